Source: an optimization exercise on an open RTL-to-GDS flow (aim: a short achievable clock period and few clock cycles). Production flows keep margins and buffers that such runs may drop. At most, simulation tests tie the RTL to the original design; equivalence was not proved. Order is by start time. A run may have started before the one above it ended, and the first run may already hold edits. Some runs may be left out. An edit can pass the tests and still lose a function that they never use. Function not checked in runs 1, 2, 4 to 6, 8 and 11: the RTL went through the layout flow alone. No activity file was given, so power comes from the tool's default toggle rates.

**flow/design.v**
```verilog
`default_nettype none
package rv_pkg;
  localparam int XLEN = 32;
  localparam int PC_W = 8;      
  typedef logic [XLEN-1:0] word_t;
  typedef logic [4:0]      reg_addr_t;
  typedef logic [PC_W-1:0] pc_t;
  localparam logic [6:0] OPC_OP     = 7'b0110011;
  localparam logic [6:0] OPC_OP_IMM = 7'b0010011;
  localparam logic [6:0] OPC_LOAD   = 7'b0000011;
  localparam logic [6:0] OPC_STORE  = 7'b0100011;
  localparam logic [6:0] OPC_BRANCH = 7'b1100011;
  localparam logic [6:0] OPC_LUI    = 7'b0110111;
endpackage
`default_nettype wire
`timescale 1ns/10ps
`default_nettype none
module rv_alu (
  input  rv_pkg::word_t a,
  input  rv_pkg::word_t b,
  input  logic          sub,
  input  logic          arith,      
  input  logic          sel_add,
  input  logic          sel_sll,
  input  logic          sel_sr,
  input  logic          sel_slt,
  input  logic          sel_sltu,
  input  logic          sel_xor,
  input  logic          sel_or,
  input  logic          sel_and,
  input  logic          sel_b,
  output rv_pkg::word_t y
);
  logic [32:0] sum_x;
  rv_pkg::word_t sum;
  logic        carry;
  logic        lt_s;
  logic        lt_u;
  logic [4:0]  shamt;
  rv_pkg::word_t sll;
  rv_pkg::word_t sr;
  logic [32:0] sr_x;
  assign sum_x = {1'b0, a} + {1'b0, b ^ {32{sub}}} + {32'b0, sub};
  assign sum   = sum_x[31:0];
  assign carry = sum_x[32];
  assign lt_u  = !carry;
  assign lt_s  = (a[31] ^ b[31]) ? a[31] : sum[31];
  assign shamt = b[4:0];
  assign sll   = a << shamt;
  assign sr_x  = $unsigned($signed({arith & a[31], a}) >>> shamt);
  assign sr    = sr_x[31:0];
  assign y = ({32{sel_add}}  & sum)
           | ({32{sel_sll}}  & sll)
           | ({32{sel_sr}}   & sr)
           | ({32{sel_xor}}  & (a ^ b))
           | ({32{sel_or}}   & (a | b))
           | ({32{sel_and}}  & (a & b))
           | ({32{sel_b}}    & b)
           | {31'b0, (sel_slt & lt_s) | (sel_sltu & lt_u)};
endmodule
`default_nettype wire
`timescale 1ns/10ps
`default_nettype none
module rv_regfile (
  input  logic              clk,
  input  rv_pkg::reg_addr_t rs1,
  input  rv_pkg::reg_addr_t rs2,
  output rv_pkg::word_t     rs1_data,
  output rv_pkg::word_t     rs2_data,
  input  logic              wr_en,      
  input  rv_pkg::reg_addr_t wr_addr,
  input  rv_pkg::word_t     wr_data
);
  rv_pkg::word_t regs [1:31];
  rv_pkg::word_t rd1;
  rv_pkg::word_t rd2;
  always_ff @(posedge clk)
  begin
    if (wr_en)
      regs[wr_addr] <= wr_data;
  end
  assign rd1 = (rs1 == '0) ? '0 : regs[rs1];
  assign rd2 = (rs2 == '0) ? '0 : regs[rs2];
  assign rs1_data = (wr_en && (wr_addr == rs1)) ? wr_data : rd1;
  assign rs2_data = (wr_en && (wr_addr == rs2)) ? wr_data : rd2;
endmodule
`default_nettype wire
`timescale 1ns/10ps
`default_nettype none
module rv_fetch (
  input  logic          clk,
  input  logic          arst_n,
  input  logic          redirect,      
  input  rv_pkg::pc_t   redirect_pc,
  input  logic          kill,          
  input  logic          upd_en,        
  input  rv_pkg::pc_t   upd_pc,
  input  logic          upd_taken,
  output rv_pkg::word_t imem_addr,
  input  rv_pkg::word_t imem_data,
  output logic          if_valid,
  output rv_pkg::pc_t   if_pc,
  output rv_pkg::word_t if_instr,
  output logic          if_pred,       
  output rv_pkg::pc_t   if_target
);
  rv_pkg::pc_t pc;
  rv_pkg::pc_t pc_next;
  rv_pkg::pc_t target;
  logic [255:0] seen;
  logic [255:0] last;
  logic        is_branch;
  logic        same_regs;
  logic [2:0]  f3;
  logic        stat_pred;
  logic        pred;
  assign imem_addr = {22'b0, pc, 2'b00};
  assign target    = pc + {imem_data[29:25], imem_data[11:9]};
  assign is_branch = (imem_data[6:0] == rv_pkg::OPC_BRANCH);
  assign same_regs = (imem_data[19:15] == imem_data[24:20]);
  assign f3        = imem_data[14:12];
  always_comb
  begin
    if (imem_data[31])
      stat_pred = 1'b1;
    else if (same_regs)
      stat_pred = (f3 == 3'b000) || (f3[2] && f3[0]);
    else
      stat_pred = f3[0];
  end
  assign pred = seen[pc] ? last[pc] : stat_pred;
  always_comb
  begin
    if (redirect)
      pc_next = redirect_pc;
    else if (is_branch && pred)
      pc_next = target;
    else
      pc_next = pc + 1'b1;
  end
  always_ff @(posedge clk or negedge arst_n)
  begin
    if (!arst_n)
    begin
      pc       <= '0;
      if_valid <= 1'b0;
      seen     <= '0;
    end
    else
    begin
      pc       <= pc_next;
      if_valid <= !kill;
      if (upd_en)
        seen[upd_pc] <= 1'b1;
    end
  end
  always_ff @(posedge clk)
  begin
    if (upd_en)
      last[upd_pc] <= upd_taken;
    if_pc     <= pc;
    if_instr  <= imem_data;
    if_pred   <= is_branch && pred;
    if_target <= target;
  end
endmodule
`default_nettype wire
`timescale 1ns/10ps
`default_nettype none
module rv_decode (
  input  rv_pkg::word_t instr,
  output logic          wen,
  output logic          is_load,
  output logic          is_store,
  output logic          is_branch,
  output logic          is_stop,
  output logic          use_imm,
  output rv_pkg::word_t imm,
  output logic          sub,
  output logic          arith,
  output logic          sel_add,
  output logic          sel_sll,
  output logic          sel_sr,
  output logic          sel_slt,
  output logic          sel_sltu,
  output logic          sel_xor,
  output logic          sel_or,
  output logic          sel_and,
  output logic          sel_b
);
  logic [6:0] opcode;
  logic [2:0] funct3;
  logic       alt;
  logic       is_op;
  logic       is_opimm;
  logic       is_lui;
  logic       alu_fn;     
  assign opcode = instr[6:0];
  assign funct3 = instr[14:12];
  assign alt    = instr[30];
  assign is_op     = (opcode == rv_pkg::OPC_OP);
  assign is_opimm  = (opcode == rv_pkg::OPC_OP_IMM);
  assign is_lui    = (opcode == rv_pkg::OPC_LUI);
  assign is_load   = (opcode == rv_pkg::OPC_LOAD);
  assign is_store  = (opcode == rv_pkg::OPC_STORE);
  assign is_branch = (opcode == rv_pkg::OPC_BRANCH);
  assign is_stop   = (instr == '0);
  assign alu_fn    = is_op || is_opimm;
  assign wen     = (alu_fn || is_load || is_lui) && (instr[11:7] != '0);
  assign use_imm = !is_op;
  always_comb
  begin
    if (is_store)
      imm = {{20{instr[31]}}, instr[31:25], instr[11:7]};
    else if (is_lui)
      imm = {instr[31:12], 12'b0};
    else
      imm = {{20{instr[31]}}, instr[31:20]};
  end
  assign sel_add  = is_load || is_store || (alu_fn && (funct3 == 3'b000));
  assign sub      = (is_op && (funct3 == 3'b000) && alt) ||
                    (alu_fn && (funct3[2:1] == 2'b01));
  assign sel_sll  = alu_fn && (funct3 == 3'b001);
  assign sel_slt  = alu_fn && (funct3 == 3'b010);
  assign sel_sltu = alu_fn && (funct3 == 3'b011);
  assign sel_xor  = alu_fn && (funct3 == 3'b100);
  assign sel_sr   = alu_fn && (funct3 == 3'b101);
  assign arith    = alt;
  assign sel_or   = alu_fn && (funct3 == 3'b110);
  assign sel_and  = alu_fn && (funct3 == 3'b111);
  assign sel_b    = is_lui;
endmodule
`default_nettype wire
`timescale 1ns/10ps
`default_nettype none
module rv_execute (
  input  rv_pkg::word_t rs1_data,
  input  rv_pkg::word_t rs2_data,
  input  logic          fa_alu,        
  input  logic          fa_ld,         
  input  logic          fb_alu,
  input  logic          fb_ld,
  input  rv_pkg::word_t mem_result,
  input  rv_pkg::word_t dmem_rdata,
  input  logic          use_imm,
  input  rv_pkg::word_t imm,
  input  logic          sub,
  input  logic          arith,
  input  logic          sel_add,
  input  logic          sel_sll,
  input  logic          sel_sr,
  input  logic          sel_slt,
  input  logic          sel_sltu,
  input  logic          sel_xor,
  input  logic          sel_or,
  input  logic          sel_and,
  input  logic          sel_b,
  input  logic          br_lt,         
  input  logic          br_unsigned,   
  input  logic          br_inv,        
  input  logic          br_flip,       
  output rv_pkg::word_t result,
  output rv_pkg::word_t store_data,
  output logic          taken,
  output logic          wrong          
);
  rv_pkg::word_t op_a;
  rv_pkg::word_t op_b;
  rv_pkg::word_t a_rf;
  rv_pkg::word_t b_rf;
  logic  eq;
  logic  lt_u;
  logic  lt;
  logic  cond;
  assign a_rf = fa_alu ? mem_result : rs1_data;
  assign b_rf = fb_alu ? mem_result : rs2_data;
  assign op_a = fa_ld ? dmem_rdata : a_rf;
  assign op_b = fb_ld ? dmem_rdata : b_rf;
  assign store_data = op_b;
  rv_alu i_alu (
    .a        (op_a),
    .b        (use_imm ? imm : op_b),
    .sub, .arith, .sel_add, .sel_sll, .sel_sr, .sel_slt, .sel_sltu,
    .sel_xor, .sel_or, .sel_and, .sel_b,
    .y        (result)
  );
  assign eq   = (op_a == op_b);
  assign lt_u = (op_a < op_b);
  assign lt   = (!br_unsigned && (op_a[31] ^ op_b[31])) ? op_a[31] : lt_u;
  assign cond = br_lt ? lt : eq;
  assign taken = cond ^ br_inv;
  assign wrong = cond ^ br_flip;
endmodule
`default_nettype wire
`timescale 1ns/10ps
`default_nettype none
module rv_memwb (
  input  logic          m_load,
  input  logic          m_store,
  input  rv_pkg::word_t m_result,
  input  rv_pkg::word_t m_wdata,
  output rv_pkg::word_t dmem_addr,
  output rv_pkg::word_t dmem_wdata,
  output logic          dmem_wr_en,
  output logic          dmem_rd_en,
  input  rv_pkg::word_t dmem_rdata,
  output rv_pkg::word_t wb_data
);
  assign dmem_addr  = m_result;      
  assign dmem_wdata = m_wdata;
  assign dmem_wr_en = m_store;
  assign dmem_rd_en = m_load;
  assign wb_data    = m_load ? dmem_rdata : m_result;
endmodule
`default_nettype wire
`timescale 1ns/10ps
`default_nettype none
module rv_core (
  input  logic          clk,
  input  logic          arst_n,
  output rv_pkg::word_t imem_addr,
  input  rv_pkg::word_t imem_data,
  output rv_pkg::word_t dmem_addr,
  output rv_pkg::word_t dmem_wdata,
  output logic          dmem_wr_en,
  output logic          dmem_rd_en,
  input  rv_pkg::word_t dmem_rdata,
  output logic          halt
);
  logic              if_valid;
  rv_pkg::pc_t       if_pc;
  rv_pkg::word_t     if_instr;
  logic              if_pred;
  rv_pkg::pc_t       if_target;
  rv_pkg::reg_addr_t rs1;
  rv_pkg::reg_addr_t rs2;
  rv_pkg::word_t     rs1_data;
  rv_pkg::word_t     rs2_data;
  logic              d_wen, d_load, d_store, d_branch, d_stop, d_use_imm;
  rv_pkg::word_t     d_imm;
  logic              d_sub, d_arith, d_add, d_sll, d_sr, d_slt, d_sltu;
  logic              d_xor, d_or, d_and, d_b;
  logic              e_valid;
  logic              e_wen, e_load, e_store, e_branch, e_stop, e_use_imm;
  rv_pkg::reg_addr_t e_rd;
  rv_pkg::word_t     e_imm;
  logic              e_sub, e_arith, e_add, e_sll, e_sr, e_slt, e_sltu;
  logic              e_xor, e_or, e_and, e_b;
  logic              e_br_lt, e_br_unsigned, e_br_inv, e_br_flip;
  rv_pkg::pc_t       e_pc;
  rv_pkg::pc_t       e_alt_pc;
  rv_pkg::word_t     e_rs1_data;
  rv_pkg::word_t     e_rs2_data;
  logic              e_fa_alu, e_fa_ld, e_fb_alu, e_fb_ld;
  rv_pkg::word_t     x_result;
  rv_pkg::word_t     x_store_data;
  logic              x_taken;
  logic              x_wrong;
  logic              mispredict;
  logic              e_act;         
  logic              e_fwd;         
  logic              kill;
  logic              m_wen, m_load, m_store;
  rv_pkg::reg_addr_t m_rd;
  rv_pkg::word_t     m_result;
  rv_pkg::word_t     m_wdata;
  rv_pkg::word_t     wb_data;
  assign e_act      = e_valid;
  assign mispredict = e_valid && e_branch && x_wrong;
  assign kill       = mispredict || (e_valid && e_stop) || halt;
  rv_fetch i_fetch (
    .clk, .arst_n,
    .redirect    (mispredict),
    .redirect_pc (e_alt_pc),
    .kill,
    .upd_en      (e_valid && e_branch),
    .upd_pc      (e_pc),
    .upd_taken   (x_taken),
    .imem_addr, .imem_data,
    .if_valid, .if_pc, .if_instr, .if_pred, .if_target
  );
  assign rs1 = if_instr[19:15];
  assign rs2 = if_instr[24:20];
  rv_decode i_decode (
    .instr     (if_instr),
    .wen       (d_wen),
    .is_load   (d_load),
    .is_store  (d_store),
    .is_branch (d_branch),
    .is_stop   (d_stop),
    .use_imm   (d_use_imm),
    .imm       (d_imm),
    .sub       (d_sub),
    .arith     (d_arith),
    .sel_add   (d_add),
    .sel_sll   (d_sll),
    .sel_sr    (d_sr),
    .sel_slt   (d_slt),
    .sel_sltu  (d_sltu),
    .sel_xor   (d_xor),
    .sel_or    (d_or),
    .sel_and   (d_and),
    .sel_b     (d_b)
  );
  rv_regfile i_regfile (
    .clk, .rs1, .rs2, .rs1_data, .rs2_data,
    .wr_en (m_wen), .wr_addr (m_rd), .wr_data (wb_data)
  );
  assign e_fwd = e_valid && e_wen;
  always_ff @(posedge clk or negedge arst_n)
  begin
    if (!arst_n)
    begin
      e_valid <= 1'b0;
      halt    <= 1'b0;
    end
    else
    begin
      e_valid <= if_valid && !kill;
      if ((e_valid && e_stop) ||
          (if_valid && d_stop && !kill && !(e_valid && (e_load || e_store))))
        halt <= 1'b1;
    end
  end
  always_ff @(posedge clk)
  begin
    e_wen         <= d_wen;
    e_load        <= d_load;
    e_store       <= d_store;
    e_branch      <= d_branch;
    e_stop        <= d_stop;
    e_use_imm     <= d_use_imm;
    e_rd          <= if_instr[11:7];
    e_imm         <= d_imm;
    e_sub         <= d_sub;
    e_arith       <= d_arith;
    e_add         <= d_add;
    e_sll         <= d_sll;
    e_sr          <= d_sr;
    e_slt         <= d_slt;
    e_sltu        <= d_sltu;
    e_xor         <= d_xor;
    e_or          <= d_or;
    e_and         <= d_and;
    e_b           <= d_b;
    e_br_lt       <= if_instr[14];
    e_br_unsigned <= if_instr[13];
    e_br_inv      <= if_instr[12];
    e_br_flip     <= if_instr[12] ^ if_pred;
    e_pc          <= if_pc;
    e_alt_pc      <= if_pred ? (if_pc + 1'b1) : if_target;
    e_rs1_data    <= rs1_data;
    e_rs2_data    <= rs2_data;
    e_fa_alu      <= e_fwd && !e_load && (e_rd == rs1);
    e_fa_ld       <= e_fwd &&  e_load && (e_rd == rs1);
    e_fb_alu      <= e_fwd && !e_load && (e_rd == rs2);
    e_fb_ld       <= e_fwd &&  e_load && (e_rd == rs2);
  end
  rv_execute i_execute (
    .rs1_data    (e_rs1_data),
    .rs2_data    (e_rs2_data),
    .fa_alu      (e_fa_alu),
    .fa_ld       (e_fa_ld),
    .fb_alu      (e_fb_alu),
    .fb_ld       (e_fb_ld),
    .mem_result  (m_result),
    .dmem_rdata,
    .use_imm     (e_use_imm),
    .imm         (e_imm),
    .sub         (e_sub),
    .arith       (e_arith),
    .sel_add     (e_add),
    .sel_sll     (e_sll),
    .sel_sr      (e_sr),
    .sel_slt     (e_slt),
    .sel_sltu    (e_sltu),
    .sel_xor     (e_xor),
    .sel_or      (e_or),
    .sel_and     (e_and),
    .sel_b       (e_b),
    .br_lt       (e_br_lt),
    .br_unsigned (e_br_unsigned),
    .br_inv      (e_br_inv),
    .br_flip     (e_br_flip),
    .result      (x_result),
    .store_data  (x_store_data),
    .taken       (x_taken),
    .wrong       (x_wrong)
  );
  always_ff @(posedge clk or negedge arst_n)
  begin
    if (!arst_n)
    begin
      m_wen   <= 1'b0;
      m_load  <= 1'b0;
      m_store <= 1'b0;
    end
    else
    begin
      m_wen   <= e_valid && e_wen;
      m_load  <= e_valid && e_load;
      m_store <= e_valid && e_store;
    end
  end
  always_ff @(posedge clk)
  begin
    m_rd     <= e_rd;
    m_result <= x_result;
    m_wdata  <= x_store_data;
  end
  rv_memwb i_memwb (
    .m_load     (m_load),
    .m_store    (m_store),
    .m_result   (m_result),
    .m_wdata    (m_wdata),
    .dmem_addr, .dmem_wdata, .dmem_wr_en, .dmem_rd_en, .dmem_rdata,
    .wb_data
  );
endmodule
`default_nettype wire
```
**flow/run.sh**
```bash
#!/bin/bash
# synth_recipe.tcl (not shown) runs the flow's synth.tcl, then flattens the netlist and writes it again
# the make line also repeats each setting of config.mk as NAME=value (left out here)
make -C /OpenROAD-flow-scripts/flow DESIGN_CONFIG=/design/flow/config.mk WORK_HOME=/design/flow/orfs CLKGATE_MAP_FILE= SYNTH_SCRIPT=/design/flow/synth_recipe.tcl finish
```
**flow/config.mk**
```make
export PLATFORM = sky130hd
export DESIGN_NAME = rv_core
export DESIGN_NICKNAME = rv_core
export VERILOG_FILES = /design/flow/design.v
export SDC_FILE = /design/flow/constraint.sdc
export NUM_CORES = 4
export LEC_CHECK = 0
export ABC_CLOCK_PERIOD_IN_PS = 2500
export CAP_MARGIN = 20
export CORE_MARGIN = 2
export CORE_UTILIZATION = 40
export SETUP_SLACK_MARGIN = 5.0
export SLEW_MARGIN = 20
export TNS_END_PERCENT = 100
```
**flow/constraint.sdc**
```tcl
create_clock -name core_clock -period 8.0 [get_ports {clk}]
set_input_delay 1.6000 -clock core_clock [delete_from_list [all_inputs] [get_ports {clk}]]
set_output_delay 1.6000 -clock core_clock [all_outputs]
set_load 0.01 [all_outputs]
```
==> flow_summary.json, run 1 <==
{
  "num_rows": 172,
  "pin_count": 165,
  "cap_violations": 0,
  "fin_skew_ns": 0.0500,
  "r2r_slack_ns": 3.93,
  "cts_tree": "built",
  "drt_first_iter_violations": 9350,
  "min_path_type": "reg2reg",
  "num-fill-cells": 18800,
  "synth_area_sq_um": 88100,
  "syn_inst": 6531,
  "htreeDepth": 4,
  "synth.avg_cell_area_sq_um": 13.5,
  "io_buffers": 140,
  "grt_pass1_wl_mm": 464,
  "ys_ff_latch": 1778,
  "power_density_nw_per_um2": 244,
  "cp.required_ns": 8.64,
  "arrival_ns": 4.78,
  "final_max_slew_viol_count": 0,
  "synth.distinct_cells": 85,
  "rr_startpoint": "e_fb_alu",
  "final_net_count": 7053,
  "synthXorXnorAreaFrac_pct": 1.03,
  "end_kind": "flop",
  "post-route-period-util_pct": 51.7,
  "critPathLaunchType": "primary input",
  "status": "no timing/DRC/antenna violations",
  "synth_compound_area_share_pct": 12.9,
  "synth-edff-count": 1248,
  "async_flop_share_pct": 15.2,
  "synth.area.mux_share_pct": 19.7,
  "routedWlPerCell_microns": 33.6,
  "layout-drive-gt1-share_pct": 31.4,
  "min_period_ns": 4.14,
  "setup_violations": 0,
  "hold_end": "e_rd[2]",
  "synth_comb_area_leader": "multiplexers",
  "rr_endpoint": "m_result[17]",
  "relSlewSlack_pct": 9.21,
  "area_growth_pct": 20.8,
  "initial_core_util_pct": 40.2,
  "min_from": "i_fetch.if_instr[9]",
  "clockBufferDepth": 3,
  "cts_inserted_buffers": 186,
  "antenna_found_initial": 37,
  "via_per_inst": 6.50,
  "path_class": "in2reg",
  "synth_area_leaders": "edfxtp_1 (43%), mux4_2 (14%), dfrtp_1 (7.7%)",
  "seq_area_frac_synth_pct": 56.1,
  "die_area_sq_um": 224000,
  "firstDrtPassIters": 6,
  "clock_latency_ns": 0.85,
  "rsz0062_at_grt": "true",
  "worstMarginPinSlew_ns": 1.36,
  "vias": 64300,
  "place_hpwl_mm": 200,
  "grt_pass1_vias": 62700,
  "irDropWorstVdd_uv": 205,
  "cts_hold_buf": 0,
  "tns_ns": 0,
  "drt_wl_total_mm": 332,
  "synth_fa_ha_area_share_pct": 2.05,
  "drc": 0,
  "synthSimpleGateAreaFrac_pct": 4.83,
  "path_clk_slew_ns": 0.06,
  "fp.coreArea_sq_um": 219000,
  "reg2reg_depth": 18,
  "path_max_fanout": 3,
  "ys.flop_type": "edfxtp_1",
  "p_leak_nw": 37.2,
  "cts_sinks": 1778,
  "yosysWarningCount": 4,
  "clock-root-buffer": "clkbuf_16",
  "utilization_pct": 48.5,
  "dieWidth_microns": 473,
  "chipHeight_microns": 473,
  "track_usage_pct": 28.8,
  "gp_congestion": 0.971,
  "yosysTopAreaCell": "edfxtp_1",
  "hold_viol_final": 0,
  "grt_max_degree": 178,
  "gr-total-overflow": 0,
  "synth_top_cell_area_share_pct": 42.6,
  "whs_path_depth": 0,
  "antenna_left": 0,
  "timing.fmax_mhz": 242
}
## power breakdown
part	switching (mW)	total, mW	internal [mW]
sequential	0.284	10.3	10.0
clock	3.81	8.68	4.87
combinational	4.52	6.95	2.43
## cells by family (layout without fill, tap and decap cells)
group           after synthesis  after routing
compound gates             1777           1777
xor+xnor                    104            104
fa+ha+maj                   143            143
buf+inv                     695           1127
flops                      1778           1778
mux                        1062           1062
other cells                   1             44
simple gates                971            984
## sequential cells by signal, summed over array words and instances, names as in the netlist, 5 cells and up
name and flops:
i_regfile.regs 992, i_fetch.last 256, i_fetch.seen 256, e_imm 32, e_rs1_data 32, e_rs2_data 32
i_fetch.if_instr 32, m_result 32, m_wdata 32, e_alt_pc 8, e_pc 8, i_fetch.if_pc 8
i_fetch.if_target 8, i_fetch.pc 8, e_rd 5, m_rd 5
## through the flow
stage / std cells / hold WS (ns) / cell area, sq um / setup slack, ns / power, mW
6_report: 9890 / 0.371 / 106000 / 3.86 / 25.9
3_5_place_dp: 9187 / 0.359 / 92600 / 1.75 / 15.5
3_3_place_gp: 9187 / 0.367 / 92600 / 1.83 / 15.5
2_1_floorplan: 6554 / 0.343 / 88300 / 3.18 / 13.5
4_1_cts: 9776 / 0.369 / 104000 / 4.02 / 25.2
5_1_grt: 9885 / 0.377 / 106000 / 3.84 / 26.5
## placed cells by master (no fill, tap or decap), drive strengths merged, types with 30 or more instances in the layout
cell and n:
edfxtp 1248, o21ai 535, mux4 530, buf 529
nand2 458, mux2i 450, a21oi 364, clkbuf 278
dfrtp 270, nor2 261, dfxtp 260, o21bai 198
inv 165, ha 141, a21o 115, a31oi 84
a221oi 82, mux2 82, xnor2 69, clkinv 66
o32ai 65, o221ai 60, o21a 59, nand3 51
nor2b 46, a211oi 43, xor2 35, a22oi 34
nor3 34, o211ai 33, clkdlybuf4s50 30
## worst max-delay path: stages
cell and delay [ns]:
buf_4 0.11, nand2_2 0.06, o21a_4 0.14, o21a_4 0.25
xnor2_2 0.14, ha_2 0.23, a21o_1 0.18, a21o_1 0.21
a21oi_4 0.19, o211ai_1 0.11, buf_4 0.18, a41oi_4 0.25
buf_4 0.16, o21ai_2 0.07, a21boi_2 0.22, o21ai_2 0.10
xnor2_1 0.14, o211ai_1 0.41
## area by class of cell
class	count	area [sq um]	share of cell area [%]
flip-flops and latches	1778	49600	46.7
multi-input cells	4094	39800	37.4
repair buffers	616	6530	6.14
clock buffers	259	5230	4.91
well taps	2871	3590	3.38
clock inverters	84	801	0.753
inverters	166	682	0.641
diodes	20	50.0	0.0471
repair inverters	2	12.5	0.0118
## repair_timing
item | CTS | global route
setup endpoints to repair | 1272 | 852
pin swaps | 139 | 174
gates cloned | 21 | 20
gates resized for setup | 1111 | 563
hold endpoints to repair | 0 | 0
setup buffers | 225 | 74
## synthesized netlist by cell type, types with 8 or more instances
cell type  number
or3_1          17
a211oi_1       42
o21ai_0       529
buf_4          33
a21o_1        115
nand2_1       448
nand3b_1       12
and3_1         11
nand4_1        21
a21oi_1       364
ha_1          141
o21bai_1      198
clkbuf_1      344
mux4_2        530
and2_1         21
xor2_1         35
o32ai_1        65
nor4_1         11
mux2_2         80
o2111ai_1       8
mux2i_1       449
nor2b_1        45
a211o_1         8
edfxtp_1     1248
o221ai_1       60
a221oi_1       82
buf_6          11
a22oi_1        34
nor2_1        261
buf_1          81
xnor2_1        69
nand3_1        51
a31oi_1        84
a221o_1        16
nand2b_1       16
nor3_1         34
dfrtp_1       270
dfxtp_1       260
inv_1         159
o21a_1         59
buf_2          59
o22ai_1        18
o211ai_1       33
## layer usage
layer / share of wire (%) / vias up / track usage, % / wire (microns)
met5: 0.0033 / - / 0 / 11
met4: 5.9 / 2 / 14.3 / 19700
met3: 11 / 906 / 6.32 / 37000
met2: 45 / 4184 / 44.1 / 150000
met1: 38 / 32900 / 38.7 / 126000
li1: - / 26200 / - / -
## worst max-delay path by stage
stage,depth (start not counted),from,endpoint
after floorplan,18,dmem_rdata[2],m_result[30]
after global placement,13,dmem_rdata[31],i_fetch.last[0]
after detailed placement,13,dmem_rdata[31],i_fetch.last[116]
after CTS,16,dmem_rdata[0],m_result[30]
after global routing,18,dmem_rdata[3],m_result[17]
final,18,dmem_rdata[3],m_result[17]
==> inputs of run 2 (changes only) <==
--- a/flow/design.v
+++ b/flow/design.v
@@ -32,5 +32,5 @@
   output rv_pkg::word_t y
 );
-  logic [32:0] sum_x;
+  rv_pkg::word_t bx;
   rv_pkg::word_t sum;
   logic        carry;
@@ -41,7 +41,12 @@
   rv_pkg::word_t sr;
   logic [32:0] sr_x;
-  assign sum_x = {1'b0, a} + {1'b0, b ^ {32{sub}}} + {32'b0, sub};
-  assign sum   = sum_x[31:0];
-  assign carry = sum_x[32];
+  assign bx = b ^ {32{sub}};
+  rv_add i_add (
+    .a    (a),
+    .b    (bx),
+    .cin  (sub),
+    .sum  (sum),
+    .cout (carry)
+  );
   assign lt_u  = !carry;
   assign lt_s  = (a[31] ^ b[31]) ? a[31] : sum[31];
@@ -59,4 +64,36 @@
            | {31'b0, (sel_slt & lt_s) | (sel_sltu & lt_u)};
 endmodule
+module rv_add (
+  input  rv_pkg::word_t a,
+  input  rv_pkg::word_t b,
+  input  logic          cin,
+  output rv_pkg::word_t sum,
+  output logic          cout
+);
+  logic [31:0] g [0:5];
+  logic [31:0] p [0:5];
+  logic [31:0] hp;
+  assign hp   = a ^ b;
+  assign g[0] = (a & b) | {31'b0, hp[0] & cin};
+  assign p[0] = {hp[31:1], 1'b0};
+  for (genvar k = 0; k < 5; k++)
+  begin : g_lvl
+    for (genvar i = 0; i < 32; i++)
+    begin : g_bit
+      if (i >= (1 << k))
+      begin : g_op
+        assign g[k+1][i] = g[k][i] | (p[k][i] & g[k][i - (1 << k)]);
+        assign p[k+1][i] = p[k][i] & p[k][i - (1 << k)];
+      end
+      else
+      begin : g_pass
+        assign g[k+1][i] = g[k][i];
+        assign p[k+1][i] = p[k][i];
+      end
+    end
+  end
+  assign sum  = hp ^ {g[5][30:0], cin};
+  assign cout = g[5][31];
+endmodule
 `default_nettype wire
 `timescale 1ns/10ps
@@ -93,5 +130,5 @@
   input  logic          redirect,      
   input  rv_pkg::pc_t   redirect_pc,
-  input  logic          kill,          
+  input  logic          hold,          
   input  logic          upd_en,        
   input  rv_pkg::pc_t   upd_pc,
@@ -99,14 +136,13 @@
   output rv_pkg::word_t imem_addr,
   input  rv_pkg::word_t imem_data,
-  output logic          if_valid,
-  output rv_pkg::pc_t   if_pc,
-  output rv_pkg::word_t if_instr,
-  output logic          if_pred,       
-  output rv_pkg::pc_t   if_target
+  output rv_pkg::pc_t   pc,
+  output logic          pred,          
+  output rv_pkg::pc_t   target
 );
-  rv_pkg::pc_t pc;
   rv_pkg::pc_t pc_next;
-  rv_pkg::pc_t target;
   logic [255:0] seen;
+  logic        u_en;          
+  rv_pkg::pc_t u_pc;
+  logic        u_taken;
   logic [255:0] last;
   logic        is_branch;
@@ -114,5 +150,4 @@
   logic [2:0]  f3;
   logic        stat_pred;
-  logic        pred;
   assign imem_addr = {22'b0, pc, 2'b00};
   assign target    = pc + {imem_data[29:25], imem_data[11:9]};
@@ -129,10 +164,12 @@
       stat_pred = f3[0];
   end
-  assign pred = seen[pc] ? last[pc] : stat_pred;
+  assign pred = is_branch && (seen[pc] ? last[pc] : stat_pred);
   always_comb
   begin
     if (redirect)
       pc_next = redirect_pc;
-    else if (is_branch && pred)
+    else if (hold)
+      pc_next = pc;
+    else if (pred)
       pc_next = target;
     else
@@ -143,24 +180,22 @@
     if (!arst_n)
     begin
-      pc       <= '0;
-      if_valid <= 1'b0;
-      seen     <= '0;
+      pc   <= '0;
+      seen <= '0;
+      u_en <= 1'b0;
     end
     else
     begin
-      pc       <= pc_next;
-      if_valid <= !kill;
-      if (upd_en)
-        seen[upd_pc] <= 1'b1;
+      pc   <= pc_next;
+      u_en <= upd_en;
+      if (u_en)
+        seen[u_pc] <= 1'b1;
     end
   end
   always_ff @(posedge clk)
   begin
-    if (upd_en)
-      last[upd_pc] <= upd_taken;
-    if_pc     <= pc;
-    if_instr  <= imem_data;
-    if_pred   <= is_branch && pred;
-    if_target <= target;
+    u_pc    <= upd_pc;
+    u_taken <= upd_taken;
+    if (u_en)
+      last[u_pc] <= u_taken;
   end
 endmodule
@@ -176,4 +211,6 @@
   output logic          is_stop,
   output logic          use_imm,
+  output logic          alu_rs1,      
+  output logic          alu_rs2,      
   output rv_pkg::word_t imm,
   output logic          sub,
@@ -209,4 +246,6 @@
   assign wen     = (alu_fn || is_load || is_lui) && (instr[11:7] != '0);
   assign use_imm = !is_op;
+  assign alu_rs1 = alu_fn || is_load || is_store;
+  assign alu_rs2 = is_op;
   always_comb
   begin
@@ -237,12 +276,13 @@
   input  rv_pkg::word_t rs1_data,
   input  rv_pkg::word_t rs2_data,
+  input  rv_pkg::word_t bop_data,      
   input  logic          fa_alu,        
-  input  logic          fa_ld,         
-  input  logic          fb_alu,
-  input  logic          fb_ld,
+  input  logic          fb_alu,        
+  input  logic          ca_alu,        
+  input  logic          ca_ld,         
+  input  logic          cb_alu,
+  input  logic          cb_ld,
   input  rv_pkg::word_t mem_result,
   input  rv_pkg::word_t dmem_rdata,
-  input  logic          use_imm,
-  input  rv_pkg::word_t imm,
   input  logic          sub,
   input  logic          arith,
@@ -265,4 +305,6 @@
   output logic          wrong          
 );
+  rv_pkg::word_t alu_a;
+  rv_pkg::word_t alu_b;
   rv_pkg::word_t op_a;
   rv_pkg::word_t op_b;
@@ -273,12 +315,14 @@
   logic  lt;
   logic  cond;
-  assign a_rf = fa_alu ? mem_result : rs1_data;
-  assign b_rf = fb_alu ? mem_result : rs2_data;
-  assign op_a = fa_ld ? dmem_rdata : a_rf;
-  assign op_b = fb_ld ? dmem_rdata : b_rf;
+  assign alu_a = fa_alu ? mem_result : rs1_data;
+  assign alu_b = fb_alu ? mem_result : bop_data;
+  assign a_rf = ca_alu ? mem_result : rs1_data;
+  assign b_rf = cb_alu ? mem_result : rs2_data;
+  assign op_a = ca_ld ? dmem_rdata : a_rf;
+  assign op_b = cb_ld ? dmem_rdata : b_rf;
   assign store_data = op_b;
   rv_alu i_alu (
-    .a        (op_a),
-    .b        (use_imm ? imm : op_b),
+    .a        (alu_a),
+    .b        (alu_b),
     .sub, .arith, .sel_add, .sel_sll, .sel_sr, .sel_slt, .sel_sltu,
     .sel_xor, .sel_or, .sel_and, .sel_b,
@@ -328,14 +372,15 @@
   output logic          halt
 );
-  logic              if_valid;
-  rv_pkg::pc_t       if_pc;
-  rv_pkg::word_t     if_instr;
-  logic              if_pred;
-  rv_pkg::pc_t       if_target;
+  rv_pkg::pc_t       pc;
+  logic              f_pred;
+  rv_pkg::pc_t       f_target;
   rv_pkg::reg_addr_t rs1;
   rv_pkg::reg_addr_t rs2;
+  rv_pkg::reg_addr_t rd;
   rv_pkg::word_t     rs1_data;
   rv_pkg::word_t     rs2_data;
   logic              d_wen, d_load, d_store, d_branch, d_stop, d_use_imm;
+  logic              d_alu_rs1, d_alu_rs2;
+  logic              stall;
   rv_pkg::word_t     d_imm;
   logic              d_sub, d_arith, d_add, d_sll, d_sr, d_slt, d_sltu;
@@ -352,5 +397,6 @@
   rv_pkg::word_t     e_rs1_data;
   rv_pkg::word_t     e_rs2_data;
-  logic              e_fa_alu, e_fa_ld, e_fb_alu, e_fb_ld;
+  rv_pkg::word_t     e_bop_data;
+  logic              e_fa_alu, e_fb_alu, e_ca_alu, e_ca_ld, e_cb_alu, e_cb_ld;
   rv_pkg::word_t     x_result;
   rv_pkg::word_t     x_store_data;
@@ -358,5 +404,4 @@
   logic              x_wrong;
   logic              mispredict;
-  logic              e_act;         
   logic              e_fwd;         
   logic              kill;
@@ -366,5 +411,4 @@
   rv_pkg::word_t     m_wdata;
   rv_pkg::word_t     wb_data;
-  assign e_act      = e_valid;
   assign mispredict = e_valid && e_branch && x_wrong;
   assign kill       = mispredict || (e_valid && e_stop) || halt;
@@ -373,15 +417,18 @@
     .redirect    (mispredict),
     .redirect_pc (e_alt_pc),
-    .kill,
+    .hold        (stall),
     .upd_en      (e_valid && e_branch),
     .upd_pc      (e_pc),
     .upd_taken   (x_taken),
     .imem_addr, .imem_data,
-    .if_valid, .if_pc, .if_instr, .if_pred, .if_target
+    .pc,
+    .pred        (f_pred),
+    .target      (f_target)
   );
-  assign rs1 = if_instr[19:15];
-  assign rs2 = if_instr[24:20];
+  assign rs1 = imem_data[19:15];
+  assign rs2 = imem_data[24:20];
+  assign rd  = imem_data[11:7];
   rv_decode i_decode (
-    .instr     (if_instr),
+    .instr     (imem_data),
     .wen       (d_wen),
     .is_load   (d_load),
@@ -390,4 +437,6 @@
     .is_stop   (d_stop),
     .use_imm   (d_use_imm),
+    .alu_rs1   (d_alu_rs1),
+    .alu_rs2   (d_alu_rs2),
     .imm       (d_imm),
     .sub       (d_sub),
@@ -408,4 +457,6 @@
   );
   assign e_fwd = e_valid && e_wen;
+  assign stall = e_fwd && e_load &&
+                 ((d_alu_rs1 && (e_rd == rs1)) || (d_alu_rs2 && (e_rd == rs2)));
   always_ff @(posedge clk or negedge arst_n)
   begin
@@ -417,7 +468,7 @@
     else
     begin
-      e_valid <= if_valid && !kill;
+      e_valid <= !kill && !stall;
       if ((e_valid && e_stop) ||
-          (if_valid && d_stop && !kill && !(e_valid && (e_load || e_store))))
+          (d_stop && !kill && !(e_valid && (e_load || e_store))))
         halt <= 1'b1;
     end
@@ -431,5 +482,5 @@
     e_stop        <= d_stop;
     e_use_imm     <= d_use_imm;
-    e_rd          <= if_instr[11:7];
+    e_rd          <= rd;
     e_imm         <= d_imm;
     e_sub         <= d_sub;
@@ -444,28 +495,32 @@
     e_and         <= d_and;
     e_b           <= d_b;
-    e_br_lt       <= if_instr[14];
-    e_br_unsigned <= if_instr[13];
-    e_br_inv      <= if_instr[12];
-    e_br_flip     <= if_instr[12] ^ if_pred;
-    e_pc          <= if_pc;
-    e_alt_pc      <= if_pred ? (if_pc + 1'b1) : if_target;
+    e_br_lt       <= imem_data[14];
+    e_br_unsigned <= imem_data[13];
+    e_br_inv      <= imem_data[12];
+    e_br_flip     <= imem_data[12] ^ f_pred;
+    e_pc          <= pc;
+    e_alt_pc      <= f_pred ? (pc + 1'b1) : f_target;
     e_rs1_data    <= rs1_data;
     e_rs2_data    <= rs2_data;
+    e_bop_data    <= d_use_imm ? d_imm : rs2_data;
     e_fa_alu      <= e_fwd && !e_load && (e_rd == rs1);
-    e_fa_ld       <= e_fwd &&  e_load && (e_rd == rs1);
-    e_fb_alu      <= e_fwd && !e_load && (e_rd == rs2);
-    e_fb_ld       <= e_fwd &&  e_load && (e_rd == rs2);
+    e_fb_alu      <= e_fwd && !e_load && (e_rd == rs2) && !d_use_imm;
+    e_ca_alu      <= e_fwd && !e_load && (e_rd == rs1);
+    e_ca_ld       <= e_fwd &&  e_load && (e_rd == rs1);
+    e_cb_alu      <= e_fwd && !e_load && (e_rd == rs2);
+    e_cb_ld       <= e_fwd &&  e_load && (e_rd == rs2);
   end
   rv_execute i_execute (
     .rs1_data    (e_rs1_data),
     .rs2_data    (e_rs2_data),
+    .bop_data    (e_bop_data),
     .fa_alu      (e_fa_alu),
-    .fa_ld       (e_fa_ld),
     .fb_alu      (e_fb_alu),
-    .fb_ld       (e_fb_ld),
+    .ca_alu      (e_ca_alu),
+    .ca_ld       (e_ca_ld),
+    .cb_alu      (e_cb_alu),
+    .cb_ld       (e_cb_ld),
     .mem_result  (m_result),
-    .dmem_rdata,
-    .use_imm     (e_use_imm),
-    .imm         (e_imm),
+    .dmem_rdata  (dmem_rdata),
     .sub         (e_sub),
     .arith       (e_arith),
--- a/flow/config.mk
+++ b/flow/config.mk
@@ -7,8 +7,8 @@
 export LEC_CHECK = 0
 export ABC_CLOCK_PERIOD_IN_PS = 2500
-export CAP_MARGIN = 20
+export CAP_MARGIN = 40
 export CORE_MARGIN = 2
 export CORE_UTILIZATION = 40
 export SETUP_SLACK_MARGIN = 5.0
-export SLEW_MARGIN = 20
+export SLEW_MARGIN = 40
 export TNS_END_PERCENT = 100
==> flow_summary.json, run 2 <==
{
  "synth_area_sq_um": 87300,
  "critPathLaunchType": "flop",
  "power_density_nw_per_um2": 236,
  "status": "no timing/DRC/antenna violations",
  "relSlewSlack_pct": 33.9,
  "path_max_fanout": 6,
  "synth_common_cells": "edfxtp_1 (1248), o21ai_0 (570), mux4_2 (556)",
  "post-route-period-util_pct": 49.2,
  "synth-edff-count": 1248,
  "place_hpwl_mm": 197,
  "end_kind": "flop",
  "met1_length_mm": 124,
  "arrival_ns": 4.67,
  "num-fill-cells": 18200,
  "clock-root-buffer": "clkbuf_16",
  "clockBufferDepth": 3,
  "max_stage_delay_ns": 0.42,
  "pin_count": 165,
  "gp_congestion": 0.960,
  "rr_endpoint": "i_fetch.pc[7]",
  "yosysMostFrequentCell": "edfxtp_1",
  "synth.area.mux_share_pct": 21.6,
  "firstDrtPassIters": 7,
  "slowest_stage": "dfxtp_4",
  "initial_core_util_pct": 40.2,
  "synthSimpleGateAreaFrac_pct": 4.27,
  "tns_ns": 0,
  "regMostFlops": "i_regfile.regs",
  "drt_wl_total_mm": 330,
  "synthXorXnorAreaFrac_pct": 1.04,
  "synth_top_cell_area_share_pct": 42.9,
  "cts_sinks": 1738,
  "final_max_slew_viol_count": 0,
  "final_net_count": 6870,
  "final_cell_mix": "edfxtp_1 (1248), mux4_2 (556), o21ai_0 (533), mux2i_1 (334), a21oi_1 (300)",
  "cp.required_ns": 8.74,
  "grt_pass1_vias": 60700,
  "r2r_slack_ns": 4.06,
  "path_class": "reg2reg",
  "yosysWarningCount": 7,
  "crit_path_cell_trace": "buf_6, buf_12, mux2i_2, inv_2, mux2_2, ha_1, o21a_1, o211ai_1, a221o_1, a31o_4, and4b_2, or3_4, buf_4, o41ai_2",
  "top_layer_used": "met5",
  "die_area_sq_um": 222000,
  "synth_comb_area_leader": "multiplexers",
  "dp.cells": 8970,
  "route.met3.wl_mm": 33.0,
  "final_cells": 9692,
  "synth.avg_cell_area_sq_um": 13.8,
  "largest_reg_flops": 992,
  "ys_ff_latch": 1738,
  "yosysTopAreaCell": "edfxtp_1",
  "path_clk_slew_ns": 0.06,
  "cap_violations": 0,
  "syn_inst": 6346,
  "finalInstanceArea_sq_um": 108000,
  "track_usage_pct": 28.7,
  "wl_met2_mm": 156,
  "crit_family": "compound AO/OA/AOI/OAI gates",
  "fp.coreArea_sq_um": 217000,
  "min_from": "e_pc[2]",
  "worstMarginPinSlew_ns": 0.964,
  "dieWidth_microns": 471,
  "synth_area_leaders": "edfxtp_1 (43%), mux4_2 (14%), dfrtp_1 (7.7%)",
  "via_per_inst": 6.43,
  "rsz0062_at_grt": "true",
  "timing.fmax_mhz": 254,
  "vias": 62300,
  "htreeDepth": 4,
  "async_flop_share_pct": 15.5,
  "seq_area_frac_synth_pct": 55.7,
  "synth_fa_ha_area_share_pct": 2.05,
  "ys.flop_type": "edfxtp_1",
  "fin_skew_ns": 0.0616,
  "chipHeight_microns": 471,
  "min_path_type": "reg2reg",
  "layout-drive-gt1-share_pct": 33.1,
  "hold_viol_final": 0,
  "rr_startpoint": "e_ca_alu",
  "cts_inserted_buffers": 185,
  "min_period_ns": 3.94,
  "synth.distinct_cells": 85,
  "synth_compound_area_share_pct": 12.0,
  "area_growth_pct": 23.3,
  "io_buffers": 140,
  "antenna_found_initial": 29,
  "irDropWorstVdd_uv": 202,
  "routedWlPerCell_microns": 34.1,
  "p_leak_nw": 38.5,
  "grt_max_degree": 106,
  "place_area_sq_um": 92900,
  "cts_tree": "built",
  "final_common_cell": "edfxtp_1",
  "grt_pass1_wl_mm": 458,
  "setup_violations": 0,
  "num_rows": 171,
  "gr-total-overflow": 0,
  "antenna_left": 0,
  "clock_latency_ns": 0.87,
  "reg2reg_depth": 14,
  "drt_first_iter_violations": 8269,
  "hold_end": "i_fetch.u_pc[2]",
  "cp_num_buf_inv": 4,
  "cp.depth": 14,
  "reg.largest.list": "i_regfile.regs: 992 flops, i_fetch.last: 256 flops, i_fetch.seen: 256 flops",
  "whs_path_depth": 0,
  "drc": 0
}
-- run 2: layout make-up --
type                    instances  area, sq um  share of cell area, %
clock inverters                97         1130                   1.05
well taps                    2854         3570                   3.32
multi-input cells            3936        40100                   37.2
repair inverters                1         7.51                0.00698
repair buffers                638         8150                   7.58
flip-flops and latches       1738        48800                   45.3
inverters                     162          664                  0.617
diodes                         18         45.0                 0.0419
clock buffers                 248         5170                   4.80
-- run 2: report_power, final --
part	internal (mW)	total, mW	switching [mW]	leakage, nW
Clock	5.09	8.92	3.83	3.07
Sequential	9.77	10.0	0.230	17.3
Combinational	2.59	6.48	3.90	18.1
-- run 2: what timing repair did --
item	in CTS	in global routing
setup endpoints to repair	758	478
pin swaps	73	121
setup buffers	187	97
resized for setup	969	281
hold buffers	0	0
cloned	54	15
-- run 2: worst max path at each step --
stage / slack [ns] / endpoint / startpoint
6_report: 4.06 / i_fetch.pc[7] / e_ca_alu
5_1_grt: 3.98 / i_fetch.pc[5] / e_ca_alu
4_1_cts: 4.12 / i_fetch.pc[3] / e_ca_alu
3_5_place_dp: 2.76 / i_fetch.pc[6] / dmem_rdata[29]
3_3_place_gp: 2.45 / i_fetch.pc[3] / dmem_rdata[29]
2_1_floorplan: 3.82 / i_fetch.pc[3] / dmem_rdata[31]
-- run 2: cells by family after synthesis --
kind of cell,after synthesis
buffers and inverters,698
adder cells (fa/ha/maj),142
flip-flops,1738
AO/OA/AOI/OAI,1658
multiplexers,1164
other,1
XOR/XNOR,104
AND/OR/NAND/NOR,841
-- run 2: stage by stage --
stage / hold slack (ns) / setup slack (ns) / util [%] / power (mW)
4_1_cts: 0.325 / 4.12 / 48.4 / 24.9
2_1_floorplan: 0.310 / 3.82 / - / 13.1
3_5_place_dp: 0.316 / 2.76 / 42.8 / 14.8
3_3_place_gp: 0.311 / 2.45 / 42.6 / 14.7
5_1_grt: 0.332 / 3.98 / 49.6 / 26.1
6_report: 0.325 / 4.06 / 49.6 / 25.4
-- run 2: metal layers --
metal / vias to the layer above / track usage, %
met3: 762 / 6.29
met5: - / 0
li1: 25600 / -
met2: 3683 / 45.9
met1: 32300 / 37.2
met4: 6 / 13.7
==> inputs of run 3 (changes only) <==
--- a/flow/design.v
+++ b/flow/design.v
@@ -32,5 +32,5 @@
   output rv_pkg::word_t y
 );
-  rv_pkg::word_t bx;
+  logic [32:0] sum_x;
   rv_pkg::word_t sum;
   logic        carry;
@@ -41,12 +41,7 @@
   rv_pkg::word_t sr;
   logic [32:0] sr_x;
-  assign bx = b ^ {32{sub}};
-  rv_add i_add (
-    .a    (a),
-    .b    (bx),
-    .cin  (sub),
-    .sum  (sum),
-    .cout (carry)
-  );
+  assign sum_x = {1'b0, a} + {1'b0, b ^ {32{sub}}} + {32'b0, sub};
+  assign sum   = sum_x[31:0];
+  assign carry = sum_x[32];
   assign lt_u  = !carry;
   assign lt_s  = (a[31] ^ b[31]) ? a[31] : sum[31];
@@ -64,36 +59,4 @@
            | {31'b0, (sel_slt & lt_s) | (sel_sltu & lt_u)};
 endmodule
-module rv_add (
-  input  rv_pkg::word_t a,
-  input  rv_pkg::word_t b,
-  input  logic          cin,
-  output rv_pkg::word_t sum,
-  output logic          cout
-);
-  logic [31:0] g [0:5];
-  logic [31:0] p [0:5];
-  logic [31:0] hp;
-  assign hp   = a ^ b;
-  assign g[0] = (a & b) | {31'b0, hp[0] & cin};
-  assign p[0] = {hp[31:1], 1'b0};
-  for (genvar k = 0; k < 5; k++)
-  begin : g_lvl
-    for (genvar i = 0; i < 32; i++)
-    begin : g_bit
-      if (i >= (1 << k))
-      begin : g_op
-        assign g[k+1][i] = g[k][i] | (p[k][i] & g[k][i - (1 << k)]);
-        assign p[k+1][i] = p[k][i] & p[k][i - (1 << k)];
-      end
-      else
-      begin : g_pass
-        assign g[k+1][i] = g[k][i];
-        assign p[k+1][i] = p[k][i];
-      end
-    end
-  end
-  assign sum  = hp ^ {g[5][30:0], cin};
-  assign cout = g[5][31];
-endmodule
 `default_nettype wire
 `timescale 1ns/10ps
@@ -130,5 +93,4 @@
   input  logic          redirect,      
   input  rv_pkg::pc_t   redirect_pc,
-  input  logic          hold,          
   input  logic          upd_en,        
   input  rv_pkg::pc_t   upd_pc,
@@ -169,6 +131,4 @@
     if (redirect)
       pc_next = redirect_pc;
-    else if (hold)
-      pc_next = pc;
     else if (pred)
       pc_next = target;
@@ -211,6 +171,4 @@
   output logic          is_stop,
   output logic          use_imm,
-  output logic          alu_rs1,      
-  output logic          alu_rs2,      
   output rv_pkg::word_t imm,
   output logic          sub,
@@ -246,6 +204,4 @@
   assign wen     = (alu_fn || is_load || is_lui) && (instr[11:7] != '0);
   assign use_imm = !is_op;
-  assign alu_rs1 = alu_fn || is_load || is_store;
-  assign alu_rs2 = is_op;
   always_comb
   begin
@@ -276,13 +232,12 @@
   input  rv_pkg::word_t rs1_data,
   input  rv_pkg::word_t rs2_data,
-  input  rv_pkg::word_t bop_data,      
   input  logic          fa_alu,        
-  input  logic          fb_alu,        
-  input  logic          ca_alu,        
-  input  logic          ca_ld,         
-  input  logic          cb_alu,
-  input  logic          cb_ld,
+  input  logic          fa_ld,         
+  input  logic          fb_alu,
+  input  logic          fb_ld,
   input  rv_pkg::word_t mem_result,
   input  rv_pkg::word_t dmem_rdata,
+  input  logic          use_imm,
+  input  rv_pkg::word_t imm,
   input  logic          sub,
   input  logic          arith,
@@ -305,6 +260,4 @@
   output logic          wrong          
 );
-  rv_pkg::word_t alu_a;
-  rv_pkg::word_t alu_b;
   rv_pkg::word_t op_a;
   rv_pkg::word_t op_b;
@@ -315,14 +268,12 @@
   logic  lt;
   logic  cond;
-  assign alu_a = fa_alu ? mem_result : rs1_data;
-  assign alu_b = fb_alu ? mem_result : bop_data;
-  assign a_rf = ca_alu ? mem_result : rs1_data;
-  assign b_rf = cb_alu ? mem_result : rs2_data;
-  assign op_a = ca_ld ? dmem_rdata : a_rf;
-  assign op_b = cb_ld ? dmem_rdata : b_rf;
+  assign a_rf = fa_alu ? mem_result : rs1_data;
+  assign b_rf = fb_alu ? mem_result : rs2_data;
+  assign op_a = fa_ld ? dmem_rdata : a_rf;
+  assign op_b = fb_ld ? dmem_rdata : b_rf;
   assign store_data = op_b;
   rv_alu i_alu (
-    .a        (alu_a),
-    .b        (alu_b),
+    .a        (op_a),
+    .b        (use_imm ? imm : op_b),
     .sub, .arith, .sel_add, .sel_sll, .sel_sr, .sel_slt, .sel_sltu,
     .sel_xor, .sel_or, .sel_and, .sel_b,
@@ -381,6 +332,4 @@
   rv_pkg::word_t     rs2_data;
   logic              d_wen, d_load, d_store, d_branch, d_stop, d_use_imm;
-  logic              d_alu_rs1, d_alu_rs2;
-  logic              stall;
   rv_pkg::word_t     d_imm;
   logic              d_sub, d_arith, d_add, d_sll, d_sr, d_slt, d_sltu;
@@ -397,6 +346,5 @@
   rv_pkg::word_t     e_rs1_data;
   rv_pkg::word_t     e_rs2_data;
-  rv_pkg::word_t     e_bop_data;
-  logic              e_fa_alu, e_fb_alu, e_ca_alu, e_ca_ld, e_cb_alu, e_cb_ld;
+  logic              e_fa_alu, e_fa_ld, e_fb_alu, e_fb_ld;
   rv_pkg::word_t     x_result;
   rv_pkg::word_t     x_store_data;
@@ -417,5 +365,4 @@
     .redirect    (mispredict),
     .redirect_pc (e_alt_pc),
-    .hold        (stall),
     .upd_en      (e_valid && e_branch),
     .upd_pc      (e_pc),
@@ -437,6 +384,4 @@
     .is_stop   (d_stop),
     .use_imm   (d_use_imm),
-    .alu_rs1   (d_alu_rs1),
-    .alu_rs2   (d_alu_rs2),
     .imm       (d_imm),
     .sub       (d_sub),
@@ -457,6 +402,4 @@
   );
   assign e_fwd = e_valid && e_wen;
-  assign stall = e_fwd && e_load &&
-                 ((d_alu_rs1 && (e_rd == rs1)) || (d_alu_rs2 && (e_rd == rs2)));
   always_ff @(posedge clk or negedge arst_n)
   begin
@@ -468,5 +411,5 @@
     else
     begin
-      e_valid <= !kill && !stall;
+      e_valid <= !kill;
       if ((e_valid && e_stop) ||
           (d_stop && !kill && !(e_valid && (e_load || e_store))))
@@ -503,24 +446,20 @@
     e_rs1_data    <= rs1_data;
     e_rs2_data    <= rs2_data;
-    e_bop_data    <= d_use_imm ? d_imm : rs2_data;
     e_fa_alu      <= e_fwd && !e_load && (e_rd == rs1);
-    e_fb_alu      <= e_fwd && !e_load && (e_rd == rs2) && !d_use_imm;
-    e_ca_alu      <= e_fwd && !e_load && (e_rd == rs1);
-    e_ca_ld       <= e_fwd &&  e_load && (e_rd == rs1);
-    e_cb_alu      <= e_fwd && !e_load && (e_rd == rs2);
-    e_cb_ld       <= e_fwd &&  e_load && (e_rd == rs2);
+    e_fa_ld       <= e_fwd &&  e_load && (e_rd == rs1);
+    e_fb_alu      <= e_fwd && !e_load && (e_rd == rs2);
+    e_fb_ld       <= e_fwd &&  e_load && (e_rd == rs2);
   end
   rv_execute i_execute (
     .rs1_data    (e_rs1_data),
     .rs2_data    (e_rs2_data),
-    .bop_data    (e_bop_data),
     .fa_alu      (e_fa_alu),
+    .fa_ld       (e_fa_ld),
     .fb_alu      (e_fb_alu),
-    .ca_alu      (e_ca_alu),
-    .ca_ld       (e_ca_ld),
-    .cb_alu      (e_cb_alu),
-    .cb_ld       (e_cb_ld),
+    .fb_ld       (e_fb_ld),
     .mem_result  (m_result),
     .dmem_rdata  (dmem_rdata),
+    .use_imm     (e_use_imm),
+    .imm         (e_imm),
     .sub         (e_sub),
     .arith       (e_arith),
==> flow_summary.json, run 3 <==
{
  "status": "no timing/DRC/antenna violations",
  "firstDrtPassIters": 6,
  "final_cells": 9723,
  "hold_viol_final": 0,
  "seq_area_frac_synth_pct": 55.8,
  "pin_count": 165,
  "async_flop_share_pct": 15.5,
  "final_common_cell": "edfxtp_1",
  "yosysWarningCount": 4,
  "yosysTopAreaCell": "edfxtp_1",
  "io_buffers": 140,
  "synth-edff-count": 1248,
  "comb_power_share_pct": 24.2,
  "antenna_left": 0,
  "setup_violations": 0,
  "gr-total-overflow": 0,
  "track_usage_pct": 28.8,
  "end_kind": "flop",
  "synth_top_cell_area_share_pct": 43.0,
  "critPathLaunchType": "primary input",
  "largest_reg_flops": 992,
  "initial_core_util_pct": 40.2,
  "path_class": "in2reg",
  "path_clk_slew_ns": 0.06,
  "tns_ns": 0,
  "grt_pass1_vias": 61000,
  "chipHeight_microns": 471,
  "yosysMostFrequentCell": "edfxtp_1",
  "cp.required_ns": 8.70,
  "rr_startpoint": "e_fb_alu",
  "clkPwrFrac_pct": 35.9,
  "reg.largest.list": "i_regfile.regs: 992 flops, i_fetch.last: 256 flops, i_fetch.seen: 256 flops",
  "final_net_count": 6898,
  "cp-startpoint": "dmem_rdata[0]",
  "regMostFlops": "i_regfile.regs",
  "drc": 0,
  "place_area_sq_um": 92500,
  "dieWidth_microns": 471,
  "cts_inserted_buffers": 190,
  "power_density_nw_per_um2": 235,
  "finalInstanceArea_sq_um": 106000,
  "ys_ff_latch": 1738,
  "cts_sinks": 1738,
  "timing.fmax_mhz": 254,
  "via_per_inst": 6.50,
  "synth.avg_cell_area_sq_um": 13.7,
  "final_max_slew_viol_count": 0,
  "htreeDepth": 4,
  "synth_area_sq_um": 87100,
  "num_rows": 171,
  "post-route-period-util_pct": 49.1,
  "place_ws_ns": 1.84,
  "ys.flop_type": "edfxtp_1",
  "p_sw_share_pct": 31.5,
  "arrival_ns": 4.63,
  "worstMarginPinSlew_ns": 0.992,
  "rr_endpoint": "i_fetch.pc[4]",
  "drt_first_iter_violations": 8926,
  "min_period_ns": 3.93,
  "fin_skew_ns": 0.0619,
  "switchingPower_mw": 7.82,
  "path_max_fanout": 4,
  "relSlewSlack_pct": 32.0,
  "p_leak_nw": 36.3,
  "dp.cells": 9030,
  "p_int_mw": 17.0,
  "p_seq_share_pct": 39.9,
  "gp_congestion": 0.991,
  "min_path_type": "reg2reg",
  "r2r_slack_ns": 4.08,
  "cp-endpoint": "m_result[30]",
  "drt_wl_total_mm": 328,
  "grt_pass1_wl_mm": 459,
  "final_cell_mix": "edfxtp_1 (1248), o21ai_0 (536), mux4_2 (529), mux2i_1 (393), nand2_1 (293)",
  "reg2reg_depth": 19,
  "cts_tree": "built",
  "synth.distinct_cells": 86,
  "layout-drive-gt1-share_pct": 31.4,
  "finalPower_mw": 24.9,
  "rsz0062_at_grt": "true",
  "syn_inst": 6380,
  "irDropWorstVdd_uv": 237,
  "fp.coreArea_sq_um": 217000,
  "num-fill-cells": 18400,
  "antenna_found_initial": 24,
  "routedWlPerCell_microns": 33.7,
  "clock-root-buffer": "clkbuf_16",
  "clock_latency_ns": 0.87,
  "synth_common_cells": "edfxtp_1 (1248), o21ai_0 (575), mux4_2 (528)",
  "synth_area_leaders": "edfxtp_1 (43%), mux4_2 (14%), dfrtp_1 (7.8%)",
  "grt_max_degree": 146,
  "vias": 63200,
  "die_area_sq_um": 221000,
  "layout_setup_ws_ns": 4.07,
  "cap_violations": 0,
  "place_hpwl_mm": 196,
  "area_growth_pct": 21.4,
  "clockBufferDepth": 3
}
[run 3: cell count changes after synthesis, sizes merged, moves of 13 or more]
| cell | delta |
|---|---|
| a21o | +39 |
| a21oi | -25 |
| a22oi | +19 |
| clkbuf | -18 |
| mux2 | -33 |
| mux4 | -25 |
| nand2 | +35 |
| nand2b | -13 |
| nor2 | +22 |
| nor3 | -24 |
| o21ai | +13 |
| o221ai | +24 |
| o22ai | -30 |
[run 3: repair_timing]
item / CTS / global route
setup buffers: 184 / 76
gates resized for setup: 1017 / 222
hold buffers: 0 / 0
cloned: 44 / 8
setup endpoints to repair: 687 / 419
pin swaps: 113 / 83
[run 3: layer usage]
layer | share of wire, % | GRT usage, %
met1 | 39 | 39.2
met5 | 0.029 | 0
met2 | 45 | 43.5
met4 | 5.0 | 12.8
met3 | 11 | 7.09
[run 3: layout make-up]
cell class                 count  area [sq um]  area share, %
sequential                  1738         48800           46.2
timing repair inverter         2          11.3         0.0107
inverter                     160           674          0.638
timing repair buffer         611          7410           7.01
tap                         2854          3570           3.38
multi-input combinational   3982         38800           36.7
antenna                       16          40.0         0.0379
clock inverter               106          1080           1.02
clock buffer                 254          5270           4.98
[run 3: cell families after synthesis]
family                   count (synthesis)  share of synthesized area [%]
AO/OA/AOI/OAI                         1711                           12.6
XOR/XNOR                               105                           1.06
adder cells (fa/ha/maj)                147                           2.13
buffers and inverters                  686                           3.36
flip-flops                            1738                           55.8
multiplexers                          1110                           20.6
other                                    1                        0.00431
AND/OR/NAND/NOR                        882                           4.40
[run 3: worst max-delay path, cell delays in order]
cell	delay, ns
buf_8	0.09
nand2b_4	0.12
o211ai_2	0.09
buf_6	0.15
and2_4	0.18
inv_8	0.06
nand2_4	0.04
a21boi_4	0.14
fa_2	0.42
nor2b_4	0.19
o21bai_4	0.08
a21oi_2	0.18
o221ai_4	0.15
o21ai_4	0.31
a2111oi_4	0.15
o31ai_4	0.26
buf_4	0.17
xnor2_2	0.10
o2111ai_1	0.14
[run 3: how the worst min path moves through the flow]
stage	slack, ns	depth (start not counted)	endpoint	start
after global routing	0.33	0	i_fetch.u_pc[3]	e_pc[3]
after detailed placement	0.31	0	i_fetch.u_pc[0]	e_pc[0]
final	0.33	0	i_fetch.u_pc[3]	e_pc[3]
after floorplan	0.31	0	i_fetch.u_pc[0]	e_pc[0]
after CTS	0.33	0	i_fetch.u_pc[5]	e_pc[5]
after global placement	0.31	0	i_fetch.u_pc[0]	e_pc[0]
[run 3: power by group through the flow]
stage	combinational [mW]	sequential [mW]	clock [mW]
6_report	6.03	9.92	8.93
5_1_grt	6.21	9.92	9.38
4_1_cts	5.53	9.90	9.01
3_5_place_dp	4.52	10.2	0
3_3_place_gp	4.45	10.2	0
2_1_floorplan	2.96	10.0	0
[run 3: per-stage QoR]
step / utilization [%] / hold slack [ns]
floorplan: - / 0.310
global placement: 42.5 / 0.311
detailed placement: 42.7 / 0.312
CTS: 47.9 / 0.325
global route: 48.8 / 0.331
finish: 48.8 / 0.326
Testbench counts for the RTL of run 3, summed over its fixed seeds: cycles 40,498.
==> inputs of run 4 (changes only) <==
==> flow/design.v (replaced) <==
`default_nettype none
package rv_pkg;
  localparam int XLEN = 32;
  localparam int PC_W = 8;      
  typedef logic [XLEN-1:0] word_t;
  typedef logic [4:0]      reg_addr_t;
  typedef logic [PC_W-1:0] pc_t;
  localparam logic [6:0] OPC_OP     = 7'b0110011;
  localparam logic [6:0] OPC_OP_IMM = 7'b0010011;
  localparam logic [6:0] OPC_LOAD   = 7'b0000011;
  localparam logic [6:0] OPC_STORE  = 7'b0100011;
  localparam logic [6:0] OPC_BRANCH = 7'b1100011;
  localparam logic [6:0] OPC_LUI    = 7'b0110111;
endpackage
`default_nettype wire
`timescale 1ns/10ps
`default_nettype none
module rv_alu (
  input  rv_pkg::word_t add_a,
  input  rv_pkg::word_t add_b,
  input  logic          sub,
  input  logic          slt_signed,
  input  rv_pkg::word_t log_a,
  input  rv_pkg::word_t log_b,
  input  logic          sel_xor,
  input  logic          sel_or,
  input  logic          sel_and,
  input  logic          sel_b,
  input  rv_pkg::word_t sh_a,
  input  logic [4:0]    sh_b,
  input  logic          sh_left,
  input  logic          arith,      
  output rv_pkg::word_t sum,
  output logic          slt,
  output rv_pkg::word_t log_y,
  output rv_pkg::word_t sh_y
);
  logic        carry;
  logic [32:0] sr_x;
  rv_add i_add (
    .a    (add_a),
    .b    (add_b ^ {32{sub}}),
    .cin  (sub),
    .sum  (sum),
    .cout (carry)
  );
  assign slt = slt_signed ? ((add_a[31] ^ add_b[31]) ? add_a[31] : sum[31]) : !carry;
  assign log_y = ({32{sel_xor}} & (log_a ^ log_b))
               | ({32{sel_or}}  & (log_a | log_b))
               | ({32{sel_and}} & (log_a & log_b))
               | ({32{sel_b}}   & log_b);
  assign sr_x  = $unsigned($signed({arith & sh_a[31], sh_a}) >>> sh_b);
  assign sh_y  = sh_left ? (sh_a << sh_b) : sr_x[31:0];
endmodule
module rv_add (
  input  rv_pkg::word_t a,
  input  rv_pkg::word_t b,
  input  logic          cin,
  output rv_pkg::word_t sum,
  output logic          cout
);
  logic [31:0] g [0:5];
  logic [31:0] p [0:5];
  logic [31:0] hp;
  assign hp   = a ^ b;
  assign g[0] = (a & b) | {31'b0, hp[0] & cin};
  assign p[0] = {hp[31:1], 1'b0};
  for (genvar k = 0; k < 5; k++)
  begin : g_lvl
    for (genvar i = 0; i < 32; i++)
    begin : g_bit
      if (i >= (1 << k))
      begin : g_op
        assign g[k+1][i] = g[k][i] | (p[k][i] & g[k][i - (1 << k)]);
        assign p[k+1][i] = p[k][i] & p[k][i - (1 << k)];
      end
      else
      begin : g_pass
        assign g[k+1][i] = g[k][i];
        assign p[k+1][i] = p[k][i];
      end
    end
  end
  assign sum  = hp ^ {g[5][30:0], cin};
  assign cout = g[5][31];
endmodule
`default_nettype wire
`timescale 1ns/10ps
`default_nettype none
module rv_regfile (
  input  logic              clk,
  input  rv_pkg::reg_addr_t rs1,
  input  rv_pkg::reg_addr_t rs2,
  output rv_pkg::word_t     rs1_data,
  output rv_pkg::word_t     rs2_data,
  input  logic              wr_en,      
  input  rv_pkg::reg_addr_t wr_addr,
  input  rv_pkg::word_t     wr_data
);
  rv_pkg::word_t regs [1:31];
  rv_pkg::word_t rd1;
  rv_pkg::word_t rd2;
  always_ff @(posedge clk)
  begin
    if (wr_en)
      regs[wr_addr] <= wr_data;
  end
  assign rd1 = (rs1 == '0) ? '0 : regs[rs1];
  assign rd2 = (rs2 == '0) ? '0 : regs[rs2];
  assign rs1_data = (wr_en && (wr_addr == rs1)) ? wr_data : rd1;
  assign rs2_data = (wr_en && (wr_addr == rs2)) ? wr_data : rd2;
endmodule
`default_nettype wire
`timescale 1ns/10ps
`default_nettype none
module rv_fetch (
  input  logic          clk,
  input  logic          arst_n,
  input  logic          redirect,      
  input  rv_pkg::pc_t   redirect_pc,
  input  logic          halted,        
  input  logic          upd_en,        
  input  rv_pkg::pc_t   upd_pc,
  input  logic          upd_taken,
  output rv_pkg::word_t imem_addr,
  input  rv_pkg::word_t imem_data,
  output rv_pkg::pc_t   pc,
  output logic          pred,          
  output rv_pkg::pc_t   target
);
  rv_pkg::pc_t pc_next;
  rv_pkg::pc_t pc_out;        
  logic [255:0] seen;
  logic        u_en;          
  rv_pkg::pc_t u_pc;
  logic        u_taken;
  logic [255:0] last;
  logic        is_branch;
  logic        same_regs;
  logic [2:0]  f3;
  logic        stat_pred;
  assign imem_addr = {22'b0, pc_out, 2'b00};
  assign target    = pc + {imem_data[29:25], imem_data[11:9]};
  assign is_branch = (imem_data[6:0] == rv_pkg::OPC_BRANCH);
  assign same_regs = (imem_data[19:15] == imem_data[24:20]);
  assign f3        = imem_data[14:12];
  always_comb
  begin
    if (imem_data[31])
      stat_pred = 1'b1;
    else if (same_regs)
      stat_pred = (f3 == 3'b000) || (f3[2] && f3[0]);
    else
      stat_pred = f3[0];
  end
  assign pred = is_branch && (seen[pc] ? last[pc] : stat_pred);
  always_comb
  begin
    if (redirect)
      pc_next = redirect_pc;
    else if (pred)
      pc_next = target;
    else
      pc_next = pc + 1'b1;
  end
  always_ff @(posedge clk or negedge arst_n)
  begin
    if (!arst_n)
    begin
      pc     <= '0;
      pc_out <= '0;
      seen   <= '0;
      u_en <= 1'b0;
    end
    else
    begin
      pc   <= pc_next;
      if (!halted)
        pc_out <= pc_next;
      u_en <= upd_en;
      if (u_en)
        seen[u_pc] <= 1'b1;
    end
  end
  always_ff @(posedge clk)
  begin
    u_pc    <= upd_pc;
    u_taken <= upd_taken;
    if (u_en)
      last[u_pc] <= u_taken;
  end
endmodule
`default_nettype wire
`timescale 1ns/10ps
`default_nettype none
module rv_decode (
  input  rv_pkg::word_t instr,
  output logic          wen,
  output logic          is_load,
  output logic          is_store,
  output logic          is_branch,
  output logic          is_stop,
  output logic          use_imm,
  output rv_pkg::word_t imm,
  output logic          u_add,        
  output logic          u_log,        
  output logic          u_sh,         
  output logic          u_slt,        
  output logic          sub,
  output logic          slt_signed,
  output logic          sel_xor,
  output logic          sel_or,
  output logic          sel_and,
  output logic          sel_b,
  output logic          sh_left,
  output logic          arith
);
  logic [6:0] opcode;
  logic [2:0] funct3;
  logic       alt;
  logic       is_op;
  logic       is_opimm;
  logic       is_lui;
  logic       alu_fn;     
  assign opcode = instr[6:0];
  assign funct3 = instr[14:12];
  assign alt    = instr[30];
  assign is_op     = (opcode == rv_pkg::OPC_OP);
  assign is_opimm  = (opcode == rv_pkg::OPC_OP_IMM);
  assign is_lui    = (opcode == rv_pkg::OPC_LUI);
  assign is_load   = (opcode == rv_pkg::OPC_LOAD);
  assign is_store  = (opcode == rv_pkg::OPC_STORE);
  assign is_branch = (opcode == rv_pkg::OPC_BRANCH);
  assign is_stop   = (instr == '0);
  assign alu_fn    = is_op || is_opimm;
  assign wen     = (alu_fn || is_load || is_lui) && (instr[11:7] != '0);
  assign use_imm = !is_op;
  always_comb
  begin
    if (is_store)
      imm = {{20{instr[31]}}, instr[31:25], instr[11:7]};
    else if (is_lui)
      imm = {instr[31:12], 12'b0};
    else
      imm = {{20{instr[31]}}, instr[31:20]};
  end
  assign u_add      = is_load || is_store || (alu_fn && (funct3 == 3'b000));
  assign u_slt      = alu_fn && (funct3[2:1] == 2'b01);
  assign u_log      = is_lui || (alu_fn && funct3[2] && (funct3 != 3'b101));
  assign u_sh       = alu_fn && (funct3[1:0] == 2'b01);
  assign sub        = (is_op && (funct3 == 3'b000) && alt) || u_slt;
  assign slt_signed = !funct3[0];
  assign sel_xor    = (funct3 == 3'b100) && !is_lui;
  assign sel_or     = (funct3 == 3'b110) && !is_lui;
  assign sel_and    = (funct3 == 3'b111) && !is_lui;
  assign sel_b      = is_lui;
  assign sh_left    = !funct3[2];
  assign arith      = alt;
endmodule
`default_nettype wire
`timescale 1ns/10ps
`default_nettype none
module rv_opsel (
  input  logic [6:0]    sel,     
  input  rv_pkg::word_t sum,
  input  rv_pkg::word_t log_y,
  input  rv_pkg::word_t sh_y,
  input  logic          slt,
  input  rv_pkg::word_t ld,
  input  rv_pkg::word_t rf,
  input  rv_pkg::word_t imm,
  output rv_pkg::word_t y
);
  assign y = ({32{sel[0]}} & sum)
           | ({32{sel[1]}} & log_y)
           | ({32{sel[2]}} & sh_y)
           | {31'b0, sel[3] & slt}
           | ({32{sel[4]}} & ld)
           | ({32{sel[5]}} & rf)
           | ({32{sel[6]}} & imm);
endmodule
module rv_execute (
  input  rv_pkg::word_t a,
  input  rv_pkg::word_t b,
  input  logic          br_lt,         
  input  logic          br_unsigned,   
  input  logic          br_inv,        
  input  logic          br_flip,       
  output logic          taken,
  output logic          wrong
);
  logic eq;
  logic lt;
  logic cond;
  logic [31:0] ax;
  logic [31:0] bx;
  assign ax   = {a[31] ^ !br_unsigned, a[30:0]};
  assign bx   = {b[31] ^ !br_unsigned, b[30:0]};
  assign eq   = (a == b);
  assign lt   = (ax < bx);
  assign cond = br_lt ? lt : eq;
  assign taken = cond ^ br_inv;
  assign wrong = cond ^ br_flip;
endmodule
`default_nettype wire
`timescale 1ns/10ps
`default_nettype none
module rv_memwb (
  input  logic [4:0]    m_kind,     
  input  rv_pkg::word_t m_sum,
  input  rv_pkg::word_t m_log,
  input  rv_pkg::word_t m_sh,
  input  logic          m_slt,
  input  rv_pkg::word_t dmem_rdata,
  output rv_pkg::word_t wb_data
);
  assign wb_data = ({32{m_kind[0]}} & m_sum)
                 | ({32{m_kind[1]}} & m_log)
                 | ({32{m_kind[2]}} & m_sh)
                 | {31'b0, m_kind[3] & m_slt}
                 | ({32{m_kind[4]}} & dmem_rdata);
endmodule
`default_nettype wire
`timescale 1ns/10ps
`default_nettype none
module rv_core (
  input  logic          clk,
  input  logic          arst_n,
  output rv_pkg::word_t imem_addr,
  input  rv_pkg::word_t imem_data,
  output rv_pkg::word_t dmem_addr,
  output rv_pkg::word_t dmem_wdata,
  output logic          dmem_wr_en,
  output logic          dmem_rd_en,
  input  rv_pkg::word_t dmem_rdata,
  output logic          halt
);
  rv_pkg::pc_t       pc;
  logic              f_pred;
  rv_pkg::pc_t       f_target;
  rv_pkg::reg_addr_t rs1;
  rv_pkg::reg_addr_t rs2;
  rv_pkg::reg_addr_t rd;
  rv_pkg::word_t     rs1_data;
  rv_pkg::word_t     rs2_data;
  logic              d_wen, d_load, d_store, d_branch, d_stop, d_use_imm;
  rv_pkg::word_t     d_imm;
  logic              d_add, d_log, d_sh, d_slt;
  logic              d_sub, d_slt_signed, d_xor, d_or, d_and, d_b, d_sh_left, d_arith;
  logic [4:0]        d_kind;       
  logic [4:0]        hit1;         
  logic [4:0]        hit2;
  logic              rf1;          
  logic              rf2;
  logic              e_valid;
  logic              e_wen, e_load, e_store, e_branch, e_stop;
  rv_pkg::reg_addr_t e_rd;
  logic [4:0]        e_kind;
  rv_pkg::word_t     e_imm;
  logic              e_sub, e_slt_signed, e_xor, e_or, e_and, e_b, e_sh_left, e_arith;
  logic              e_br_lt, e_br_unsigned, e_br_inv, e_br_flip;
  rv_pkg::pc_t       e_pc;
  rv_pkg::pc_t       e_alt_pc;
  rv_pkg::word_t     e_rs1_data;
  rv_pkg::word_t     e_rs2_data;
  logic [6:0]        s_add_a, s_add_b, s_log_a, s_log_b, s_sh_a, s_sh_b, s_cmp_a, s_cmp_b;
  rv_pkg::word_t     add_a, add_b, log_a, log_b, sh_a, sh_b, cmp_a, cmp_b;
  rv_pkg::word_t     x_sum, x_log, x_sh;
  logic              x_slt;
  logic              x_taken;
  logic              x_wrong;
  logic              mispredict;
  logic              kill;
  logic              m_wen;
  rv_pkg::reg_addr_t m_rd;
  logic [4:0]        m_kind;
  rv_pkg::word_t     m_sum, m_log, m_sh;
  logic              m_slt;
  rv_pkg::word_t     m_addr;       
  rv_pkg::word_t     m_wdata;
  logic              m_rd_en;
  logic              m_wr_en;
  rv_pkg::word_t     wb_data;
  assign mispredict = e_valid && e_branch && x_wrong;
  assign kill       = mispredict || (e_valid && e_stop) || halt;
  rv_fetch i_fetch (
    .clk, .arst_n,
    .redirect    (mispredict),
    .redirect_pc (e_alt_pc),
    .halted      (halt),
    .upd_en      (e_valid && e_branch),
    .upd_pc      (e_pc),
    .upd_taken   (x_taken),
    .imem_addr, .imem_data,
    .pc,
    .pred        (f_pred),
    .target      (f_target)
  );
  assign rs1 = imem_data[19:15];
  assign rs2 = imem_data[24:20];
  assign rd  = imem_data[11:7];
  rv_decode i_decode (
    .instr      (imem_data),
    .wen        (d_wen),
    .is_load    (d_load),
    .is_store   (d_store),
    .is_branch  (d_branch),
    .is_stop    (d_stop),
    .use_imm    (d_use_imm),
    .imm        (d_imm),
    .u_add      (d_add),
    .u_log      (d_log),
    .u_sh       (d_sh),
    .u_slt      (d_slt),
    .sub        (d_sub),
    .slt_signed (d_slt_signed),
    .sel_xor    (d_xor),
    .sel_or     (d_or),
    .sel_and    (d_and),
    .sel_b      (d_b),
    .sh_left    (d_sh_left),
    .arith      (d_arith)
  );
  rv_regfile i_regfile (
    .clk, .rs1, .rs2, .rs1_data, .rs2_data,
    .wr_en (m_wen), .wr_addr (m_rd), .wr_data (wb_data)
  );
  assign d_kind = {d_load, d_slt, d_sh, d_log, d_add && !d_load};
  assign hit1   = (e_valid && e_wen && (e_rd == rs1)) ? e_kind : 5'b0;
  assign hit2   = (e_valid && e_wen && (e_rd == rs2)) ? e_kind : 5'b0;
  assign rf1    = (hit1 == 5'b0);
  assign rf2    = (hit2 == 5'b0);
  always_ff @(posedge clk or negedge arst_n)
  begin
    if (!arst_n)
    begin
      e_valid <= 1'b0;
      halt    <= 1'b0;
    end
    else
    begin
      e_valid <= !kill;
      if ((e_valid && e_stop) ||
          (d_stop && !kill && !(e_valid && (e_load || e_store))))
        halt <= 1'b1;
    end
  end
  always_ff @(posedge clk)
  begin
    e_wen         <= d_wen;
    e_load        <= d_load;
    e_store       <= d_store;
    e_branch      <= d_branch;
    e_stop        <= d_stop;
    e_rd          <= rd;
    e_kind        <= d_kind;
    e_imm         <= d_imm;
    e_sub         <= d_sub;
    e_slt_signed  <= d_slt_signed;
    e_xor         <= d_xor;
    e_or          <= d_or;
    e_and         <= d_and;
    e_b           <= d_b;
    e_sh_left     <= d_sh_left;
    e_arith       <= d_arith;
    e_br_lt       <= imem_data[14];
    e_br_unsigned <= imem_data[13];
    e_br_inv      <= imem_data[12];
    e_br_flip     <= imem_data[12] ^ f_pred;
    e_pc          <= pc;
    e_alt_pc      <= f_pred ? (pc + 1'b1) : f_target;
    e_rs1_data    <= rs1_data;
    e_rs2_data    <= rs2_data;
    s_add_a <= {1'b0, rf1, hit1} & {7{d_add || d_slt}};
    s_add_b <= (d_use_imm ? 7'b1000000 : {1'b0, rf2, hit2}) & {7{d_add || d_slt}};
    s_log_a <= {1'b0, rf1, hit1} & {7{d_log}};
    s_log_b <= (d_use_imm ? 7'b1000000 : {1'b0, rf2, hit2}) & {7{d_log}};
    s_sh_a  <= {1'b0, rf1, hit1} & {7{d_sh}};
    s_sh_b  <= (d_use_imm ? 7'b1000000 : {1'b0, rf2, hit2}) & {7{d_sh}};
    s_cmp_a <= {1'b0, rf1, hit1} & {7{d_branch}};
    s_cmp_b <= {1'b0, rf2, hit2} & {7{d_branch || d_store}};
  end
  rv_opsel i_sel_add_a (.sel (s_add_a), .sum (m_sum), .log_y (m_log), .sh_y (m_sh), .slt (m_slt),
                        .ld (dmem_rdata), .rf (e_rs1_data), .imm (e_imm), .y (add_a));
  rv_opsel i_sel_add_b (.sel (s_add_b), .sum (m_sum), .log_y (m_log), .sh_y (m_sh), .slt (m_slt),
                        .ld (dmem_rdata), .rf (e_rs2_data), .imm (e_imm), .y (add_b));
  rv_opsel i_sel_log_a (.sel (s_log_a), .sum (m_sum), .log_y (m_log), .sh_y (m_sh), .slt (m_slt),
                        .ld (dmem_rdata), .rf (e_rs1_data), .imm (e_imm), .y (log_a));
  rv_opsel i_sel_log_b (.sel (s_log_b), .sum (m_sum), .log_y (m_log), .sh_y (m_sh), .slt (m_slt),
                        .ld (dmem_rdata), .rf (e_rs2_data), .imm (e_imm), .y (log_b));
  rv_opsel i_sel_sh_a  (.sel (s_sh_a),  .sum (m_sum), .log_y (m_log), .sh_y (m_sh), .slt (m_slt),
                        .ld (dmem_rdata), .rf (e_rs1_data), .imm (e_imm), .y (sh_a));
  rv_opsel i_sel_sh_b  (.sel (s_sh_b),  .sum (m_sum), .log_y (m_log), .sh_y (m_sh), .slt (m_slt),
                        .ld (dmem_rdata), .rf (e_rs2_data), .imm (e_imm), .y (sh_b));
  rv_opsel i_sel_cmp_a (.sel (s_cmp_a), .sum (m_sum), .log_y (m_log), .sh_y (m_sh), .slt (m_slt),
                        .ld (dmem_rdata), .rf (e_rs1_data), .imm (e_imm), .y (cmp_a));
  rv_opsel i_sel_cmp_b (.sel (s_cmp_b), .sum (m_sum), .log_y (m_log), .sh_y (m_sh), .slt (m_slt),
                        .ld (dmem_rdata), .rf (e_rs2_data), .imm (e_imm), .y (cmp_b));
  rv_alu i_alu (
    .add_a, .add_b,
    .sub        (e_sub),
    .slt_signed (e_slt_signed),
    .log_a, .log_b,
    .sel_xor    (e_xor),
    .sel_or     (e_or),
    .sel_and    (e_and),
    .sel_b      (e_b),
    .sh_a,
    .sh_b       (sh_b[4:0]),
    .sh_left    (e_sh_left),
    .arith      (e_arith),
    .sum        (x_sum),
    .slt        (x_slt),
    .log_y      (x_log),
    .sh_y       (x_sh)
  );
  rv_execute i_execute (
    .a           (cmp_a),
    .b           (cmp_b),
    .br_lt       (e_br_lt),
    .br_unsigned (e_br_unsigned),
    .br_inv      (e_br_inv),
    .br_flip     (e_br_flip),
    .taken       (x_taken),
    .wrong       (x_wrong)
  );
  always_ff @(posedge clk or negedge arst_n)
  begin
    if (!arst_n)
    begin
      m_wen   <= 1'b0;
      m_rd_en <= 1'b0;
      m_wr_en <= 1'b0;
    end
    else
    begin
      m_wen   <= e_valid && e_wen;
      m_rd_en <= e_valid && e_load;
      m_wr_en <= e_valid && e_store;
    end
  end
  always_ff @(posedge clk)
  begin
    m_rd   <= e_rd;
    m_kind <= e_kind;
    m_sum  <= x_sum;
    m_log  <= x_log;
    m_sh   <= x_sh;
    m_slt  <= x_slt;
    if (e_load || e_store)
      m_addr <= x_sum;
    if (e_store)
      m_wdata <= cmp_b;
  end
  assign dmem_addr  = m_addr;
  assign dmem_wdata = m_wdata;
  assign dmem_rd_en = m_rd_en;
  assign dmem_wr_en = m_wr_en;
  rv_memwb i_memwb (
    .m_kind, .m_sum, .m_log, .m_sh, .m_slt, .dmem_rdata, .wb_data
  );
endmodule
`default_nettype wire
==> flow_summary.json, run 4 <==
{
  "status": "no timing/DRC/antenna violations",
  "antenna_left": 0,
  "cts_hold_buf": 0,
  "initial_core_util_pct": 40.2,
  "path_class": "in2reg",
  "power_density_nw_per_um2": 225,
  "min_from": "e_pc[0]",
  "drt_first_iter_violations": 12000,
  "synth.distinct_cells": 71,
  "via_per_inst": 6.77,
  "area_growth_pct": 24.7,
  "rr_endpoint": "i_fetch.pc_out[2]",
  "synthSimpleGateAreaFrac_pct": 5.88,
  "synth_common_cells": "edfxtp_1 (1312), o21ai_0 (555), mux4_2 (544)",
  "synth_top_cell_area_share_pct": 41.1,
  "layout_setup_ws_ns": 4.01,
  "timing.fmax_mhz": 251,
  "cp.required_ns": 8.78,
  "path_clk_slew_ns": 0.07,
  "relSlewSlack_pct": 32.6,
  "critPathLaunchType": "primary input",
  "routedWlPerCell_microns": 34.2,
  "layout-drive-gt1-share_pct": 35.1,
  "antenna_found_initial": 28,
  "seq_area_frac_synth_pct": 54.8,
  "yosysMostFrequentCell": "edfxtp_1",
  "fin_skew_ns": 0.0773,
  "grt_pass1_vias": 72100,
  "place_ws_ns": 2.35,
  "drt_wl_total_mm": 377,
  "utilization_pct": 50.2,
  "synthXorXnorAreaFrac_pct": 1.02,
  "htreeDepth": 4,
  "final_max_slew_viol_count": 0,
  "irDropWorstVdd_uv": 201,
  "synth_compound_area_share_pct": 14.5,
  "path_max_fanout": 3,
  "fp.coreArea_sq_um": 238000,
  "min_period_ns": 3.99,
  "gr-total-overflow": 0,
  "end_kind": "flop",
  "largest_reg_flops": 992,
  "vias": 74600,
  "synth.area.mux_share_pct": 18.0,
  "ys_ff_latch": 1895,
  "final_cell_mix": "edfxtp_1 (1312), mux4_2 (544), nand2_1 (481), a22oi_1 (377), dfxtp_1 (274)",
  "num_rows": 179,
  "drc": 0,
  "p_leak_nw": 43.9,
  "synth.avg_cell_area_sq_um": 12.9,
  "firstDrtPassIters": 14,
  "synth_comb_area_leader": "multiplexers",
  "reg2reg_depth": 13,
  "reg.largest.list": "i_regfile.regs: 992 flops, i_fetch.last: 256 flops, i_fetch.seen: 256 flops",
  "hold_end": "i_fetch.u_pc[0]",
  "setup_violations": 0,
  "synth_area_sq_um": 95800,
  "async_flop_share_pct": 14.7,
  "place_hpwl_mm": 211,
  "clock-root-buffer": "clkbuf_16",
  "worstMarginPinSlew_ns": 1.01,
  "cts_inserted_buffers": 202,
  "cap_violations": 0,
  "syn_inst": 7424,
  "clock_latency_ns": 0.89,
  "gp_congestion": 0.947,
  "dieWidth_microns": 493,
  "yosysTopAreaCell": "edfxtp_1",
  "cts_sinks": 1895,
  "synth_area_leaders": "edfxtp_1 (41%), mux4_2 (13%), dfrtp_1 (7.3%)",
  "clockBufferDepth": 3,
  "final_net_count": 7869,
  "chipHeight_microns": 493,
  "track_usage_pct": 29.5,
  "regMostFlops": "i_regfile.regs",
  "grt_pass1_wl_mm": 525,
  "post-route-period-util_pct": 49.8,
  "cts_tree": "built",
  "io_buffers": 140,
  "rsz0062_at_grt": "true",
  "synth_fa_ha_area_share_pct": 1.87,
  "arrival_ns": 4.77,
  "r2r_slack_ns": 4.06,
  "pin_count": 165,
  "hold_viol_final": 0,
  "yosysWarningCount": 7,
  "final_common_cell": "edfxtp_1",
  "rr_startpoint": "i_fetch.pc[0]",
  "grt_max_degree": 84,
  "tns_ns": 0,
  "die_area_sq_um": 243000,
  "synth-edff-count": 1312,
  "whs_path_depth": 0,
  "min_path_type": "reg2reg",
  "ys.flop_type": "edfxtp_1"
}
## run 4: changes by cell type after synthesis, sizes merged, moves of 50 or more
cell,previous run,this run
a21oi,314,259
dfxtp,220,305
edfxtp,1248,1312
nand4,22,72
a22oi,36,401
clkbuf,348,527
a222oi,0,127
nand2,336,542
mux2i,433,325
## run 4: worst max-delay path by stage
stage	cells after the start	slack [ns]	start	endpoint
floorplan	14	3.48	dmem_rdata[6]	m_addr[29]
global placement	12	2.38	dmem_rdata[25]	i_fetch.pc_out[3]
detailed placement	14	2.35	dmem_rdata[0]	m_slt
global route	15	3.98	dmem_rdata[0]	m_slt
CTS	15	4.18	dmem_rdata[0]	m_slt
finish	15	4.01	dmem_rdata[0]	m_slt
## run 4: kinds of logic (layout without fill, tap and decap cells)
kind of cell	after synthesis	count (layout)
muxes	1022	1022
xor gates and xnor gates	112	112
DFF	1895	1895
and+or+nand+nor	1269	1308
buffers and inverters	934	1280
AOI/OAI and AO/OA	2049	2049
other	1	42
adders and majority gates	142	142
## run 4: metrics by stage
| stage | power (mW) | instance area [sq um] | cells | hold WS (ns) |
|---|---|---|---|---|
| after CTS | 25.8 | 115000 | 10900 | 0.281 |
| final | 26.9 | 119000 | 11000 | 0.277 |
| after floorplan | 13.2 | 98200 | 7447 | 0.310 |
| after detailed placement | 14.3 | 101000 | 10200 | 0.312 |
| after global routing | 27.4 | 119000 | 11000 | 0.283 |
| after global placement | 14.3 | 101000 | 10200 | 0.310 |
## run 4: cell type report
type | count | area, sq um
multi-input combinational | 4657 | 46300
sequential | 1895 | 52600
antenna | 18 | 45.0
fill | 19700 | 119000
inverter | 184 | 691
timing repair buffer | 722 | 8890
clock inverter | 86 | 1160
clock buffer | 288 | 5830
tap | 3167 | 3960
## run 4: per-layer routing
layer / up-vias / part of all wire, % / global-route usage [%]
met5: - / 0.037 / 0
met4: 16 / 4.9 / 11.6
met3: 1221 / 14 / 10.2
met2: 5724 / 43 / 42.9
met1: 37800 / 38 / 40.5
li1: 29800 / - / -
## run 4: power by group
group / total (mW) / leakage [nW] / internal, mW / switching (mW)
clock: 9.85 / 3.40 / 5.68 / 4.17
combinational: 6.19 / 21.3 / 2.43 / 3.76
sequential: 10.8 / 19.2 / 10.5 / 0.294
## run 4: repair_timing
item                                     CTS  global route
gates cloned                              75            22
gates resized for setup                 1527           779
endpoints found under the setup margin   939           753
pin swaps                                127           173
setup buffers                            220           114
## run 4: worst max-delay path, cell delays in order
cell and delay (ns):
buf_12 0.10, a222oi_1 0.46, nand4b_1 0.18, o21a_1 0.16
fa_2 0.38, a211oi_4 0.28, o21ai_2 0.11, a211oi_4 0.26
buf_6 0.16, o21ai_4 0.11, a211oi_4 0.32, o21bai_2 0.13
a21o_1 0.21, a211oi_2 0.18, a21o_1 0.11
==> inputs of run 5 (changes only) <==
--- a/flow/design.v
+++ b/flow/design.v
@@ -119,4 +119,5 @@
   input  logic          redirect,      
   input  rv_pkg::pc_t   redirect_pc,
+  input  logic          hold,          
   input  logic          halted,        
   input  logic          upd_en,        
@@ -159,4 +160,6 @@
     if (redirect)
       pc_next = redirect_pc;
+    else if (hold)
+      pc_next = pc;
     else if (pred)
       pc_next = target;
@@ -202,4 +205,6 @@
   output logic          is_stop,
   output logic          use_imm,
+  output logic          alu_rs1,      
+  output logic          alu_rs2,      
   output rv_pkg::word_t imm,
   output logic          u_add,        
@@ -236,4 +241,6 @@
   assign wen     = (alu_fn || is_load || is_lui) && (instr[11:7] != '0);
   assign use_imm = !is_op;
+  assign alu_rs1 = alu_fn || is_load || is_store;
+  assign alu_rs2 = is_op;
   always_comb
   begin
@@ -245,5 +252,5 @@
       imm = {{20{instr[31]}}, instr[31:20]};
   end
-  assign u_add      = is_load || is_store || (alu_fn && (funct3 == 3'b000));
+  assign u_add      = alu_fn && (funct3 == 3'b000);
   assign u_slt      = alu_fn && (funct3[2:1] == 2'b01);
   assign u_log      = is_lui || (alu_fn && funct3[2] && (funct3 != 3'b101));
@@ -345,4 +352,6 @@
   rv_pkg::word_t     rs2_data;
   logic              d_wen, d_load, d_store, d_branch, d_stop, d_use_imm;
+  logic              d_alu_rs1, d_alu_rs2;
+  logic              stall;
   rv_pkg::word_t     d_imm;
   logic              d_add, d_log, d_sh, d_slt;
@@ -365,5 +374,7 @@
   rv_pkg::word_t     e_rs2_data;
   logic [6:0]        s_add_a, s_add_b, s_log_a, s_log_b, s_sh_a, s_sh_b, s_cmp_a, s_cmp_b;
-  rv_pkg::word_t     add_a, add_b, log_a, log_b, sh_a, sh_b, cmp_a, cmp_b;
+  logic [6:0]        s_adr_a;
+  rv_pkg::word_t     add_a, add_b, log_a, log_b, sh_a, sh_b, cmp_a, cmp_b, adr_a;
+  rv_pkg::word_t     x_addr;
   rv_pkg::word_t     x_sum, x_log, x_sh;
   logic              x_slt;
@@ -388,4 +399,5 @@
     .redirect    (mispredict),
     .redirect_pc (e_alt_pc),
+    .hold        (stall),
     .halted      (halt),
     .upd_en      (e_valid && e_branch),
@@ -408,4 +420,6 @@
     .is_stop    (d_stop),
     .use_imm    (d_use_imm),
+    .alu_rs1    (d_alu_rs1),
+    .alu_rs2    (d_alu_rs2),
     .imm        (d_imm),
     .u_add      (d_add),
@@ -426,9 +440,10 @@
     .wr_en (m_wen), .wr_addr (m_rd), .wr_data (wb_data)
   );
-  assign d_kind = {d_load, d_slt, d_sh, d_log, d_add && !d_load};
+  assign d_kind = {d_load, d_slt, d_sh, d_log, d_add};
   assign hit1   = (e_valid && e_wen && (e_rd == rs1)) ? e_kind : 5'b0;
   assign hit2   = (e_valid && e_wen && (e_rd == rs2)) ? e_kind : 5'b0;
   assign rf1    = (hit1 == 5'b0);
   assign rf2    = (hit2 == 5'b0);
+  assign stall  = (hit1[4] && d_alu_rs1) || (hit2[4] && d_alu_rs2);
   always_ff @(posedge clk or negedge arst_n)
   begin
@@ -440,5 +455,5 @@
     else
     begin
-      e_valid <= !kill;
+      e_valid <= !kill && !stall;
       if ((e_valid && e_stop) ||
           (d_stop && !kill && !(e_valid && (e_load || e_store))))
@@ -480,21 +495,31 @@
     s_cmp_a <= {1'b0, rf1, hit1} & {7{d_branch}};
     s_cmp_b <= {1'b0, rf2, hit2} & {7{d_branch || d_store}};
+    s_adr_a <= {1'b0, rf1, hit1} & {7{d_load || d_store}};
   end
   rv_opsel i_sel_add_a (.sel (s_add_a), .sum (m_sum), .log_y (m_log), .sh_y (m_sh), .slt (m_slt),
-                        .ld (dmem_rdata), .rf (e_rs1_data), .imm (e_imm), .y (add_a));
+                        .ld ('0), .rf (e_rs1_data), .imm (e_imm), .y (add_a));
   rv_opsel i_sel_add_b (.sel (s_add_b), .sum (m_sum), .log_y (m_log), .sh_y (m_sh), .slt (m_slt),
-                        .ld (dmem_rdata), .rf (e_rs2_data), .imm (e_imm), .y (add_b));
+                        .ld ('0), .rf (e_rs2_data), .imm (e_imm), .y (add_b));
   rv_opsel i_sel_log_a (.sel (s_log_a), .sum (m_sum), .log_y (m_log), .sh_y (m_sh), .slt (m_slt),
-                        .ld (dmem_rdata), .rf (e_rs1_data), .imm (e_imm), .y (log_a));
+                        .ld ('0), .rf (e_rs1_data), .imm (e_imm), .y (log_a));
   rv_opsel i_sel_log_b (.sel (s_log_b), .sum (m_sum), .log_y (m_log), .sh_y (m_sh), .slt (m_slt),
-                        .ld (dmem_rdata), .rf (e_rs2_data), .imm (e_imm), .y (log_b));
+                        .ld ('0), .rf (e_rs2_data), .imm (e_imm), .y (log_b));
   rv_opsel i_sel_sh_a  (.sel (s_sh_a),  .sum (m_sum), .log_y (m_log), .sh_y (m_sh), .slt (m_slt),
-                        .ld (dmem_rdata), .rf (e_rs1_data), .imm (e_imm), .y (sh_a));
+                        .ld ('0), .rf (e_rs1_data), .imm (e_imm), .y (sh_a));
   rv_opsel i_sel_sh_b  (.sel (s_sh_b),  .sum (m_sum), .log_y (m_log), .sh_y (m_sh), .slt (m_slt),
-                        .ld (dmem_rdata), .rf (e_rs2_data), .imm (e_imm), .y (sh_b));
+                        .ld ('0), .rf (e_rs2_data), .imm (e_imm), .y (sh_b));
+  rv_opsel i_sel_adr_a (.sel (s_adr_a), .sum (m_sum), .log_y (m_log), .sh_y (m_sh), .slt (m_slt),
+                        .ld ('0), .rf (e_rs1_data), .imm (e_imm), .y (adr_a));
   rv_opsel i_sel_cmp_a (.sel (s_cmp_a), .sum (m_sum), .log_y (m_log), .sh_y (m_sh), .slt (m_slt),
                         .ld (dmem_rdata), .rf (e_rs1_data), .imm (e_imm), .y (cmp_a));
   rv_opsel i_sel_cmp_b (.sel (s_cmp_b), .sum (m_sum), .log_y (m_log), .sh_y (m_sh), .slt (m_slt),
                         .ld (dmem_rdata), .rf (e_rs2_data), .imm (e_imm), .y (cmp_b));
+  rv_add i_adr (
+    .a    (adr_a),
+    .b    (e_imm),
+    .cin  (1'b0),
+    .sum  (x_addr),
+    .cout ()
+  );
   rv_alu i_alu (
     .add_a, .add_b,
@@ -548,6 +573,5 @@
     m_sh   <= x_sh;
     m_slt  <= x_slt;
-    if (e_load || e_store)
-      m_addr <= x_sum;
+    m_addr <= x_addr;
     if (e_store)
       m_wdata <= cmp_b;
==> flow_summary.json, run 5 <==
{
  "antenna_found_initial": 33,
  "synth.avg_cell_area_sq_um": 12.7,
  "via_per_inst": 6.70,
  "end_kind": "flop",
  "cts_inserted_buffers": 203,
  "path_max_fanout": 8,
  "critPathLaunchType": "flop",
  "grt_pass1_vias": 72000,
  "largest_reg_flops": 992,
  "hold_viol_final": 0,
  "final_max_slew_viol_count": 0,
  "finalPower_mw": 25.9,
  "place_hpwl_mm": 226,
  "ys.flop_type": "edfxtp_1",
  "synth_compound_area_share_pct": 15.4,
  "status": "no timing/DRC/antenna violations",
  "grt_pass1_wl_mm": 522,
  "rsz0062_at_grt": "true",
  "layout-drive-gt1-share_pct": 29.5,
  "syn_inst": 7639,
  "final_cell_mix": "edfxtp_1 (1280), nand2_1 (554), mux4_2 (551), o21ai_0 (437), a22oi_1 (358)",
  "final_net_count": 8071,
  "post-route-period-util_pct": 50.8,
  "synth_top_cell_area_share_pct": 39.6,
  "num-fill-cells": 20600,
  "clockBufferDepth": 3,
  "seq_area_frac_synth_pct": 53.7,
  "grt_max_degree": 99,
  "track_usage_pct": 29.2,
  "worstMarginPinSlew_ns": 0.948,
  "cts_hold_buf": 0,
  "path_clk_slew_ns": 0.06,
  "fin_skew_ns": 0.0731,
  "timing.fmax_mhz": 246,
  "synth_area_leaders": "edfxtp_1 (40%), mux4_2 (13%), dfrtp_1 (7.2%)",
  "cts_tree": "built",
  "synthXorXnorAreaFrac_pct": 1.20,
  "async_flop_share_pct": 14.7,
  "yosysMostFrequentCell": "edfxtp_1",
  "dieWidth_microns": 496,
  "htreeDepth": 4,
  "io_buffers": 140,
  "initial_core_util_pct": 40.3,
  "tns_ns": 0,
  "firstDrtPassIters": 13,
  "yosysWarningCount": 7,
  "synth_common_cells": "edfxtp_1 (1280), nand2_1 (617), o21ai_0 (559)",
  "max_stage_delay_ns": 0.55,
  "num_rows": 180,
  "min_period_ns": 4.06,
  "drc": 0,
  "cts_sinks": 1894,
  "path_class": "reg2reg",
  "slowest_stage": "a22oi_2",
  "routedWlPerCell_microns": 34.2,
  "reg.largest.list": "i_regfile.regs: 992 flops, i_fetch.last: 256 flops, i_fetch.seen: 256 flops",
  "fp.coreArea_sq_um": 241000,
  "crit_path_cell_trace": "buf_12, buf_12, buf_6, buf_16, buf_6, mux4_2, mux2i_1, o221ai_2, a2111oi_4, a31o_4, nand4b_1, a22oi_2, buf_4, nand2_4, mux2_4, a31oi_4",
  "synth_fa_ha_area_share_pct": 2.26,
  "synth-edff-count": 1280,
  "vias": 75100,
  "drt_wl_total_mm": 383,
  "arrival_ns": 4.87,
  "cp.required_ns": 8.81,
  "gp_congestion": 0.966,
  "min_path_type": "reg2reg",
  "yosysTopAreaCell": "edfxtp_1",
  "power_density_nw_per_um2": 221,
  "chipHeight_microns": 496,
  "gr-total-overflow": 0,
  "clock-root-buffer": "clkbuf_16",
  "ys_ff_latch": 1894,
  "synthSimpleGateAreaFrac_pct": 6.19,
  "cap_violations": 0,
  "pin_count": 165,
  "synth_area_sq_um": 97000,
  "setup_violations": 0,
  "p_leak_nw": 44.3,
  "synth_comb_area_leader": "multiplexers",
  "antenna_left": 0,
  "area_growth_pct": 21.0,
  "die_area_sq_um": 246000,
  "regMostFlops": "i_regfile.regs",
  "clock_latency_ns": 0.91,
  "drt_first_iter_violations": 12000,
  "final_common_cell": "edfxtp_1",
  "relSlewSlack_pct": 36.8,
  "irDropWorstVdd_uv": 247,
  "synth.distinct_cells": 83,
  "synth.area.mux_share_pct": 17.4
}
-- run 5: cell types whose count changed in the layout (fill, tap and decap cells not counted), sizes merged, moves of 33 or more --
cell and delta:
nor2 +33, nand3 -82, buf -74, mux2i -39, nand2 +64, a21oi +50
-- run 5: metal layers --
| metal | track usage, % | vias up | part of all wire, % |
|---|---|---|---|
| met5 | 0.405 | - | 0.045 |
| met4 | 14.3 | 12 | 5.9 |
| met3 | 7.54 | 1084 | 12 |
| li1 | - | 30400 | - |
| met1 | 39.3 | 38400 | 38 |
| met2 | 44.0 | 5226 | 44 |
-- run 5: path summary, 6_finish.rpt --
kind / startpoint / to / slack (ns) / cells past startpoint
worst max-delay path: i_fetch.pc[0] / i_fetch.pc_out[5] / 3.94 / 16
worst min-delay path: e_pc[5] / i_fetch.u_pc[5] / 0.33 / 0
worst max register to register: i_fetch.pc[0] / i_fetch.pc_out[5] / 3.94 / 16
worst min register to register: e_pc[5] / i_fetch.u_pc[5] / 0.33 / 0
max in group asynchronous: arst_n / i_fetch.seen[116] / 6.03 / 3
min in group asynchronous: arst_n / i_fetch.seen[106] / 0.56 / 1
-- run 5: power breakdown --
| group | switching, mW | internal [mW] |
|---|---|---|
| sequential | 0.387 | 10.5 |
| combinational | 3.17 | 1.92 |
| clock | 4.24 | 5.69 |
-- run 5: area by class of cell --
type	count	area (sq um)	area share, %
clock buffers	276	5640	4.81
well taps	3185	3990	3.40
diodes	22	55.1	0.0469
clock inverters	107	1370	1.17
repair inverters	2	10.0	0.00853
inverters	202	777	0.662
flip-flops and latches	1894	52400	44.6
repair buffers	674	7840	6.69
multi-input cells	4855	45300	38.6
-- run 5: through the flow --
step	cells	cell area, sq um	hold WS (ns)	utilization, %	setup slack (ns)
after floorplan	7662	98800	0.310	-	3.94
after global placement	10400	102000	0.310	42.4	2.14
after detailed placement	10500	102000	0.312	42.5	2.18
after CTS	11000	113000	0.325	47.0	4.06
after global routing	11200	117000	0.332	48.7	3.86
final	11200	117000	0.326	48.7	3.94
-- run 5: what timing repair did --
action / CTS / global route
setup buffers: 162 / 113
setup endpoints to repair: 827 / 535
pin swaps: 177 / 136
cloned: 26 / 43
gates resized for setup: 878 / 579
-- run 5: worst max-delay path: cells and delay by family, from the launching register on --
kind | cells | cell delay (ns)
simple gates | 2 | 0.45
compound gates | 5 | 1.36
mux | 3 | 0.76
flops | 1 | 0.49
buf+inv | 6 | 0.88
-- run 5: cell families (layout without fill, tap and decap cells) --
group | count (synthesis) | in the layout
AOI/OAI and AO/OA | 2183 | 2184
muxes | 981 | 981
buffers and inverters | 920 | 1261
DFF | 1894 | 1894
xor gates and xnor gates | 133 | 133
adders and majority gates | 173 | 173
other | 1 | 46
and+or+nand+nor | 1354 | 1360
==> inputs of run 6 (changes only) <==
--- a/flow/design.v
+++ b/flow/design.v
@@ -20,4 +20,6 @@
   input  rv_pkg::word_t add_b,
   input  logic          sub,
+  input  rv_pkg::word_t slt_a,
+  input  rv_pkg::word_t slt_b,
   input  logic          slt_signed,
   input  rv_pkg::word_t log_a,
@@ -36,14 +38,20 @@
   output rv_pkg::word_t sh_y
 );
-  logic        carry;
   logic [32:0] sr_x;
+  logic        slt_eq;
   rv_add i_add (
     .a    (add_a),
-    .b    (add_b ^ {32{sub}}),
-    .cin  (sub),
+    .b    (add_b),
+    .sub  (sub),
     .sum  (sum),
-    .cout (carry)
+    .cout ()
+  );
+  rv_cmp i_slt (
+    .a        (slt_a),
+    .b        (slt_b),
+    .signed_c (slt_signed),
+    .lt       (slt),
+    .eq       (slt_eq)
   );
-  assign slt = slt_signed ? ((add_a[31] ^ add_b[31]) ? add_a[31] : sum[31]) : !carry;
   assign log_y = ({32{sel_xor}} & (log_a ^ log_b))
                | ({32{sel_or}}  & (log_a | log_b))
@@ -56,5 +64,5 @@
   input  rv_pkg::word_t a,
   input  rv_pkg::word_t b,
-  input  logic          cin,
+  input  logic          sub,
   output rv_pkg::word_t sum,
   output logic          cout
@@ -63,6 +71,10 @@
   logic [31:0] p [0:5];
   logic [31:0] hp;
-  assign hp   = a ^ b;
-  assign g[0] = (a & b) | {31'b0, hp[0] & cin};
+  logic [31:0] bx;
+  logic        g0;
+  assign bx   = b ^ {32{sub}};
+  assign hp   = a ^ bx;
+  assign g0   = sub ? (a[0] | !b[0]) : (a[0] & b[0]);
+  assign g[0] = {a[31:1] & bx[31:1], g0};
   assign p[0] = {hp[31:1], 1'b0};
   for (genvar k = 0; k < 5; k++)
@@ -82,7 +94,33 @@
     end
   end
-  assign sum  = hp ^ {g[5][30:0], cin};
+  assign sum  = hp ^ {g[5][30:0], sub};
   assign cout = g[5][31];
 endmodule
+module rv_cmp (
+  input  rv_pkg::word_t a,
+  input  rv_pkg::word_t b,
+  input  logic          signed_c,
+  output logic          lt,
+  output logic          eq
+);
+  logic [31:0] l [0:5];
+  logic [31:0] e [0:5];
+  rv_pkg::word_t ax;
+  assign ax   = {a[31] ^ signed_c, a[30:0]};
+  assign l[0] = ~ax & {b[31] ^ signed_c, b[30:0]};
+  assign e[0] = ~(a ^ b);
+  for (genvar k = 0; k < 5; k++)
+  begin : g_lvl
+    for (genvar i = 0; i < (32 >> (k + 1)); i++)
+    begin : g_node
+      assign l[k+1][i] = l[k][2*i+1] | (e[k][2*i+1] & l[k][2*i]);
+      assign e[k+1][i] = e[k][2*i+1] & e[k][2*i];
+    end
+    assign l[k+1][31:(32 >> (k + 1))] = '0;
+    assign e[k+1][31:(32 >> (k + 1))] = '0;
+  end
+  assign lt = l[5][0];
+  assign eq = e[5][0];
+endmodule
 `default_nettype wire
 `timescale 1ns/10ps
@@ -117,5 +155,7 @@
   input  logic          clk,
   input  logic          arst_n,
-  input  logic          redirect,      
+  input  logic          cond,          
+  input  logic          mis_if1,       
+  input  logic          mis_if0,       
   input  rv_pkg::pc_t   redirect_pc,
   input  logic          hold,          
@@ -130,16 +170,34 @@
   output rv_pkg::pc_t   target
 );
-  rv_pkg::pc_t pc_next;
-  rv_pkg::pc_t pc_out;        
+  rv_pkg::pc_t  pc_seq;
+  rv_pkg::pc_t  pc_out;       
   logic [255:0] seen;
-  logic        u_en;          
-  rv_pkg::pc_t u_pc;
-  logic        u_taken;
   logic [255:0] last;
-  logic        is_branch;
-  logic        same_regs;
-  logic [2:0]  f3;
-  logic        stat_pred;
+  logic         u_en;         
+  rv_pkg::pc_t  u_pc;
+  logic         u_taken;
+  logic         is_branch;
+  logic         same_regs;
+  logic [2:0]   f3;
+  logic         stat_pred;
+  logic         dyn_seen;     
+  logic         dyn_last;
+  logic [1:0]   lk_seq;       
+  logic [1:0]   lk_alt;
+  logic [1:0]   lk_hold;
+  logic         s_hold;       
+  logic         s_target;     
+  logic         s_seq;
+  rv_pkg::pc_t  pc_norm;
+  rv_pkg::pc_t  out_norm;
+  rv_pkg::pc_t  pc_n1;
+  rv_pkg::pc_t  pc_n0;
+  rv_pkg::pc_t  out_n1;
+  rv_pkg::pc_t  out_n0;
+  logic [1:0]   dyn_norm;
+  logic [1:0]   dyn_n1;
+  logic [1:0]   dyn_n0;
   assign imem_addr = {22'b0, pc_out, 2'b00};
+  assign pc_seq    = pc + 1'b1;
   assign target    = pc + {imem_data[29:25], imem_data[11:9]};
   assign is_branch = (imem_data[6:0] == rv_pkg::OPC_BRANCH);
@@ -155,31 +213,40 @@
       stat_pred = f3[0];
   end
-  assign pred = is_branch && (seen[pc] ? last[pc] : stat_pred);
-  always_comb
-  begin
-    if (redirect)
-      pc_next = redirect_pc;
-    else if (hold)
-      pc_next = pc;
-    else if (pred)
-      pc_next = target;
-    else
-      pc_next = pc + 1'b1;
-  end
+  assign pred = is_branch && (dyn_seen ? dyn_last : stat_pred);
+  assign s_hold   = hold;
+  assign s_target = !hold && pred;
+  assign s_seq    = !hold && !pred;
+  assign lk_seq  = {seen[pc_seq], last[pc_seq]};
+  assign lk_alt  = {seen[redirect_pc], last[redirect_pc]};
+  assign lk_hold = {seen[pc], last[pc]};
+  assign pc_norm  = ({8{s_hold}}   & pc)
+                  | ({8{s_target}} & target)
+                  | ({8{s_seq}}    & pc_seq);
+  assign out_norm = halted ? pc_out : ({8{s_hold}}   & pc_out)
+                                    | ({8{s_target}} & target)
+                                    | ({8{s_seq}}    & pc_seq);
+  assign dyn_norm = ({2{s_hold}} & lk_hold) | ({2{s_seq}} & lk_seq);
+  assign pc_n1  = mis_if1 ? redirect_pc : pc_norm;
+  assign pc_n0  = mis_if0 ? redirect_pc : pc_norm;
+  assign out_n1 = (mis_if1 && !halted) ? redirect_pc : out_norm;
+  assign out_n0 = (mis_if0 && !halted) ? redirect_pc : out_norm;
+  assign dyn_n1 = mis_if1 ? lk_alt : dyn_norm;
+  assign dyn_n0 = mis_if0 ? lk_alt : dyn_norm;
   always_ff @(posedge clk or negedge arst_n)
   begin
     if (!arst_n)
     begin
-      pc     <= '0;
-      pc_out <= '0;
-      seen   <= '0;
-      u_en <= 1'b0;
+      pc       <= '0;
+      pc_out   <= '0;
+      seen     <= '0;
+      u_en     <= 1'b0;
+      dyn_seen <= 1'b0;
     end
     else
     begin
-      pc   <= pc_next;
-      if (!halted)
-        pc_out <= pc_next;
-      u_en <= upd_en;
+      pc       <= cond ? pc_n1 : pc_n0;
+      pc_out   <= cond ? out_n1 : out_n0;
+      dyn_seen <= cond ? dyn_n1[1] : dyn_n0[1];
+      u_en     <= upd_en;
       if (u_en)
         seen[u_pc] <= 1'b1;
@@ -188,6 +255,7 @@
   always_ff @(posedge clk)
   begin
-    u_pc    <= upd_pc;
-    u_taken <= upd_taken;
+    dyn_last <= cond ? dyn_n1[0] : dyn_n0[0];
+    u_pc     <= upd_pc;
+    u_taken  <= upd_taken;
     if (u_en)
       last[u_pc] <= u_taken;
@@ -293,20 +361,18 @@
   input  logic          br_unsigned,   
   input  logic          br_inv,        
-  input  logic          br_flip,       
   output logic          taken,
-  output logic          wrong
+  output logic          cond           
 );
   logic eq;
   logic lt;
-  logic cond;
-  logic [31:0] ax;
-  logic [31:0] bx;
-  assign ax   = {a[31] ^ !br_unsigned, a[30:0]};
-  assign bx   = {b[31] ^ !br_unsigned, b[30:0]};
-  assign eq   = (a == b);
-  assign lt   = (ax < bx);
+  rv_cmp i_cmp (
+    .a        (a),
+    .b        (b),
+    .signed_c (!br_unsigned),
+    .lt       (lt),
+    .eq       (eq)
+  );
   assign cond = br_lt ? lt : eq;
   assign taken = cond ^ br_inv;
-  assign wrong = cond ^ br_flip;
 endmodule
 `default_nettype wire
@@ -374,13 +440,22 @@
   rv_pkg::word_t     e_rs2_data;
   logic [6:0]        s_add_a, s_add_b, s_log_a, s_log_b, s_sh_a, s_sh_b, s_cmp_a, s_cmp_b;
-  logic [6:0]        s_adr_a;
+  logic [6:0]        s_adr_a, s_slt_a, s_slt_b;
   rv_pkg::word_t     add_a, add_b, log_a, log_b, sh_a, sh_b, cmp_a, cmp_b, adr_a;
   rv_pkg::word_t     x_addr;
+  rv_pkg::word_t     slt_a, slt_b;
   rv_pkg::word_t     x_sum, x_log, x_sh;
   logic              x_slt;
   logic              x_taken;
-  logic              x_wrong;
+  logic              x_cond;
+  logic              e_vb;         
+  logic              mis_if1;      
+  logic              mis_if0;
   logic              mispredict;
-  logic              kill;
+  logic              kill_if1;
+  logic              kill_if0;
+  logic              e_next1;      
+  logic              e_next0;
+  logic              halt_if1;
+  logic              halt_if0;
   logic              m_wen;
   rv_pkg::reg_addr_t m_rd;
@@ -393,9 +468,15 @@
   logic              m_wr_en;
   rv_pkg::word_t     wb_data;
-  assign mispredict = e_valid && e_branch && x_wrong;
-  assign kill       = mispredict || (e_valid && e_stop) || halt;
+  assign e_vb       = e_valid && e_branch;
+  assign mis_if1    = e_vb && !e_br_flip;
+  assign mis_if0    = e_vb && e_br_flip;
+  assign mispredict = x_cond ? mis_if1 : mis_if0;
+  assign kill_if1   = mis_if1 || (e_valid && e_stop) || halt;
+  assign kill_if0   = mis_if0 || (e_valid && e_stop) || halt;
   rv_fetch i_fetch (
     .clk, .arst_n,
-    .redirect    (mispredict),
+    .cond        (x_cond),
+    .mis_if1,
+    .mis_if0,
     .redirect_pc (e_alt_pc),
     .hold        (stall),
@@ -446,4 +527,10 @@
   assign rf2    = (hit2 == 5'b0);
   assign stall  = (hit1[4] && d_alu_rs1) || (hit2[4] && d_alu_rs2);
+  assign e_next1 = !kill_if1 && !stall;
+  assign e_next0 = !kill_if0 && !stall;
+  assign halt_if1 = halt || (e_valid && e_stop) ||
+                    (d_stop && !kill_if1 && !(e_valid && (e_load || e_store)));
+  assign halt_if0 = halt || (e_valid && e_stop) ||
+                    (d_stop && !kill_if0 && !(e_valid && (e_load || e_store)));
   always_ff @(posedge clk or negedge arst_n)
   begin
@@ -455,8 +542,6 @@
     else
     begin
-      e_valid <= !kill && !stall;
-      if ((e_valid && e_stop) ||
-          (d_stop && !kill && !(e_valid && (e_load || e_store))))
-        halt <= 1'b1;
+      e_valid <= x_cond ? e_next1 : e_next0;
+      halt    <= x_cond ? halt_if1 : halt_if0;
     end
   end
@@ -487,6 +572,8 @@
     e_rs1_data    <= rs1_data;
     e_rs2_data    <= rs2_data;
-    s_add_a <= {1'b0, rf1, hit1} & {7{d_add || d_slt}};
-    s_add_b <= (d_use_imm ? 7'b1000000 : {1'b0, rf2, hit2}) & {7{d_add || d_slt}};
+    s_add_a <= {1'b0, rf1, hit1} & {7{d_add}};
+    s_add_b <= (d_use_imm ? 7'b1000000 : {1'b0, rf2, hit2}) & {7{d_add}};
+    s_slt_a <= {1'b0, rf1, hit1} & {7{d_slt}};
+    s_slt_b <= (d_use_imm ? 7'b1000000 : {1'b0, rf2, hit2}) & {7{d_slt}};
     s_log_a <= {1'b0, rf1, hit1} & {7{d_log}};
     s_log_b <= (d_use_imm ? 7'b1000000 : {1'b0, rf2, hit2}) & {7{d_log}};
@@ -509,4 +596,8 @@
   rv_opsel i_sel_sh_b  (.sel (s_sh_b),  .sum (m_sum), .log_y (m_log), .sh_y (m_sh), .slt (m_slt),
                         .ld ('0), .rf (e_rs2_data), .imm (e_imm), .y (sh_b));
+  rv_opsel i_sel_slt_a (.sel (s_slt_a), .sum (m_sum), .log_y (m_log), .sh_y (m_sh), .slt (m_slt),
+                        .ld ('0), .rf (e_rs1_data), .imm (e_imm), .y (slt_a));
+  rv_opsel i_sel_slt_b (.sel (s_slt_b), .sum (m_sum), .log_y (m_log), .sh_y (m_sh), .slt (m_slt),
+                        .ld ('0), .rf (e_rs2_data), .imm (e_imm), .y (slt_b));
   rv_opsel i_sel_adr_a (.sel (s_adr_a), .sum (m_sum), .log_y (m_log), .sh_y (m_sh), .slt (m_slt),
                         .ld ('0), .rf (e_rs1_data), .imm (e_imm), .y (adr_a));
@@ -518,5 +609,5 @@
     .a    (adr_a),
     .b    (e_imm),
-    .cin  (1'b0),
+    .sub  (1'b0),
     .sum  (x_addr),
     .cout ()
@@ -525,4 +616,5 @@
     .add_a, .add_b,
     .sub        (e_sub),
+    .slt_a, .slt_b,
     .slt_signed (e_slt_signed),
     .log_a, .log_b,
@@ -546,7 +638,6 @@
     .br_unsigned (e_br_unsigned),
     .br_inv      (e_br_inv),
-    .br_flip     (e_br_flip),
     .taken       (x_taken),
-    .wrong       (x_wrong)
+    .cond        (x_cond)
   );
   always_ff @(posedge clk or negedge arst_n)
--- a/flow/config.mk
+++ b/flow/config.mk
@@ -12,3 +12,5 @@
 export SETUP_SLACK_MARGIN = 5.0
 export SLEW_MARGIN = 40
+export SYNTH_HIERARCHICAL = 1
+export SYNTH_MINIMUM_KEEP_SIZE = 0
 export TNS_END_PERCENT = 100
==> flow_summary.json, run 6 <==
{
  "post-route-period-util_pct": 50.3,
  "pin_count": 165,
  "gp_congestion": 1.01,
  "clockBufferDepth": 4,
  "chipHeight_microns": 535,
  "critPathLaunchType": "primary input",
  "p_sw_share_pct": 33.7,
  "clock-root-buffer": "clkbuf_16",
  "worstMarginPinSlew_ns": 0.970,
  "power_density_nw_per_um2": 216,
  "layout-drive-gt1-share_pct": 29.0,
  "routedWlPerCell_microns": 35.2,
  "largest_reg_flops": 992,
  "drt_wl_total_mm": 473,
  "dieWidth_microns": 535,
  "antenna_left": 0,
  "final_common_cell": "edfxtp_1",
  "path_clk_slew_ns": 0.06,
  "p_seq_share_pct": 38.8,
  "cts_sinks": 1916,
  "arrival_ns": 4.76,
  "final_net_count": 9757,
  "place_hpwl_mm": 291,
  "switchingPower_mw": 9.71,
  "antenna_found_initial": 45,
  "via_per_inst": 6.90,
  "io_buffers": 140,
  "grt_max_degree": 151,
  "die_area_sq_um": 286000,
  "syn_inst": 9004,
  "regMostFlops": "i_regfile.regs",
  "fp.coreArea_sq_um": 280000,
  "area_growth_pct": 18.5,
  "comb_power_share_pct": 25.4,
  "min_from": "e_pc[2]",
  "grt_pass1_vias": 88900,
  "synth_area_sq_um": 113000,
  "path_max_fanout": 5,
  "synth.avg_cell_area_sq_um": 12.5,
  "min_path_type": "reg2reg",
  "final_max_slew_viol_count": 0,
  "cp.required_ns": 8.74,
  "tns_ns": 0,
  "cp-startpoint": "dmem_rdata[7]",
  "fin_skew_ns": 0.177,
  "final_cell_mix": "edfxtp_1 (1280), a22oi_1 (1082), mux4_2 (878), o21ai_0 (537), buf_4 (362)",
  "min_period_ns": 4.02,
  "clock_latency_ns": 1.00,
  "whs_path_depth": 0,
  "drt_first_iter_violations": 14700,
  "drc": 0,
  "status": "no timing/DRC/antenna violations",
  "hold_viol_final": 0,
  "grt_pass1_wl_mm": 660,
  "initial_core_util_pct": 40.3,
  "holdWs_ns": 0.326,
  "firstDrtPassIters": 9,
  "track_usage_pct": 31.6,
  "relSlewSlack_pct": 35.3,
  "rr_startpoint": "s_cmp_a[2]",
  "reg.largest.list": "i_regfile.regs: 992 flops, i_fetch.last: 256 flops, i_fetch.seen: 256 flops",
  "reg2reg_depth": 16,
  "num_rows": 194,
  "end_kind": "flop",
  "gr-total-overflow": 0,
  "yosysWarningCount": 16,
  "htreeDepth": 4,
  "rsz0062_at_grt": "true",
  "p_leak_nw": 48.7,
  "cts_inserted_buffers": 216,
  "cap_violations": 0,
  "irDropWorstVdd_uv": 296,
  "p_int_mw": 19.1,
  "cts_tree": "built",
  "timing.fmax_mhz": 249,
  "clkPwrFrac_pct": 35.8,
  "path_class": "in2reg",
  "setup_violations": 0,
  "vias": 92600
}
-- run 6: metrics by stage --
step / instance area (sq um) / worst slack, ns / instances / power, mW / utilization (%)
final: 134000 / 3.98 / 13400 / 28.8 / 47.7
after global routing: 134000 / 3.98 / 13400 / 29.4 / 47.7
after CTS: 131000 / 4.24 / 13300 / 28.2 / 46.7
after detailed placement: 119000 / 2.23 / 12700 / 17.6 / 42.6
after global placement: 119000 / 2.18 / 12700 / 17.5 / 42.5
after floorplan: 115000 / 3.88 / 9323 / 15.0 / -
-- run 6: what timing repair did --
item	4_1_cts	5_1_grt
gates resized for setup	996	367
cloned	16	16
endpoints found under the setup margin	827	440
pin swaps	188	138
setup buffers	197	79
hold buffers	0	0
-- run 6: layer usage --
layer / global-route usage [%] / part of all wire (%) / vias up
met2: 46.7 / 44 / 7032
li1: - / - / 37100
met4: 17.1 / 6.6 / 18
met3: 8.61 / 13 / 1438
met5: 0 / 0.022 / -
met1: 42.3 / 37 / 47100
-- run 6: worst max-delay path, stage by stage --
cell and delay, ns:
buf_8 0.10, a22oi_2 0.18, nand3_1 0.13, inv_2 0.09
ha_4 0.21, a21oi_2 0.14, o21ai_2 0.09, a221oi_2 0.35
o211ai_1 0.32, a21o_1 0.27, mux2_4 0.35, mux2i_4 0.25
buf_6 0.17, nor2_1 0.27, a21oi_2 0.05, o22a_1 0.16
-- run 6: layout make-up --
| class | instances | area, sq um |
|---|---|---|
| Antenna cell | 30 | 75.1 |
| Timing Repair inverter | 1 | 6.26 |
| Tap cell | 3724 | 4660 |
| Clock inverter | 90 | 1070 |
| Timing Repair Buffer | 757 | 8080 |
| Clock buffer | 313 | 6170 |
| Multi-Input combinational cell | 6397 | 60000 |
| Inverter | 194 | 772 |
| Fill cell | 24300 | 146000 |
| Sequential cell | 1916 | 52800 |
-- run 6: power groups by stage --
| stage | clock, mW | sequential (mW) | combinational (mW) |
|---|---|---|---|
| after floorplan | 0 | 11.1 | 3.86 |
| after global placement | 0 | 11.4 | 6.15 |
| after detailed placement | 0 | 11.4 | 6.22 |
| after CTS | 10.4 | 11.1 | 6.74 |
| after global routing | 10.7 | 11.2 | 7.46 |
| final | 10.3 | 11.2 | 7.31 |
-- run 6: path summary, 6_finish.rpt --
check | end | slack (ns)
max in group asynchronous | i_fetch.seen[76] | 6.04
min | i_fetch.u_pc[2] | 0.33
min reg2reg | i_fetch.u_pc[2] | 0.33
max | i_fetch.pc_out[5] | 3.98
max reg2reg | i_fetch.pc_out[5] | 4.01
min in group asynchronous | i_fetch.seen[121] | 0.70
==> inputs of run 7 (changes only) <==
--- a/flow/design.v
+++ b/flow/design.v
@@ -155,7 +155,5 @@
   input  logic          clk,
   input  logic          arst_n,
-  input  logic          cond,          
-  input  logic          mis_if1,       
-  input  logic          mis_if0,       
+  input  logic          redirect,      
   input  rv_pkg::pc_t   redirect_pc,
   input  logic          hold,          
@@ -186,16 +184,8 @@
   logic [1:0]   lk_alt;
   logic [1:0]   lk_hold;
-  logic         s_hold;       
-  logic         s_target;     
+  logic         s_redirect;   
+  logic         s_hold;
+  logic         s_target;
   logic         s_seq;
-  rv_pkg::pc_t  pc_norm;
-  rv_pkg::pc_t  out_norm;
-  rv_pkg::pc_t  pc_n1;
-  rv_pkg::pc_t  pc_n0;
-  rv_pkg::pc_t  out_n1;
-  rv_pkg::pc_t  out_n0;
-  logic [1:0]   dyn_norm;
-  logic [1:0]   dyn_n1;
-  logic [1:0]   dyn_n0;
   assign imem_addr = {22'b0, pc_out, 2'b00};
   assign pc_seq    = pc + 1'b1;
@@ -214,23 +204,11 @@
   end
   assign pred = is_branch && (dyn_seen ? dyn_last : stat_pred);
-  assign s_hold   = hold;
-  assign s_target = !hold && pred;
-  assign s_seq    = !hold && !pred;
+  assign s_redirect = redirect;
+  assign s_hold     = !redirect && hold;
+  assign s_target   = !redirect && !hold && pred;
+  assign s_seq      = !redirect && !hold && !pred;
   assign lk_seq  = {seen[pc_seq], last[pc_seq]};
   assign lk_alt  = {seen[redirect_pc], last[redirect_pc]};
   assign lk_hold = {seen[pc], last[pc]};
-  assign pc_norm  = ({8{s_hold}}   & pc)
-                  | ({8{s_target}} & target)
-                  | ({8{s_seq}}    & pc_seq);
-  assign out_norm = halted ? pc_out : ({8{s_hold}}   & pc_out)
-                                    | ({8{s_target}} & target)
-                                    | ({8{s_seq}}    & pc_seq);
-  assign dyn_norm = ({2{s_hold}} & lk_hold) | ({2{s_seq}} & lk_seq);
-  assign pc_n1  = mis_if1 ? redirect_pc : pc_norm;
-  assign pc_n0  = mis_if0 ? redirect_pc : pc_norm;
-  assign out_n1 = (mis_if1 && !halted) ? redirect_pc : out_norm;
-  assign out_n0 = (mis_if0 && !halted) ? redirect_pc : out_norm;
-  assign dyn_n1 = mis_if1 ? lk_alt : dyn_norm;
-  assign dyn_n0 = mis_if0 ? lk_alt : dyn_norm;
   always_ff @(posedge clk or negedge arst_n)
   begin
@@ -245,7 +223,13 @@
     else
     begin
-      pc       <= cond ? pc_n1 : pc_n0;
-      pc_out   <= cond ? out_n1 : out_n0;
-      dyn_seen <= cond ? dyn_n1[1] : dyn_n0[1];
+      pc <= ({8{s_redirect}} & redirect_pc)
+          | ({8{s_hold}}     & pc)
+          | ({8{s_target}}   & target)
+          | ({8{s_seq}}      & pc_seq);
+      pc_out <= ({8{s_redirect && !halted}} & redirect_pc)
+              | ({8{s_hold || halted}}      & pc_out)
+              | ({8{s_target && !halted}}   & target)
+              | ({8{s_seq && !halted}}      & pc_seq);
+      dyn_seen <= (s_redirect & lk_alt[1]) | (s_hold & lk_hold[1]) | (s_seq & lk_seq[1]);
       u_en     <= upd_en;
       if (u_en)
@@ -255,5 +239,5 @@
   always_ff @(posedge clk)
   begin
-    dyn_last <= cond ? dyn_n1[0] : dyn_n0[0];
+    dyn_last <= (s_redirect & lk_alt[0]) | (s_hold & lk_hold[0]) | (s_seq & lk_seq[0]);
     u_pc     <= upd_pc;
     u_taken  <= upd_taken;
@@ -448,14 +432,8 @@
   logic              x_taken;
   logic              x_cond;
-  logic              e_vb;         
-  logic              mis_if1;      
-  logic              mis_if0;
-  logic              mispredict;
-  logic              kill_if1;
-  logic              kill_if0;
-  logic              e_next1;      
-  logic              e_next0;
-  logic              halt_if1;
-  logic              halt_if0;
+  logic              e_live;       
+  logic              r_mis;        
+  rv_pkg::pc_t       r_alt;        
+  logic              kill;
   logic              m_wen;
   rv_pkg::reg_addr_t m_rd;
@@ -468,19 +446,13 @@
   logic              m_wr_en;
   rv_pkg::word_t     wb_data;
-  assign e_vb       = e_valid && e_branch;
-  assign mis_if1    = e_vb && !e_br_flip;
-  assign mis_if0    = e_vb && e_br_flip;
-  assign mispredict = x_cond ? mis_if1 : mis_if0;
-  assign kill_if1   = mis_if1 || (e_valid && e_stop) || halt;
-  assign kill_if0   = mis_if0 || (e_valid && e_stop) || halt;
+  assign e_live = e_valid && !r_mis;
+  assign kill   = r_mis || (e_live && e_stop) || halt;
   rv_fetch i_fetch (
     .clk, .arst_n,
-    .cond        (x_cond),
-    .mis_if1,
-    .mis_if0,
-    .redirect_pc (e_alt_pc),
+    .redirect    (r_mis),
+    .redirect_pc (r_alt),
     .hold        (stall),
     .halted      (halt),
-    .upd_en      (e_valid && e_branch),
+    .upd_en      (e_live && e_branch),
     .upd_pc      (e_pc),
     .upd_taken   (x_taken),
@@ -527,10 +499,4 @@
   assign rf2    = (hit2 == 5'b0);
   assign stall  = (hit1[4] && d_alu_rs1) || (hit2[4] && d_alu_rs2);
-  assign e_next1 = !kill_if1 && !stall;
-  assign e_next0 = !kill_if0 && !stall;
-  assign halt_if1 = halt || (e_valid && e_stop) ||
-                    (d_stop && !kill_if1 && !(e_valid && (e_load || e_store)));
-  assign halt_if0 = halt || (e_valid && e_stop) ||
-                    (d_stop && !kill_if0 && !(e_valid && (e_load || e_store)));
   always_ff @(posedge clk or negedge arst_n)
   begin
@@ -539,9 +505,13 @@
       e_valid <= 1'b0;
       halt    <= 1'b0;
+      r_mis   <= 1'b0;
     end
     else
     begin
-      e_valid <= x_cond ? e_next1 : e_next0;
-      halt    <= x_cond ? halt_if1 : halt_if0;
+      e_valid <= !kill && !stall;
+      if ((e_live && e_stop) ||
+          (d_stop && !kill && !(e_live && (e_load || e_store || e_branch))))
+        halt <= 1'b1;
+      r_mis   <= e_live && e_branch && (x_cond ^ e_br_flip);
     end
   end
@@ -651,11 +621,12 @@
     else
     begin
-      m_wen   <= e_valid && e_wen;
-      m_rd_en <= e_valid && e_load;
-      m_wr_en <= e_valid && e_store;
+      m_wen   <= e_live && e_wen;
+      m_rd_en <= e_live && e_load;
+      m_wr_en <= e_live && e_store;
     end
   end
   always_ff @(posedge clk)
   begin
+    r_alt  <= e_alt_pc;
     m_rd   <= e_rd;
     m_kind <= e_kind;
==> flow_summary.json, run 7 <==
{
  "status": "no timing/DRC/antenna violations",
  "die_area_sq_um": 289000,
  "clockBufferDepth": 4,
  "slowest_stage": "dfrtp_4",
  "clock-root-buffer": "clkbuf_16",
  "holdWs_ns": 0.325,
  "grt_pass1_wl_mm": 672,
  "track_usage_pct": 32.0,
  "min_path_type": "reg2reg",
  "critPathLaunchType": "flop",
  "crit_path_cell_trace": "buf_12, buf_4, nand2_4, buf_6, buf_4, o221ai_1, o22ai_1, nor3_2, o31ai_1, or3_1, nand3_1, or4_1",
  "relSlewSlack_pct": 37.4,
  "yosysWarningCount": 16,
  "power_density_nw_per_um2": 223,
  "min_period_ns": 3.48,
  "cts_hold_buf": 0,
  "cts_sinks": 1925,
  "final_common_cell": "edfxtp_1",
  "dp.cells": 12900,
  "drt_wl_total_mm": 479,
  "place_area_sq_um": 120000,
  "place_ws_ns": 2.54,
  "path_class": "reg2reg",
  "cap_violations": 0,
  "path_clk_slew_ns": 0.06,
  "post-route-period-util_pct": 43.5,
  "final_max_slew_viol_count": 0,
  "end_kind": "flop",
  "syn_inst": 9247,
  "initial_core_util_pct": 40.3,
  "largest_reg_flops": 992,
  "vias": 94500,
  "firstDrtPassIters": 7,
  "hold_viol_final": 0,
  "num_rows": 195,
  "arrival_ns": 4.24,
  "regMostFlops": "i_regfile.regs",
  "fp.coreArea_sq_um": 283000,
  "place_hpwl_mm": 297,
  "min_from": "e_pc[2]",
  "synth.avg_cell_area_sq_um": 12.3,
  "io_buffers": 140,
  "p_leak_nw": 50.0,
  "rr_endpoint": "i_fetch.dyn_last",
  "antenna_left": 0,
  "finalInstanceArea_sq_um": 136000,
  "irDropWorstVdd_uv": 243,
  "synth_area_sq_um": 114000,
  "grt_max_degree": 153,
  "max_stage_delay_ns": 0.54,
  "crit_family": "buffers and inverters",
  "cp_num_buf_inv": 4,
  "layout_setup_ws_ns": 4.52,
  "r2r_slack_ns": 4.52,
  "area_growth_pct": 19.4,
  "num-fill-cells": 24500,
  "reg.largest.list": "i_regfile.regs: 992 flops, i_fetch.last: 256 flops, i_fetch.seen: 256 flops",
  "drt_first_iter_violations": 15100,
  "routedWlPerCell_microns": 34.9,
  "path_max_fanout": 11,
  "cts_tree": "built",
  "drc": 0,
  "rr_startpoint": "i_fetch.pc[1]",
  "via_per_inst": 6.89,
  "layout-drive-gt1-share_pct": 29.4,
  "finalPower_mw": 30.2,
  "worstMarginPinSlew_ns": 0.939,
  "grt_pass1_vias": 91200,
  "path_common_cell": "buf_4",
  "final_net_count": 10100,
  "tns_ns": 0,
  "setup_violations": 0,
  "gp_congestion": 0.978,
  "fin_skew_ns": 0.157,
  "htreeDepth": 4,
  "cp.required_ns": 8.76,
  "clock_latency_ns": 0.99,
  "pin_count": 165,
  "timing.fmax_mhz": 287,
  "utilization_pct": 48.1,
  "chipHeight_microns": 537,
  "rsz0062_at_grt": "true",
  "gr-total-overflow": 0,
  "whs_path_depth": 0,
  "dieWidth_microns": 537,
  "hold_end": "i_fetch.u_pc[2]",
  "cts_inserted_buffers": 218,
  "final_cell_mix": "edfxtp_1 (1280), a22oi_1 (1026), mux4_2 (819), o21ai_0 (544), buf_4 (455)",
  "antenna_found_initial": 19,
  "reg2reg_depth": 12,
  "final_cells": 13700
}
==> run 7: layer usage <==
| layer | share of wire, % | up-vias | track usage [%] |
|---|---|---|---|
| met2 | 43 | 7291 | 47.2 |
| met5 | 0.014 | - | 0 |
| li1 | - | 38000 | - |
| met1 | 36 | 47700 | 42.0 |
| met3 | 14 | 1516 | 9.36 |
| met4 | 6.7 | 10 | 18.1 |
==> run 7: area by class of cell <==
type                       count  area, sq um  share of cell area (%)
clock buffer                 285         6130                    4.51
timing repair inverter         1         6.26                 0.00461
multi-input combinational   6613        60800                    44.8
timing repair buffer         833         9250                    6.81
inverter                     195          782                   0.576
sequential                  1925        53000                    39.0
tap                         3743         4680                    3.45
clock inverter               119         1140                   0.839
antenna                       10         25.0                  0.0184
==> run 7: worst max path at each step <==
stage,start,to,cells past startpoint
6_report,i_fetch.pc[1],i_fetch.dyn_last,12
3_3_place_gp,imem_data[0],i_fetch.dyn_seen,15
5_1_grt,i_fetch.pc[0],i_fetch.dyn_last,12
2_1_floorplan,imem_data[19],i_fetch.dyn_last,13
4_1_cts,i_fetch.pc[1],i_fetch.dyn_last,10
3_5_place_dp,imem_data[0],i_fetch.dyn_seen,15
==> run 7: what timing repair did <==
action                                  in CTS  in global routing
endpoints found under the setup margin    1303                435
cloned                                      33                 18
setup buffers                              223                127
resized for setup                         1099                352
pin swaps                                  158                148
==> run 7: where the power goes <==
group	switching, mW	total, mW	internal, mW
clock network	4.49	10.4	5.89
registers	0.527	11.3	10.8
logic	5.67	8.57	2.90
total	10.7	30.2	19.5
Testbench counts for the RTL of run 7, summed over its fixed seeds: cycles 42,962.
==> inputs of run 8 (changes only) <==
--- a/flow/design.v
+++ b/flow/design.v
@@ -97,4 +97,33 @@
   assign cout = g[5][31];
 endmodule
+module rv_add_addr (
+  input  rv_pkg::word_t a,
+  input  rv_pkg::word_t b,
+  output rv_pkg::word_t sum
+);
+  logic [31:0] g [0:5];
+  logic [31:0] p [0:5];
+  logic [31:0] hp;
+  assign hp   = a ^ b;
+  assign g[0] = a & b;
+  assign p[0] = {hp[31:1], 1'b0};
+  for (genvar k = 0; k < 5; k++)
+  begin : g_lvl
+    for (genvar i = 0; i < 32; i++)
+    begin : g_bit
+      if (i >= (1 << k))
+      begin : g_op
+        assign g[k+1][i] = g[k][i] | (p[k][i] & g[k][i - (1 << k)]);
+        assign p[k+1][i] = p[k][i] & p[k][i - (1 << k)];
+      end
+      else
+      begin : g_pass
+        assign g[k+1][i] = g[k][i];
+        assign p[k+1][i] = p[k][i];
+      end
+    end
+  end
+  assign sum = hp ^ {g[5][30:0], 1'b0};
+endmodule
 module rv_cmp (
   input  rv_pkg::word_t a,
@@ -162,4 +191,7 @@
   input  rv_pkg::pc_t   upd_pc,
   input  logic          upd_taken,
+  input  logic          fz_ok,         
+  input  rv_pkg::reg_addr_t fz_rd,     
+  input  logic          fz_zero,       
   output rv_pkg::word_t imem_addr,
   input  rv_pkg::word_t imem_data,
@@ -172,11 +204,9 @@
   logic [255:0] seen;
   logic [255:0] last;
-  logic         u_en;         
-  rv_pkg::pc_t  u_pc;
-  logic         u_taken;
   logic         is_branch;
   logic         same_regs;
   logic [2:0]   f3;
   logic         stat_pred;
+  logic         fuse;         
   logic         dyn_seen;     
   logic         dyn_last;
@@ -184,8 +214,12 @@
   logic [1:0]   lk_alt;
   logic [1:0]   lk_hold;
-  logic         s_redirect;   
-  logic         s_hold;
-  logic         s_target;
-  logic         s_seq;
+  logic [255:0] seen_r;
+  logic [255:0] last_r;
+  rv_pkg::pc_t  pc_pred;      
+  rv_pkg::pc_t  pc_nopred;    
+  rv_pkg::pc_t  out_pred;
+  rv_pkg::pc_t  out_nopred;
+  logic [1:0]   dyn_pred;
+  logic [1:0]   dyn_nopred;
   assign imem_addr = {22'b0, pc_out, 2'b00};
   assign pc_seq    = pc + 1'b1;
@@ -203,10 +237,16 @@
       stat_pred = f3[0];
   end
-  assign pred = is_branch && (dyn_seen ? dyn_last : stat_pred);
-  assign s_redirect = redirect;
-  assign s_hold     = !redirect && hold;
-  assign s_target   = !redirect && !hold && pred;
-  assign s_seq      = !redirect && !hold && !pred;
-  assign lk_seq  = {seen[pc_seq], last[pc_seq]};
+  assign fuse = fz_ok && (f3[2:1] == 2'b00) &&
+                (imem_data[19:15] == fz_rd) && (imem_data[24:20] == 5'd0);
+  assign pred = is_branch && (fuse ? (fz_zero ^ f3[0]) : (dyn_seen ? dyn_last : stat_pred));
+  assign pc_nopred  = redirect ? redirect_pc : (hold ? pc : pc_seq);
+  assign out_nopred = halted ? pc_out : (redirect ? redirect_pc : (hold ? pc_out : pc_seq));
+  assign out_pred   = halted ? pc_out : (redirect ? redirect_pc : (hold ? pc_out : target));
+  assign pc_pred    = redirect ? redirect_pc : (hold ? pc : target);
+  assign dyn_nopred = redirect ? lk_alt : (hold ? lk_hold : lk_seq);
+  assign dyn_pred   = redirect ? lk_alt : (hold ? lk_hold : 2'b00);
+  assign seen_r  = {seen[0], seen[255:1]};
+  assign last_r  = {last[0], last[255:1]};
+  assign lk_seq  = {seen_r[pc], last_r[pc]};
   assign lk_alt  = {seen[redirect_pc], last[redirect_pc]};
   assign lk_hold = {seen[pc], last[pc]};
@@ -218,30 +258,20 @@
       pc_out   <= '0;
       seen     <= '0;
-      u_en     <= 1'b0;
       dyn_seen <= 1'b0;
     end
     else
     begin
-      pc <= ({8{s_redirect}} & redirect_pc)
-          | ({8{s_hold}}     & pc)
-          | ({8{s_target}}   & target)
-          | ({8{s_seq}}      & pc_seq);
-      pc_out <= ({8{s_redirect && !halted}} & redirect_pc)
-              | ({8{s_hold || halted}}      & pc_out)
-              | ({8{s_target && !halted}}   & target)
-              | ({8{s_seq && !halted}}      & pc_seq);
-      dyn_seen <= (s_redirect & lk_alt[1]) | (s_hold & lk_hold[1]) | (s_seq & lk_seq[1]);
-      u_en     <= upd_en;
-      if (u_en)
-        seen[u_pc] <= 1'b1;
+      pc       <= pred ? pc_pred : pc_nopred;
+      pc_out   <= pred ? out_pred : out_nopred;
+      dyn_seen <= pred ? dyn_pred[1] : dyn_nopred[1];
+      if (upd_en)
+        seen[upd_pc] <= 1'b1;
     end
   end
   always_ff @(posedge clk)
   begin
-    dyn_last <= (s_redirect & lk_alt[0]) | (s_hold & lk_hold[0]) | (s_seq & lk_seq[0]);
-    u_pc     <= upd_pc;
-    u_taken  <= upd_taken;
-    if (u_en)
-      last[u_pc] <= u_taken;
+    dyn_last <= pred ? dyn_pred[0] : dyn_nopred[0];
+    if (upd_en)
+      last[upd_pc] <= upd_taken;
   end
 endmodule
@@ -321,9 +351,7 @@
 `default_nettype none
 module rv_opsel (
-  input  logic [6:0]    sel,     
+  input  logic [4:0]    sel,     
   input  rv_pkg::word_t sum,
-  input  rv_pkg::word_t log_y,
-  input  rv_pkg::word_t sh_y,
-  input  logic          slt,
+  input  rv_pkg::word_t oth,
   input  rv_pkg::word_t ld,
   input  rv_pkg::word_t rf,
@@ -332,22 +360,16 @@
 );
   assign y = ({32{sel[0]}} & sum)
-           | ({32{sel[1]}} & log_y)
-           | ({32{sel[2]}} & sh_y)
-           | {31'b0, sel[3] & slt}
-           | ({32{sel[4]}} & ld)
-           | ({32{sel[5]}} & rf)
-           | ({32{sel[6]}} & imm);
+           | ({32{sel[1]}} & oth)
+           | ({32{sel[2]}} & ld)
+           | ({32{sel[3]}} & rf)
+           | ({32{sel[4]}} & imm);
 endmodule
 module rv_execute (
   input  rv_pkg::word_t a,
   input  rv_pkg::word_t b,
-  input  logic          br_lt,         
   input  logic          br_unsigned,   
-  input  logic          br_inv,        
-  output logic          taken,
-  output logic          cond           
+  output logic          lt,
+  output logic          eq
 );
-  logic eq;
-  logic lt;
   rv_cmp i_cmp (
     .a        (a),
@@ -357,6 +379,4 @@
     .eq       (eq)
   );
-  assign cond = br_lt ? lt : eq;
-  assign taken = cond ^ br_inv;
 endmodule
 `default_nettype wire
@@ -364,17 +384,13 @@
 `default_nettype none
 module rv_memwb (
-  input  logic [4:0]    m_kind,     
+  input  logic [2:0]    m_kind,     
   input  rv_pkg::word_t m_sum,
-  input  rv_pkg::word_t m_log,
-  input  rv_pkg::word_t m_sh,
-  input  logic          m_slt,
+  input  rv_pkg::word_t m_oth,
   input  rv_pkg::word_t dmem_rdata,
   output rv_pkg::word_t wb_data
 );
   assign wb_data = ({32{m_kind[0]}} & m_sum)
-                 | ({32{m_kind[1]}} & m_log)
-                 | ({32{m_kind[2]}} & m_sh)
-                 | {31'b0, m_kind[3] & m_slt}
-                 | ({32{m_kind[4]}} & dmem_rdata);
+                 | ({32{m_kind[1]}} & m_oth)
+                 | ({32{m_kind[2]}} & dmem_rdata);
 endmodule
 `default_nettype wire
@@ -407,7 +423,7 @@
   logic              d_add, d_log, d_sh, d_slt;
   logic              d_sub, d_slt_signed, d_xor, d_or, d_and, d_b, d_sh_left, d_arith;
-  logic [4:0]        d_kind;       
-  logic [4:0]        hit1;         
-  logic [4:0]        hit2;
+  logic [2:0]        d_kind;       
+  logic [2:0]        hit1;         
+  logic [2:0]        hit2;
   logic              rf1;          
   logic              rf2;
@@ -415,5 +431,6 @@
   logic              e_wen, e_load, e_store, e_branch, e_stop;
   rv_pkg::reg_addr_t e_rd;
-  logic [4:0]        e_kind;
+  logic [2:0]        e_kind;
+  logic [2:0]        e_unit;       
   rv_pkg::word_t     e_imm;
   logic              e_sub, e_slt_signed, e_xor, e_or, e_and, e_b, e_sh_left, e_arith;
@@ -423,22 +440,27 @@
   rv_pkg::word_t     e_rs1_data;
   rv_pkg::word_t     e_rs2_data;
-  logic [6:0]        s_add_a, s_add_b, s_log_a, s_log_b, s_sh_a, s_sh_b, s_cmp_a, s_cmp_b;
-  logic [6:0]        s_adr_a, s_slt_a, s_slt_b;
+  logic              e_addi;       
+  rv_pkg::word_t     e_nimm;       
+  logic [12:0]       d_nimm;
+  logic [4:0]        s_add_a, s_add_b, s_log_a, s_log_b, s_sh_a, s_sh_b, s_cmp_a, s_cmp_b;
+  logic [4:0]        s_adr_a, s_slt_a, s_slt_b;
   rv_pkg::word_t     add_a, add_b, log_a, log_b, sh_a, sh_b, cmp_a, cmp_b, adr_a;
   rv_pkg::word_t     x_addr;
   rv_pkg::word_t     slt_a, slt_b;
-  rv_pkg::word_t     x_sum, x_log, x_sh;
+  rv_pkg::word_t     x_sum, x_log, x_sh, x_oth;
   logic              x_slt;
-  logic              x_taken;
-  logic              x_cond;
+  logic              x_lt;
+  logic              x_eq;
   logic              e_live;       
+  logic              r_vb, r_lt, r_eq, r_br_lt, r_br_inv, r_br_flip;
+  rv_pkg::pc_t       r_pc;
+  rv_pkg::pc_t       r_alt;
+  logic              r_cond;
   logic              r_mis;        
-  rv_pkg::pc_t       r_alt;        
   logic              kill;
   logic              m_wen;
   rv_pkg::reg_addr_t m_rd;
-  logic [4:0]        m_kind;
-  rv_pkg::word_t     m_sum, m_log, m_sh;
-  logic              m_slt;
+  logic [2:0]        m_kind;
+  rv_pkg::word_t     m_sum, m_oth;
   rv_pkg::word_t     m_addr;       
   rv_pkg::word_t     m_wdata;
@@ -446,4 +468,6 @@
   logic              m_wr_en;
   rv_pkg::word_t     wb_data;
+  assign r_cond = r_br_lt ? r_lt : r_eq;
+  assign r_mis  = r_vb && (r_cond ^ r_br_flip);
   assign e_live = e_valid && !r_mis;
   assign kill   = r_mis || (e_live && e_stop) || halt;
@@ -454,7 +478,10 @@
     .hold        (stall),
     .halted      (halt),
-    .upd_en      (e_live && e_branch),
-    .upd_pc      (e_pc),
-    .upd_taken   (x_taken),
+    .upd_en      (r_vb),
+    .upd_pc      (r_pc),
+    .upd_taken   (r_cond ^ r_br_inv),
+    .fz_ok       (e_valid && e_addi && s_add_a[3]),
+    .fz_rd       (e_rd),
+    .fz_zero     (e_rs1_data == e_nimm),
     .imem_addr, .imem_data,
     .pc,
@@ -493,10 +520,11 @@
     .wr_en (m_wen), .wr_addr (m_rd), .wr_data (wb_data)
   );
-  assign d_kind = {d_load, d_slt, d_sh, d_log, d_add};
-  assign hit1   = (e_valid && e_wen && (e_rd == rs1)) ? e_kind : 5'b0;
-  assign hit2   = (e_valid && e_wen && (e_rd == rs2)) ? e_kind : 5'b0;
-  assign rf1    = (hit1 == 5'b0);
-  assign rf2    = (hit2 == 5'b0);
-  assign stall  = (hit1[4] && d_alu_rs1) || (hit2[4] && d_alu_rs2);
+  assign d_kind = {d_load, d_slt || d_sh || d_log, d_add};
+  assign hit1   = (e_valid && e_wen && (e_rd == rs1)) ? e_kind : 3'b0;
+  assign hit2   = (e_valid && e_wen && (e_rd == rs2)) ? e_kind : 3'b0;
+  assign rf1    = (hit1 == 3'b0);
+  assign rf2    = (hit2 == 3'b0);
+  assign d_nimm = 13'd0 - {d_imm[11], d_imm[11:0]};
+  assign stall  = (hit1[2] && d_alu_rs1) || (hit2[2] && d_alu_rs2);
   always_ff @(posedge clk or negedge arst_n)
   begin
@@ -505,5 +533,5 @@
       e_valid <= 1'b0;
       halt    <= 1'b0;
-      r_mis   <= 1'b0;
+      r_vb    <= 1'b0;
     end
     else
@@ -513,5 +541,5 @@
           (d_stop && !kill && !(e_live && (e_load || e_store || e_branch))))
         halt <= 1'b1;
-      r_mis   <= e_live && e_branch && (x_cond ^ e_br_flip);
+      r_vb    <= e_live && e_branch;
     end
   end
@@ -525,4 +553,5 @@
     e_rd          <= rd;
     e_kind        <= d_kind;
+    e_unit        <= {d_slt, d_sh, d_log};
     e_imm         <= d_imm;
     e_sub         <= d_sub;
@@ -541,45 +570,45 @@
     e_alt_pc      <= f_pred ? (pc + 1'b1) : f_target;
     e_rs1_data    <= rs1_data;
+    e_addi        <= d_add && d_use_imm && d_wen;
+    e_nimm        <= {{19{d_nimm[12]}}, d_nimm};
     e_rs2_data    <= rs2_data;
-    s_add_a <= {1'b0, rf1, hit1} & {7{d_add}};
-    s_add_b <= (d_use_imm ? 7'b1000000 : {1'b0, rf2, hit2}) & {7{d_add}};
-    s_slt_a <= {1'b0, rf1, hit1} & {7{d_slt}};
-    s_slt_b <= (d_use_imm ? 7'b1000000 : {1'b0, rf2, hit2}) & {7{d_slt}};
-    s_log_a <= {1'b0, rf1, hit1} & {7{d_log}};
-    s_log_b <= (d_use_imm ? 7'b1000000 : {1'b0, rf2, hit2}) & {7{d_log}};
-    s_sh_a  <= {1'b0, rf1, hit1} & {7{d_sh}};
-    s_sh_b  <= (d_use_imm ? 7'b1000000 : {1'b0, rf2, hit2}) & {7{d_sh}};
-    s_cmp_a <= {1'b0, rf1, hit1} & {7{d_branch}};
-    s_cmp_b <= {1'b0, rf2, hit2} & {7{d_branch || d_store}};
-    s_adr_a <= {1'b0, rf1, hit1} & {7{d_load || d_store}};
+    s_add_a <= {1'b0, rf1, hit1} & {5{d_add}};
+    s_add_b <= (d_use_imm ? 5'b10000 : {1'b0, rf2, hit2}) & {5{d_add}};
+    s_slt_a <= {1'b0, rf1, hit1} & {5{d_slt}};
+    s_slt_b <= (d_use_imm ? 5'b10000 : {1'b0, rf2, hit2}) & {5{d_slt}};
+    s_log_a <= {1'b0, rf1, hit1} & {5{d_log}};
+    s_log_b <= (d_use_imm ? 5'b10000 : {1'b0, rf2, hit2}) & {5{d_log}};
+    s_sh_a  <= {1'b0, rf1, hit1} & {5{d_sh}};
+    s_sh_b  <= (d_use_imm ? 5'b10000 : {1'b0, rf2, hit2}) & {5{d_sh}};
+    s_cmp_a <= {1'b0, rf1, hit1} & {5{d_branch}};
+    s_cmp_b <= {1'b0, rf2, hit2} & {5{d_branch || d_store}};
+    s_adr_a <= {1'b0, rf1, hit1} & {5{d_load || d_store}};
   end
-  rv_opsel i_sel_add_a (.sel (s_add_a), .sum (m_sum), .log_y (m_log), .sh_y (m_sh), .slt (m_slt),
+  rv_opsel i_sel_add_a (.sel (s_add_a), .sum (m_sum), .oth (m_oth),
                         .ld ('0), .rf (e_rs1_data), .imm (e_imm), .y (add_a));
-  rv_opsel i_sel_add_b (.sel (s_add_b), .sum (m_sum), .log_y (m_log), .sh_y (m_sh), .slt (m_slt),
+  rv_opsel i_sel_add_b (.sel (s_add_b), .sum (m_sum), .oth (m_oth),
                         .ld ('0), .rf (e_rs2_data), .imm (e_imm), .y (add_b));
-  rv_opsel i_sel_log_a (.sel (s_log_a), .sum (m_sum), .log_y (m_log), .sh_y (m_sh), .slt (m_slt),
+  rv_opsel i_sel_log_a (.sel (s_log_a), .sum (m_sum), .oth (m_oth),
                         .ld ('0), .rf (e_rs1_data), .imm (e_imm), .y (log_a));
-  rv_opsel i_sel_log_b (.sel (s_log_b), .sum (m_sum), .log_y (m_log), .sh_y (m_sh), .slt (m_slt),
+  rv_opsel i_sel_log_b (.sel (s_log_b), .sum (m_sum), .oth (m_oth),
                         .ld ('0), .rf (e_rs2_data), .imm (e_imm), .y (log_b));
-  rv_opsel i_sel_sh_a  (.sel (s_sh_a),  .sum (m_sum), .log_y (m_log), .sh_y (m_sh), .slt (m_slt),
+  rv_opsel i_sel_sh_a  (.sel (s_sh_a),  .sum (m_sum), .oth (m_oth),
                         .ld ('0), .rf (e_rs1_data), .imm (e_imm), .y (sh_a));
-  rv_opsel i_sel_sh_b  (.sel (s_sh_b),  .sum (m_sum), .log_y (m_log), .sh_y (m_sh), .slt (m_slt),
+  rv_opsel i_sel_sh_b  (.sel (s_sh_b),  .sum (m_sum), .oth (m_oth),
                         .ld ('0), .rf (e_rs2_data), .imm (e_imm), .y (sh_b));
-  rv_opsel i_sel_slt_a (.sel (s_slt_a), .sum (m_sum), .log_y (m_log), .sh_y (m_sh), .slt (m_slt),
+  rv_opsel i_sel_slt_a (.sel (s_slt_a), .sum (m_sum), .oth (m_oth),
                         .ld ('0), .rf (e_rs1_data), .imm (e_imm), .y (slt_a));
-  rv_opsel i_sel_slt_b (.sel (s_slt_b), .sum (m_sum), .log_y (m_log), .sh_y (m_sh), .slt (m_slt),
+  rv_opsel i_sel_slt_b (.sel (s_slt_b), .sum (m_sum), .oth (m_oth),
                         .ld ('0), .rf (e_rs2_data), .imm (e_imm), .y (slt_b));
-  rv_opsel i_sel_adr_a (.sel (s_adr_a), .sum (m_sum), .log_y (m_log), .sh_y (m_sh), .slt (m_slt),
+  rv_opsel i_sel_adr_a (.sel (s_adr_a), .sum (m_sum), .oth (m_oth),
                         .ld ('0), .rf (e_rs1_data), .imm (e_imm), .y (adr_a));
-  rv_opsel i_sel_cmp_a (.sel (s_cmp_a), .sum (m_sum), .log_y (m_log), .sh_y (m_sh), .slt (m_slt),
+  rv_opsel i_sel_cmp_a (.sel (s_cmp_a), .sum (m_sum), .oth (m_oth),
                         .ld (dmem_rdata), .rf (e_rs1_data), .imm (e_imm), .y (cmp_a));
-  rv_opsel i_sel_cmp_b (.sel (s_cmp_b), .sum (m_sum), .log_y (m_log), .sh_y (m_sh), .slt (m_slt),
+  rv_opsel i_sel_cmp_b (.sel (s_cmp_b), .sum (m_sum), .oth (m_oth),
                         .ld (dmem_rdata), .rf (e_rs2_data), .imm (e_imm), .y (cmp_b));
-  rv_add i_adr (
+  rv_add_addr i_adr (
     .a    (adr_a),
     .b    (e_imm),
-    .sub  (1'b0),
-    .sum  (x_addr),
-    .cout ()
+    .sum  (x_addr)
   );
   rv_alu i_alu (
@@ -605,10 +634,11 @@
     .a           (cmp_a),
     .b           (cmp_b),
-    .br_lt       (e_br_lt),
     .br_unsigned (e_br_unsigned),
-    .br_inv      (e_br_inv),
-    .taken       (x_taken),
-    .cond        (x_cond)
+    .lt          (x_lt),
+    .eq          (x_eq)
   );
+  assign x_oth = ({32{e_unit[0]}} & x_log)
+               | ({32{e_unit[1]}} & x_sh)
+               | {31'b0, e_unit[2] & x_slt};
   always_ff @(posedge clk or negedge arst_n)
   begin
@@ -628,14 +658,17 @@
   always_ff @(posedge clk)
   begin
-    r_alt  <= e_alt_pc;
+    r_alt     <= e_alt_pc;
+    r_pc      <= e_pc;
+    r_lt      <= x_lt;
+    r_eq      <= x_eq;
+    r_br_lt   <= e_br_lt;
+    r_br_inv  <= e_br_inv;
+    r_br_flip <= e_br_flip;
     m_rd   <= e_rd;
     m_kind <= e_kind;
     m_sum  <= x_sum;
-    m_log  <= x_log;
-    m_sh   <= x_sh;
-    m_slt  <= x_slt;
+    m_oth  <= x_oth;
     m_addr <= x_addr;
-    if (e_store)
-      m_wdata <= cmp_b;
+    m_wdata <= cmp_b;
   end
   assign dmem_addr  = m_addr;
@@ -644,5 +677,5 @@
   assign dmem_wr_en = m_wr_en;
   rv_memwb i_memwb (
-    .m_kind, .m_sum, .m_log, .m_sh, .m_slt, .dmem_rdata, .wb_data
+    .m_kind, .m_sum, .m_oth, .dmem_rdata, .wb_data
   );
 endmodule
==> flow_summary.json, run 8 <==
{
  "relSlewSlack_pct": 34.0,
  "worstMarginPinSlew_ns": 0.991,
  "max_stage_delay_ns": 0.58,
  "area_growth_pct": 18.9,
  "power_density_nw_per_um2": 230,
  "synth_area_sq_um": 111000,
  "irDropWorstVdd_uv": 219,
  "rr_endpoint": "i_fetch.dyn_seen",
  "htreeDepth": 4,
  "cts_inserted_buffers": 215,
  "yosysWarningCount": 19,
  "status": "no timing/DRC/antenna violations",
  "p_leak_nw": 45.3,
  "hold_viol_final": 0,
  "fin_skew_ns": 0.118,
  "cts_hold_buf": 0,
  "end_kind": "flop",
  "regMostFlops": "i_regfile.regs",
  "hold_end": "r_alt[1]",
  "largest_reg_flops": 992,
  "clock_latency_ns": 0.95,
  "num_rows": 193,
  "grt_pass1_wl_mm": 637,
  "routedWlPerCell_microns": 34.3,
  "grt_pass1_vias": 87100,
  "r2r_slack_ns": 4.58,
  "reg2reg_depth": 10,
  "place_hpwl_mm": 281,
  "pin_count": 165,
  "antenna_left": 0,
  "path_max_fanout": 7,
  "min_from": "e_alt_pc[1]",
  "syn_inst": 8808,
  "final_max_slew_viol_count": 0,
  "rr_startpoint": "i_fetch.pc[2]",
  "crit_path_cell_trace": "clkbuf_4, xnor2_2, o2111ai_4, nor4_4, o21a_4, nor2b_4, o2111ai_1, or4_1, a32oi_2, a2111oi_2",
  "slowest_stage": "or4_1",
  "path_class": "in2reg",
  "initial_core_util_pct": 40.2,
  "cts_sinks": 1885,
  "clockBufferDepth": 4,
  "fp.coreArea_sq_um": 276000,
  "synth.avg_cell_area_sq_um": 12.6,
  "post-route-period-util_pct": 43.2,
  "tns_ns": 0,
  "path_clk_slew_ns": 0.06,
  "gr-total-overflow": 0,
  "layout-drive-gt1-share_pct": 29.4,
  "io_buffers": 140,
  "finalInstanceArea_sq_um": 132000,
  "finalPower_mw": 30.4,
  "grt_max_degree": 113,
  "critPathLaunchType": "primary input",
  "cp.required_ns": 8.68,
  "die_area_sq_um": 282000,
  "setup_violations": 0,
  "cts_tree": "built",
  "drc": 0,
  "drt_first_iter_violations": 16100,
  "cap_violations": 0,
  "min_path_type": "reg2reg",
  "drt_wl_total_mm": 454,
  "track_usage_pct": 31.0,
  "dieWidth_microns": 531,
  "via_per_inst": 6.84,
  "reg.largest.list": "i_regfile.regs: 992 flops, i_fetch.last: 256 flops, i_fetch.seen: 256 flops",
  "clock-root-buffer": "clkbuf_16",
  "final_common_cell": "edfxtp_1",
  "vias": 90600,
  "timing.fmax_mhz": 289,
  "place_area_sq_um": 117000,
  "final_net_count": 9624,
  "whs_path_depth": 0,
  "chipHeight_microns": 531,
  "antenna_found_initial": 20,
  "arrival_ns": 4.14,
  "firstDrtPassIters": 13,
  "rsz0062_at_grt": "true",
  "final_cell_mix": "edfxtp_1 (1248), mux4_2 (786), nand2_1 (689), o21ai_0 (506), a22oi_1 (416)",
  "gp_congestion": 0.988,
  "min_period_ns": 3.46
}
-- run 8: worst max-delay path: cells and delay by family --
kind	cells	cell delay (ns)
AND/OR/NAND/NOR	3	1.11
AO/OA/AOI/OAI	5	0.99
buffers and inverters	1	0.21
XOR/XNOR	1	0.21
-- run 8: what timing repair did --
action                      CTS  global route
resized for setup          1072           429
setup endpoints to repair  1154           516
hold endpoints to repair      0             0
gates cloned                 28            21
pin swaps                   182           211
setup buffers               183           117
-- run 8: worst max path at each step --
stage / startpoint / to / slack, ns / cells after the start
CTS: i_fetch.pc[2] / i_fetch.dyn_seen / 4.53 / 9
floorplan: r_vb / i_fetch.dyn_last / 4.13 / 10
global route: imem_data[18] / i_fetch.dyn_seen / 4.53 / 10
detailed placement: imem_data[18] / i_fetch.dyn_seen / 2.41 / 12
finish: imem_data[18] / i_fetch.dyn_seen / 4.54 / 10
global placement: imem_data[18] / i_fetch.pc_out[0] / 2.40 / 9
-- run 8: stage by stage --
step                      std cells  hold slack [ns]  setup WS [ns]  utilization, %
after floorplan                9126            0.310           4.13               -
after global placement        12500            0.310           2.40            42.2
after detailed placement      12500            0.312           2.41            42.3
after CTS                     13100            0.325           4.53            46.7
after global routing          13200            0.329           4.53            47.8
final                         13200            0.324           4.54            47.8
-- run 8: layout make-up --
class / instances / area [sq um]
fill: 24200 / 144000
multi-input combinational: 6239 / 58800
sequential: 1885 / 51900
timing repair buffer: 784 / 8570
clock buffer: 281 / 5970
tap: 3705 / 4640
clock inverter: 111 / 1200
inverter: 222 / 901
timing repair inverter: 4 / 31.3
antenna: 11 / 27.5
-- run 8: per-layer routing --
layer	vias up	routed length [microns]	track usage [%]
met4	10	33000	18.9
met1	45700	165000	40.8
met2	6916	196000	45.8
li1	36400	-	-
met5	-	70	0
met3	1486	60000	8.31
-- run 8: where the power goes --
part | internal, mW | switching, mW
clock network | 5.96 | 4.26
registers | 10.6 | 0.575
logic | 3.31 | 5.69
total | 19.9 | 10.5
==> inputs of run 9 (changes only) <==
--- a/flow/design.v
+++ b/flow/design.v
@@ -97,33 +97,4 @@
   assign cout = g[5][31];
 endmodule
-module rv_add_addr (
-  input  rv_pkg::word_t a,
-  input  rv_pkg::word_t b,
-  output rv_pkg::word_t sum
-);
-  logic [31:0] g [0:5];
-  logic [31:0] p [0:5];
-  logic [31:0] hp;
-  assign hp   = a ^ b;
-  assign g[0] = a & b;
-  assign p[0] = {hp[31:1], 1'b0};
-  for (genvar k = 0; k < 5; k++)
-  begin : g_lvl
-    for (genvar i = 0; i < 32; i++)
-    begin : g_bit
-      if (i >= (1 << k))
-      begin : g_op
-        assign g[k+1][i] = g[k][i] | (p[k][i] & g[k][i - (1 << k)]);
-        assign p[k+1][i] = p[k][i] & p[k][i - (1 << k)];
-      end
-      else
-      begin : g_pass
-        assign g[k+1][i] = g[k][i];
-        assign p[k+1][i] = p[k][i];
-      end
-    end
-  end
-  assign sum = hp ^ {g[5][30:0], 1'b0};
-endmodule
 module rv_cmp (
   input  rv_pkg::word_t a,
@@ -191,7 +162,4 @@
   input  rv_pkg::pc_t   upd_pc,
   input  logic          upd_taken,
-  input  logic          fz_ok,         
-  input  rv_pkg::reg_addr_t fz_rd,     
-  input  logic          fz_zero,       
   output rv_pkg::word_t imem_addr,
   input  rv_pkg::word_t imem_data,
@@ -208,5 +176,4 @@
   logic [2:0]   f3;
   logic         stat_pred;
-  logic         fuse;         
   logic         dyn_seen;     
   logic         dyn_last;
@@ -237,7 +204,5 @@
       stat_pred = f3[0];
   end
-  assign fuse = fz_ok && (f3[2:1] == 2'b00) &&
-                (imem_data[19:15] == fz_rd) && (imem_data[24:20] == 5'd0);
-  assign pred = is_branch && (fuse ? (fz_zero ^ f3[0]) : (dyn_seen ? dyn_last : stat_pred));
+  assign pred = is_branch && (dyn_seen ? dyn_last : stat_pred);
   assign pc_nopred  = redirect ? redirect_pc : (hold ? pc : pc_seq);
   assign out_nopred = halted ? pc_out : (redirect ? redirect_pc : (hold ? pc_out : pc_seq));
@@ -351,7 +316,9 @@
 `default_nettype none
 module rv_opsel (
-  input  logic [4:0]    sel,     
+  input  logic [6:0]    sel,     
   input  rv_pkg::word_t sum,
-  input  rv_pkg::word_t oth,
+  input  rv_pkg::word_t log_y,
+  input  rv_pkg::word_t sh_y,
+  input  logic          slt,
   input  rv_pkg::word_t ld,
   input  rv_pkg::word_t rf,
@@ -360,8 +327,10 @@
 );
   assign y = ({32{sel[0]}} & sum)
-           | ({32{sel[1]}} & oth)
-           | ({32{sel[2]}} & ld)
-           | ({32{sel[3]}} & rf)
-           | ({32{sel[4]}} & imm);
+           | ({32{sel[1]}} & log_y)
+           | ({32{sel[2]}} & sh_y)
+           | {31'b0, sel[3] & slt}
+           | ({32{sel[4]}} & ld)
+           | ({32{sel[5]}} & rf)
+           | ({32{sel[6]}} & imm);
 endmodule
 module rv_execute (
@@ -384,13 +353,17 @@
 `default_nettype none
 module rv_memwb (
-  input  logic [2:0]    m_kind,     
+  input  logic [4:0]    m_kind,     
   input  rv_pkg::word_t m_sum,
-  input  rv_pkg::word_t m_oth,
+  input  rv_pkg::word_t m_log,
+  input  rv_pkg::word_t m_sh,
+  input  logic          m_slt,
   input  rv_pkg::word_t dmem_rdata,
   output rv_pkg::word_t wb_data
 );
   assign wb_data = ({32{m_kind[0]}} & m_sum)
-                 | ({32{m_kind[1]}} & m_oth)
-                 | ({32{m_kind[2]}} & dmem_rdata);
+                 | ({32{m_kind[1]}} & m_log)
+                 | ({32{m_kind[2]}} & m_sh)
+                 | {31'b0, m_kind[3] & m_slt}
+                 | ({32{m_kind[4]}} & dmem_rdata);
 endmodule
 `default_nettype wire
@@ -423,7 +396,7 @@
   logic              d_add, d_log, d_sh, d_slt;
   logic              d_sub, d_slt_signed, d_xor, d_or, d_and, d_b, d_sh_left, d_arith;
-  logic [2:0]        d_kind;       
-  logic [2:0]        hit1;         
-  logic [2:0]        hit2;
+  logic [4:0]        d_kind;       
+  logic [4:0]        hit1;         
+  logic [4:0]        hit2;
   logic              rf1;          
   logic              rf2;
@@ -431,6 +404,5 @@
   logic              e_wen, e_load, e_store, e_branch, e_stop;
   rv_pkg::reg_addr_t e_rd;
-  logic [2:0]        e_kind;
-  logic [2:0]        e_unit;       
+  logic [4:0]        e_kind;
   rv_pkg::word_t     e_imm;
   logic              e_sub, e_slt_signed, e_xor, e_or, e_and, e_b, e_sh_left, e_arith;
@@ -440,13 +412,10 @@
   rv_pkg::word_t     e_rs1_data;
   rv_pkg::word_t     e_rs2_data;
-  logic              e_addi;       
-  rv_pkg::word_t     e_nimm;       
-  logic [12:0]       d_nimm;
-  logic [4:0]        s_add_a, s_add_b, s_log_a, s_log_b, s_sh_a, s_sh_b, s_cmp_a, s_cmp_b;
-  logic [4:0]        s_adr_a, s_slt_a, s_slt_b;
+  logic [6:0]        s_add_a, s_add_b, s_log_a, s_log_b, s_sh_a, s_sh_b, s_cmp_a, s_cmp_b;
+  logic [6:0]        s_adr_a, s_slt_a, s_slt_b;
   rv_pkg::word_t     add_a, add_b, log_a, log_b, sh_a, sh_b, cmp_a, cmp_b, adr_a;
   rv_pkg::word_t     x_addr;
   rv_pkg::word_t     slt_a, slt_b;
-  rv_pkg::word_t     x_sum, x_log, x_sh, x_oth;
+  rv_pkg::word_t     x_sum, x_log, x_sh;
   logic              x_slt;
   logic              x_lt;
@@ -461,6 +430,7 @@
   logic              m_wen;
   rv_pkg::reg_addr_t m_rd;
-  logic [2:0]        m_kind;
-  rv_pkg::word_t     m_sum, m_oth;
+  logic [4:0]        m_kind;
+  rv_pkg::word_t     m_sum, m_log, m_sh;
+  logic              m_slt;
   rv_pkg::word_t     m_addr;       
   rv_pkg::word_t     m_wdata;
@@ -481,7 +451,4 @@
     .upd_pc      (r_pc),
     .upd_taken   (r_cond ^ r_br_inv),
-    .fz_ok       (e_valid && e_addi && s_add_a[3]),
-    .fz_rd       (e_rd),
-    .fz_zero     (e_rs1_data == e_nimm),
     .imem_addr, .imem_data,
     .pc,
@@ -520,11 +487,10 @@
     .wr_en (m_wen), .wr_addr (m_rd), .wr_data (wb_data)
   );
-  assign d_kind = {d_load, d_slt || d_sh || d_log, d_add};
-  assign hit1   = (e_valid && e_wen && (e_rd == rs1)) ? e_kind : 3'b0;
-  assign hit2   = (e_valid && e_wen && (e_rd == rs2)) ? e_kind : 3'b0;
-  assign rf1    = (hit1 == 3'b0);
-  assign rf2    = (hit2 == 3'b0);
-  assign d_nimm = 13'd0 - {d_imm[11], d_imm[11:0]};
-  assign stall  = (hit1[2] && d_alu_rs1) || (hit2[2] && d_alu_rs2);
+  assign d_kind = {d_load, d_slt, d_sh, d_log, d_add};
+  assign hit1   = (e_valid && e_wen && (e_rd == rs1)) ? e_kind : 5'b0;
+  assign hit2   = (e_valid && e_wen && (e_rd == rs2)) ? e_kind : 5'b0;
+  assign rf1    = (hit1 == 5'b0);
+  assign rf2    = (hit2 == 5'b0);
+  assign stall  = (hit1[4] && d_alu_rs1) || (hit2[4] && d_alu_rs2);
   always_ff @(posedge clk or negedge arst_n)
   begin
@@ -553,5 +519,4 @@
     e_rd          <= rd;
     e_kind        <= d_kind;
-    e_unit        <= {d_slt, d_sh, d_log};
     e_imm         <= d_imm;
     e_sub         <= d_sub;
@@ -570,45 +535,45 @@
     e_alt_pc      <= f_pred ? (pc + 1'b1) : f_target;
     e_rs1_data    <= rs1_data;
-    e_addi        <= d_add && d_use_imm && d_wen;
-    e_nimm        <= {{19{d_nimm[12]}}, d_nimm};
     e_rs2_data    <= rs2_data;
-    s_add_a <= {1'b0, rf1, hit1} & {5{d_add}};
-    s_add_b <= (d_use_imm ? 5'b10000 : {1'b0, rf2, hit2}) & {5{d_add}};
-    s_slt_a <= {1'b0, rf1, hit1} & {5{d_slt}};
-    s_slt_b <= (d_use_imm ? 5'b10000 : {1'b0, rf2, hit2}) & {5{d_slt}};
-    s_log_a <= {1'b0, rf1, hit1} & {5{d_log}};
-    s_log_b <= (d_use_imm ? 5'b10000 : {1'b0, rf2, hit2}) & {5{d_log}};
-    s_sh_a  <= {1'b0, rf1, hit1} & {5{d_sh}};
-    s_sh_b  <= (d_use_imm ? 5'b10000 : {1'b0, rf2, hit2}) & {5{d_sh}};
-    s_cmp_a <= {1'b0, rf1, hit1} & {5{d_branch}};
-    s_cmp_b <= {1'b0, rf2, hit2} & {5{d_branch || d_store}};
-    s_adr_a <= {1'b0, rf1, hit1} & {5{d_load || d_store}};
+    s_add_a <= {1'b0, rf1, hit1} & {7{d_add}};
+    s_add_b <= (d_use_imm ? 7'b1000000 : {1'b0, rf2, hit2}) & {7{d_add}};
+    s_slt_a <= {1'b0, rf1, hit1} & {7{d_slt}};
+    s_slt_b <= (d_use_imm ? 7'b1000000 : {1'b0, rf2, hit2}) & {7{d_slt}};
+    s_log_a <= {1'b0, rf1, hit1} & {7{d_log}};
+    s_log_b <= (d_use_imm ? 7'b1000000 : {1'b0, rf2, hit2}) & {7{d_log}};
+    s_sh_a  <= {1'b0, rf1, hit1} & {7{d_sh}};
+    s_sh_b  <= (d_use_imm ? 7'b1000000 : {1'b0, rf2, hit2}) & {7{d_sh}};
+    s_cmp_a <= {1'b0, rf1, hit1} & {7{d_branch}};
+    s_cmp_b <= {1'b0, rf2, hit2} & {7{d_branch || d_store}};
+    s_adr_a <= {1'b0, rf1, hit1} & {7{d_load || d_store}};
   end
-  rv_opsel i_sel_add_a (.sel (s_add_a), .sum (m_sum), .oth (m_oth),
+  rv_opsel i_sel_add_a (.sel (s_add_a), .sum (m_sum), .log_y (m_log), .sh_y (m_sh), .slt (m_slt),
                         .ld ('0), .rf (e_rs1_data), .imm (e_imm), .y (add_a));
-  rv_opsel i_sel_add_b (.sel (s_add_b), .sum (m_sum), .oth (m_oth),
+  rv_opsel i_sel_add_b (.sel (s_add_b), .sum (m_sum), .log_y (m_log), .sh_y (m_sh), .slt (m_slt),
                         .ld ('0), .rf (e_rs2_data), .imm (e_imm), .y (add_b));
-  rv_opsel i_sel_log_a (.sel (s_log_a), .sum (m_sum), .oth (m_oth),
+  rv_opsel i_sel_log_a (.sel (s_log_a), .sum (m_sum), .log_y (m_log), .sh_y (m_sh), .slt (m_slt),
                         .ld ('0), .rf (e_rs1_data), .imm (e_imm), .y (log_a));
-  rv_opsel i_sel_log_b (.sel (s_log_b), .sum (m_sum), .oth (m_oth),
+  rv_opsel i_sel_log_b (.sel (s_log_b), .sum (m_sum), .log_y (m_log), .sh_y (m_sh), .slt (m_slt),
                         .ld ('0), .rf (e_rs2_data), .imm (e_imm), .y (log_b));
-  rv_opsel i_sel_sh_a  (.sel (s_sh_a),  .sum (m_sum), .oth (m_oth),
+  rv_opsel i_sel_sh_a  (.sel (s_sh_a),  .sum (m_sum), .log_y (m_log), .sh_y (m_sh), .slt (m_slt),
                         .ld ('0), .rf (e_rs1_data), .imm (e_imm), .y (sh_a));
-  rv_opsel i_sel_sh_b  (.sel (s_sh_b),  .sum (m_sum), .oth (m_oth),
+  rv_opsel i_sel_sh_b  (.sel (s_sh_b),  .sum (m_sum), .log_y (m_log), .sh_y (m_sh), .slt (m_slt),
                         .ld ('0), .rf (e_rs2_data), .imm (e_imm), .y (sh_b));
-  rv_opsel i_sel_slt_a (.sel (s_slt_a), .sum (m_sum), .oth (m_oth),
+  rv_opsel i_sel_slt_a (.sel (s_slt_a), .sum (m_sum), .log_y (m_log), .sh_y (m_sh), .slt (m_slt),
                         .ld ('0), .rf (e_rs1_data), .imm (e_imm), .y (slt_a));
-  rv_opsel i_sel_slt_b (.sel (s_slt_b), .sum (m_sum), .oth (m_oth),
+  rv_opsel i_sel_slt_b (.sel (s_slt_b), .sum (m_sum), .log_y (m_log), .sh_y (m_sh), .slt (m_slt),
                         .ld ('0), .rf (e_rs2_data), .imm (e_imm), .y (slt_b));
-  rv_opsel i_sel_adr_a (.sel (s_adr_a), .sum (m_sum), .oth (m_oth),
+  rv_opsel i_sel_adr_a (.sel (s_adr_a), .sum (m_sum), .log_y (m_log), .sh_y (m_sh), .slt (m_slt),
                         .ld ('0), .rf (e_rs1_data), .imm (e_imm), .y (adr_a));
-  rv_opsel i_sel_cmp_a (.sel (s_cmp_a), .sum (m_sum), .oth (m_oth),
+  rv_opsel i_sel_cmp_a (.sel (s_cmp_a), .sum (m_sum), .log_y (m_log), .sh_y (m_sh), .slt (m_slt),
                         .ld (dmem_rdata), .rf (e_rs1_data), .imm (e_imm), .y (cmp_a));
-  rv_opsel i_sel_cmp_b (.sel (s_cmp_b), .sum (m_sum), .oth (m_oth),
+  rv_opsel i_sel_cmp_b (.sel (s_cmp_b), .sum (m_sum), .log_y (m_log), .sh_y (m_sh), .slt (m_slt),
                         .ld (dmem_rdata), .rf (e_rs2_data), .imm (e_imm), .y (cmp_b));
-  rv_add_addr i_adr (
+  rv_add i_adr (
     .a    (adr_a),
     .b    (e_imm),
-    .sum  (x_addr)
+    .sub  (1'b0),
+    .sum  (x_addr),
+    .cout ()
   );
   rv_alu i_alu (
@@ -638,7 +603,4 @@
     .eq          (x_eq)
   );
-  assign x_oth = ({32{e_unit[0]}} & x_log)
-               | ({32{e_unit[1]}} & x_sh)
-               | {31'b0, e_unit[2] & x_slt};
   always_ff @(posedge clk or negedge arst_n)
   begin
@@ -668,7 +630,10 @@
     m_kind <= e_kind;
     m_sum  <= x_sum;
-    m_oth  <= x_oth;
+    m_log  <= x_log;
+    m_sh   <= x_sh;
+    m_slt  <= x_slt;
     m_addr <= x_addr;
-    m_wdata <= cmp_b;
+    if (e_store)
+      m_wdata <= cmp_b;
   end
   assign dmem_addr  = m_addr;
@@ -677,5 +642,5 @@
   assign dmem_wr_en = m_wr_en;
   rv_memwb i_memwb (
-    .m_kind, .m_sum, .m_oth, .dmem_rdata, .wb_data
+    .m_kind, .m_sum, .m_log, .m_sh, .m_slt, .dmem_rdata, .wb_data
   );
 endmodule
==> flow_summary.json, run 9 <==
{
  "htreeDepth": 4,
  "setup_violations": 0,
  "die_area_sq_um": 287000,
  "r2r_slack_ns": 4.67,
  "final_cell_mix": "edfxtp_1 (1280), a22oi_1 (1083), mux4_2 (847), o21ai_0 (541), buf_4 (424)",
  "path_class": "reg2reg",
  "track_usage_pct": 32.3,
  "cts_inserted_buffers": 215,
  "max_stage_delay_ns": 0.50,
  "place_hpwl_mm": 299,
  "vias": 94100,
  "clock-root-buffer": "clkbuf_16",
  "min_path_type": "reg2reg",
  "p_leak_nw": 45.5,
  "largest_reg_flops": 992,
  "crit_family": "compound AO/OA/AOI/OAI gates",
  "clockBufferDepth": 4,
  "cp.required_ns": 8.71,
  "via_per_inst": 6.94,
  "cts_sinks": 1928,
  "gp_congestion": 0.986,
  "cap_violations": 0,
  "regMostFlops": "i_regfile.regs",
  "drt_wl_total_mm": 484,
  "grt_pass1_wl_mm": 674,
  "area_growth_pct": 18.6,
  "routedWlPerCell_microns": 35.7,
  "min_period_ns": 3.33,
  "path_clk_slew_ns": 0.06,
  "dieWidth_microns": 536,
  "cts_tree": "built",
  "rsz0062_at_grt": "true",
  "yosysWarningCount": 16,
  "finalPower_mw": 30.4,
  "multi_input_area_sq_um": 60100,
  "met2_usage_pct": 47.2,
  "final_common_cell": "edfxtp_1",
  "drt_first_iter_violations": 15300,
  "arrival_ns": 4.04,
  "layout-drive-gt1-share_pct": 28.8,
  "grt_max_degree": 101,
  "post-route-period-util_pct": 41.6,
  "power_density_nw_per_um2": 226,
  "num_rows": 195,
  "grt_pass1_vias": 90500,
  "num-fill-cells": 24800,
  "drc": 0,
  "clock_latency_ns": 0.98,
  "busiest_layer": "met2",
  "use_met3_pct": 9.61,
  "io_buffers": 140,
  "fp.coreArea_sq_um": 282000,
  "timing.fmax_mhz": 300,
  "initial_core_util_pct": 40.2,
  "final_max_slew_viol_count": 0,
  "antenna_found_initial": 25,
  "critPathLaunchType": "flop",
  "synth_area_sq_um": 113000,
  "grt_use_met1_pct": 42.0,
  "slowest_stage": "a221o_2",
  "pin_count": 165,
  "worstMarginPinSlew_ns": 0.975,
  "syn_inst": 9129,
  "final_net_count": 9883,
  "chipHeight_microns": 536,
  "path_max_fanout": 7,
  "synth.avg_cell_area_sq_um": 12.4,
  "end_kind": "flop",
  "status": "no timing/DRC/antenna violations",
  "gr-total-overflow": 0,
  "tns_ns": 0,
  "crit_path_cell_trace": "buf_4, a22oi_2, nand3_4, buf_6, buf_16, buf_12, mux2i_1, a221o_2, a21oi_4, a21oi_2, o211ai_1",
  "regArea_sq_um": 53000,
  "irDropWorstVdd_uv": 228,
  "hold_viol_final": 0,
  "cp_num_buf_inv": 4,
  "utilization_pct": 47.6,
  "firstDrtPassIters": 9,
  "antenna_left": 0,
  "relSlewSlack_pct": 34.5,
  "fin_skew_ns": 0.124,
  "reg.largest.list": "i_regfile.regs: 992 flops, i_fetch.last: 256 flops, i_fetch.seen: 256 flops"
}
run 9: area by class of cell:
type	instances	area share, %
multi-input combinational	6504	44.7
timing repair buffer	770	6.30
clock inverter	120	0.894
inverter	190	0.561
tap	3743	3.49
antenna	19	0.0354
clock buffer	281	4.49
sequential	1928	39.5
run 9: metal layers:
metal  part of all wire (%)  wire length [microns]
met4                    7.4                  36000
met1                     36                 174000
met3                     14                  66200
met5                  0.015                     73
met2                     43                 208000
run 9: timing repair:
item / 4_1_cts / 5_1_grt
gates resized for setup: 932 / 440
hold buffers: 0 / 0
setup buffers: 147 / 120
endpoints found under the setup margin: 1276 / 498
pin swaps: 86 / 132
gates cloned: 31 / 20
run 9: power by group:
part           total, mW  internal (mW)  switching [mW]
combinational       8.61           3.09            5.52
sequential          11.4           10.8           0.558
clock               10.3           5.89            4.45
total               30.4           19.8            10.5
run 9: worst reg2reg max path, delay by kind of cell, from the launching register on:
family / cells / cell delay, ns
flip-flops: 1 / 0.30
buffers and inverters: 4 / 0.71
AO/OA/AOI/OAI: 5 / 1.72
multiplexers: 1 / 0.11
AND/OR/NAND/NOR: 1 / 0.33
run 9: worst paths after layout:
path | start | endpoint | cells past startpoint
worst min register to register | e_alt_pc[0] | r_alt[0] | 0
min in group asynchronous | arst_n | i_fetch.seen[198] | 1
worst max register to register | e_rs2_data[1] | m_sh[17] | 11
worst max-delay path | e_rs2_data[1] | m_sh[17] | 11
max in group asynchronous | arst_n | i_fetch.pc[2] | 3
worst min-delay path | e_alt_pc[0] | r_alt[0] | 0
run 9: stage by stage:
stage          hold slack, ns  worst slack, ns  cell area (sq um)  instances
3_5_place_dp            0.312             2.90             120000      12800
5_1_grt                 0.328             4.66             134000      13500
2_1_floorplan           0.310             4.47             115000       9448
4_1_cts                 0.323             4.71             131000      13400
3_3_place_gp            0.311             2.70             119000      12800
6_report                0.324             4.67             134000      13600
Testbench counts for the RTL of run 9, summed over its fixed seeds: cycles 42,962.
==> inputs of run 10 (changes only) <==
--- a/flow/design.v
+++ b/flow/design.v
@@ -30,5 +30,5 @@
   input  logic          sel_b,
   input  rv_pkg::word_t sh_a,
-  input  logic [4:0]    sh_b,
+  input  logic [19:0]   sh_b,       
   input  logic          sh_left,
   input  logic          arith,      
@@ -38,5 +38,4 @@
   output rv_pkg::word_t sh_y
 );
-  logic [32:0] sr_x;
   logic        slt_eq;
   rv_add i_add (
@@ -58,6 +57,12 @@
                | ({32{sel_and}} & (log_a & log_b))
                | ({32{sel_b}}   & log_b);
-  assign sr_x  = $unsigned($signed({arith & sh_a[31], sh_a}) >>> sh_b);
-  assign sh_y  = sh_left ? (sh_a << sh_b) : sr_x[31:0];
+  for (genvar k = 0; k < 4; k++)
+  begin : g_sh
+    logic [32:0]   srk;
+    rv_pkg::word_t slk;
+    assign srk = $unsigned($signed({arith & sh_a[31], sh_a}) >>> sh_b[5*k +: 5]);
+    assign slk = sh_a << sh_b[5*k +: 5];
+    assign sh_y[8*k +: 8] = sh_left ? slk[8*k +: 8] : srk[8*k +: 8];
+  end
 endmodule
 module rv_add (
@@ -97,4 +102,33 @@
   assign cout = g[5][31];
 endmodule
+module rv_add_addr (
+  input  rv_pkg::word_t a,
+  input  rv_pkg::word_t b,
+  output rv_pkg::word_t sum
+);
+  logic [31:0] g [0:5];
+  logic [31:0] p [0:5];
+  logic [31:0] hp;
+  assign hp   = a ^ b;
+  assign g[0] = a & b;
+  assign p[0] = {hp[31:1], 1'b0};
+  for (genvar k = 0; k < 5; k++)
+  begin : g_lvl
+    for (genvar i = 0; i < 32; i++)
+    begin : g_bit
+      if (i >= (1 << k))
+      begin : g_op
+        assign g[k+1][i] = g[k][i] | (p[k][i] & g[k][i - (1 << k)]);
+        assign p[k+1][i] = p[k][i] & p[k][i - (1 << k)];
+      end
+      else
+      begin : g_pass
+        assign g[k+1][i] = g[k][i];
+        assign p[k+1][i] = p[k][i];
+      end
+    end
+  end
+  assign sum = hp ^ {g[5][30:0], 1'b0};
+endmodule
 module rv_cmp (
   input  rv_pkg::word_t a,
@@ -157,4 +191,6 @@
   input  logic          redirect,      
   input  rv_pkg::pc_t   redirect_pc,
+  input  logic          redirect2,     
+  input  rv_pkg::pc_t   redirect2_pc,
   input  logic          hold,          
   input  logic          halted,        
@@ -189,4 +225,7 @@
   logic [1:0]   dyn_pred;
   logic [1:0]   dyn_nopred;
+  rv_pkg::pc_t  pc_redir;
+  logic [1:0]   lk_redir;
+  logic         any_redir;
   assign imem_addr = {22'b0, pc_out, 2'b00};
   assign pc_seq    = pc + 1'b1;
@@ -205,10 +244,13 @@
   end
   assign pred = is_branch && (dyn_seen ? dyn_last : stat_pred);
-  assign pc_nopred  = redirect ? redirect_pc : (hold ? pc : pc_seq);
-  assign out_nopred = halted ? pc_out : (redirect ? redirect_pc : (hold ? pc_out : pc_seq));
-  assign out_pred   = halted ? pc_out : (redirect ? redirect_pc : (hold ? pc_out : target));
-  assign pc_pred    = redirect ? redirect_pc : (hold ? pc : target);
-  assign dyn_nopred = redirect ? lk_alt : (hold ? lk_hold : lk_seq);
-  assign dyn_pred   = redirect ? lk_alt : (hold ? lk_hold : 2'b00);
+  assign pc_redir   = redirect ? redirect_pc : redirect2_pc;
+  assign lk_redir   = redirect ? lk_alt : 2'b00;
+  assign any_redir  = redirect || redirect2;
+  assign pc_nopred  = any_redir ? pc_redir : (hold ? pc : pc_seq);
+  assign out_nopred = halted ? pc_out : (any_redir ? pc_redir : (hold ? pc_out : pc_seq));
+  assign out_pred   = halted ? pc_out : (any_redir ? pc_redir : (hold ? pc_out : target));
+  assign pc_pred    = any_redir ? pc_redir : (hold ? pc : target);
+  assign dyn_nopred = any_redir ? lk_redir : (hold ? lk_hold : lk_seq);
+  assign dyn_pred   = any_redir ? lk_redir : (hold ? lk_hold : 2'b00);
   assign seen_r  = {seen[0], seen[255:1]};
   assign last_r  = {last[0], last[255:1]};
@@ -414,5 +456,6 @@
   logic [6:0]        s_add_a, s_add_b, s_log_a, s_log_b, s_sh_a, s_sh_b, s_cmp_a, s_cmp_b;
   logic [6:0]        s_adr_a, s_slt_a, s_slt_b;
-  rv_pkg::word_t     add_a, add_b, log_a, log_b, sh_a, sh_b, cmp_a, cmp_b, adr_a;
+  rv_pkg::word_t     add_a, add_b, log_a, log_b, sh_a, cmp_a, cmp_b, adr_a;
+  rv_pkg::word_t     sh_b [0:3];
   rv_pkg::word_t     x_addr;
   rv_pkg::word_t     slt_a, slt_b;
@@ -427,4 +470,12 @@
   logic              r_cond;
   logic              r_mis;        
+  logic              r_upd;        
+  logic              fuse;
+  logic              fz_zero;      
+  logic              e_addi;       
+  rv_pkg::word_t     e_nimm;       
+  logic [12:0]       d_nimm;
+  logic              e_fzm;        
+  logic              fz_redirect;
   logic              kill;
   logic              m_wen;
@@ -441,12 +492,15 @@
   assign r_mis  = r_vb && (r_cond ^ r_br_flip);
   assign e_live = e_valid && !r_mis;
-  assign kill   = r_mis || (e_live && e_stop) || halt;
+  assign fz_redirect = e_valid && e_fzm;
+  assign kill   = r_mis || fz_redirect || (e_live && e_stop) || halt;
   rv_fetch i_fetch (
     .clk, .arst_n,
     .redirect    (r_mis),
     .redirect_pc (r_alt),
+    .redirect2   (fz_redirect),
+    .redirect2_pc (e_alt_pc),
     .hold        (stall),
     .halted      (halt),
-    .upd_en      (r_vb),
+    .upd_en      (r_upd),
     .upd_pc      (r_pc),
     .upd_taken   (r_cond ^ r_br_inv),
@@ -492,4 +546,8 @@
   assign rf1    = (hit1 == 5'b0);
   assign rf2    = (hit2 == 5'b0);
+  assign d_nimm = 13'd0 - {d_imm[11], d_imm[11:0]};
+  assign fz_zero = (e_rs1_data == e_nimm);
+  assign fuse   = e_valid && e_addi && s_add_a[5] && d_branch && (imem_data[14:13] == 2'b00) &&
+                  (rs1 == e_rd) && (rs2 == 5'd0);
   assign stall  = (hit1[4] && d_alu_rs1) || (hit2[4] && d_alu_rs2);
   always_ff @(posedge clk or negedge arst_n)
@@ -500,4 +558,5 @@
       halt    <= 1'b0;
       r_vb    <= 1'b0;
+      r_upd   <= 1'b0;
     end
     else
@@ -507,5 +566,6 @@
           (d_stop && !kill && !(e_live && (e_load || e_store || e_branch))))
         halt <= 1'b1;
-      r_vb    <= e_live && e_branch;
+      r_vb    <= e_live && e_branch && !e_fzm;
+      r_upd   <= e_live && e_branch;
     end
   end
@@ -535,4 +595,7 @@
     e_alt_pc      <= f_pred ? (pc + 1'b1) : f_target;
     e_rs1_data    <= rs1_data;
+    e_addi        <= d_add && d_use_imm && d_wen;
+    e_nimm        <= {{19{d_nimm[12]}}, d_nimm};
+    e_fzm         <= fuse && ((fz_zero ^ imem_data[12]) != f_pred);
     e_rs2_data    <= rs2_data;
     s_add_a <= {1'b0, rf1, hit1} & {7{d_add}};
@@ -558,6 +621,9 @@
   rv_opsel i_sel_sh_a  (.sel (s_sh_a),  .sum (m_sum), .log_y (m_log), .sh_y (m_sh), .slt (m_slt),
                         .ld ('0), .rf (e_rs1_data), .imm (e_imm), .y (sh_a));
-  rv_opsel i_sel_sh_b  (.sel (s_sh_b),  .sum (m_sum), .log_y (m_log), .sh_y (m_sh), .slt (m_slt),
-                        .ld ('0), .rf (e_rs2_data), .imm (e_imm), .y (sh_b));
+  for (genvar k = 0; k < 4; k++)
+  begin : g_sel_sh_b
+    rv_opsel i_sel_sh_b (.sel (s_sh_b), .sum (m_sum), .log_y (m_log), .sh_y (m_sh), .slt (m_slt),
+                         .ld ('0), .rf (e_rs2_data), .imm (e_imm), .y (sh_b[k]));
+  end
   rv_opsel i_sel_slt_a (.sel (s_slt_a), .sum (m_sum), .log_y (m_log), .sh_y (m_sh), .slt (m_slt),
                         .ld ('0), .rf (e_rs1_data), .imm (e_imm), .y (slt_a));
@@ -570,10 +636,8 @@
   rv_opsel i_sel_cmp_b (.sel (s_cmp_b), .sum (m_sum), .log_y (m_log), .sh_y (m_sh), .slt (m_slt),
                         .ld (dmem_rdata), .rf (e_rs2_data), .imm (e_imm), .y (cmp_b));
-  rv_add i_adr (
+  rv_add_addr i_adr (
     .a    (adr_a),
     .b    (e_imm),
-    .sub  (1'b0),
-    .sum  (x_addr),
-    .cout ()
+    .sum  (x_addr)
   );
   rv_alu i_alu (
@@ -588,5 +652,5 @@
     .sel_b      (e_b),
     .sh_a,
-    .sh_b       (sh_b[4:0]),
+    .sh_b       ({sh_b[3][4:0], sh_b[2][4:0], sh_b[1][4:0], sh_b[0][4:0]}),
     .sh_left    (e_sh_left),
     .arith      (e_arith),
@@ -634,6 +698,5 @@
     m_slt  <= x_slt;
     m_addr <= x_addr;
-    if (e_store)
-      m_wdata <= cmp_b;
+    m_wdata <= cmp_b;
   end
   assign dmem_addr  = m_addr;
==> flow_summary.json, run 10 <==
{
  "pin_count": 165,
  "firstDrtPassIters": 13,
  "grt_pass1_vias": 92600,
  "p_int_mw": 19.9,
  "layout-drive-gt1-share_pct": 27.8,
  "place_area_sq_um": 123000,
  "reg.largest.list": "i_regfile.regs: 992 flops, i_fetch.last: 256 flops, i_fetch.seen: 256 flops",
  "chipHeight_microns": 544,
  "die_area_sq_um": 296000,
  "routedWlPerCell_microns": 36.0,
  "cap_violations": 0,
  "setup_violations": 0,
  "power_density_nw_per_um2": 221,
  "io_buffers": 140,
  "path_class": "reg2reg",
  "cts_tree": "built",
  "p_sw_share_pct": 34.1,
  "drt_wl_total_mm": 500,
  "place_hpwl_mm": 301,
  "clock_latency_ns": 0.95,
  "critPathLaunchType": "flop",
  "path_clk_slew_ns": 0.07,
  "htreeDepth": 4,
  "irDropWorstVdd_uv": 245,
  "hold_viol_final": 0,
  "p_seq_share_pct": 38.3,
  "cts_inserted_buffers": 215,
  "cp.required_ns": 8.81,
  "drc": 0,
  "vias": 97000,
  "num_rows": 198,
  "antenna_found_initial": 24,
  "relSlewSlack_pct": 27.7,
  "r2r_slack_ns": 4.70,
  "grt_pass1_wl_mm": 692,
  "fin_skew_ns": 0.127,
  "status": "no timing/DRC/antenna violations",
  "whs_path_depth": 0,
  "reg2reg_depth": 13,
  "grt_max_degree": 151,
  "final_cell_mix": "edfxtp_1 (1248), a22oi_1 (1135), mux4_2 (910), o21ai_0 (563), buf_4 (395)",
  "dieWidth_microns": 544,
  "clock-root-buffer": "clkbuf_16",
  "min_path_type": "reg2reg",
  "gr-total-overflow": 0,
  "drt_first_iter_violations": 16400,
  "clkPwrFrac_pct": 34.3,
  "rr_startpoint": "s_add_b[0]",
  "yosysWarningCount": 20,
  "min_from": "e_pc[0]",
  "arrival_ns": 4.10,
  "gp_congestion": 1.02,
  "fp.coreArea_sq_um": 291000,
  "cp-startpoint": "s_add_b[0]",
  "p_leak_nw": 50.4,
  "largest_reg_flops": 992,
  "tns_ns": 0,
  "finalInstanceArea_sq_um": 137000,
  "min_period_ns": 3.30,
  "final_net_count": 10100,
  "timing.fmax_mhz": 303,
  "track_usage_pct": 32.3,
  "end_kind": "flop",
  "switchingPower_mw": 10.3,
  "hold_end": "r_pc[0]",
  "rsz0062_at_grt": "true",
  "antenna_left": 0,
  "cts_sinks": 1943,
  "comb_power_share_pct": 27.4,
  "initial_core_util_pct": 40.2,
  "regMostFlops": "i_regfile.regs",
  "synth.avg_cell_area_sq_um": 12.3,
  "clockBufferDepth": 4,
  "path_max_fanout": 7,
  "final_common_cell": "edfxtp_1",
  "area_growth_pct": 17.0,
  "rr_endpoint": "m_sum[31]",
  "final_max_slew_viol_count": 0,
  "cts_hold_buf": 0,
  "post-route-period-util_pct": 41.2,
  "via_per_inst": 6.98,
  "synth_area_sq_um": 117000,
  "worstMarginPinSlew_ns": 1.08,
  "syn_inst": 9462
}
[run 10: final cells by class]
class,count,area (sq um)
clock buffers,313,6290
diodes,15,37.5
well taps,3900,4880
fillers,25500,154000
inverters,190,723
repair buffers,710,7740
flip-flops and latches,1943,53100
multi-input cells,6743,62800
clock inverters,90,961
[run 10: per-layer routing]
layer	part of all wire (%)	GRT usage (%)	vias up
li1	-	-	38500
met1	36	42.1	48700
met2	42	46.4	7909
met3	15	10.8	1819
met4	7.5	19.9	10
met5	0.015	0.130	-
[run 10: how the worst max path moves through the flow]
stage	end	slack, ns	cells after the start
2_1_floorplan	e_nimm[10]	4.42	8
3_3_place_gp	e_fzm	2.58	8
3_5_place_dp	i_fetch.pc_out[0]	2.93	12
4_1_cts	i_fetch.dyn_last	4.67	9
5_1_grt	m_sum[28]	4.67	12
6_report	m_sum[31]	4.70	13
[run 10: worst max-delay path, cell delays in order, from the launching register on]
cell and delay [ns]:
dfxtp_4 0.36, buf_8 0.12, buf_12 0.13, a22oi_2 0.19, nand3_2 0.16, xor2_4 0.21
ha_4 0.32, nand2_4 0.06, nor4_4 0.50, o2111ai_4 0.29, and3_4 0.31, o21bai_4 0.19
nand4_1 0.10, and3_1 0.18
[run 10: power by group through the flow]
stage          clock network (mW)  registers (mW)  logic (mW)
2_1_floorplan                   0            11.3        4.49
3_3_place_gp                    0            11.8        6.65
3_5_place_dp                    0            11.8        6.74
4_1_cts                      10.4            11.5        7.41
5_1_grt                      10.8            11.5        8.46
6_report                     10.3            11.5        8.27
[run 10: timing repair]
item | in CTS | in global routing
setup endpoints to repair | 1093 | 390
hold endpoints to repair | 0 | 0
setup buffers | 120 | 79
resized for setup | 950 | 304
cloned | 20 | 19
pin swaps | 76 | 115
[run 10: stage by stage]
| stage | utilization (%) | setup slack, ns | std cells | total power [mW] | hold slack (ns) |
|---|---|---|---|---|---|
| detailed placement | 42.4 | 2.93 | 13200 | 18.5 | 0.312 |
| floorplan | - | 4.42 | 9795 | 15.8 | 0.310 |
| CTS | 46.1 | 4.67 | 13800 | 29.3 | 0.325 |
| global placement | 42.2 | 2.58 | 13200 | 18.4 | 0.311 |
| global route | 47.0 | 4.67 | 13900 | 30.8 | 0.336 |
| finish | 47.0 | 4.70 | 13900 | 30.2 | 0.324 |
Testbench counts for the RTL of run 10, summed over its fixed seeds: cycles 42,332.
==> inputs of run 11 (changes only) <==
--- a/flow/design.v
+++ b/flow/design.v
@@ -89,6 +89,12 @@
       if (i >= (1 << k))
       begin : g_op
-        assign g[k+1][i] = g[k][i] | (p[k][i] & g[k][i - (1 << k)]);
-        assign p[k+1][i] = p[k][i] & p[k][i - (1 << k)];
+        rv_pg i_pg (
+          .g_hi (g[k][i]),
+          .p_hi (p[k][i]),
+          .g_lo (g[k][i - (1 << k)]),
+          .p_lo (p[k][i - (1 << k)]),
+          .g    (g[k+1][i]),
+          .p    (p[k+1][i])
+        );
       end
       else
@@ -119,6 +125,12 @@
       if (i >= (1 << k))
       begin : g_op
-        assign g[k+1][i] = g[k][i] | (p[k][i] & g[k][i - (1 << k)]);
-        assign p[k+1][i] = p[k][i] & p[k][i - (1 << k)];
+        rv_pg i_pg (
+          .g_hi (g[k][i]),
+          .p_hi (p[k][i]),
+          .g_lo (g[k][i - (1 << k)]),
+          .p_lo (p[k][i - (1 << k)]),
+          .g    (g[k+1][i]),
+          .p    (p[k+1][i])
+        );
       end
       else
@@ -131,4 +143,15 @@
   assign sum = hp ^ {g[5][30:0], 1'b0};
 endmodule
+module rv_pg (
+  input  logic g_hi,
+  input  logic p_hi,
+  input  logic g_lo,
+  input  logic p_lo,
+  output logic g,
+  output logic p
+);
+  assign g = g_hi | (p_hi & g_lo);
+  assign p = p_hi & p_lo;
+endmodule
 module rv_cmp (
   input  rv_pkg::word_t a,
@@ -148,6 +171,12 @@
     for (genvar i = 0; i < (32 >> (k + 1)); i++)
     begin : g_node
-      assign l[k+1][i] = l[k][2*i+1] | (e[k][2*i+1] & l[k][2*i]);
-      assign e[k+1][i] = e[k][2*i+1] & e[k][2*i];
+      rv_pg i_pg (
+        .g_hi (l[k][2*i+1]),
+        .p_hi (e[k][2*i+1]),
+        .g_lo (l[k][2*i]),
+        .p_lo (e[k][2*i]),
+        .g    (l[k+1][i]),
+        .p    (e[k+1][i])
+      );
     end
     assign l[k+1][31:(32 >> (k + 1))] = '0;
@@ -229,4 +258,12 @@
   logic         any_redir;
   assign imem_addr = {22'b0, pc_out, 2'b00};
+  for (genvar b = 0; b < 8; b++)
+  begin : g_bank
+    rv_bht_bank #(.BANK (b)) i_bank (
+      .clk, .arst_n, .upd_en, .upd_pc, .upd_taken,
+      .seen (seen[32*b +: 32]),
+      .last (last[32*b +: 32])
+    );
+  end
   assign pc_seq    = pc + 1'b1;
   assign target    = pc + {imem_data[29:25], imem_data[11:9]};
@@ -264,5 +301,4 @@
       pc       <= '0;
       pc_out   <= '0;
-      seen     <= '0;
       dyn_seen <= 1'b0;
     end
@@ -272,6 +308,4 @@
       pc_out   <= pred ? out_pred : out_nopred;
       dyn_seen <= pred ? dyn_pred[1] : dyn_nopred[1];
-      if (upd_en)
-        seen[upd_pc] <= 1'b1;
     end
   end
@@ -279,6 +313,40 @@
   begin
     dyn_last <= pred ? dyn_pred[0] : dyn_nopred[0];
-    if (upd_en)
-      last[upd_pc] <= upd_taken;
+  end
+endmodule
+module rv_bht_bank #(
+  parameter int BANK = 0
+) (
+  input  logic        clk,
+  input  logic        arst_n,
+  input  logic        upd_en,
+  input  rv_pkg::pc_t upd_pc,
+  input  logic        upd_taken,
+  output logic [31:0] seen,
+  output logic [31:0] last
+);
+  logic       u_en;
+  logic [4:0] u_idx;
+  logic       u_taken;
+  always_ff @(posedge clk or negedge arst_n)
+  begin
+    if (!arst_n)
+    begin
+      u_en <= 1'b0;
+      seen <= '0;
+    end
+    else
+    begin
+      u_en <= upd_en && (upd_pc[7:5] == 3'(BANK));
+      if (u_en)
+        seen[u_idx] <= 1'b1;
+    end
+  end
+  always_ff @(posedge clk)
+  begin
+    u_idx   <= upd_pc[4:0];
+    u_taken <= upd_taken;
+    if (u_en)
+      last[u_idx] <= u_taken;
   end
 endmodule
@@ -395,4 +463,8 @@
 `default_nettype none
 module rv_memwb (
+  input  logic          clk,
+  input  logic          arst_n,
+  input  logic          halt_next,
+  output logic          halt,       
   input  logic [4:0]    m_kind,     
   input  rv_pkg::word_t m_sum,
@@ -408,4 +480,11 @@
                  | {31'b0, m_kind[3] & m_slt}
                  | ({32{m_kind[4]}} & dmem_rdata);
+  always_ff @(posedge clk or negedge arst_n)
+  begin
+    if (!arst_n)
+      halt <= 1'b0;
+    else
+      halt <= halt_next;
+  end
 endmodule
 `default_nettype wire
@@ -479,4 +558,6 @@
   logic              fz_redirect;
   logic              kill;
+  logic              halted;       
+  logic              halt_next;
   logic              m_wen;
   rv_pkg::reg_addr_t m_rd;
@@ -493,5 +574,5 @@
   assign e_live = e_valid && !r_mis;
   assign fz_redirect = e_valid && e_fzm;
-  assign kill   = r_mis || fz_redirect || (e_live && e_stop) || halt;
+  assign kill   = r_mis || fz_redirect || (e_live && e_stop) || halted;
   rv_fetch i_fetch (
     .clk, .arst_n,
@@ -501,5 +582,5 @@
     .redirect2_pc (e_alt_pc),
     .hold        (stall),
-    .halted      (halt),
+    .halted      (halted),
     .upd_en      (r_upd),
     .upd_pc      (r_pc),
@@ -556,5 +637,5 @@
     begin
       e_valid <= 1'b0;
-      halt    <= 1'b0;
+      halted  <= 1'b0;
       r_vb    <= 1'b0;
       r_upd   <= 1'b0;
@@ -563,7 +644,5 @@
     begin
       e_valid <= !kill && !stall;
-      if ((e_live && e_stop) ||
-          (d_stop && !kill && !(e_live && (e_load || e_store || e_branch))))
-        halt <= 1'b1;
+      halted  <= halt_next;
       r_vb    <= e_live && e_branch && !e_fzm;
       r_upd   <= e_live && e_branch;
@@ -704,5 +783,8 @@
   assign dmem_rd_en = m_rd_en;
   assign dmem_wr_en = m_wr_en;
+  assign halt_next = halted || (e_live && e_stop) ||
+                     (d_stop && !kill && !(e_live && (e_load || e_store || e_branch)));
   rv_memwb i_memwb (
+    .clk, .arst_n, .halt_next, .halt,
     .m_kind, .m_sum, .m_log, .m_sh, .m_slt, .dmem_rdata, .wb_data
   );
==> flow_summary.json, run 11 <==
{
  "cp-startpoint": "i_fetch.pc[4]",
  "place_hpwl_mm": 319,
  "clock_latency_ns": 0.97,
  "firstDrtPassIters": 8,
  "antenna_found_initial": 39,
  "htreeDepth": 4,
  "cts_tree": "built",
  "power_density_nw_per_um2": 235,
  "hold_viol_final": 0,
  "grt_pass1_vias": 96800,
  "end_kind": "flop",
  "path_clk_slew_ns": 0.06,
  "holdWs_ns": 0.326,
  "area_growth_pct": 14.8,
  "tns_ns": 0,
  "rr_startpoint": "i_fetch.pc[4]",
  "p_leak_nw": 54.8,
  "clock-root-buffer": "clkbuf_16",
  "num_rows": 203,
  "reg.largest.list": "i_regfile.regs: 992 flops, i_fetch.g_bank.i_bank.last: 256 flops, i_fetch.g_bank.i_bank.seen: 256 flops",
  "vias": 101000,
  "initial_core_util_pct": 40.1,
  "grt_max_degree": 89,
  "routedWlPerCell_microns": 36.1,
  "num-fill-cells": 27300,
  "path_class": "reg2reg",
  "regArea_sq_um": 54300,
  "antenna_left": 0,
  "cts_inserted_buffers": 226,
  "multi_input_area_sq_um": 66000,
  "io_buffers": 140,
  "worstMarginPinSlew_ns": 0.977,
  "track_usage_pct": 32.7,
  "final_cell_mix": "edfxtp_1 (1248), a22oi_1 (1125), mux4_2 (925), nand3_1 (410), buf_4 (344)",
  "setup_violations": 0,
  "min_from": "e_pc[1]",
  "finalInstanceArea_sq_um": 141000,
  "drt_wl_total_mm": 524,
  "layout-drive-gt1-share_pct": 24.5,
  "final_net_count": 10500,
  "die_area_sq_um": 311000,
  "fp.coreArea_sq_um": 305000,
  "pin_count": 165,
  "slowest_stage": "dfrtp_4",
  "gr-total-overflow": 0,
  "irDropWorstVdd_uv": 246,
  "via_per_inst": 6.93,
  "crit_path_cell_trace": "buf_12, inv_1, buf_4, nand2_2, nor3_1, o41a_1, a2111oi_0, a2bb2oi_1, o22ai_1, o2bb2ai_1",
  "post-route-period-util_pct": 41.2,
  "min_path_type": "reg2reg",
  "place_ws_ns": 2.91,
  "cap_violations": 0,
  "chipHeight_microns": 557,
  "syn_inst": 9961,
  "final_max_slew_viol_count": 0,
  "synth.avg_cell_area_sq_um": 12.3,
  "dieWidth_microns": 557,
  "min_period_ns": 3.29,
  "fin_skew_ns": 0.121,
  "drc": 0,
  "largest_reg_flops": 992,
  "final_common_cell": "edfxtp_1",
  "gp_congestion": 0.999,
  "yosysWarningCount": 31,
  "regMostFlops": "i_regfile.regs",
  "status": "no timing/DRC/antenna violations",
  "cts_sinks": 2000,
  "synth_area_sq_um": 123000,
  "cp.required_ns": 8.76,
  "rsz0062_at_grt": "true",
  "timing.fmax_mhz": 304,
  "relSlewSlack_pct": 34.9,
  "layout_setup_ws_ns": 4.71,
  "path_max_fanout": 25,
  "drt_first_iter_violations": 17400,
  "critPathLaunchType": "flop",
  "arrival_ns": 4.06,
  "max_stage_delay_ns": 0.57,
  "grt_pass1_wl_mm": 734,
  "place_area_sq_um": 129000,
  "clockBufferDepth": 4
}
[run 11: cell count changes in the layout (fill, tap and decap cells not counted), moves of 50 or more]
cell / previous run / this run
a21o_1: 37 / 333
o21ai_0: 563 / 302
and2_1: 25 / 281
o21bai_1: 265 / 325
buf_4: 395 / 344
o2bb2ai_1: 2 / 52
[run 11: worst paths after layout]
kind                       slack [ns]  cells after the start                                end
min in group asynchronous        0.74                      1  i_fetch.g_bank[3].i_bank.seen[16]
setup / recovery                 4.71                     10                   i_fetch.dyn_seen
hold reg to reg                  0.33                      0                            r_pc[1]
setup reg to reg                 4.71                     10                   i_fetch.dyn_seen
max in group asynchronous        5.89                      3  i_fetch.g_bank[4].i_bank.seen[26]
hold / removal                   0.33                      0                            r_pc[1]
[run 11: final cells by class]
class,count,share of cell area (%)
Sequential cell,2000,38.6
Multi-Input combinational cell,7173,47.0
Clock buffer,296,4.48
Tap cell,4100,3.65
Clock inverter,122,1.09
Timing Repair Buffer,616,4.64
Antenna cell,35,0.0623
Inverter,196,0.529
[run 11: per-stage QoR]
stage / utilization [%] / cells / power, mW
after floorplan: - / 10300 / 17.8
after global placement: 42.2 / 13900 / 20.9
after detailed placement: 42.4 / 14000 / 21.0
after CTS: 45.6 / 14500 / 32.5
after global routing: 46.0 / 14500 / 33.8
final: 46.1 / 14500 / 33.0
[run 11: metal layers]
| metal | vias to the layer above | share of wire, % | GRT usage [%] |
|---|---|---|---|
| met2 | 7959 | 42 | 46.7 |
| met5 | - | 0.026 | 0.185 |
| met3 | 1748 | 14 | 11.0 |
| met1 | 50800 | 37 | 42.8 |
| li1 | 40200 | - | - |
| met4 | 12 | 7.4 | 20.1 |
[run 11: report_power, final]
part	total, mW	leakage [nW]	switching, mW	internal, mW
sequential	12.3	21.7	0.979	11.3
combinational	9.64	29.3	6.15	3.48
clock	11.0	3.83	4.58	6.46
[run 11: critical path: cells and delay by family (launching register included)]
kind | cells | cell delay, ns
AO/OA/AOI/OAI | 5 | 1.38
buffers and inverters | 3 | 0.87
flip-flops | 1 | 0.57
AND/OR/NAND/NOR | 2 | 0.31
[run 11: timing repair]
item | CTS | global route
setup buffers | 64 | 25
hold buffers | 0 | 0
setup endpoints to repair | 420 | 173
gates cloned | 24 | 11
pin swaps | 21 | 22
gates resized for setup | 624 | 195
==> inputs of run 12 (changes only) <==
--- a/flow/design.v
+++ b/flow/design.v
@@ -246,4 +246,7 @@
   logic [1:0]   lk_alt;
   logic [1:0]   lk_hold;
+  logic         u_en;         
+  rv_pkg::pc_t  u_pc;
+  logic         u_taken;
   logic [255:0] seen_r;
   logic [255:0] last_r;
@@ -258,12 +261,4 @@
   logic         any_redir;
   assign imem_addr = {22'b0, pc_out, 2'b00};
-  for (genvar b = 0; b < 8; b++)
-  begin : g_bank
-    rv_bht_bank #(.BANK (b)) i_bank (
-      .clk, .arst_n, .upd_en, .upd_pc, .upd_taken,
-      .seen (seen[32*b +: 32]),
-      .last (last[32*b +: 32])
-    );
-  end
   assign pc_seq    = pc + 1'b1;
   assign target    = pc + {imem_data[29:25], imem_data[11:9]};
@@ -301,4 +296,6 @@
       pc       <= '0;
       pc_out   <= '0;
+      seen     <= '0;
+      u_en     <= 1'b0;
       dyn_seen <= 1'b0;
     end
@@ -308,45 +305,16 @@
       pc_out   <= pred ? out_pred : out_nopred;
       dyn_seen <= pred ? dyn_pred[1] : dyn_nopred[1];
-    end
-  end
-  always_ff @(posedge clk)
-  begin
-    dyn_last <= pred ? dyn_pred[0] : dyn_nopred[0];
-  end
-endmodule
-module rv_bht_bank #(
-  parameter int BANK = 0
-) (
-  input  logic        clk,
-  input  logic        arst_n,
-  input  logic        upd_en,
-  input  rv_pkg::pc_t upd_pc,
-  input  logic        upd_taken,
-  output logic [31:0] seen,
-  output logic [31:0] last
-);
-  logic       u_en;
-  logic [4:0] u_idx;
-  logic       u_taken;
-  always_ff @(posedge clk or negedge arst_n)
-  begin
-    if (!arst_n)
-    begin
-      u_en <= 1'b0;
-      seen <= '0;
-    end
-    else
-    begin
-      u_en <= upd_en && (upd_pc[7:5] == 3'(BANK));
+      u_en <= upd_en;
       if (u_en)
-        seen[u_idx] <= 1'b1;
+        seen[u_pc] <= 1'b1;
     end
   end
   always_ff @(posedge clk)
   begin
-    u_idx   <= upd_pc[4:0];
+    dyn_last <= pred ? dyn_pred[0] : dyn_nopred[0];
+    u_pc    <= upd_pc;
     u_taken <= upd_taken;
     if (u_en)
-      last[u_idx] <= u_taken;
+      last[u_pc] <= u_taken;
   end
 endmodule
==> flow_summary.json, run 12 <==
{
  "pin_count": 165,
  "clock_latency_ns": 0.96,
  "rr_endpoint": "i_fetch.dyn_last",
  "finalInstanceArea_sq_um": 137000,
  "layout_setup_ws_ns": 4.83,
  "reg2reg_depth": 9,
  "chipHeight_microns": 547,
  "crit_family": "flip-flops",
  "worstMarginPinSlew_ns": 1.00,
  "min_path_type": "reg2reg",
  "area_growth_pct": 16.4,
  "grt_pass1_wl_mm": 717,
  "max_stage_delay_ns": 0.56,
  "yosysWarningCount": 23,
  "rr_startpoint": "i_fetch.pc[3]",
  "cp_num_buf_inv": 1,
  "gp_congestion": 1.00,
  "status": "no timing/DRC/antenna violations",
  "min_from": "e_pc[1]",
  "vias": 98400,
  "crit_path_cell_trace": "buf_6",
  "largest_reg_flops": 992,
  "clock-root-buffer": "clkbuf_16",
  "num_rows": 199,
  "fp.coreArea_sq_um": 294000,
  "cts_inserted_buffers": 218,
  "layout-drive-gt1-share_pct": 26.3,
  "cts_sinks": 1954,
  "drt_first_iter_violations": 16600,
  "place_area_sq_um": 125000,
  "timing.fmax_mhz": 315,
  "post-route-period-util_pct": 39.6,
  "end_kind": "output pin",
  "arrival_ns": 1.57,
  "irDropWorstVdd_uv": 209,
  "finalPower_mw": 30.9,
  "place_ws_ns": 2.82,
  "busiest_layer": "met2",
  "setup_violations": 0,
  "min_period_ns": 3.17,
  "io_buffers": 140,
  "htreeDepth": 4,
  "die_area_sq_um": 299000,
  "drc": 0,
  "antenna_found_initial": 28,
  "grt_pass1_vias": 94200,
  "path_max_fanout": 2,
  "path_clk_slew_ns": 0.06,
  "hold_end": "r_pc[1]",
  "dieWidth_microns": 547,
  "gr-total-overflow": 0,
  "firstDrtPassIters": 12,
  "tns_ns": 0,
  "final_max_slew_viol_count": 0,
  "path_class": "reg2out",
  "grt_max_degree": 107,
  "r2r_slack_ns": 4.90,
  "cap_violations": 0,
  "hold_viol_final": 0,
  "cts_hold_buf": 0,
  "relSlewSlack_pct": 32.8,
  "critPathLaunchType": "flop",
  "p_leak_nw": 53.7,
  "initial_core_util_pct": 40.1,
  "grt_use_met1_pct": 42.8,
  "via_per_inst": 7.01,
  "final_common_cell": "edfxtp_1",
  "cts_tree": "built",
  "clockBufferDepth": 4,
  "rsz0062_at_grt": "true",
  "synth_area_sq_um": 118000,
  "met2_usage_pct": 48.6,
  "syn_inst": 9533,
  "place_hpwl_mm": 316,
  "slowest_stage": "dfrtp_2",
  "regMostFlops": "i_regfile.regs",
  "power_density_nw_per_um2": 225,
  "final_net_count": 10200,
  "whs_path_depth": 0,
  "final_cell_mix": "edfxtp_1 (1248), a22oi_1 (1150), mux4_2 (922), o21ai_0 (535), buf_4 (415)",
  "use_met3_pct": 10.7,
  "drt_wl_total_mm": 516,
  "fin_skew_ns": 0.135,
  "utilization_pct": 46.7,
  "track_usage_pct": 33.2,
  "cp.required_ns": 6.40,
  "synth.avg_cell_area_sq_um": 12.4,
  "antenna_left": 0,
  "routedWlPerCell_microns": 36.8,
  "reg.largest.list": "i_regfile.regs: 992 flops, i_fetch.last: 256 flops, i_fetch.seen: 256 flops"
}
[run 12: layout make-up]
type	count	area, sq um
antenna	17	42.5
clock buffer	289	6190
clock inverter	116	1370
fill	25700	156000
inverter	169	673
multi-input combinational	6844	63000
sequential	1954	53200
tap	3919	4900
timing repair buffer	724	7700
timing repair inverter	1	5.00
[run 12: power by group]
group          internal, mW  switching, mW  total [mW]
registers              11.0          0.677        11.6
clock network          6.28           4.50        10.8
logic                  3.09           5.34        8.44
total                  20.3           10.5        30.9
[run 12: how the worst max path moves through the flow]
| stage | start | endpoint | depth (start not counted) | slack [ns] |
|---|---|---|---|---|
| global placement | imem_data[19] | e_fzm | 8 | 2.78 |
| global route | i_fetch.pc_out[4] | imem_addr[6] | 1 | 4.81 |
| detailed placement | imem_data[19] | i_fetch.pc[1] | 12 | 2.82 |
| floorplan | imem_data[23] | e_fzm | 9 | 4.43 |
| CTS | i_fetch.u_pc[0] | i_fetch.last[240] | 10 | 4.80 |
| finish | i_fetch.pc_out[4] | imem_addr[6] | 1 | 4.83 |
[run 12: layer usage]
metal	vias to the layer above	share of wire [%]
li1	38700	-
met1	49700	36
met2	8122	43
met3	1897	14
met4	16	7.3
met5	-	0.033
[run 12: metrics by stage]
| stage | cells | hold WS, ns |
|---|---|---|
| global placement | 13400 | 0.310 |
| finish | 14000 | 0.321 |
| detailed placement | 13400 | 0.312 |
| global route | 14000 | 0.332 |
| CTS | 13900 | 0.325 |
| floorplan | 9866 | 0.310 |
[run 12: worst reg2reg max path, stage by stage (launching register included)]
cell and delay [ns]:
dfrtp_4 0.48, buf_4 0.25, and3_1 0.40, and2_1 0.40, a22oi_2 0.29, nand2_1 0.08
or4_4 0.53, a21oi_4 0.27, o32a_1 0.23, o31ai_2 0.06
[run 12: what timing repair did]
item	4_1_cts	5_1_grt
pin swaps	41	52
setup buffers	78	87
gates cloned	26	13
endpoints found under the hold margin	0	0
endpoints found under the setup margin	1090	466
resized for setup	731	254
Testbench counts for the RTL of run 12, summed over its fixed seeds: cycles 42,332.
==> inputs of run 13 (changes only) <==
--- a/flow/config.mk
+++ b/flow/config.mk
@@ -10,4 +10,5 @@
 export CORE_MARGIN = 2
 export CORE_UTILIZATION = 40
+export PLACE_DENSITY = 0.7
 export SETUP_SLACK_MARGIN = 5.0
 export SLEW_MARGIN = 40
==> flow_summary.json, run 13 <==
{
  "post-route-period-util_pct": 39.5,
  "yosysWarningCount": 23,
  "final_cell_mix": "edfxtp_1 (1248), a22oi_1 (1150), mux4_2 (924), o21ai_0 (525), buf_4 (371)",
  "path_class": "reg2out",
  "place_hpwl_mm": 300,
  "timing.fmax_mhz": 316,
  "cap_violations": 0,
  "antenna_found_initial": 51,
  "path_clk_slew_ns": 0.06,
  "largest_reg_flops": 992,
  "initial_core_util_pct": 40.1,
  "pin_count": 165,
  "status": "no timing/DRC/antenna violations",
  "busiest_layer": "met2",
  "path_max_fanout": 2,
  "cp.required_ns": 6.40,
  "min_path_type": "reg2reg",
  "chipHeight_microns": 547,
  "max_stage_delay_ns": 0.52,
  "cp_num_buf_inv": 1,
  "drt_wl_total_mm": 480,
  "worstMarginPinSlew_ns": 1.02,
  "grt_max_degree": 163,
  "fin_skew_ns": 0.126,
  "final_net_count": 10100,
  "via_per_inst": 6.97,
  "reg.largest.list": "i_regfile.regs: 992 flops, i_fetch.last: 256 flops, i_fetch.seen: 256 flops",
  "drc": 0,
  "place_area_sq_um": 124000,
  "tns_ns": 0,
  "crit_path_cell_trace": "buf_6",
  "min_period_ns": 3.16,
  "grt_use_met1_pct": 39.5,
  "critPathLaunchType": "flop",
  "grt_pass1_wl_mm": 677,
  "hold_viol_final": 0,
  "arrival_ns": 1.56,
  "cts_inserted_buffers": 214,
  "rsz0062_at_grt": "true",
  "syn_inst": 9533,
  "routedWlPerCell_microns": 34.4,
  "io_buffers": 140,
  "dp.cells": 13300,
  "vias": 97300,
  "clock_latency_ns": 0.95,
  "firstDrtPassIters": 10,
  "utilization_pct": 46.3,
  "fp.coreArea_sq_um": 294000,
  "synth.avg_cell_area_sq_um": 12.4,
  "p_leak_nw": 52.8,
  "area_growth_pct": 15.2,
  "num_rows": 199,
  "drt_first_iter_violations": 16600,
  "end_kind": "output pin",
  "track_usage_pct": 30.7,
  "crit_family": "flip-flops",
  "clock-root-buffer": "clkbuf_16",
  "slowest_stage": "dfrtp_2",
  "layout-drive-gt1-share_pct": 25.6,
  "antenna_left": 0,
  "gp_congestion": 1.00,
  "finalInstanceArea_sq_um": 136000,
  "irDropWorstVdd_uv": 220,
  "clockBufferDepth": 4,
  "final_cells": 14000,
  "gr-total-overflow": 0,
  "htreeDepth": 4,
  "synth_area_sq_um": 118000,
  "layout_setup_ws_ns": 4.84,
  "place_ws_ns": 3.04,
  "relSlewSlack_pct": 31.9,
  "die_area_sq_um": 299000,
  "final_common_cell": "edfxtp_1",
  "regMostFlops": "i_regfile.regs",
  "cts_tree": "built",
  "met2_usage_pct": 44.8,
  "setup_violations": 0,
  "grt_pass1_vias": 93300,
  "final_max_slew_viol_count": 0,
  "power_density_nw_per_um2": 221,
  "r2r_slack_ns": 4.90,
  "use_met3_pct": 9.16,
  "cts_sinks": 1954,
  "dieWidth_microns": 547
}
-- run 13: changes by cell type in the layout (fill, tap and decap cells not counted), moves of 9 or more --
cell,change
buf_4,-44
buf_6,-33
dfxtp_1,-22
nand2_2,+20
diode_2,+19
dfxtp_2,+15
nand2_4,-15
o21ai_1,+11
xor2_1,+11
o21ai_0,-10
xor2_2,-10
clkbuf_8,-9
-- run 13: metal layers --
metal,wire length [microns],up-vias
met3,68300,1780
met1,168000,48400
met2,208000,8499
met4,36100,14
met5,159,-
li1,-,38600
-- run 13: report_power, final --
group | total, mW | internal [mW] | leakage, nW | switching (mW)
Combinational | 8.14 | 3.04 | 28.1 | 5.10
Sequential | 11.7 | 11.0 | 21.3 | 0.751
Clock | 10.2 | 5.81 | 3.45 | 4.35
Total | 30.0 | 19.8 | 52.8 | 10.2
-- run 13: cell type report --
type	instances	area (sq um)
clock buffer	282	5940
tap	3919	4900
timing repair buffer	651	7020
antenna	36	90.1
multi-input combinational	6842	62800
clock inverter	101	1110
fill	25500	158000
inverter	169	667
sequential	1954	53300
-- run 13: path summary, 6_finish.rpt --
kind,start,end,cells past startpoint
worst max-delay path,i_fetch.pc_out[6],imem_addr[8],1
worst min-delay path,r_pc[6],i_fetch.u_pc[6],0
worst max register to register,m_log[29],m_addr[31],9
worst min register to register,r_pc[6],i_fetch.u_pc[6],0
max in group asynchronous,arst_n,i_fetch.pc[0],4
min in group asynchronous,arst_n,i_fetch.seen[223],1
-- run 13: repair_timing --
item / in CTS / in global routing
hold buffers: 0 / 0
setup buffers: 53 / 110
gates cloned: 26 / 17
endpoints found under the setup margin: 673 / 447
gates resized for setup: 703 / 260
pin swaps: 30 / 65
hold endpoints to repair: 0 / 0
-- run 13: stage by stage --
| step | power [mW] | hold WS, ns |
|---|---|---|
| floorplan | 15.8 | 0.310 |
| global placement | 18.5 | 0.311 |
| detailed placement | 18.5 | 0.312 |
| CTS | 29.0 | 0.323 |
| global route | 30.5 | 0.330 |
| finish | 30.0 | 0.321 |

==> port drivers added, routing unchanged <==
How much do the figures lean on ideal ports? The routed layouts below were timed once more, with nothing changed but the port constraints.
Step 1: set_driving_cell puts a clkbuf_16 on clk and a buf_2 on each other input, an assumption about the parent block.
Step 2 adds t to the input delays and takes it off the output delays; t is the mean of the earliest and latest rising clock arrival at the registers after step 1. Input paths then give back, and output paths get back, about the clock's delay inside the block.
Slacks: no drivers / after step 1 / after step 2; pairs: no drivers / after step 1.
run	t, ns	setup slack, ns	hold WS [ns]	latest minus earliest clock arrival (ns)	worst data-port slew with drivers (ns)
run 1	0.912	3.861 / 3.914 / 3.002	0.371 / 0.371 / 0.371	0.052 / 0.051	0.17
run 2	0.931	4.065 / 4.065 / 3.196	0.325 / 0.325 / 0.325	0.062 / 0.062	0.34
run 3	0.932	4.070 / 4.077 / 3.145	0.326 / 0.326 / 0.326	0.071 / 0.071	0.39
run 4	0.934	4.013 / 3.990 / 3.056	0.277 / 0.277 / 0.277	0.085 / 0.085	0.25
run 5	0.976	3.937 / 3.937 / 3.171	0.326 / 0.326 / 0.326	0.073 / 0.073	0.25
run 6	1.026	3.978 / 4.010 / 3.012	0.326 / 0.326 / 0.326	0.182 / 0.182	0.31
run 7	1.012	4.517 / 4.485 / 3.724	0.325 / 0.325 / 0.325	0.162 / 0.162	0.31
run 8	0.973	4.543 / 4.420 / 3.447	0.324 / 0.324 / 0.324	0.137 / 0.138	0.29
run 9	1.003	4.668 / 4.631 / 3.963	0.324 / 0.324 / 0.324	0.131 / 0.131	0.24
run 10	0.988	4.705 / 4.634 / 3.819	0.324 / 0.324 / 0.324	0.129 / 0.129	0.36
run 11	1.014	4.707 / 4.616 / 3.602	0.326 / 0.326 / 0.326	0.121 / 0.121	0.55
run 12	1.014	4.829 / 4.713 / 3.772	0.321 / 0.321 / 0.321	0.136 / 0.136	0.30
run 13	0.998	4.840 / 4.725 / 3.727	0.321 / 0.321 / 0.321	0.162 / 0.162	0.40
After both steps setup and hold are still met in every run listed. For run 13, which loses most, drivers alone change the setup slack by -0.115 ns; drivers and shift together by -1.113 ns.
